From an optimization exercise on the open Yosys and OpenROAD flow, aimed at a short achievable clock period and few clock cycles; shortcuts taken in it are not production practice.
At most, simulation tests tie the RTL to the original design; equivalence was not proved.
Runs are listed by start time; runs that overlapped did not see each other's results, and the first one shown may already differ from the original design.
Not every run is shown, and edits may drop behaviour that the tests do not exercise.
The RTL of runs 2 to 4 and 6 to 13 was laid out without a check of its function.
Power and IR drop assume default switching activity.

==> flow/design.v <==
`default_nettype none
package sxp_pkg;
  typedef logic [32-1:0] data_t;      
  typedef logic [32-1:0] inst_t;      
  typedef logic [4-1:0]   rf_addr_t;   
  typedef logic [16-1:0]  imm_t;       
  typedef logic [3:0]             cvnz_t;      
  typedef enum logic [1:0] {
    DEST_REG   = 2'b00,
    DEST_JUMP  = 2'b01,
    DEST_STORE = 2'b10,
    DEST_NONE  = 2'b11    
  } dest_cfg_e;
  typedef enum logic [2:0] {
    SRC_RR = 3'b000,   
    SRC_RI = 3'b001,   
    SRC_PR = 3'b010,   
    SRC_PI = 3'b011    
  } src_cfg_e;
  typedef enum logic [2:0] {
    ALU_ADD, ALU_SUB, ALU_AND, ALU_OR, ALU_XOR, ALU_SHL, ALU_SHR, ALU_PASSB
  } alu_op_e;
  typedef enum logic [3:0] {
    WB_RESULT = 4'b0000,
    WB_Z      = 4'b0100,
    WB_N      = 4'b0101,
    WB_V      = 4'b0110,
    WB_C      = 4'b0111
  } wb_cfg_e;
endpackage
`default_nettype wire
`default_nettype none
import sxp_pkg::*;
module sxp_alu
(
  input  wire sxp_pkg::alu_op_e op,
  input  wire sxp_pkg::data_t   a,
  input  wire sxp_pkg::data_t   b,
  output sxp_pkg::data_t        y,
  output sxp_pkg::cvnz_t        cvnz    
);
  localparam int MSB = 32 - 1;
  logic [32:0] sum;    
  logic [32:0] diff;   
  logic v_add;
  logic v_sub;
  logic c;
  logic v;
  assign sum   = {1'b0, a} + {1'b0, b};
  assign diff  = {1'b0, a} - {1'b0, b};
  assign v_add = (a[MSB] == b[MSB]) & (sum[MSB] != a[MSB]);   
  assign v_sub = (a[MSB] != b[MSB]) & (diff[MSB] != a[MSB]);
  always_comb
  begin
    c = 1'b0;
    v = 1'b0;
    case (op)
      ALU_ADD:
      begin
        y = sum[MSB:0];
        c = sum[32];
        v = v_add;
      end
      ALU_SUB:
      begin
        y = diff[MSB:0];
        c = ~diff[32];   
        v = v_sub;
      end
      ALU_AND: y = a & b;
      ALU_OR:  y = a | b;
      ALU_XOR: y = a ^ b;
      ALU_SHL: y = a << b[4:0];
      ALU_SHR: y = a >> b[4:0];   
      default: y = b;             
    endcase
  end
  assign cvnz = {c, v, y[MSB], (y == '0)};
endmodule
`default_nettype wire
`default_nettype none
import sxp_pkg::*;
module sxp_regf
(
  input  wire                  clk,
  input  wire                  reset_b,
  input  wire sxp_pkg::rf_addr_t addra,
  input  wire sxp_pkg::rf_addr_t addrb,
  input  wire sxp_pkg::rf_addr_t addrc,   
  input  wire                  a_en,
  input  wire                  b_en,
  input  wire                  wec,
  input  wire sxp_pkg::data_t  dc,
  output sxp_pkg::data_t       qra,       
  output sxp_pkg::data_t       qrb        
);
  sxp_pkg::data_t regs [0:16-1];
  always_ff @(posedge clk or negedge reset_b)
  begin
    if (!reset_b)
    begin
      for (int i = 0; i < 16; i++)
        regs[i] <= '0;
    end
    else if (wec)
      regs[addrc] <= dc;
  end
  always_ff @(posedge clk or negedge reset_b)
  begin
    if (!reset_b)
    begin
      qra <= '0;
      qrb <= '0;
    end
    else
    begin
      if (a_en)
        qra <= (wec && addrc == addra) ? dc : regs[addra];
      if (b_en)
        qrb <= (wec && addrc == addrb) ? dc : regs[addrb];
    end
  end
endmodule
`default_nettype wire
`default_nettype none
module sxp_regf_status
(
  input  wire                    clk,
  input  wire                    reset_b,
  input  wire                    dest_en,          
  input  wire sxp_pkg::rf_addr_t dest_addr,
  input  wire sxp_pkg::rf_addr_t addra,
  input  wire sxp_pkg::rf_addr_t addrb,
  input  wire sxp_pkg::rf_addr_t addrc,            
  input  wire                    a_en,
  input  wire                    b_en,
  input  wire                    wec,              
  input  wire                    flush_pipeline,   
  output logic                   stall             
);
  logic [16-1:0] pending;   
  logic [16-1:0] clr_mask;
  logic [16-1:0] set_mask;
  logic [16-1:0] busy;      
  assign clr_mask = {{(16-1){1'b0}}, wec} << addrc;
  assign busy     = pending & ~clr_mask;   
  assign stall = (a_en & busy[addra]) |
                 (b_en & busy[addrb]) |
                 (dest_en & busy[dest_addr]);
  assign set_mask = {{(16-1){1'b0}}, dest_en & ~stall} << dest_addr;
  always_ff @(posedge clk or negedge reset_b)
  begin
    if (!reset_b)
      pending <= '0;
    else if (flush_pipeline)
      pending <= '0;                   
    else
      pending <= busy | set_mask;      
  end
endmodule
`default_nettype wire
`default_nettype none
import sxp_pkg::*;
module sxp_fetch
(
  input  wire                      clk,
  input  wire                      reset_b,
  input  wire                      stall,       
  input  wire                      set_pc,      
  input  wire sxp_pkg::data_t      pc_init,     
  input  wire sxp_pkg::inst_t      mem_inst,    
  output sxp_pkg::data_t           mem_pc,
  output sxp_pkg::data_t           pcn,         
  output logic                     inst_vld,
  output sxp_pkg::dest_cfg_e       dest_cfg,
  output sxp_pkg::src_cfg_e        src_cfg,
  output sxp_pkg::alu_op_e         alu_op,
  output sxp_pkg::wb_cfg_e         wb_cfg,
  output sxp_pkg::rf_addr_t        dest_addr,
  output sxp_pkg::rf_addr_t        addra,
  output sxp_pkg::rf_addr_t        addrb,
  output sxp_pkg::imm_t            imm,
  output logic                     cond_jump,
  output logic                     jz,
  output logic                     a_en,        
  output logic                     b_en,
  output logic                     dest_en      
);
  sxp_pkg::data_t pc;         
  sxp_pkg::inst_t inst;       
  sxp_pkg::inst_t inst_r;     
  logic  held;       
  logic  redir_1;    
  logic  redir_2;    
  always_ff @(posedge clk or negedge reset_b)
  begin
    if (!reset_b)
    begin
      pc      <= '0;
      held    <= 1'b0;
      redir_1 <= 1'b1;
      redir_2 <= 1'b1;
    end
    else
    begin
      redir_1 <= set_pc;
      redir_2 <= redir_1;
      held    <= stall & ~set_pc;
      if (set_pc)
        pc <= pc_init;
      else if (!stall && !redir_1)   
        pc <= pc + sxp_pkg::data_t'(1);
    end
  end
  always_ff @(posedge clk)
  begin
    if (stall)
      inst_r <= inst;
  end
  assign inst     = held ? inst_r : mem_inst;
  assign inst_vld = ~redir_1 & ~redir_2;
  assign mem_pc   = pc;
  assign pcn      = pc;   
  assign dest_cfg  = sxp_pkg::dest_cfg_e'(inst[31:30]);
  assign src_cfg   = sxp_pkg::src_cfg_e'(inst[29:27]);
  assign alu_op    = sxp_pkg::alu_op_e'(inst[26:24]);
  assign wb_cfg    = sxp_pkg::wb_cfg_e'(inst[23:20]);
  assign dest_addr = inst[19:16];
  assign addra     = (src_cfg == SRC_RI) ? dest_addr : inst[15:12];
  assign addrb     = inst[11:8];
  assign imm       = inst[15:0];
  assign jz        = inst[1];
  assign cond_jump = inst[0] & b_en;   
  always_comb
  begin
    a_en = 1'b0;
    b_en = 1'b0;
    if (inst_vld)
    begin
      case (src_cfg)
        SRC_RR:  {a_en, b_en} = 2'b11;
        SRC_RI:  a_en = 1'b1;
        SRC_PR:  b_en = 1'b1;
        default: {a_en, b_en} = 2'b00;   
      endcase
    end
  end
  assign dest_en = inst_vld & (dest_cfg == DEST_REG) & ~src_cfg[2];
endmodule
`default_nettype wire
`default_nettype none
import sxp_pkg::*;
module sxp_execute
(
  input  wire                     clk,
  input  wire                     reset_b,
  input  wire                     stall,        
  input  wire                     inst_vld,
  input  wire sxp_pkg::dest_cfg_e dest_cfg,
  input  wire sxp_pkg::src_cfg_e  src_cfg,
  input  wire sxp_pkg::alu_op_e   alu_op,
  input  wire sxp_pkg::wb_cfg_e   wb_cfg,
  input  wire sxp_pkg::rf_addr_t  dest_addr,
  input  wire sxp_pkg::imm_t      imm,
  input  wire sxp_pkg::data_t     pcn,
  input  wire                     cond_jump,
  input  wire                     jz,
  input  wire sxp_pkg::data_t     qra,          
  input  wire sxp_pkg::data_t     qrb,
  input  wire sxp_pkg::data_t     y,            
  input  wire sxp_pkg::cvnz_t     cvnz,
  output sxp_pkg::alu_op_e        alu_op_3,
  output sxp_pkg::data_t          a_3,
  output sxp_pkg::data_t          b_3,
  output logic                    wec,
  output sxp_pkg::rf_addr_t       addrc,
  output sxp_pkg::data_t          wb_data,
  output logic                    set_pc,
  output logic                    flush_pipeline,
  output logic                    spw_we,
  output sxp_pkg::data_t          spw_addr,
  output sxp_pkg::data_t          spw_data
);
  logic      vld_2;
  sxp_pkg::dest_cfg_e dest_cfg_2;
  sxp_pkg::src_cfg_e  src_cfg_2;
  sxp_pkg::alu_op_e   alu_op_2;
  sxp_pkg::wb_cfg_e   wb_cfg_2;
  sxp_pkg::rf_addr_t  dest_addr_2;
  sxp_pkg::imm_t      imm_2;
  sxp_pkg::data_t     pcn_2;
  logic      cond_jump_2;
  logic      jz_2;
  sxp_pkg::data_t     a_2;
  sxp_pkg::data_t     b_2;
  logic      vld_3;
  sxp_pkg::dest_cfg_e dest_cfg_3;
  sxp_pkg::wb_cfg_e   wb_cfg_3;
  sxp_pkg::rf_addr_t  dest_addr_3;
  sxp_pkg::data_t     pcn_3;
  logic      cond_jump_3;
  logic      jz_3;
  logic      vld_4;
  sxp_pkg::dest_cfg_e dest_cfg_4;
  sxp_pkg::wb_cfg_e   wb_cfg_4;
  sxp_pkg::data_t     pcn_4;
  logic      cond_jump_4;
  logic      jz_4;
  sxp_pkg::data_t     y_4;
  sxp_pkg::data_t     b_4;
  sxp_pkg::cvnz_t     cvnz_4;
  logic      take;       
  always_ff @(posedge clk or negedge reset_b)
  begin
    if (!reset_b)
    begin
      vld_2 <= 1'b0;
      vld_3 <= 1'b0;
      vld_4 <= 1'b0;
    end
    else if (flush_pipeline)
    begin
      vld_2 <= 1'b0;
      vld_3 <= 1'b0;
      vld_4 <= 1'b0;
    end
    else
    begin
      vld_2 <= inst_vld & ~stall;
      vld_3 <= vld_2 & ~src_cfg_2[2];   
      vld_4 <= vld_3;
    end
  end
  always_ff @(posedge clk)
  begin
    if (inst_vld && !stall)
    begin
      dest_cfg_2  <= dest_cfg;
      src_cfg_2   <= src_cfg;
      alu_op_2    <= alu_op;
      wb_cfg_2    <= wb_cfg;
      dest_addr_2 <= dest_addr;
      imm_2       <= imm;
      pcn_2       <= pcn;
      cond_jump_2 <= cond_jump;
      jz_2        <= jz;
    end
    if (vld_2)
    begin
      a_3         <= a_2;
      b_3         <= b_2;
      alu_op_3    <= alu_op_2;
      dest_cfg_3  <= dest_cfg_2;
      wb_cfg_3    <= wb_cfg_2;
      dest_addr_3 <= dest_addr_2;
      pcn_3       <= pcn_2;
      cond_jump_3 <= cond_jump_2;
      jz_3        <= jz_2;
    end
    if (vld_3)
    begin
      y_4         <= y;
      cvnz_4      <= cvnz;
      b_4         <= b_3;
      dest_cfg_4  <= dest_cfg_3;
      wb_cfg_4    <= wb_cfg_3;
      addrc       <= dest_addr_3;
      pcn_4       <= pcn_3;
      cond_jump_4 <= cond_jump_3;
      jz_4        <= jz_3;
    end
  end
  always_comb
  begin
    case (src_cfg_2)
      SRC_RR:  {a_2, b_2} = {qra, qrb};
      SRC_RI:  {a_2, b_2} = {qra, sxp_pkg::data_t'(imm_2)};
      SRC_PR:  {a_2, b_2} = {pcn_2, qrb};
      SRC_PI:  {a_2, b_2} = {pcn_2, sxp_pkg::data_t'(imm_2)};
      default: {a_2, b_2} = '0;   
    endcase
  end
  always_comb
  begin
    case (wb_cfg_4)
      WB_Z:    wb_data = sxp_pkg::data_t'(cvnz_4[0]);
      WB_N:    wb_data = sxp_pkg::data_t'(cvnz_4[1]);
      WB_V:    wb_data = sxp_pkg::data_t'(cvnz_4[2]);
      WB_C:    wb_data = sxp_pkg::data_t'(cvnz_4[3]);
      default: wb_data = y_4;   
    endcase
  end
  always_comb
  begin
    wec    = 1'b0;
    spw_we = 1'b0;
    take   = 1'b0;
    if (vld_4)
    begin
      case (dest_cfg_4)
        DEST_REG:   wec = 1'b1;
        DEST_JUMP:  take = cond_jump_4 ? (b_4[0] ^ jz_4) : 1'b1;
        DEST_STORE: spw_we = 1'b1;
        default:    take = 1'b0;   
      endcase
    end
  end
  assign set_pc         = take & (wb_data != pcn_4);   
  assign flush_pipeline = set_pc;
  assign spw_addr       = b_4;
  assign spw_data       = wb_data;
endmodule
`default_nettype wire
`default_nettype none
import sxp_pkg::*;
module sxp
(
  input  wire                 clk,
  input  wire                 reset_b,
  input  wire sxp_pkg::inst_t mem_inst,   
  output sxp_pkg::data_t      mem_pc,     
  output logic                spw_we,     
  output sxp_pkg::data_t      spw_addr,
  output sxp_pkg::data_t      spw_data
);
  logic      inst_vld;
  sxp_pkg::dest_cfg_e dest_cfg;
  sxp_pkg::src_cfg_e  src_cfg;
  sxp_pkg::alu_op_e   alu_op;
  sxp_pkg::wb_cfg_e   wb_cfg;
  sxp_pkg::rf_addr_t  dest_addr;
  sxp_pkg::rf_addr_t  addra;
  sxp_pkg::rf_addr_t  addrb;
  sxp_pkg::imm_t      imm;
  sxp_pkg::data_t     pcn;
  logic      cond_jump;
  logic      jz;
  logic      a_en;
  logic      b_en;
  logic      dest_en;
  logic      stall;
  sxp_pkg::data_t     qra;
  sxp_pkg::data_t     qrb;
  logic      wec;
  sxp_pkg::rf_addr_t  addrc;
  sxp_pkg::data_t     wb_data;
  sxp_pkg::alu_op_e   alu_op_3;
  sxp_pkg::data_t     a_3;
  sxp_pkg::data_t     b_3;
  sxp_pkg::data_t     y;
  sxp_pkg::cvnz_t     cvnz;
  logic      set_pc;
  logic      flush_pipeline;
  sxp_fetch i_fetch (
    .clk(clk), .reset_b(reset_b), .stall(stall), .set_pc(set_pc),
    .pc_init(wb_data), .mem_inst(mem_inst), .mem_pc(mem_pc), .pcn(pcn),
    .inst_vld(inst_vld), .dest_cfg(dest_cfg), .src_cfg(src_cfg), .alu_op(alu_op),
    .wb_cfg(wb_cfg), .dest_addr(dest_addr), .addra(addra), .addrb(addrb), .imm(imm),
    .cond_jump(cond_jump), .jz(jz), .a_en(a_en), .b_en(b_en), .dest_en(dest_en)
  );
  sxp_regf i_regf (
    .clk(clk), .reset_b(reset_b), .addra(addra), .addrb(addrb), .addrc(addrc),
    .a_en(a_en), .b_en(b_en), .wec(wec), .dc(wb_data), .qra(qra), .qrb(qrb)
  );
  sxp_regf_status i_regf_status (
    .clk(clk), .reset_b(reset_b), .dest_en(dest_en), .dest_addr(dest_addr),
    .addra(addra), .addrb(addrb), .addrc(addrc), .a_en(a_en), .b_en(b_en),
    .wec(wec), .flush_pipeline(flush_pipeline), .stall(stall)
  );
  sxp_alu i_alu (
    .op(alu_op_3), .a(a_3), .b(b_3), .y(y), .cvnz(cvnz)
  );
  sxp_execute i_execute (
    .clk(clk), .reset_b(reset_b), .stall(stall), .inst_vld(inst_vld),
    .dest_cfg(dest_cfg), .src_cfg(src_cfg), .alu_op(alu_op), .wb_cfg(wb_cfg),
    .dest_addr(dest_addr), .imm(imm), .pcn(pcn), .cond_jump(cond_jump), .jz(jz),
    .qra(qra), .qrb(qrb), .y(y), .cvnz(cvnz), .alu_op_3(alu_op_3), .a_3(a_3),
    .b_3(b_3), .wec(wec), .addrc(addrc), .wb_data(wb_data), .set_pc(set_pc),
    .flush_pipeline(flush_pipeline), .spw_we(spw_we), .spw_addr(spw_addr),
    .spw_data(spw_data)
  );
endmodule
`default_nettype wire
==> flow/run.sh <==
#!/bin/bash
# synth_recipe.tcl (not shown) runs the flow's synth.tcl, then flattens the netlist and writes it again
# the make line also repeats each setting of config.mk as NAME=value (left out here)
make -C /OpenROAD-flow-scripts/flow DESIGN_CONFIG=/design/flow/config.mk WORK_HOME=/design/flow/orfs CLKGATE_MAP_FILE= SYNTH_SCRIPT=/design/flow/synth_recipe.tcl finish
==> flow/config.mk <==
export PLATFORM = sky130hd
export DESIGN_NAME = sxp
export DESIGN_NICKNAME = sxp
export VERILOG_FILES = /design/flow/design.v
export SDC_FILE = /design/flow/constraint.sdc
export NUM_CORES = 4
export LEC_CHECK = 0
export CAP_MARGIN = 20
export CORE_MARGIN = 2
export CORE_UTILIZATION = 40
export SLEW_MARGIN = 20
==> flow/constraint.sdc <==
create_clock -name core_clock -period 7.0 [get_ports {clk}]
set_input_delay 1.4000 -clock core_clock [delete_from_list [all_inputs] [get_ports {clk}]]
set_output_delay 1.4000 -clock core_clock [all_outputs]
set_load 0.01 [all_outputs]
==> results.sh, run 1 <==
export IMPL_synthAdderAreaFrac_pct=2.701
export IMPL_cp_startpoint="i_execute.b_3[0]$_DFFE_PP_"
export IMPL_synth_area_per_cell_um2=9.637
export IMPL_async_flop_share_pct=66.39
export IMPL_post_route_min_period_ns=5.692
export IMPL_cts_root_buffer="clkbuf_16"
export IMPL_fin_skew_ns=0.03877
export IMPL_start_kind="flop"
export IMPL_clock_sinks=949
export IMPL_rsz0062_at_grt="false"
export IMPL_ant_nets=0
export IMPL_hold_class="reg2reg"
export IMPL_reg2reg_to="i_execute.cvnz_4[0]$_DFFE_PP_"
export IMPL_crit_required_ns=7.52
export IMPL_synth_edf_count=319
export IMPL_fp_dieW_um=361.2
export IMPL_yosysUniqueCellTypes=103
export IMPL_max_freq_mhz=175.7
export IMPL_io_buffers=130
export IMPL_synth_xor_area_share_pct=1.390
export IMPL_viasPerCell=6.449
export IMPL_ys_warn_count=6
export IMPL_hold_slack_ns=0.4051
export IMPL_r2r_start="i_execute.b_3[0]$_DFFE_PP_"
export IMPL_synth_compound_area_share_pct=22.40
export IMPL_cts_tree="built"
export IMPL_internal_power_mw=16.74
export IMPL_drt_iter0_drc=6430
export IMPL_ios=131
export IMPL_p_switching_mw=14.91
export IMPL_core_area_um2=127000
export IMPL_via_count=45130
export IMPL_routed_wl_um=209400
export IMPL_swShare_pct=47.11
export IMPL_dp_hpwl_um=137600
export IMPL_clock_latency_ns=0.72
export IMPL_maxSlewViolCount=0
export IMPL_dieArea_um2=130500
export IMPL_synthesis_area_um2=51050
export IMPL_r2r_cells=13
export IMPL_drive_gt1_share_pct=9.616
export IMPL_fp_row_count=131
export IMPL_gp_congestion=1.053
export IMPL_postPlaceCellArea_um2=54350
export IMPL_worstPathArrival_ns=6.22
export IMPL_maxCapViolCount=0
export IMPL_cts_setup_buffers=0
export IMPL_setup_viol=0
export IMPL_drtPass1Iterations=9
export IMPL_combPwrFrac_pct=46.3
export IMPL_ir_worst_vdd_mv=0.2591
export IMPL_worst_slack_ns=1.308
export IMPL_grt_antenna_before_repair=9
export IMPL_synth_top_cell_by_area="dfrtp_1"
export IMPL_first_global_vias=43070
export IMPL_htreeDepth=3
export IMPL_layout_nets=5390
export IMPL_clock_power_share_pct=17.2
export IMPL_fin_crit_sh_pct=81.31
export IMPL_grt_overflow_total=0
export IMPL_status="timing/DRC/antenna clean"
export IMPL_syn_inst=5297
export IMPL_yosys_area_top_type_share_pct=30.79
export IMPL_initial_core_util_pct=40.19
export IMPL_ys_seq_area_share_pct=49.65
export IMPL_end_kind="flop"
export IMPL_synthMuxAreaShare_pct=5.927
export IMPL_power_density_nw_per_um2=547.2
export IMPL_area_growth_pct=13.29
export IMPL_synthSimpleGateAreaFrac_pct=13.41
export IMPL_nFillCells=12060
export IMPL_path_max_fanout=45
export IMPL_synth_seq_cells=949
export IMPL_drc=0
export IMPL_grt_max_degree=154
export IMPL_p_leak_nw=23.00
export IMPL_pre_cts_ws_ns=1.056
export IMPL_post_cts_resized_instances=0
export IMPL_cts_buffers=101
export IMPL_tightestPinTransition_ns=1.177
export IMPL_synth_ff_type="dfrtp_1"
export IMPL_clockBufferDepth=3
export IMPL_ys_top_cells_by_area="dfrtp_1, edfxtp_1, o21ai_0"
export IMPL_synth_fp_nets=5440
export IMPL_clk_pin_slew_ns=0.07
export IMPL_holdBufCountCts=0
export IMPL_setup_tns_final_ns=0
export IMPL_p_seq_share_pct=36.4
export IMPL_grt_pass1_wl_um=303400
export IMPL_wl_per_cell_um=29.92
export IMPL_hold_viol_final=0
export IMPL_synth_comb_area_leader="compound AO/OA/AOI/OAI gates"
export IMPL_endpoint="i_execute.cvnz_4[0]$_DFFE_PP_"
export IMPL_critical_path_class="reg2reg"
export IMPL_die_h_um=361.2
export IMPL_reg2reg_slack_ns=1.31
export IMPL_maxSlewHeadroom_pct=21.38
export IMPL_grt_total_usage_pct=31.43
export IMPL_final_cell_area_um2=57830
-- cell type report --
class | instances | area (um2) | area share [%]
clock inverter | 55 | 561.8 | 0.9714
antenna | 1 | 2.502 | 0.004327
clock buffer | 136 | 2830 | 4.894
multi-input combinational | 3768 | 23860 | 41.26
tap | 1662 | 2079 | 3.596
timing repair buffer | 266 | 2535 | 4.383
sequential | 949 | 25360 | 43.84
inverter | 161 | 605.6 | 1.047
-- worst max-delay path, stage by stage, from the launching register on --
cell      delay, ns
edfxtp_1       0.41
buf_4          0.61
buf_4          0.45
mux2_4         0.34
mux2i_2        0.53
mux2_2         0.29
o22ai_1        0.09
or3b_1         0.46
o32a_1         0.41
nor4_1         0.37
nand4_1        0.29
or4_1          0.57
or4_1          0.49
nor4_2         0.17
-- power by group through the flow --
stage / clock [mW] / combinational, mW / sequential, mW
floorplan: 0 / 8.73 / 10.6
global placement: 0 / 14.0 / 11.5
detailed placement: 0 / 14.1 / 11.5
CTS: 5.53 / 14.2 / 11.4
global route: 5.76 / 15.5 / 11.8
finish: 5.45 / 14.7 / 11.5
-- metrics by stage --
stage               cells  utilization, %  power, mW
floorplan            5297               -      19.35
global placement     6803           42.78      25.50
detailed placement   6803           42.79      25.62
CTS                  6994           45.46      31.14
global route         6997           45.52      33.11
finish               6998           45.53      31.64
-- how the worst min path moves through the flow --
stage                                       start                             to  slack, ns  cells past startpoint
finish               i_execute.pcn_3[1]$_DFFE_PP_   i_execute.pcn_4[1]$_DFFE_PP_       0.41                      0
floorplan               i_fetch.redir_1$_DFF_PN1_      i_fetch.redir_2$_DFF_PN1_       0.38                      0
CTS                  i_execute.pcn_3[1]$_DFFE_PP_   i_execute.pcn_4[1]$_DFFE_PP_       0.39                      0
global route         i_execute.pcn_3[1]$_DFFE_PP_   i_execute.pcn_4[1]$_DFFE_PP_       0.40                      0
global placement    i_execute.pcn_3[23]$_DFFE_PP_  i_execute.pcn_4[23]$_DFFE_PP_       0.40                      0
detailed placement  i_execute.pcn_3[18]$_DFFE_PP_  i_execute.pcn_4[18]$_DFFE_PP_       0.40                      0
-- cells by family (layout without fill, tap and decap cells) --
group	Yosys count	count (layout)
AOI/OAI and AO/OA	1806	1806
and+or+nand+nor	1543	1543
DFF	949	949
buffers and inverters	580	618
muxes	229	229
adders and majority gates	109	109
xor gates and xnor gates	81	81
other	0	1
-- state kept, by name (all words and copies together), names as in the netlist, 32 cells and up --
signal and flops:
i_execute.a_3 32, i_execute.b_3 32, i_execute.b_4 32, i_execute.pcn_2 32
i_execute.pcn_3 32, i_execute.pcn_4 32, i_fetch.inst_r 32, i_fetch.pc 32
i_regf.qra 32, i_regf.qrb 32, i_regf.regs 512
-- per-layer routing --
metal  track usage (%)  share of wire [%]  wire length [um]
met4             16.23                6.0             12480
met2             47.46                 44             91260
met5                 0              0.021                44
met1             41.14                 39             81460
met3             8.842                 12             24160
-- Yosys cell counts, types with 10 or more instances --
master     number
dfrtp_1       628
and3_1         10
nor2_1        255
o21ai_0       714
o211ai_1       26
a211oi_1       34
mux2_2         46
mux2i_1       128
edfxtp_1      319
nand2_1       831
ha_1          107
clkbuf_1      356
and2_1         31
a22oi_1       348
o22a_1         13
o31ai_1        15
a21o_1         16
a2111oi_0      10
nor2b_1        29
buf_2          27
a32oi_1        10
nand4_1        88
a22o_1         61
nand2b_1       26
inv_1         155
mux4_2         51
a221oi_1       74
nor4_1         27
xnor2_1        72
nand3_1       111
o22ai_1        77
buf_1          23
a21oi_1       258
nor3_1         68
a311oi_1       12
-- cell usage in the layout (no fill, tap or decap), types with 61 or more instances in the layout --
master             n
a21oi_1          258
a221oi_1          74
a22o_1            61
a22oi_1          348
buf_4            120
clkbuf_16        102
clkdlybuf4s50_1  129
dfrtp_1          625
edfxtp_1         319
ha_1             107
inv_1            155
mux2i_1          125
nand2_1          831
nand3_1           93
nand4_1           88
nor2_1           221
nor3_1            64
o21ai_0          714
o22ai_1           77
xnor2_1           72
Testbench counts, summed over its fixed seeds: cycles 45,827.
==> inputs of run 2 (changes only) <==
==> flow/design.v (replaced) <==
`default_nettype none
package sxp_pkg;
  typedef logic [32-1:0] data_t;      
  typedef logic [32-1:0] inst_t;      
  typedef logic [4-1:0]   rf_addr_t;   
  typedef logic [16-1:0]  imm_t;       
  typedef logic [3:0]             cvnz_t;      
  typedef enum logic [1:0] {
    DEST_REG   = 2'b00,
    DEST_JUMP  = 2'b01,
    DEST_STORE = 2'b10,
    DEST_NONE  = 2'b11    
  } dest_cfg_e;
  typedef enum logic [2:0] {
    SRC_RR = 3'b000,   
    SRC_RI = 3'b001,   
    SRC_PR = 3'b010,   
    SRC_PI = 3'b011    
  } src_cfg_e;
  typedef enum logic [2:0] {
    ALU_ADD, ALU_SUB, ALU_AND, ALU_OR, ALU_XOR, ALU_SHL, ALU_SHR, ALU_PASSB
  } alu_op_e;
  typedef enum logic [3:0] {
    WB_RESULT = 4'b0000,
    WB_Z      = 4'b0100,
    WB_N      = 4'b0101,
    WB_V      = 4'b0110,
    WB_C      = 4'b0111
  } wb_cfg_e;
endpackage
`default_nettype wire
`default_nettype none
import sxp_pkg::*;
module sxp_alu
(
  input  wire sxp_pkg::alu_op_e op,
  input  wire sxp_pkg::wb_cfg_e wb,
  input  wire sxp_pkg::data_t   a,
  input  wire sxp_pkg::data_t   b,
  input  wire sxp_pkg::data_t   k,       
  output sxp_pkg::data_t        v,       
  output logic                  v_eq_k
);
  localparam int MSB = 32 - 1;
  logic [32:0] sum;
  logic [32:0] diff;
  sxp_pkg::data_t       y;
  sxp_pkg::data_t       shl;
  sxp_pkg::data_t       shr;
  logic                 z;
  logic                 c;
  logic                 ovf;
  logic                 flag_sel;
  logic                 flag;
  logic                 y_eq_k;
  function automatic logic sum_eq(input logic [32-1:0] x,
                                  input logic [32-1:0] w, input logic cin,
                                  input logic [32-1:0] kk);
    logic [32-1:0] t;
    t      = (x & w) | ((x ^ w) & ~kk);
    sum_eq = ((x ^ w ^ kk) == {t[MSB-1:0], cin});
  endfunction
  assign sum  = {1'b0, a} + {1'b0, b};
  assign diff = {1'b0, a} - {1'b0, b};
  assign shl  = a << b[4:0];
  assign shr  = a >> b[4:0];
  always_comb
  begin
    c   = 1'b0;
    ovf = 1'b0;
    case (op)
      ALU_ADD:
      begin
        y      = sum[MSB:0];
        c      = sum[32];
        ovf    = (a[MSB] == b[MSB]) & (sum[MSB] != a[MSB]);
        z      = (a ^ b) == {(a[MSB-1:0] | b[MSB-1:0]), 1'b0};
        y_eq_k = sum_eq(a, b, 1'b0, k);
      end
      ALU_SUB:
      begin
        y      = diff[MSB:0];
        c      = ~diff[32];
        ovf    = (a[MSB] != b[MSB]) & (diff[MSB] != a[MSB]);
        z      = a == b;
        y_eq_k = sum_eq(a, ~b, 1'b1, k);
      end
      ALU_AND:
      begin
        y      = a & b;
        z      = (a & b) == '0;
        y_eq_k = (a & b) == k;
      end
      ALU_OR:
      begin
        y      = a | b;
        z      = (a | b) == '0;
        y_eq_k = (a | b) == k;
      end
      ALU_XOR:
      begin
        y      = a ^ b;
        z      = a == b;
        y_eq_k = (a ^ b) == k;
      end
      ALU_SHL:
      begin
        y      = shl;
        z      = shl == '0;
        y_eq_k = shl == k;
      end
      ALU_SHR:
      begin
        y      = shr;
        z      = shr == '0;
        y_eq_k = shr == k;
      end
      default:
      begin
        y      = b;
        z      = b == '0;
        y_eq_k = b == k;
      end
    endcase
  end
  assign flag_sel = (wb[3:2] == 2'b01);
  always_comb
  begin
    case (wb[1:0])
      2'd0:    flag = z;
      2'd1:    flag = y[MSB];
      2'd2:    flag = ovf;
      default: flag = c;
    endcase
  end
  assign v      = flag_sel ? sxp_pkg::data_t'(flag) : y;
  assign v_eq_k = flag_sel ? ((k[MSB:1] == '0) & (k[0] == flag)) : y_eq_k;
endmodule
`default_nettype wire
`default_nettype none
import sxp_pkg::*;
module sxp_regf
(
  input  wire                    clk,
  input  wire                    reset_b,
  input  wire sxp_pkg::rf_addr_t addra,
  input  wire sxp_pkg::rf_addr_t addrb,
  input  wire sxp_pkg::rf_addr_t addrc,   
  input  wire                    wec,
  input  wire sxp_pkg::data_t    dc,
  output sxp_pkg::data_t         qra,
  output sxp_pkg::data_t         qrb
);
  sxp_pkg::data_t regs [0:16-1];
  always_ff @(posedge clk or negedge reset_b)
  begin
    if (!reset_b)
    begin
      for (int i = 0; i < 16; i++)
        regs[i] <= '0;
    end
    else if (wec)
      regs[addrc] <= dc;
  end
  assign qra = regs[addra];
  assign qrb = regs[addrb];
endmodule
`default_nettype wire
`default_nettype none
import sxp_pkg::*;
module sxp_fetch
#(
  parameter int N = 8   
)
(
  input  wire                 clk,
  input  wire                 reset_b,
  input  wire                 redirect,      
  input  wire sxp_pkg::data_t redirect_pc,
  input  wire                 upd,           
  input  wire                 upd_taken,     
  input  wire sxp_pkg::data_t upd_pc,
  input  wire sxp_pkg::data_t upd_tgt,
  input  wire [N-1:0]         upd_hit,       
  output sxp_pkg::data_t      mem_pc,
  output logic                vld_d,
  output sxp_pkg::data_t      pc_d,
  output sxp_pkg::data_t      pc1_d,
  output sxp_pkg::data_t      predn_d,       
  output logic                ptaken_d,
  output logic [N-1:0]        hit_d
);
  sxp_pkg::data_t pc;
  sxp_pkg::data_t pc1;
  sxp_pkg::data_t predn;
  sxp_pkg::data_t tgt;
  logic [N-1:0]   hit;
  logic [N-1:0]   bv;
  sxp_pkg::data_t btag [0:N-1];
  sxp_pkg::data_t btgt [0:N-1];
  logic [N-1:0]   alloc;    
  assign pc1 = pc + sxp_pkg::data_t'(1);
  always_comb
  begin
    tgt = '0;
    for (int i = 0; i < N; i++)
    begin
      hit[i] = bv[i] & (btag[i] == pc);
      tgt    = tgt | (hit[i] ? btgt[i] : '0);
    end
  end
  assign predn  = (|hit) ? tgt : pc1;
  assign mem_pc = pc;
  always_ff @(posedge clk or negedge reset_b)
  begin
    if (!reset_b)
    begin
      pc    <= '0;
      vld_d <= 1'b0;
    end
    else
    begin
      pc    <= redirect ? redirect_pc : predn;
      vld_d <= ~redirect;
    end
  end
  always_ff @(posedge clk)
  begin
    pc_d     <= pc;
    pc1_d    <= pc1;
    predn_d  <= predn;
    ptaken_d <= |hit;
    hit_d    <= hit;
  end
  logic [N-1:0] wsel;
  assign wsel = (|upd_hit) ? upd_hit : alloc;
  always_ff @(posedge clk or negedge reset_b)
  begin
    if (!reset_b)
    begin
      bv    <= '0;
      alloc <= {{(N-1){1'b0}}, 1'b1};
    end
    else if (upd)
    begin
      if (upd_taken)
      begin
        bv <= bv | wsel;
        if (!(|upd_hit))
          alloc <= {alloc[N-2:0], alloc[N-1]};
      end
      else
        bv <= bv & ~upd_hit;
    end
  end
  always_ff @(posedge clk)
  begin
    for (int i = 0; i < N; i++)
      if (upd && upd_taken && wsel[i])
      begin
        btag[i] <= upd_pc;
        btgt[i] <= upd_tgt;
      end
  end
endmodule
`default_nettype wire
`default_nettype none
import sxp_pkg::*;
module sxp_execute
#(
  parameter int N = 8
)
(
  input  wire                    clk,
  input  wire                    reset_b,
  input  wire                    vld_d,
  input  wire sxp_pkg::inst_t    inst,
  input  wire sxp_pkg::data_t    pc_d,
  input  wire sxp_pkg::data_t    pc1_d,
  input  wire sxp_pkg::data_t    predn_d,
  input  wire                    ptaken_d,
  input  wire [N-1:0]            hit_d,
  output sxp_pkg::rf_addr_t      addra,
  output sxp_pkg::rf_addr_t      addrb,
  input  wire sxp_pkg::data_t    qra,
  input  wire sxp_pkg::data_t    qrb,
  output logic                   wec,
  output sxp_pkg::rf_addr_t      addrc,
  output sxp_pkg::data_t         wb_data,
  output logic                   redirect,
  output sxp_pkg::data_t         redirect_pc,
  output logic                   upd,
  output logic                   upd_taken,
  output sxp_pkg::data_t         upd_pc,
  output sxp_pkg::data_t         upd_tgt,
  output logic [N-1:0]           upd_hit,
  output logic                   spw_we,
  output sxp_pkg::data_t         spw_addr,
  output sxp_pkg::data_t         spw_data
);
  sxp_pkg::dest_cfg_e dest_cfg;
  sxp_pkg::src_cfg_e  src_cfg;
  sxp_pkg::rf_addr_t  rd;
  logic               a_pc;
  logic               b_imm;
  sxp_pkg::data_t     a_d;
  sxp_pkg::data_t     b_d;
  logic               fa_d;
  logic               fb_d;
  logic               vld_e;
  sxp_pkg::dest_cfg_e dest_e;
  logic               resv_e;
  sxp_pkg::alu_op_e   op_e;
  sxp_pkg::wb_cfg_e   wb_e;
  sxp_pkg::rf_addr_t  rd_e;
  logic               cond_e;
  logic               jz_e;
  sxp_pkg::data_t     a_e;
  sxp_pkg::data_t     b_e;
  logic               fa_e;
  logic               fb_e;
  sxp_pkg::data_t     pc_e;
  sxp_pkg::data_t     pc1_e;
  sxp_pkg::data_t     predn_e;
  logic               ptaken_e;
  logic [N-1:0]       hit_e;
  sxp_pkg::data_t     v_last;
  sxp_pkg::data_t     a;
  sxp_pkg::data_t     b;
  sxp_pkg::data_t     v;
  logic               v_eq_k;
  logic               live;
  logic               is_jump;
  logic               taken;
  logic               mis_w;
  logic               taken_w;
  sxp_pkg::data_t     v_w;
  sxp_pkg::data_t     pc_w;
  sxp_pkg::data_t     pc1_w;
  logic [N-1:0]       hit_w;
  assign dest_cfg = sxp_pkg::dest_cfg_e'(inst[31:30]);
  assign src_cfg  = sxp_pkg::src_cfg_e'(inst[29:27]);
  assign rd       = inst[19:16];
  assign a_pc     = src_cfg[1];
  assign b_imm    = src_cfg[0];
  assign addra    = src_cfg[0] ? rd : inst[15:12];
  assign addrb    = inst[11:8];
  assign a_d  = a_pc  ? pc1_d : qra;
  assign b_d  = b_imm ? sxp_pkg::data_t'(inst[15:0]) : qrb;
  assign fa_d = ~a_pc  & wec & (addrc == addra);
  assign fb_d = ~b_imm & wec & (addrc == addrb);
  always_ff @(posedge clk or negedge reset_b)
  begin
    if (!reset_b)
      vld_e <= 1'b0;
    else
      vld_e <= vld_d & ~redirect;
  end
  always_ff @(posedge clk)
  begin
    dest_e   <= dest_cfg;
    resv_e   <= src_cfg[2];
    op_e     <= sxp_pkg::alu_op_e'(inst[26:24]);
    wb_e     <= sxp_pkg::wb_cfg_e'(inst[23:20]);
    rd_e     <= rd;
    cond_e   <= inst[0] & ~src_cfg[0];   
    jz_e     <= inst[1];
    a_e      <= a_d;
    b_e      <= b_d;
    fa_e     <= fa_d;
    fb_e     <= fb_d;
    pc_e     <= pc_d;
    pc1_e    <= pc1_d;
    predn_e  <= predn_d;
    ptaken_e <= ptaken_d;
    hit_e    <= hit_d;
  end
  assign a = fa_e ? v_last : a_e;
  assign b = fb_e ? v_last : b_e;
  sxp_alu i_alu (
    .op(op_e), .wb(wb_e), .a(a), .b(b), .k(predn_e), .v(v), .v_eq_k(v_eq_k)
  );
  assign live    = vld_e & ~resv_e;
  assign is_jump = live & (dest_e == DEST_JUMP);
  assign taken   = is_jump & (~cond_e | (b[0] ^ jz_e));
  assign wec     = live & (dest_e == DEST_REG);
  assign addrc   = rd_e;
  assign wb_data = v;
  assign redirect    = vld_e & (taken ? ~v_eq_k : ptaken_e);
  assign redirect_pc = taken ? v : pc1_e;
  always_ff @(posedge clk)
  begin
    v_last   <= v;
    spw_addr <= b;
    spw_data <= v;
    taken_w  <= taken;
    v_w      <= v;
    pc_w     <= pc_e;
    pc1_w    <= pc1_e;
    hit_w    <= hit_e;
  end
  always_ff @(posedge clk or negedge reset_b)
  begin
    if (!reset_b)
    begin
      spw_we <= 1'b0;
      mis_w  <= 1'b0;
    end
    else
    begin
      spw_we <= live & (dest_e == DEST_STORE);
      mis_w  <= redirect;
    end
  end
  assign upd       = mis_w;
  assign upd_taken = taken_w & (v_w != pc1_w);
  assign upd_pc    = pc_w;
  assign upd_tgt   = v_w;
  assign upd_hit   = hit_w;
endmodule
`default_nettype wire
`default_nettype none
import sxp_pkg::*;
module sxp
(
  input  wire                 clk,
  input  wire                 reset_b,
  input  wire sxp_pkg::inst_t mem_inst,   
  output sxp_pkg::data_t      mem_pc,     
  output logic                spw_we,     
  output sxp_pkg::data_t      spw_addr,
  output sxp_pkg::data_t      spw_data
);
  localparam int N = 8;
  logic              vld_d;
  sxp_pkg::data_t    pc_d;
  sxp_pkg::data_t    pc1_d;
  sxp_pkg::data_t    predn_d;
  logic              ptaken_d;
  logic [N-1:0]      hit_d;
  sxp_pkg::rf_addr_t addra;
  sxp_pkg::rf_addr_t addrb;
  sxp_pkg::data_t    qra;
  sxp_pkg::data_t    qrb;
  logic              wec;
  sxp_pkg::rf_addr_t addrc;
  sxp_pkg::data_t    wb_data;
  logic              redirect;
  sxp_pkg::data_t    redirect_pc;
  logic              upd;
  logic              upd_taken;
  sxp_pkg::data_t    upd_pc;
  sxp_pkg::data_t    upd_tgt;
  logic [N-1:0]      upd_hit;
  sxp_fetch #(.N(N)) i_fetch (
    .clk(clk), .reset_b(reset_b), .redirect(redirect), .redirect_pc(redirect_pc),
    .upd(upd), .upd_taken(upd_taken), .upd_pc(upd_pc), .upd_tgt(upd_tgt),
    .upd_hit(upd_hit), .mem_pc(mem_pc), .vld_d(vld_d), .pc_d(pc_d), .pc1_d(pc1_d),
    .predn_d(predn_d), .ptaken_d(ptaken_d), .hit_d(hit_d)
  );
  sxp_regf i_regf (
    .clk(clk), .reset_b(reset_b), .addra(addra), .addrb(addrb), .addrc(addrc),
    .wec(wec), .dc(wb_data), .qra(qra), .qrb(qrb)
  );
  sxp_execute #(.N(N)) i_execute (
    .clk(clk), .reset_b(reset_b), .vld_d(vld_d), .inst(mem_inst), .pc_d(pc_d),
    .pc1_d(pc1_d), .predn_d(predn_d), .ptaken_d(ptaken_d), .hit_d(hit_d),
    .addra(addra), .addrb(addrb), .qra(qra), .qrb(qrb), .wec(wec), .addrc(addrc),
    .wb_data(wb_data), .redirect(redirect), .redirect_pc(redirect_pc), .upd(upd),
    .upd_taken(upd_taken), .upd_pc(upd_pc), .upd_tgt(upd_tgt), .upd_hit(upd_hit),
    .spw_we(spw_we), .spw_addr(spw_addr), .spw_data(spw_data)
  );
endmodule
`default_nettype wire
--- a/flow/config.mk
+++ b/flow/config.mk
@@ -6,6 +6,9 @@
 export NUM_CORES = 4
 export LEC_CHECK = 0
+export ABC_CLOCK_PERIOD_IN_PS = 3500
 export CAP_MARGIN = 20
 export CORE_MARGIN = 2
 export CORE_UTILIZATION = 40
+export SETUP_SLACK_MARGIN = 2.5
 export SLEW_MARGIN = 20
+export TNS_END_PERCENT = 20
==> run 2 against run 1 <==
  * Wire length increased by 72%
  * Die area grew 40%
  * Fmax increased by 11%
  * Critical path depth up 8
  * Sequential cell count grew 556
  * Total power shrank 15%
  * Register-to-register slack better by 0.54 ns
  * Clock skew grew 0.022 ns
  * Critical endpoint is now i_fetch.pc[14]$_DFF_PN0_
==> results.sh, run 2 <==
export IMPL_status="timing/DRC/antenna clean"
export IMPL_fin_util_pct=49.26
export IMPL_die_h_um=427.6
export IMPL_wl_per_cell_um=37.70
export IMPL_hold_class="reg2reg"
export IMPL_grt_total_usage_pct=38.66
export IMPL_setup_viol=0
export IMPL_start_kind="flop"
export IMPL_ant_nets=0
export IMPL_max_freq_mhz=194.3
export IMPL_fp_dieW_um=427.6
export IMPL_async_flop_share_pct=37.48
export IMPL_synth_edf_count=512
export IMPL_synth_ff_type="dfrtp_1"
export IMPL_drt_iter0_drc=8424
export IMPL_cts_root_buffer="clkbuf_16"
export IMPL_p_leak_nw=33.79
export IMPL_routed_wl_um=359900
export IMPL_grt_pass1_wl_um=491600
export IMPL_largest_reg_flops=512
export IMPL_ys_warn_count=7
export IMPL_layout_nets=7256
export IMPL_via_count=62440
export IMPL_synth_fp_nets=6798
export IMPL_synth_top_cells_by_count="nand2_1, dfrtp_1, edfxtp_1, a22oi_1, dfxtp_1"
export IMPL_maxCapViolCount=0
export IMPL_ys_seq_area_share_pct=53.04
export IMPL_ys_top_cells_by_area="edfxtp_1, dfrtp_1, dfxtp_1"
export IMPL_fin_skew_ns=0.06086
export IMPL_worst_slack_ns=1.853
export IMPL_grt_antenna_before_repair=22
export IMPL_fp_row_count=155
export IMPL_crit_required_ns=7.70
export IMPL_yosysUniqueCellTypes=91
export IMPL_synth_area_per_cell_um2=10.89
export IMPL_area_growth_pct=22.44
export IMPL_post_route_min_period_ns=5.147
export IMPL_syn_inst=6593
export IMPL_synthesis_area_um2=71790
export IMPL_final_cell_mix="nand2_1, dfrtp_1, buf_4"
export IMPL_stdcell_count=9548
export IMPL_rsz0062_at_grt="true"
export IMPL_end_kind="flop"
export IMPL_synth_seq_cells=1505
export IMPL_pre_cts_ws_ns=0.6633
export IMPL_grt_max_degree=172
export IMPL_dieArea_um2=182900
export IMPL_core_area_um2=178400
export IMPL_htreeDepth=4
export IMPL_final_common_cell="nand2_1"
export IMPL_maxSlewViolCount=0
export IMPL_first_global_vias=59740
export IMPL_path_max_fanout=8
export IMPL_clock_sinks=1505
export IMPL_synth_top_cell_by_area="edfxtp_1"
export IMPL_io_buffers=130
export IMPL_regMostFlops="i_regf.regs"
export IMPL_clock_latency_ns=0.85
export IMPL_setup_tns_final_ns=0
export IMPL_synth_most_common_cell="nand2_1"
export IMPL_clockBufferDepth=3
export IMPL_hold_slack_ns=0.3078
export IMPL_clk_pin_slew_ns=0.06
export IMPL_holdBufCountCts=0
export IMPL_dp_hpwl_um=242300
export IMPL_reg_top3="i_regf.regs x512, i_fetch.btag x256, i_fetch.btgt x256"
export IMPL_hold_viol_final=0
export IMPL_viasPerCell=6.539
export IMPL_cts_tree="built"
export IMPL_cts_buffers=159
export IMPL_maxSlewHeadroom_pct=14.53
export IMPL_gp_congestion=1.072
export IMPL_drc=0
export IMPL_drive_gt1_share_pct=21.96
export IMPL_placed_cells=9044
export IMPL_tightestPinTransition_ns=1.274
export IMPL_yosys_area_top_type_share_pct=21.42
export IMPL_drtPass1Iterations=9
export IMPL_power_density_nw_per_um2=305.9
export IMPL_worstPathArrival_ns=5.84
export IMPL_critical_path_class="reg2reg"
export IMPL_fin_crit_sh_pct=73.53
export IMPL_grt_overflow_total=0
export IMPL_nFillCells=16080
export IMPL_ir_worst_vdd_mv=0.2955
export IMPL_ios=131
export IMPL_initial_core_util_pct=40.23
==> run 2: cell count changes in the layout (fill, tap and decap cells not counted), sizes merged, moves of 146 or more <==
cell | previous run | this run
edfxtp | 319 | 512
o31ai | 16 | 171
mux2 | 47 | 193
buf | 137 | 628
xnor2 | 72 | 353
dfxtp | 0 | 429
o21ai | 723 | 286
==> run 2: final timing paths <==
| check | slack (ns) | cells past startpoint | to | from |
|---|---|---|---|---|
| worst max-delay path | 1.85 | 21 | i_fetch.pc[14]$_DFF_PN0_ | i_execute.fa_e$_DFF_P_ |
| worst min-delay path | 0.31 | 0 | i_execute.predn_e[25]$_DFF_P_ | i_fetch.predn_d[25]$_DFF_P_ |
| worst max register to register | 1.85 | 21 | i_fetch.pc[14]$_DFF_PN0_ | i_execute.fa_e$_DFF_P_ |
| worst min register to register | 0.31 | 0 | i_execute.predn_e[25]$_DFF_P_ | i_fetch.predn_d[25]$_DFF_P_ |
| max in group asynchronous | 4.77 | 2 | i_fetch.pc[12]$_DFF_PN0_ | reset_b |
| min in group asynchronous | 0.61 | 1 | i_regf.regs[15][12]$_DFFE_PN0P_ | reset_b |
==> run 2: layout make-up <==
type / instances / area [um2] / area share [%]
repair buffers: 761 / 6932 / 7.887
diodes: 8 / 20.02 / 0.02278
multi-input cells: 4479 / 33880 / 38.54
flip-flops and latches: 1505 / 38130 / 43.38
inverters: 142 / 664.4 / 0.7559
clock inverters: 57 / 674.4 / 0.7673
repair inverters: 3 / 36.28 / 0.04128
well taps: 2355 / 2947 / 3.353
clock buffers: 238 / 4612 / 5.247
==> run 2: report_power, final <==
group / switching, mW / internal (mW) / leakage [nW]
clock network: 3.73 / 4.81 / 2.58
registers: 1.07 / 9.97 / 15.9
logic: 4.60 / 2.71 / 15.3
total: 9.40 / 17.5 / 33.8
==> run 2: through the flow <==
stage	instance area, um2	total power [mW]
floorplan	72060	13.95
global placement	78320	17.41
detailed placement	78340	17.37
CTS	86650	26.36
global route	87870	27.52
finish	87890	26.88
==> run 2: critical path, cell delays in order (launching register included) <==
cell and delay (ns):
dfxtp_4 0.38, buf_12 0.15, buf_8 0.12, mux2i_1 0.21
buf_6 0.18, clkinvlp_4 0.22, mux2i_2 0.27, buf_4 0.15
mux2i_1 0.12, mux2_2 0.33, o31ai_1 0.34, and4b_1 0.31
o2111ai_4 0.19, o41ai_4 0.53, buf_4 0.21, or3_4 0.12
and4_4 0.25, nor3_4 0.06, o21ai_4 0.21, buf_12 0.19
buf_12 0.15, mux2_4 0.30
==> run 2: repair_timing <==
action,4_1_cts,5_1_grt
resized for setup,378,146
pin swaps,44,23
gates cloned,10,1
setup buffers,140,48
setup endpoints to repair,580,386
==> run 2: routing by layer <==
metal  vias up  GRT usage, %  part of all wire (%)
li1      25440             -                     -
met1     31270         49.06                    38
met2      4376         57.36                    43
met3      1324         11.71                    11
met4        24         24.71                   8.0
met5         -       0.07813                 0.051
==> run 2: kinds of logic (layout without fill, tap and decap cells) <==
kind of cell               count (synthesis)  after routing  synth area share [%]
adders and majority gates                171            171                 3.744
DFF                                     1505           1505                 53.04
and+or+nand+nor                         1719           1719                 11.00
muxes                                    379            379                 6.181
AOI/OAI and AO/OA                       1742           1744                 16.90
buffers and inverters                    611           1201                 3.451
xor gates and xnor gates                 466            466                 5.686
other                                      0              8                     0
==> inputs of run 3 (changes only) <==
==> flow/design.v (replaced) <==
`default_nettype none
package sxp_pkg;
  typedef logic [32-1:0] data_t;      
  typedef logic [32-1:0] inst_t;      
  typedef logic [4-1:0]   rf_addr_t;   
  typedef logic [16-1:0]  imm_t;       
  typedef logic [3:0]             cvnz_t;      
  typedef enum logic [1:0] {
    DEST_REG   = 2'b00,
    DEST_JUMP  = 2'b01,
    DEST_STORE = 2'b10,
    DEST_NONE  = 2'b11    
  } dest_cfg_e;
  typedef enum logic [2:0] {
    SRC_RR = 3'b000,   
    SRC_RI = 3'b001,   
    SRC_PR = 3'b010,   
    SRC_PI = 3'b011    
  } src_cfg_e;
  typedef enum logic [2:0] {
    ALU_ADD, ALU_SUB, ALU_AND, ALU_OR, ALU_XOR, ALU_SHL, ALU_SHR, ALU_PASSB
  } alu_op_e;
  typedef enum logic [3:0] {
    WB_RESULT = 4'b0000,
    WB_Z      = 4'b0100,
    WB_N      = 4'b0101,
    WB_V      = 4'b0110,
    WB_C      = 4'b0111
  } wb_cfg_e;
endpackage
`default_nettype wire
`default_nettype none
import sxp_pkg::*;
module sxp_alu
(
  input  wire [7:0]             op1h,    
  input  wire                   res,     
  input  wire [3:0]             flg1h,   
  input  wire sxp_pkg::data_t   a,
  input  wire sxp_pkg::data_t   b,
  input  wire sxp_pkg::data_t   k,
  output sxp_pkg::data_t        v,
  output logic                  eq
);
  localparam int MSB = 32 - 1;
  logic [32:0] sum;
  logic [32:0] diff;
  sxp_pkg::data_t       shl;
  sxp_pkg::data_t       shr;
  sxp_pkg::data_t       y;
  sxp_pkg::data_t       bn;
  sxp_pkg::data_t       ta;
  sxp_pkg::data_t       ts;
  sxp_pkg::data_t       m;
  logic                 z;
  logic                 n;
  logic                 c;
  logic                 ovf;
  assign sum  = {1'b0, a} + {1'b0, b};
  assign diff = {1'b0, a} - {1'b0, b};
  assign shl  = a << b[4:0];
  assign shr  = a >> b[4:0];
  assign y = ({32{op1h[ALU_ADD]}}   & sum[MSB:0])  |
             ({32{op1h[ALU_SUB]}}   & diff[MSB:0]) |
             ({32{op1h[ALU_AND]}}   & (a & b))     |
             ({32{op1h[ALU_OR]}}    & (a | b))     |
             ({32{op1h[ALU_XOR]}}   & (a ^ b))     |
             ({32{op1h[ALU_SHL]}}   & shl)         |
             ({32{op1h[ALU_SHR]}}   & shr)         |
             ({32{op1h[ALU_PASSB]}} & b);
  assign z = (op1h[ALU_ADD]   & ((a ^ b) == {(a[MSB-1:0] | b[MSB-1:0]), 1'b0})) |
             (op1h[ALU_SUB]   & (a == b))                                       |
             (op1h[ALU_AND]   & ((a & b) == '0))                                |
             (op1h[ALU_OR]    & ((a | b) == '0))                                |
             (op1h[ALU_XOR]   & (a == b))                                       |
             (op1h[ALU_SHL]   & (shl == '0))                                    |
             (op1h[ALU_SHR]   & (shr == '0))                                    |
             (op1h[ALU_PASSB] & (b == '0));
  assign n   = y[MSB];
  assign c   = (op1h[ALU_ADD] & sum[32]) | (op1h[ALU_SUB] & ~diff[32]);
  assign ovf = (op1h[ALU_ADD] & (a[MSB] == b[MSB]) & (sum[MSB] != a[MSB])) |
               (op1h[ALU_SUB] & (a[MSB] != b[MSB]) & (diff[MSB] != a[MSB]));
  assign v[MSB:1] = {(32-1){res}} & y[MSB:1];
  assign v[0]     = (res & y[0]) | (flg1h[0] & z) | (flg1h[1] & n) | (flg1h[2] & ovf) |
                    (flg1h[3] & c);
  assign bn = ~b;
  assign ta = (a & b)  | ((a ^ b)  & ~k);
  assign ts = (a & bn) | ((a ^ bn) & ~k);
  assign m  = ({32{op1h[ALU_ADD]}}   & ~(a ^ b ^ k ^ {ta[MSB-1:0], 1'b0}))  |
              ({32{op1h[ALU_SUB]}}   & ~(a ^ bn ^ k ^ {ts[MSB-1:0], 1'b1})) |
              ({32{op1h[ALU_AND]}}   & ~((a & b) ^ k))                      |
              ({32{op1h[ALU_OR]}}    & ~((a | b) ^ k))                      |
              ({32{op1h[ALU_XOR]}}   & ~((a ^ b) ^ k))                      |
              ({32{op1h[ALU_PASSB]}} & ~(b ^ k));
  assign eq = res & (&m);
endmodule
`default_nettype wire
`default_nettype none
import sxp_pkg::*;
module sxp_regf
(
  input  wire                    clk,
  input  wire                    reset_b,
  input  wire sxp_pkg::rf_addr_t addra,
  input  wire sxp_pkg::rf_addr_t addrb,
  input  wire sxp_pkg::rf_addr_t addrc,   
  input  wire                    wec,
  input  wire sxp_pkg::data_t    dc,
  output sxp_pkg::data_t         qra,
  output sxp_pkg::data_t         qrb
);
  sxp_pkg::data_t regs [0:16-1];
  always_ff @(posedge clk or negedge reset_b)
  begin
    if (!reset_b)
    begin
      for (int i = 0; i < 16; i++)
        regs[i] <= '0;
    end
    else if (wec)
      regs[addrc] <= dc;
  end
  assign qra = regs[addra];
  assign qrb = regs[addrb];
endmodule
`default_nettype wire
`default_nettype none
import sxp_pkg::*;
module sxp_fetch
#(
  parameter int N = 8   
)
(
  input  wire                 clk,
  input  wire                 reset_b,
  input  wire                 redir_v,       
  input  wire                 redir_seq,     
  input  wire sxp_pkg::data_t v,
  input  wire sxp_pkg::data_t seq_pc,
  input  wire                 upd,           
  input  wire                 upd_taken,     
  input  wire sxp_pkg::data_t upd_pc,
  input  wire sxp_pkg::data_t upd_tgt,
  input  wire [N-1:0]         upd_hit,       
  input  wire sxp_pkg::inst_t mem_inst,
  output sxp_pkg::data_t      mem_pc,
  output logic                vld_d,
  output sxp_pkg::inst_t      ir_d,
  output sxp_pkg::rf_addr_t   ra_d,          
  output sxp_pkg::rf_addr_t   rb_d,
  output sxp_pkg::data_t      pc_d,
  output sxp_pkg::data_t      pc1_d,
  output sxp_pkg::data_t      predn_d,       
  output logic                ptaken_d,
  output logic [N-1:0]        hit_d
);
  sxp_pkg::data_t pc;
  sxp_pkg::data_t pc1;
  sxp_pkg::data_t predn;
  sxp_pkg::data_t tgt;
  logic [N-1:0]   hit;
  logic [N-1:0]   bv;
  sxp_pkg::data_t btag [0:N-1];
  sxp_pkg::data_t btgt [0:N-1];
  logic [N-1:0]   alloc;    
  logic           redirect;
  assign redirect = redir_v | redir_seq;
  assign pc1 = pc + sxp_pkg::data_t'(1);
  always_comb
  begin
    tgt = '0;
    for (int i = 0; i < N; i++)
    begin
      hit[i] = bv[i] & (btag[i] == pc);
      tgt    = tgt | (hit[i] ? btgt[i] : '0);
    end
  end
  assign predn  = (|hit) ? tgt : pc1;
  assign mem_pc = pc;
  always_ff @(posedge clk or negedge reset_b)
  begin
    if (!reset_b)
    begin
      pc    <= '0;
      vld_d <= 1'b0;
    end
    else
    begin
      pc    <= redir_v ? v : (redir_seq ? seq_pc : predn);
      vld_d <= ~redirect;
    end
  end
  always_ff @(posedge clk)
  begin
    pc_d     <= pc;
    pc1_d    <= pc1;
    predn_d  <= predn;
    ptaken_d <= |hit;
    hit_d    <= hit;
  end
  assign ir_d = mem_inst;
  assign ra_d = mem_inst[27] ? mem_inst[19:16] : mem_inst[15:12];   
  assign rb_d = mem_inst[11:8];
  logic [N-1:0] wsel;
  assign wsel = (|upd_hit) ? upd_hit : alloc;
  always_ff @(posedge clk or negedge reset_b)
  begin
    if (!reset_b)
    begin
      bv    <= '0;
      alloc <= {{(N-1){1'b0}}, 1'b1};
    end
    else if (upd)
    begin
      if (upd_taken)
      begin
        bv <= bv | wsel;
        if (!(|upd_hit))
          alloc <= {alloc[N-2:0], alloc[N-1]};
      end
      else
        bv <= bv & ~upd_hit;
    end
  end
  always_ff @(posedge clk)
  begin
    for (int i = 0; i < N; i++)
      if (upd && upd_taken && wsel[i])
      begin
        btag[i] <= upd_pc;
        btgt[i] <= upd_tgt;
      end
  end
endmodule
`default_nettype wire
`default_nettype none
import sxp_pkg::*;
module sxp_execute
#(
  parameter int N = 8
)
(
  input  wire                    clk,
  input  wire                    reset_b,
  input  wire                    vld_d,
  input  wire sxp_pkg::inst_t    ir_d,
  input  wire sxp_pkg::rf_addr_t ra_d,
  input  wire sxp_pkg::rf_addr_t rb_d,
  input  wire sxp_pkg::data_t    pc_d,
  input  wire sxp_pkg::data_t    pc1_d,
  input  wire sxp_pkg::data_t    predn_d,
  input  wire                    ptaken_d,
  input  wire [N-1:0]            hit_d,
  input  wire sxp_pkg::data_t    qra,
  input  wire sxp_pkg::data_t    qrb,
  output logic                   wec,
  output sxp_pkg::rf_addr_t      addrc,
  output sxp_pkg::data_t         wb_data,
  output logic                   redir_v,
  output logic                   redir_seq,
  output sxp_pkg::data_t         seq_pc,
  output logic                   upd,
  output logic                   upd_taken,
  output sxp_pkg::data_t         upd_pc,
  output sxp_pkg::data_t         upd_tgt,
  output logic [N-1:0]           upd_hit,
  output logic                   spw_we,
  output sxp_pkg::data_t         spw_addr,
  output sxp_pkg::data_t         spw_data
);
  sxp_pkg::dest_cfg_e dest_cfg;
  sxp_pkg::src_cfg_e  src_cfg;
  sxp_pkg::wb_cfg_e   wb_cfg;
  logic               a_pc;
  logic               b_imm;
  logic               fa;
  logic               fb;
  logic               flag_sel;
  logic [7:0]         op1h_d;
  logic [3:0]         flg1h_d;
  logic               vld_e;
  logic               live_e;       
  sxp_pkg::dest_cfg_e dest_e;
  logic [7:0]         op1h_e;
  logic               res_e;
  logic [3:0]         flg1h_e;
  sxp_pkg::rf_addr_t  rd_e;
  logic               cond_e;
  logic               jz_e;
  sxp_pkg::data_t     a_e;
  sxp_pkg::data_t     b_e;
  sxp_pkg::data_t     pc_e;
  sxp_pkg::data_t     pc1_e;
  sxp_pkg::data_t     predn_e;
  logic               ptaken_e;
  logic [N-1:0]       hit_e;
  sxp_pkg::data_t     v;
  logic               eq;
  logic               taken;
  logic               redirect;
  logic               mis_w;
  logic               taken_w;
  sxp_pkg::data_t     v_w;
  sxp_pkg::data_t     pc_w;
  sxp_pkg::data_t     pc1_w;
  logic [N-1:0]       hit_w;
  assign dest_cfg = sxp_pkg::dest_cfg_e'(ir_d[31:30]);
  assign src_cfg  = sxp_pkg::src_cfg_e'(ir_d[29:27]);
  assign wb_cfg   = sxp_pkg::wb_cfg_e'(ir_d[23:20]);
  assign a_pc     = src_cfg[1];
  assign b_imm    = src_cfg[0];
  assign flag_sel = (wb_cfg[3:2] == 2'b01);
  always_comb
  begin
    op1h_d  = '0;
    flg1h_d = '0;
    op1h_d[ir_d[26:24]] = 1'b1;
    if (flag_sel)
      flg1h_d[wb_cfg[1:0]] = 1'b1;
  end
  assign fa = ~a_pc  & wec & (addrc == ra_d);
  assign fb = ~b_imm & wec & (addrc == rb_d);
  always_ff @(posedge clk or negedge reset_b)
  begin
    if (!reset_b)
      vld_e <= 1'b0;
    else
      vld_e <= vld_d & ~redirect;
  end
  always_ff @(posedge clk)
  begin
    live_e   <= ~src_cfg[2];
    dest_e   <= dest_cfg;
    op1h_e   <= op1h_d;
    res_e    <= ~flag_sel;
    flg1h_e  <= flg1h_d;
    rd_e     <= ir_d[19:16];
    cond_e   <= ir_d[0] & ~src_cfg[0];   
    jz_e     <= ir_d[1];
    a_e      <= fa ? v : (a_pc ? pc1_d : qra);
    b_e      <= fb ? v : (b_imm ? sxp_pkg::data_t'(ir_d[15:0]) : qrb);
    pc_e     <= pc_d;
    pc1_e    <= pc1_d;
    predn_e  <= predn_d;
    ptaken_e <= ptaken_d;
    hit_e    <= hit_d;
  end
  sxp_alu i_alu (
    .op1h(op1h_e), .res(res_e), .flg1h(flg1h_e), .a(a_e), .b(b_e), .k(predn_e),
    .v(v), .eq(eq)
  );
  assign taken   = vld_e & live_e & (dest_e == DEST_JUMP) & (~cond_e | (b_e[0] ^ jz_e));
  assign wec     = vld_e & live_e & (dest_e == DEST_REG);
  assign addrc   = rd_e;
  assign wb_data = v;
  assign redir_v   = taken & ~eq;
  assign redir_seq = vld_e & ~taken & ptaken_e;
  assign redirect  = redir_v | redir_seq;
  assign seq_pc    = pc1_e;
  always_ff @(posedge clk)
  begin
    spw_addr <= b_e;
    spw_data <= v;
    taken_w  <= taken;
    v_w      <= v;
    pc_w     <= pc_e;
    pc1_w    <= pc1_e;
    hit_w    <= hit_e;
  end
  always_ff @(posedge clk or negedge reset_b)
  begin
    if (!reset_b)
    begin
      spw_we <= 1'b0;
      mis_w  <= 1'b0;
    end
    else
    begin
      spw_we <= vld_e & live_e & (dest_e == DEST_STORE);
      mis_w  <= redirect;
    end
  end
  assign upd       = mis_w;
  assign upd_taken = taken_w & (v_w != pc1_w);
  assign upd_pc    = pc_w;
  assign upd_tgt   = v_w;
  assign upd_hit   = hit_w;
endmodule
`default_nettype wire
`default_nettype none
import sxp_pkg::*;
module sxp
(
  input  wire                 clk,
  input  wire                 reset_b,
  input  wire sxp_pkg::inst_t mem_inst,   
  output sxp_pkg::data_t      mem_pc,     
  output logic                spw_we,     
  output sxp_pkg::data_t      spw_addr,
  output sxp_pkg::data_t      spw_data
);
  localparam int N = 8;
  logic              vld_d;
  sxp_pkg::inst_t    ir_d;
  sxp_pkg::rf_addr_t ra_d;
  sxp_pkg::rf_addr_t rb_d;
  sxp_pkg::data_t    pc_d;
  sxp_pkg::data_t    pc1_d;
  sxp_pkg::data_t    predn_d;
  logic              ptaken_d;
  logic [N-1:0]      hit_d;
  sxp_pkg::data_t    qra;
  sxp_pkg::data_t    qrb;
  logic              wec;
  sxp_pkg::rf_addr_t addrc;
  sxp_pkg::data_t    wb_data;
  logic              redir_v;
  logic              redir_seq;
  sxp_pkg::data_t    seq_pc;
  logic              upd;
  logic              upd_taken;
  sxp_pkg::data_t    upd_pc;
  sxp_pkg::data_t    upd_tgt;
  logic [N-1:0]      upd_hit;
  sxp_fetch #(.N(N)) i_fetch (
    .clk(clk), .reset_b(reset_b), .redir_v(redir_v), .redir_seq(redir_seq), .v(wb_data),
    .seq_pc(seq_pc), .upd(upd), .upd_taken(upd_taken), .upd_pc(upd_pc), .upd_tgt(upd_tgt),
    .upd_hit(upd_hit), .mem_inst(mem_inst), .mem_pc(mem_pc), .vld_d(vld_d),
    .ir_d(ir_d), .ra_d(ra_d), .rb_d(rb_d), .pc_d(pc_d), .pc1_d(pc1_d),
    .predn_d(predn_d), .ptaken_d(ptaken_d), .hit_d(hit_d)
  );
  sxp_regf i_regf (
    .clk(clk), .reset_b(reset_b), .addra(ra_d), .addrb(rb_d), .addrc(addrc),
    .wec(wec), .dc(wb_data), .qra(qra), .qrb(qrb)
  );
  sxp_execute #(.N(N)) i_execute (
    .clk(clk), .reset_b(reset_b), .vld_d(vld_d), .ir_d(ir_d), .ra_d(ra_d), .rb_d(rb_d),
    .pc_d(pc_d), .pc1_d(pc1_d), .predn_d(predn_d), .ptaken_d(ptaken_d), .hit_d(hit_d),
    .qra(qra), .qrb(qrb), .wec(wec), .addrc(addrc),
    .wb_data(wb_data), .redir_v(redir_v), .redir_seq(redir_seq), .seq_pc(seq_pc),
    .upd(upd),
    .upd_taken(upd_taken), .upd_pc(upd_pc), .upd_tgt(upd_tgt), .upd_hit(upd_hit),
    .spw_we(spw_we), .spw_addr(spw_addr), .spw_data(spw_data)
  );
endmodule
`default_nettype wire
==> flow/config.mk (replaced) <==
export PLATFORM = sky130hd
export DESIGN_NAME = sxp
export DESIGN_NICKNAME = sxp
export VERILOG_FILES = /design/flow/design.v
export SDC_FILE = /design/flow/constraint.sdc
export NUM_CORES = 4
export LEC_CHECK = 0
export ABC_CLOCK_PERIOD_IN_PS = 3000
export CAP_MARGIN = 50
export CORE_MARGIN = 2
export CORE_UTILIZATION = 40
export SETUP_SLACK_MARGIN = 3.5
export SLEW_MARGIN = 75
export TNS_END_PERCENT = 20
==> run 3 against run 2 <==
  * Still clean on timing, DRC and antenna
  * Register-to-register slack better by 0.99 ns
  * Sequential cell count grew 4
  * Combinational power grew 6.6%
  * Count of clock-buffer cells in the layout shrank 22
  * Non-clock buffer count rose by 32
  * Global-route usage down 4.9 points
  * Final cell count down 1.5%
  * Clock skew up 0.033 ns
  * Sequential share of layout area is 1.1 points lower
  * Worst setup slack improved by 0.99 ns
  * Largest cell class unchanged
==> results.sh, run 3 <==
export IMPL_synth_seq_cells=1509
export IMPL_min_to="i_execute.pc1_e[5]$_DFF_P_"
export IMPL_dieArea_um2=183300
export IMPL_max_freq_mhz=240.7
export IMPL_layout_nets=7100
export IMPL_drtPass1Iterations=8
export IMPL_tightestPinTransition_ns=0.4554
export IMPL_largest_reg_flops=512
export IMPL_ys_top_cells_by_area="edfxtp_1, dfrtp_1, dfxtp_1"
export IMPL_synthesis_area_um2=71980
export IMPL_maxSlewHeadroom_pct=69.64
export IMPL_critical_path_class="reg2reg"
export IMPL_p_total_mw=28.32
export IMPL_final_cell_mix="nand2_1, dfrtp_1, edfxtp_1"
export IMPL_initial_core_util_pct=40.30
export IMPL_fin_skew_ns=0.09401
export IMPL_ys_warn_count=6
export IMPL_fp_row_count=155
export IMPL_holdBufCountCts=0
export IMPL_post_route_min_period_ns=4.154
export IMPL_crit_required_ns=7.67
export IMPL_status="timing/DRC/antenna clean"
export IMPL_viasPerCell=6.477
export IMPL_cts_buffers=157
export IMPL_regMostFlops="i_regf.regs"
export IMPL_fin_crit_sh_pct=59.34
export IMPL_power_density_nw_per_um2=310.7
export IMPL_dp_hpwl_um=221700
export IMPL_path_max_fanout=10
export IMPL_syn_inst=6452
export IMPL_fin_util_pct=51.02
export IMPL_first_global_vias=58670
export IMPL_io_buffers=130
export IMPL_ys_seq_area_share_pct=53.02
export IMPL_synth_edf_count=512
export IMPL_via_count=60890
export IMPL_maxSlewViolCount=0
export IMPL_grt_max_degree=48
export IMPL_synth_fp_nets=6653
export IMPL_reg_top3="i_regf.regs x512, i_fetch.btag x256, i_fetch.btgt x256"
export IMPL_start_kind="flop"
export IMPL_stdcell_count=9401
export IMPL_multi_input_area_um2=35070
export IMPL_r2r_cells=21
export IMPL_worstPathArrival_ns=4.83
export IMPL_clock_latency_ns=0.88
export IMPL_drive_gt1_share_pct=28.12
export IMPL_area_growth_pct=26.62
export IMPL_core_area_um2=178600
export IMPL_holdCritStartpoint="i_fetch.pc1_d[5]$_DFF_P_"
export IMPL_hold_viol_final=0
export IMPL_routed_wl_um=319400
export IMPL_placed_cells=8877
export IMPL_die_h_um=428.2
export IMPL_maxCapViolCount=0
export IMPL_yosys_area_top_type_share_pct=21.36
export IMPL_p_leak_nw=35.33
export IMPL_grt_total_usage_pct=33.77
export IMPL_ant_nets=0
export IMPL_nFillCells=15460
export IMPL_wl_per_cell_um=33.98
export IMPL_ir_worst_vdd_mv=0.2751
export IMPL_synth_area_per_cell_um2=11.16
export IMPL_ios=131
export IMPL_htreeDepth=4
export IMPL_synth_top_cell_by_area="edfxtp_1"
export IMPL_setup_tns_final_ns=0
export IMPL_hold_depth=0
export IMPL_final_common_cell="nand2_1"
export IMPL_hold_class="reg2reg"
export IMPL_reg2reg_slack_ns=2.85
export IMPL_drc=0
export IMPL_cts_root_buffer="clkbuf_16"
export IMPL_synth_ff_type="dfrtp_1"
export IMPL_hold_slack_ns=0.2886
export IMPL_rsz0062_at_grt="true"
export IMPL_fp_dieW_um=428.2
export IMPL_end_kind="flop"
export IMPL_yosysUniqueCellTypes=103
export IMPL_async_flop_share_pct=37.38
export IMPL_grt_pass1_wl_um=448000
export IMPL_clockBufferDepth=3
export IMPL_clock_sinks=1509
export IMPL_synth_most_common_cell="nand2_1"
export IMPL_clk_pin_slew_ns=0.06
export IMPL_grt_antenna_before_repair=20
export IMPL_reg2reg_to="i_execute.b_e[28]$_DFF_P_"
export IMPL_drt_iter0_drc=8871
export IMPL_grt_overflow_total=0
export IMPL_r2r_start="i_execute.b_e[0]$_DFF_P_"
export IMPL_regArea_um2=38500
export IMPL_gp_congestion=1.020
export IMPL_setup_viol=0
export IMPL_cts_tree="built"
export IMPL_synth_top_cells_by_count="nand2_1, dfrtp_1, edfxtp_1, a22oi_1, dfxtp_1"
## run 3: changes by cell type in the layout (fill, tap and decap cells not counted), moves of 104 or more
cell / before / now
dfxtp_1: 408 / 293
xnor2_1: 349 / 158
mux2_2: 161 / 265
xor2_1: 112 / 280
o31ai_1: 152 / 22
nand2_1: 835 / 578
buf_4: 521 / 302
## run 3: report_power, final
part,switching [mW],leakage [nW],total [mW],internal [mW]
combinational,4.64,16.7,7.79,3.16
sequential,1.47,16.0,11.8,10.3
clock,3.82,2.64,8.74,4.93
total,9.92,35.3,28.3,18.4
## run 3: worst max path at each step
stage                                          from                         endpoint  slack (ns)  depth (start not counted)
after floorplan            i_execute.b_e[2]$_DFF_P_   i_regf.regs[10][0]$_DFFE_PN0P_        3.16                         18
after global placement                 mem_inst[11]        i_execute.b_e[28]$_DFF_P_        1.63                          9
after detailed placement   i_execute.b_e[1]$_DFF_P_  i_regf.regs[11][23]$_DFFE_PN0P_        2.16                         19
after CTS                 i_execute.a_e[24]$_DFF_P_   i_regf.regs[1][27]$_DFFE_PN0P_        2.95                         16
after global routing       i_execute.b_e[0]$_DFF_P_  i_regf.regs[12][28]$_DFFE_PN0P_        2.82                         22
final                      i_execute.b_e[0]$_DFF_P_        i_execute.b_e[28]$_DFF_P_        2.85                         21
## run 3: cells by family (layout without fill, tap and decap cells)
logic type               Yosys count  in the layout  share of synthesized area [%]
multiplexers                     416            416                          7.515
adder cells (fa/ha/maj)          167            167                          3.581
buffers and inverters            696           1271                          3.979
AND/OR/NAND/NOR                 1432           1439                          9.384
AO/OA/AOI/OAI                   1776           1777                          16.98
other                              0             11                              0
flip-flops                      1509           1509                          53.02
XOR/XNOR                         456            456                          5.549
## run 3: critical path, stage by stage (launching register included)
cell and delay, ns:
dfxtp_4 0.36, buf_12 0.14, buf_16 0.14, buf_12 0.13, ha_4 0.17, buf_6 0.12
fa_2 0.35, a21o_1 0.20, a311oi_2 0.39, o41a_1 0.22, o21ai_4 0.12, a21oi_4 0.19
buf_4 0.13, buf_6 0.09, buf_12 0.10, o21ai_4 0.07, xnor2_2 0.15, nor2_2 0.07
o41ai_4 0.32, buf_6 0.17, clkbuf_8 0.20, o21ai_2 0.15
## run 3: through the flow
stage	setup slack, ns	cell area, um2
floorplan	3.158	72240
global placement	1.633	76150
CTS	2.949	89300
finish	2.846	91140
detailed placement	2.164	81790
global route	2.821	91110
## run 3: what timing repair did
item | CTS | global route
gates cloned | 14 | 11
setup buffers | 106 | 69
setup endpoints to repair | 576 | 536
gates resized for setup | 239 | 141
endpoints found under the hold margin | 0 | 0
pin swaps | 49 | 27
## run 3: layout make-up
class	count	share of cell area, %
sequential	1509	42.25
multi-input combinational	4255	38.48
timing repair buffer	793	9.159
clock buffer	216	4.868
tap	2355	3.233
clock inverter	79	1.102
inverter	183	0.8800
antenna	11	0.03020
## run 3: layer usage
metal / part of all wire, % / up-vias / track usage, % / routed length [um]
li1: - / 24970 / - / -
met1: 39 / 30360 / 44.66 / 123100
met2: 43 / 4441 / 50.74 / 138500
met3: 11 / 1110 / 8.718 / 35980
met4: 6.8 / 12 / 18.10 / 21730
met5: 0.051 / - / 0 / 162
==> inputs of run 4 (changes only) <==
--- a/flow/design.v
+++ b/flow/design.v
@@ -39,4 +39,6 @@
   input  wire sxp_pkg::data_t   a,
   input  wire sxp_pkg::data_t   b,
+  input  wire [4:0]             shl_n,   
+  input  wire [4:0]             shr_n,
   input  wire sxp_pkg::data_t   k,
   output sxp_pkg::data_t        v,
@@ -44,6 +46,18 @@
 );
   localparam int MSB = 32 - 1;
-  logic [32:0] sum;
-  logic [32:0] diff;
+  sxp_pkg::data_t       pa;      
+  sxp_pkg::data_t       ga;
+  logic [32:0] ca;
+  sxp_pkg::data_t       ps;      
+  sxp_pkg::data_t       gs;
+  logic [32:0] cs;
+  sxp_pkg::data_t       sum;
+  sxp_pkg::data_t       diff;
+  logic                 y31_rest;
+  logic                 v0_rest;
+  logic                 fa0;
+  logic                 fa1;
+  logic                 fs0;
+  logic                 fs1;
   sxp_pkg::data_t       shl;
   sxp_pkg::data_t       shr;
@@ -54,19 +68,29 @@
   sxp_pkg::data_t       m;
   logic                 z;
-  logic                 n;
-  logic                 c;
-  logic                 ovf;
-  assign sum  = {1'b0, a} + {1'b0, b};
-  assign diff = {1'b0, a} - {1'b0, b};
-  assign shl  = a << b[4:0];
-  assign shr  = a >> b[4:0];
-  assign y = ({32{op1h[ALU_ADD]}}   & sum[MSB:0])  |
-             ({32{op1h[ALU_SUB]}}   & diff[MSB:0]) |
-             ({32{op1h[ALU_AND]}}   & (a & b))     |
-             ({32{op1h[ALU_OR]}}    & (a | b))     |
-             ({32{op1h[ALU_XOR]}}   & (a ^ b))     |
-             ({32{op1h[ALU_SHL]}}   & shl)         |
-             ({32{op1h[ALU_SHR]}}   & shr)         |
-             ({32{op1h[ALU_PASSB]}} & b);
+  assign bn = ~b;
+  assign pa = a ^ b;
+  assign ga = a & b;
+  assign ps = a ^ bn;
+  assign gs = a & bn;
+  sxp_carry i_ca (.p(pa), .g(ga), .cin(1'b0), .c(ca));
+  sxp_carry i_cs (.p(ps), .g(gs), .cin(1'b1), .c(cs));
+  assign sum  = pa ^ ca[MSB:0];
+  assign diff = ps ^ cs[MSB:0];
+  assign shl  = a << shl_n;
+  assign shr  = a >> shr_n;
+  assign y[MSB-1:0] = ({(32-1){op1h[ALU_ADD]}}   & sum[MSB-1:0])  |
+                      ({(32-1){op1h[ALU_SUB]}}   & diff[MSB-1:0]) |
+                      ({(32-1){op1h[ALU_AND]}}   & ga[MSB-1:0])   |
+                      ({(32-1){op1h[ALU_OR]}}    & (a[MSB-1:0] | b[MSB-1:0])) |
+                      ({(32-1){op1h[ALU_XOR]}}   & pa[MSB-1:0])   |
+                      ({(32-1){op1h[ALU_SHL]}}   & shl[MSB-1:0])  |
+                      ({(32-1){op1h[ALU_SHR]}}   & shr[MSB-1:0])  |
+                      ({(32-1){op1h[ALU_PASSB]}} & b[MSB-1:0]);
+  assign y31_rest = (op1h[ALU_AND] & ga[MSB]) | (op1h[ALU_OR] & (a[MSB] | b[MSB])) |
+                    (op1h[ALU_XOR] & pa[MSB]) | (op1h[ALU_SHL] & shl[MSB]) |
+                    (op1h[ALU_SHR] & shr[MSB]) | (op1h[ALU_PASSB] & b[MSB]);
+  assign y[MSB] = y31_rest |
+                  (op1h[ALU_ADD] & (ca[MSB] ? ~pa[MSB] : pa[MSB])) |
+                  (op1h[ALU_SUB] & (cs[MSB] ? ~ps[MSB] : ps[MSB]));
   assign z = (op1h[ALU_ADD]   & ((a ^ b) == {(a[MSB-1:0] | b[MSB-1:0]), 1'b0})) |
              (op1h[ALU_SUB]   & (a == b))                                       |
@@ -77,12 +101,14 @@
              (op1h[ALU_SHR]   & (shr == '0))                                    |
              (op1h[ALU_PASSB] & (b == '0));
-  assign n   = y[MSB];
-  assign c   = (op1h[ALU_ADD] & sum[32]) | (op1h[ALU_SUB] & ~diff[32]);
-  assign ovf = (op1h[ALU_ADD] & (a[MSB] == b[MSB]) & (sum[MSB] != a[MSB])) |
-               (op1h[ALU_SUB] & (a[MSB] != b[MSB]) & (diff[MSB] != a[MSB]));
+  assign fa0 = (flg1h[1] & pa[MSB]) | (flg1h[3] & ga[MSB]) | (flg1h[2] & ga[MSB]);
+  assign fa1 = (flg1h[1] & ~pa[MSB]) | (flg1h[3] & (ga[MSB] | pa[MSB])) |
+               (flg1h[2] & ~(ga[MSB] | pa[MSB]));
+  assign fs0 = (flg1h[1] & ps[MSB]) | (flg1h[3] & gs[MSB]) | (flg1h[2] & gs[MSB]);
+  assign fs1 = (flg1h[1] & ~ps[MSB]) | (flg1h[3] & (gs[MSB] | ps[MSB])) |
+               (flg1h[2] & ~(gs[MSB] | ps[MSB]));
+  assign v0_rest = (res & y[0]) | (flg1h[0] & z) | (flg1h[1] & y31_rest);
   assign v[MSB:1] = {(32-1){res}} & y[MSB:1];
-  assign v[0]     = (res & y[0]) | (flg1h[0] & z) | (flg1h[1] & n) | (flg1h[2] & ovf) |
-                    (flg1h[3] & c);
-  assign bn = ~b;
+  assign v[0]     = v0_rest | (op1h[ALU_ADD] & (ca[MSB] ? fa1 : fa0)) |
+                    (op1h[ALU_SUB] & (cs[MSB] ? fs1 : fs0));
   assign ta = (a & b)  | ((a ^ b)  & ~k);
   assign ts = (a & bn) | ((a ^ bn) & ~k);
@@ -97,4 +123,37 @@
 `default_nettype wire
 `default_nettype none
+module sxp_carry
+(
+  input  wire [32-1:0] p,
+  input  wire [32-1:0] g,
+  input  wire                   cin,
+  output logic [32:0]  c
+);
+  localparam int W = 32;
+  localparam int L = $clog2(W);
+  logic [W-1:0] gg [0:L];
+  logic [W-1:0] pp [0:L];
+  always_comb
+  begin
+    gg[0]    = g;
+    pp[0]    = p;
+    gg[0][0] = g[0] | (p[0] & cin);
+    for (int l = 0; l < L; l++)
+      for (int i = 0; i < W; i++)
+        if (i >= (1 << l))
+        begin
+          gg[l+1][i] = gg[l][i] | (pp[l][i] & gg[l][i-(1<<l)]);
+          pp[l+1][i] = pp[l][i] & pp[l][i-(1<<l)];
+        end
+        else
+        begin
+          gg[l+1][i] = gg[l][i];
+          pp[l+1][i] = pp[l][i];
+        end
+  end
+  assign c = {gg[L], cin};
+endmodule
+`default_nettype wire
+`default_nettype none
 import sxp_pkg::*;
 module sxp_regf
@@ -156,4 +215,5 @@
 );
   sxp_pkg::data_t pc;
+  sxp_pkg::data_t pc_o;
   sxp_pkg::data_t pc1;
   sxp_pkg::data_t predn;
@@ -177,5 +237,5 @@
   end
   assign predn  = (|hit) ? tgt : pc1;
-  assign mem_pc = pc;
+  assign mem_pc = pc_o;
   always_ff @(posedge clk or negedge reset_b)
   begin
@@ -183,4 +243,5 @@
     begin
       pc    <= '0;
+      pc_o  <= '0;
       vld_d <= 1'b0;
     end
@@ -188,4 +249,6 @@
     begin
       pc    <= redir_v ? v : (redir_seq ? seq_pc : predn);
+      pc_o  <= ({32{redir_v}} & v) | ({32{~redir_v & redir_seq}} & seq_pc) |
+               ({32{~redir_v & ~redir_seq}} & predn);
       vld_d <= ~redirect;
     end
@@ -202,5 +265,9 @@
   assign ra_d = mem_inst[27] ? mem_inst[19:16] : mem_inst[15:12];   
   assign rb_d = mem_inst[11:8];
-  logic [N-1:0] wsel;
+  logic [N-1:0]   wsel;
+  logic [N-1:0]   wr_2;     
+  logic [N-1:0]   clr_2;    
+  sxp_pkg::data_t upd_pc_2;
+  sxp_pkg::data_t upd_tgt_2;
   assign wsel = (|upd_hit) ? upd_hit : alloc;
   always_ff @(posedge clk or negedge reset_b)
@@ -210,24 +277,25 @@
       bv    <= '0;
       alloc <= {{(N-1){1'b0}}, 1'b1};
+      wr_2  <= '0;
+      clr_2 <= '0;
     end
-    else if (upd)
+    else
     begin
-      if (upd_taken)
-      begin
-        bv <= bv | wsel;
-        if (!(|upd_hit))
-          alloc <= {alloc[N-2:0], alloc[N-1]};
-      end
-      else
-        bv <= bv & ~upd_hit;
+      wr_2  <= (upd && upd_taken) ? wsel : '0;
+      clr_2 <= (upd && !upd_taken) ? upd_hit : '0;
+      if (upd && upd_taken && !(|upd_hit))
+        alloc <= {alloc[N-2:0], alloc[N-1]};
+      bv    <= (bv | wr_2) & ~clr_2;
     end
   end
   always_ff @(posedge clk)
   begin
+    upd_pc_2  <= upd_pc;
+    upd_tgt_2 <= upd_tgt;
     for (int i = 0; i < N; i++)
-      if (upd && upd_taken && wsel[i])
+      if (wr_2[i])
       begin
-        btag[i] <= upd_pc;
-        btgt[i] <= upd_tgt;
+        btag[i] <= upd_pc_2;
+        btgt[i] <= upd_tgt_2;
       end
   end
@@ -290,4 +358,6 @@
   sxp_pkg::data_t     a_e;
   sxp_pkg::data_t     b_e;
+  logic [4:0]         shl_e;        
+  logic [4:0]         shr_e;
   sxp_pkg::data_t     pc_e;
   sxp_pkg::data_t     pc1_e;
@@ -340,4 +410,7 @@
     a_e      <= fa ? v : (a_pc ? pc1_d : qra);
     b_e      <= fb ? v : (b_imm ? sxp_pkg::data_t'(ir_d[15:0]) : qrb);
+    shl_e    <= b_imm ? ir_d[4:0] : (fb ? v[4:0] : qrb[4:0]);
+    shr_e    <= ({5{fb}} & v[4:0]) | ({5{~fb & b_imm}} & ir_d[4:0]) |
+                ({5{~fb & ~b_imm}} & qrb[4:0]);
     pc_e     <= pc_d;
     pc1_e    <= pc1_d;
@@ -347,5 +420,6 @@
   end
   sxp_alu i_alu (
-    .op1h(op1h_e), .res(res_e), .flg1h(flg1h_e), .a(a_e), .b(b_e), .k(predn_e),
+    .op1h(op1h_e), .res(res_e), .flg1h(flg1h_e), .a(a_e), .b(b_e), .shl_n(shl_e),
+    .shr_n(shr_e), .k(predn_e),
     .v(v), .eq(eq)
   );
--- a/flow/config.mk
+++ b/flow/config.mk
@@ -6,9 +6,9 @@
 export NUM_CORES = 4
 export LEC_CHECK = 0
-export ABC_CLOCK_PERIOD_IN_PS = 3000
+export ABC_CLOCK_PERIOD_IN_PS = 1500
 export CAP_MARGIN = 50
 export CORE_MARGIN = 2
 export CORE_UTILIZATION = 40
-export SETUP_SLACK_MARGIN = 3.5
+export SETUP_SLACK_MARGIN = 3.8
 export SLEW_MARGIN = 75
 export TNS_END_PERCENT = 20
==> run 4 against run 3 <==
  * Non-clock buffer count up 151
  * Count of clock-buffer cells in the layout up 24
  * Global-route usage up 1.4 points
  * Sequential power up 3%
  * Synthesized area grew 3.4%
  * Combinational power shrank 9.2%
  * Final cell count grew 5.9%
  * Total power grew 2.4%
  * Hold slack worse by 0.0044 ns
  * Wire length rose by 7.8%
  * Critical path type unchanged
  * Critical endpoint is now i_regf.regs[3][0]$_DFFE_PN0P_
==> results.sh, run 4 <==
export IMPL_hold_slack_ns=0.2842
export IMPL_synth_area_per_cell_um2=11.09
export IMPL_routed_wl_um=344500
export IMPL_gp_congestion=1.077
export IMPL_synth_most_common_cell="nand2_1"
export IMPL_wl_per_cell_um=34.62
export IMPL_syn_inst=6710
export IMPL_ys_top_cells_by_area="edfxtp_1, dfrtp_1, dfxtp_1"
export IMPL_dp_hpwl_um=240200
export IMPL_clock_sinks=1631
export IMPL_setup_viol=0
export IMPL_dieArea_um2=189500
export IMPL_end_kind="flop"
export IMPL_grt_pass1_wl_um=478700
export IMPL_clock_latency_ns=0.89
export IMPL_postPlaceCellArea_um2=85680
export IMPL_critical_path_class="reg2reg"
export IMPL_fp_dieW_um=435.3
export IMPL_p_total_mw=28.99
export IMPL_post_route_min_period_ns=3.937
export IMPL_worstPathArrival_ns=4.66
export IMPL_cts_buffers=169
export IMPL_fin_skew_ns=0.08041
export IMPL_grt_antenna_before_repair=8
export IMPL_path_max_fanout=11
export IMPL_crit_required_ns=7.72
export IMPL_ios=131
export IMPL_power_density_nw_per_um2=296.3
export IMPL_regArea_um2=41160
export IMPL_ir_worst_vdd_mv=0.2591
export IMPL_holdBufCountCts=0
export IMPL_die_h_um=435.3
export IMPL_hold_viol_final=0
export IMPL_synth_fp_nets=6925
export IMPL_initial_core_util_pct=40.18
export IMPL_cts_tree="built"
export IMPL_synthesis_area_um2=74420
export IMPL_viasPerCell=6.499
export IMPL_synth_top_cell_by_area="edfxtp_1"
export IMPL_first_global_vias=61700
export IMPL_grt_overflow_total=0
export IMPL_cts_root_buffer="clkbuf_16"
export IMPL_setup_tns_final_ns=0
export IMPL_maxSlewHeadroom_pct=70.80
export IMPL_drtPass1Iterations=8
export IMPL_ys_seq_area_share_pct=54.88
export IMPL_synth_edf_count=512
export IMPL_ys_warn_count=9
export IMPL_io_buffers=130
export IMPL_fin_crit_sh_pct=56.24
export IMPL_drt_iter0_drc=9075
export IMPL_start_kind="flop"
export IMPL_synth_ff_type="dfrtp_1"
export IMPL_core_area_um2=185200
export IMPL_max_freq_mhz=254.0
export IMPL_final_cell_mix="nand2_1, dfrtp_1, edfxtp_1"
export IMPL_yosysUniqueCellTypes=92
export IMPL_reg_top3="i_regf.regs x512, i_fetch.btag x256, i_fetch.btgt x256"
export IMPL_p_leak_nw=37.42
export IMPL_hold_class="reg2reg"
export IMPL_ant_nets=0
export IMPL_clockBufferDepth=3
export IMPL_via_count=64670
export IMPL_final_cell_area_um2=97850
export IMPL_nFillCells=15740
export IMPL_area_growth_pct=31.48
export IMPL_drive_gt1_share_pct=28.24
export IMPL_regMostFlops="i_regf.regs"
export IMPL_drc=0
export IMPL_grt_total_usage_pct=35.16
export IMPL_tightestPinTransition_ns=0.4375
export IMPL_multi_input_area_um2=35850
export IMPL_maxSlewViolCount=0
export IMPL_async_flop_share_pct=37.52
export IMPL_synth_seq_cells=1631
export IMPL_fp_row_count=158
export IMPL_rsz0062_at_grt="true"
export IMPL_htreeDepth=4
export IMPL_layout_nets=7536
export IMPL_grt_max_degree=50
export IMPL_largest_reg_flops=512
export IMPL_final_common_cell="nand2_1"
export IMPL_synth_top_cells_by_count="nand2_1, dfrtp_1, o21ai_0, edfxtp_1, dfxtp_1"
export IMPL_status="timing/DRC/antenna clean"
export IMPL_maxCapViolCount=0
export IMPL_clk_pin_slew_ns=0.07
export IMPL_yosys_area_top_type_share_pct=20.66
[run 4: worst paths after layout]
| kind | slack [ns] | startpoint | end | depth (start not counted) |
|---|---|---|---|---|
| max | 3.06 | i_execute.a_e[11]$_DFF_P_ | i_regf.regs[3][0]$_DFFE_PN0P_ | 16 |
| min | 0.28 | i_execute.pc_e[20]$_DFF_P_ | i_execute.pc_w[20]$_DFF_P_ | 0 |
| max reg2reg | 3.06 | i_execute.a_e[11]$_DFF_P_ | i_regf.regs[3][0]$_DFFE_PN0P_ | 16 |
| min reg2reg | 0.28 | i_execute.pc_e[20]$_DFF_P_ | i_execute.pc_w[20]$_DFF_P_ | 0 |
| max in group asynchronous | 4.91 | reset_b | i_fetch.alloc[0]$_DFFE_PN1P_ | 7 |
| min in group asynchronous | 0.38 | reset_b | i_regf.regs[15][0]$_DFFE_PN0P_ | 1 |
[run 4: critical path: stages (launching register included)]
cell	delay, ns
dfxtp_2	0.44
buf_4	0.32
ha_1	0.24
nor2b_2	0.28
a211oi_2	0.10
or3_1	0.38
o211a_1	0.20
o221ai_2	0.22
buf_4	0.18
a21oi_2	0.07
o211a_1	0.26
nor4_4	0.26
o211ai_4	0.14
buf_8	0.18
buf_6	0.13
buf_16	0.12
mux2_2	0.25
[run 4: layout make-up]
class / count / area share, %
repair buffers: 944 / 10.97
clock buffers: 240 / 5.099
inverters: 189 / 0.8759
diodes: 6 / 0.01534
multi-input cells: 4386 / 36.64
flip-flops and latches: 1631 / 42.07
well taps: 2480 / 3.171
clock inverters: 75 / 1.159
[run 4: repair_timing]
item | 4_1_cts | 5_1_grt
setup buffers | 169 | 117
pin swaps | 134 | 126
setup endpoints to repair | 755 | 731
cloned | 20 | 13
gates resized for setup | 411 | 279
[run 4: routing by layer]
layer,vias up,track usage (%),part of all wire [%]
met1,32160,44.17,37
li1,26260,-,-
met2,4852,52.89,43
met5,-,0,0.0078
met4,4,24.53,8.9
met3,1389,9.154,11
[run 4: per-stage QoR]
step,instances,setup slack [ns],utilization (%)
after floorplan,6710,3.753,-
after global placement,8995,1.348,42.62
after detailed placement,9298,1.789,46.25
after CTS,9802,3.077,51.33
after global routing,9946,3.004,52.82
final,9951,3.063,52.82
[run 4: power by group]
| part | internal (mW) | switching (mW) |
|---|---|---|
| Sequential | 10.9 | 1.32 |
| Combinational | 2.93 | 4.14 |
| Clock | 5.58 | 4.15 |
[run 4: cells by family after synthesis]
kind of cell	Yosys count	synth area share [%]
AO/OA/AOI/OAI	1999	18.63
flip-flops	1631	54.88
AND/OR/NAND/NOR	1505	9.442
buffers and inverters	701	3.722
XOR/XNOR	468	5.508
multiplexers	225	4.134
adder cells (fa/ha/maj)	181	3.689
==> inputs of run 5 (changes only) <==
--- a/flow/design.v
+++ b/flow/design.v
@@ -46,18 +46,6 @@
 );
   localparam int MSB = 32 - 1;
-  sxp_pkg::data_t       pa;      
-  sxp_pkg::data_t       ga;
-  logic [32:0] ca;
-  sxp_pkg::data_t       ps;      
-  sxp_pkg::data_t       gs;
-  logic [32:0] cs;
-  sxp_pkg::data_t       sum;
-  sxp_pkg::data_t       diff;
-  logic                 y31_rest;
-  logic                 v0_rest;
-  logic                 fa0;
-  logic                 fa1;
-  logic                 fs0;
-  logic                 fs1;
+  logic [32:0] sum;
+  logic [32:0] diff;
   sxp_pkg::data_t       shl;
   sxp_pkg::data_t       shr;
@@ -68,29 +56,19 @@
   sxp_pkg::data_t       m;
   logic                 z;
-  assign bn = ~b;
-  assign pa = a ^ b;
-  assign ga = a & b;
-  assign ps = a ^ bn;
-  assign gs = a & bn;
-  sxp_carry i_ca (.p(pa), .g(ga), .cin(1'b0), .c(ca));
-  sxp_carry i_cs (.p(ps), .g(gs), .cin(1'b1), .c(cs));
-  assign sum  = pa ^ ca[MSB:0];
-  assign diff = ps ^ cs[MSB:0];
+  logic                 n;
+  logic                 c;
+  logic                 ovf;
+  assign sum  = {1'b0, a} + {1'b0, b};
+  assign diff = {1'b0, a} - {1'b0, b};
   assign shl  = a << shl_n;
   assign shr  = a >> shr_n;
-  assign y[MSB-1:0] = ({(32-1){op1h[ALU_ADD]}}   & sum[MSB-1:0])  |
-                      ({(32-1){op1h[ALU_SUB]}}   & diff[MSB-1:0]) |
-                      ({(32-1){op1h[ALU_AND]}}   & ga[MSB-1:0])   |
-                      ({(32-1){op1h[ALU_OR]}}    & (a[MSB-1:0] | b[MSB-1:0])) |
-                      ({(32-1){op1h[ALU_XOR]}}   & pa[MSB-1:0])   |
-                      ({(32-1){op1h[ALU_SHL]}}   & shl[MSB-1:0])  |
-                      ({(32-1){op1h[ALU_SHR]}}   & shr[MSB-1:0])  |
-                      ({(32-1){op1h[ALU_PASSB]}} & b[MSB-1:0]);
-  assign y31_rest = (op1h[ALU_AND] & ga[MSB]) | (op1h[ALU_OR] & (a[MSB] | b[MSB])) |
-                    (op1h[ALU_XOR] & pa[MSB]) | (op1h[ALU_SHL] & shl[MSB]) |
-                    (op1h[ALU_SHR] & shr[MSB]) | (op1h[ALU_PASSB] & b[MSB]);
-  assign y[MSB] = y31_rest |
-                  (op1h[ALU_ADD] & (ca[MSB] ? ~pa[MSB] : pa[MSB])) |
-                  (op1h[ALU_SUB] & (cs[MSB] ? ~ps[MSB] : ps[MSB]));
+  assign y = ({32{op1h[ALU_ADD]}}   & sum[MSB:0])  |
+             ({32{op1h[ALU_SUB]}}   & diff[MSB:0]) |
+             ({32{op1h[ALU_AND]}}   & (a & b))     |
+             ({32{op1h[ALU_OR]}}    & (a | b))     |
+             ({32{op1h[ALU_XOR]}}   & (a ^ b))     |
+             ({32{op1h[ALU_SHL]}}   & shl)         |
+             ({32{op1h[ALU_SHR]}}   & shr)         |
+             ({32{op1h[ALU_PASSB]}} & b);
   assign z = (op1h[ALU_ADD]   & ((a ^ b) == {(a[MSB-1:0] | b[MSB-1:0]), 1'b0})) |
              (op1h[ALU_SUB]   & (a == b))                                       |
@@ -101,14 +79,12 @@
              (op1h[ALU_SHR]   & (shr == '0))                                    |
              (op1h[ALU_PASSB] & (b == '0));
-  assign fa0 = (flg1h[1] & pa[MSB]) | (flg1h[3] & ga[MSB]) | (flg1h[2] & ga[MSB]);
-  assign fa1 = (flg1h[1] & ~pa[MSB]) | (flg1h[3] & (ga[MSB] | pa[MSB])) |
-               (flg1h[2] & ~(ga[MSB] | pa[MSB]));
-  assign fs0 = (flg1h[1] & ps[MSB]) | (flg1h[3] & gs[MSB]) | (flg1h[2] & gs[MSB]);
-  assign fs1 = (flg1h[1] & ~ps[MSB]) | (flg1h[3] & (gs[MSB] | ps[MSB])) |
-               (flg1h[2] & ~(gs[MSB] | ps[MSB]));
-  assign v0_rest = (res & y[0]) | (flg1h[0] & z) | (flg1h[1] & y31_rest);
+  assign n   = y[MSB];
+  assign c   = (op1h[ALU_ADD] & sum[32]) | (op1h[ALU_SUB] & ~diff[32]);
+  assign ovf = (op1h[ALU_ADD] & (a[MSB] == b[MSB]) & (sum[MSB] != a[MSB])) |
+               (op1h[ALU_SUB] & (a[MSB] != b[MSB]) & (diff[MSB] != a[MSB]));
   assign v[MSB:1] = {(32-1){res}} & y[MSB:1];
-  assign v[0]     = v0_rest | (op1h[ALU_ADD] & (ca[MSB] ? fa1 : fa0)) |
-                    (op1h[ALU_SUB] & (cs[MSB] ? fs1 : fs0));
+  assign v[0]     = (res & y[0]) | (flg1h[0] & z) | (flg1h[1] & n) | (flg1h[2] & ovf) |
+                    (flg1h[3] & c);
+  assign bn = ~b;
   assign ta = (a & b)  | ((a ^ b)  & ~k);
   assign ts = (a & bn) | ((a ^ bn) & ~k);
@@ -123,37 +99,4 @@
 `default_nettype wire
 `default_nettype none
-module sxp_carry
-(
-  input  wire [32-1:0] p,
-  input  wire [32-1:0] g,
-  input  wire                   cin,
-  output logic [32:0]  c
-);
-  localparam int W = 32;
-  localparam int L = $clog2(W);
-  logic [W-1:0] gg [0:L];
-  logic [W-1:0] pp [0:L];
-  always_comb
-  begin
-    gg[0]    = g;
-    pp[0]    = p;
-    gg[0][0] = g[0] | (p[0] & cin);
-    for (int l = 0; l < L; l++)
-      for (int i = 0; i < W; i++)
-        if (i >= (1 << l))
-        begin
-          gg[l+1][i] = gg[l][i] | (pp[l][i] & gg[l][i-(1<<l)]);
-          pp[l+1][i] = pp[l][i] & pp[l][i-(1<<l)];
-        end
-        else
-        begin
-          gg[l+1][i] = gg[l][i];
-          pp[l+1][i] = pp[l][i];
-        end
-  end
-  assign c = {gg[L], cin};
-endmodule
-`default_nettype wire
-`default_nettype none
 import sxp_pkg::*;
 module sxp_regf
@@ -215,5 +158,4 @@
 );
   sxp_pkg::data_t pc;
-  sxp_pkg::data_t pc_o;
   sxp_pkg::data_t pc1;
   sxp_pkg::data_t predn;
@@ -237,5 +179,5 @@
   end
   assign predn  = (|hit) ? tgt : pc1;
-  assign mem_pc = pc_o;
+  assign mem_pc = pc;
   always_ff @(posedge clk or negedge reset_b)
   begin
@@ -243,5 +185,4 @@
     begin
       pc    <= '0;
-      pc_o  <= '0;
       vld_d <= 1'b0;
     end
@@ -249,6 +190,4 @@
     begin
       pc    <= redir_v ? v : (redir_seq ? seq_pc : predn);
-      pc_o  <= ({32{redir_v}} & v) | ({32{~redir_v & redir_seq}} & seq_pc) |
-               ({32{~redir_v & ~redir_seq}} & predn);
       vld_d <= ~redirect;
     end
@@ -265,9 +204,5 @@
   assign ra_d = mem_inst[27] ? mem_inst[19:16] : mem_inst[15:12];   
   assign rb_d = mem_inst[11:8];
-  logic [N-1:0]   wsel;
-  logic [N-1:0]   wr_2;     
-  logic [N-1:0]   clr_2;    
-  sxp_pkg::data_t upd_pc_2;
-  sxp_pkg::data_t upd_tgt_2;
+  logic [N-1:0] wsel;
   assign wsel = (|upd_hit) ? upd_hit : alloc;
   always_ff @(posedge clk or negedge reset_b)
@@ -277,25 +212,24 @@
       bv    <= '0;
       alloc <= {{(N-1){1'b0}}, 1'b1};
-      wr_2  <= '0;
-      clr_2 <= '0;
     end
-    else
+    else if (upd)
     begin
-      wr_2  <= (upd && upd_taken) ? wsel : '0;
-      clr_2 <= (upd && !upd_taken) ? upd_hit : '0;
-      if (upd && upd_taken && !(|upd_hit))
-        alloc <= {alloc[N-2:0], alloc[N-1]};
-      bv    <= (bv | wr_2) & ~clr_2;
+      if (upd_taken)
+      begin
+        bv <= bv | wsel;
+        if (!(|upd_hit))
+          alloc <= {alloc[N-2:0], alloc[N-1]};
+      end
+      else
+        bv <= bv & ~upd_hit;
     end
   end
   always_ff @(posedge clk)
   begin
-    upd_pc_2  <= upd_pc;
-    upd_tgt_2 <= upd_tgt;
     for (int i = 0; i < N; i++)
-      if (wr_2[i])
+      if (upd && upd_taken && wsel[i])
       begin
-        btag[i] <= upd_pc_2;
-        btgt[i] <= upd_tgt_2;
+        btag[i] <= upd_pc;
+        btgt[i] <= upd_tgt;
       end
   end
==> run 5 against run 4 <==
  * Worst setup slack better by 0.083 ns
  * Clock skew down 0.028 ns
  * Sequential cell count shrank 112
  * Critical path type unchanged
  * Largest cell class unchanged
==> results.sh, run 5 <==
export IMPL_yosys_area_top_type_share_pct=21.28
export IMPL_min_to="i_execute.pc_w[8]$_DFF_P_"
export IMPL_swShare_pct=35.03
export IMPL_post_route_min_period_ns=3.854
export IMPL_layout_nets=7315
export IMPL_via_count=62800
export IMPL_synth_xor_area_share_pct=5.601
export IMPL_cts_tree="built"
export IMPL_clock_power_share_pct=30.2
export IMPL_synth_compound_area_share_pct=17.60
export IMPL_synthesis_area_um2=72250
export IMPL_internal_power_mw=18.79
export IMPL_holdCritStartpoint="i_execute.pc_e[8]$_DFF_P_"
export IMPL_hold_viol_final=0
export IMPL_combPwrFrac_pct=29.5
export IMPL_first_global_vias=60100
export IMPL_synth_top_cells_by_count="nand2_1, dfrtp_1, edfxtp_1, o21ai_0, dfxtp_1"
export IMPL_nFillCells=15140
export IMPL_fp_row_count=155
export IMPL_clockBufferDepth=3
export IMPL_synthSimpleGateAreaFrac_pct=9.555
export IMPL_reg_top3="i_regf.regs x512, i_fetch.btag x256, i_fetch.btgt x256"
export IMPL_synth_area_per_cell_um2=11.06
export IMPL_drt_iter0_drc=8873
export IMPL_max_freq_mhz=259.5
export IMPL_p_switching_mw=10.13
export IMPL_gp_congestion=1.032
export IMPL_wl_per_cell_um=34.62
export IMPL_maxSlewViolCount=0
export IMPL_tightestPinTransition_ns=0.5096
export IMPL_end_kind="flop"
export IMPL_synth_top_cell_by_area="edfxtp_1"
export IMPL_drive_gt1_share_pct=30.23
export IMPL_clk_pin_slew_ns=0.08
export IMPL_dp_hpwl_um=226800
export IMPL_die_h_um=429.0
export IMPL_grt_max_degree=53
export IMPL_synth_comb_area_leader="compound AO/OA/AOI/OAI gates"
export IMPL_dieArea_um2=184000
export IMPL_routed_wl_um=332600
export IMPL_cts_buffers=156
export IMPL_viasPerCell=6.536
export IMPL_reg2reg_to="i_execute.shl_e[0]$_DFF_P_"
export IMPL_maxSlewHeadroom_pct=65.72
export IMPL_regMostFlops="i_regf.regs"
export IMPL_fin_skew_ns=0.05221
export IMPL_grt_overflow_total=0
export IMPL_worstPathCellList="inv_1, ha_4, inv_1, a221o_1, a221o_1, a22oi_4, o211ai_2, mux2_4, a211o_4, a2bb2oi_4, buf_6, buf_6, a21oi_4, a211o_1"
export IMPL_power_density_nw_per_um2=306.4
export IMPL_synth_edf_count=512
export IMPL_ys_warn_count=6
export IMPL_ant_nets=0
export IMPL_synth_fp_nets=6729
export IMPL_path_max_fanout=6
export IMPL_grt_total_usage_pct=34.87
export IMPL_grt_antenna_before_repair=18
export IMPL_p_seq_share_pct=40.2
export IMPL_critical_path_class="reg2reg"
export IMPL_syn_inst=6531
export IMPL_fp_dieW_um=429.0
export IMPL_maxCapViolCount=0
export IMPL_status="timing/DRC/antenna clean"
export IMPL_fin_crit_sh_pct=55.05
export IMPL_core_area_um2=179000
export IMPL_setup_tns_final_ns=0
export IMPL_ys_top_cells_by_area="edfxtp_1, dfrtp_1, dfxtp_1"
export IMPL_start_kind="flop"
export IMPL_clock_latency_ns=0.86
export IMPL_hold_class="reg2reg"
export IMPL_setup_viol=0
export IMPL_p_leak_nw=36.37
export IMPL_synthAdderAreaFrac_pct=3.505
export IMPL_synth_seq_cells=1519
export IMPL_hold_slack_ns=0.3163
export IMPL_crit_required_ns=7.70
export IMPL_largest_reg_flops=512
export IMPL_cts_root_buffer="clkbuf_16"
export IMPL_initial_core_util_pct=40.36
export IMPL_synthMuxAreaShare_pct=6.576
export IMPL_ir_worst_vdd_mv=0.2266
export IMPL_rsz0062_at_grt="true"
export IMPL_yosysUniqueCellTypes=99
export IMPL_slowest_delay_ns=0.41
export IMPL_worstPathArrival_ns=4.56
export IMPL_crit_path_top_delay_cell="a221o_1"
export IMPL_hold_depth=0
export IMPL_io_buffers=130
export IMPL_ios=131
export IMPL_drc=0
export IMPL_final_common_cell="nand2_1"
export IMPL_clock_sinks=1519
export IMPL_r2r_cells=14
export IMPL_htreeDepth=4
export IMPL_reg2reg_slack_ns=3.15
export IMPL_r2r_start="i_execute.b_e[11]$_DFF_P_"
export IMPL_grt_pass1_wl_um=461600
export IMPL_drtPass1Iterations=7
export IMPL_final_cell_mix="nand2_1, dfrtp_1, edfxtp_1"
export IMPL_ys_seq_area_share_pct=53.09
export IMPL_area_growth_pct=30.63
export IMPL_synth_most_common_cell="nand2_1"
export IMPL_synth_ff_type="dfrtp_1"
export IMPL_async_flop_share_pct=37.13
export IMPL_holdBufCountCts=0
-- run 5: power by group through the flow --
stage | sequential, mW | clock (mW) | combinational, mW
after floorplan | 11.1 | 0 | 3.69
after global placement | 11.8 | 0 | 5.97
after detailed placement | 11.9 | 0 | 6.58
after CTS | 11.6 | 8.78 | 7.75
after global routing | 11.7 | 9.13 | 8.77
final | 11.6 | 8.74 | 8.54
-- run 5: logic make-up after synthesis --
family                   count (synthesis)
AO/OA/AOI/OAI                         1852
XOR/XNOR                               462
adder cells (fa/ha/maj)                164
buffers and inverters                  719
flip-flops                            1519
multiplexers                           359
AND/OR/NAND/NOR                       1456
-- run 5: worst max-delay path, delay by kind of cell (launching register included) --
kind,cells,cell delay [ns]
muxes,1,0.33
buffers and inverters,4,0.51
adders and majority gates,1,0.33
AOI/OAI and AO/OA,8,2.14
DFF,1,0.37
-- run 5: cell type report --
| class | instances | area, um2 | area share [%] |
|---|---|---|---|
| diodes | 5 | 12.51 | 0.01326 |
| clock buffers | 228 | 4607 | 4.881 |
| clock inverters | 61 | 794.5 | 0.8419 |
| inverters | 196 | 855.8 | 0.9068 |
| multi-input cells | 4305 | 35900 | 38.04 |
| flip-flops and latches | 1519 | 38680 | 40.99 |
| well taps | 2355 | 2947 | 3.122 |
| repair buffers | 939 | 10570 | 11.20 |
-- run 5: routing by layer --
layer | part of all wire (%) | track usage (%) | vias up
li1 | - | - | 25590
met1 | 37 | 44.87 | 31250
met2 | 43 | 52.18 | 4657
met3 | 12 | 9.883 | 1282
met4 | 7.6 | 20.83 | 18
met5 | 0.035 | 0 | -
-- run 5: how the worst max path moves through the flow --
stage                     depth (start not counted)                            from                            to  slack, ns
final                                            14       i_execute.b_e[11]$_DFF_P_    i_execute.shl_e[0]$_DFF_P_       3.15
after detailed placement                         15                    mem_inst[16]     i_execute.a_e[29]$_DFF_P_       2.27
after global placement                           11                    mem_inst[27]     i_execute.a_e[24]$_DFF_P_       1.33
after CTS                                        13                    mem_inst[16]     i_execute.a_e[20]$_DFF_P_       3.19
after global routing                             14       i_execute.b_e[20]$_DFF_P_    i_execute.shl_e[0]$_DFF_P_       3.13
after floorplan                                   7  i_execute.spw_data[23]$_DFF_P_  i_fetch.btag[3][0]$_DFFE_PP_       3.48
-- run 5: timing repair --
action	in CTS	in global routing
setup endpoints to repair	656	620
pin swaps	136	89
gates cloned	20	12
setup buffers	218	73
hold endpoints to repair	0	0
resized for setup	485	197
-- run 5: per-stage QoR --
step	utilization, %	setup slack, ns	cells	area [um2]	total power, mW
final	52.72	3.146	9608	94380	28.92
after global routing	52.72	3.131	9603	94360	29.60
after CTS	51.49	3.192	9488	92170	28.13
after detailed placement	46.09	2.266	8961	82510	18.46
after global placement	42.83	1.328	8709	76660	17.77
after floorplan	-	3.476	6531	72550	14.75
Testbench counts for the RTL of run 5, summed over its fixed seeds: cycles 22,220.
==> inputs of run 6 (changes only) <==
--- a/flow/design.v
+++ b/flow/design.v
@@ -42,33 +42,56 @@
   input  wire [4:0]             shr_n,
   input  wire sxp_pkg::data_t   k,
+  input  wire sxp_pkg::data_t   k2,
+  input  wire sxp_pkg::data_t   k3,
   output sxp_pkg::data_t        v,
-  output logic                  eq
+  output logic                  eq,
+  output logic                  eq2,     
+  output logic                  eq3
 );
   localparam int MSB = 32 - 1;
-  logic [32:0] sum;
-  logic [32:0] diff;
+  sxp_pkg::data_t       pa;      
+  sxp_pkg::data_t       ga;
+  logic [32:0] ca;
+  sxp_pkg::data_t       ps;      
+  sxp_pkg::data_t       gs;
+  logic [32:0] cs;
+  sxp_pkg::data_t       sum;
+  sxp_pkg::data_t       diff;
+  logic                 y31_rest;
+  logic                 v0_rest;
+  logic                 fa0;
+  logic                 fa1;
+  logic                 fs0;
+  logic                 fs1;
   sxp_pkg::data_t       shl;
   sxp_pkg::data_t       shr;
   sxp_pkg::data_t       y;
   sxp_pkg::data_t       bn;
-  sxp_pkg::data_t       ta;
-  sxp_pkg::data_t       ts;
-  sxp_pkg::data_t       m;
   logic                 z;
-  logic                 n;
-  logic                 c;
-  logic                 ovf;
-  assign sum  = {1'b0, a} + {1'b0, b};
-  assign diff = {1'b0, a} - {1'b0, b};
+  assign bn = ~b;
+  assign pa = a ^ b;
+  assign ga = a & b;
+  assign ps = a ^ bn;
+  assign gs = a & bn;
+  sxp_carry i_ca (.p(pa), .g(ga), .cin(1'b0), .c(ca));
+  sxp_carry i_cs (.p(ps), .g(gs), .cin(1'b1), .c(cs));
+  assign sum  = pa ^ ca[MSB:0];
+  assign diff = ps ^ cs[MSB:0];
   assign shl  = a << shl_n;
   assign shr  = a >> shr_n;
-  assign y = ({32{op1h[ALU_ADD]}}   & sum[MSB:0])  |
-             ({32{op1h[ALU_SUB]}}   & diff[MSB:0]) |
-             ({32{op1h[ALU_AND]}}   & (a & b))     |
-             ({32{op1h[ALU_OR]}}    & (a | b))     |
-             ({32{op1h[ALU_XOR]}}   & (a ^ b))     |
-             ({32{op1h[ALU_SHL]}}   & shl)         |
-             ({32{op1h[ALU_SHR]}}   & shr)         |
-             ({32{op1h[ALU_PASSB]}} & b);
+  assign y[MSB-1:0] = ({(32-1){op1h[ALU_ADD]}}   & sum[MSB-1:0])  |
+                      ({(32-1){op1h[ALU_SUB]}}   & diff[MSB-1:0]) |
+                      ({(32-1){op1h[ALU_AND]}}   & ga[MSB-1:0])   |
+                      ({(32-1){op1h[ALU_OR]}}    & (a[MSB-1:0] | b[MSB-1:0])) |
+                      ({(32-1){op1h[ALU_XOR]}}   & pa[MSB-1:0])   |
+                      ({(32-1){op1h[ALU_SHL]}}   & shl[MSB-1:0])  |
+                      ({(32-1){op1h[ALU_SHR]}}   & shr[MSB-1:0])  |
+                      ({(32-1){op1h[ALU_PASSB]}} & b[MSB-1:0]);
+  assign y31_rest = (op1h[ALU_AND] & ga[MSB]) | (op1h[ALU_OR] & (a[MSB] | b[MSB])) |
+                    (op1h[ALU_XOR] & pa[MSB]) | (op1h[ALU_SHL] & shl[MSB]) |
+                    (op1h[ALU_SHR] & shr[MSB]) | (op1h[ALU_PASSB] & b[MSB]);
+  assign y[MSB] = y31_rest |
+                  (op1h[ALU_ADD] & (ca[MSB] ? ~pa[MSB] : pa[MSB])) |
+                  (op1h[ALU_SUB] & (cs[MSB] ? ~ps[MSB] : ps[MSB]));
   assign z = (op1h[ALU_ADD]   & ((a ^ b) == {(a[MSB-1:0] | b[MSB-1:0]), 1'b0})) |
              (op1h[ALU_SUB]   & (a == b))                                       |
@@ -79,11 +102,34 @@
              (op1h[ALU_SHR]   & (shr == '0))                                    |
              (op1h[ALU_PASSB] & (b == '0));
-  assign n   = y[MSB];
-  assign c   = (op1h[ALU_ADD] & sum[32]) | (op1h[ALU_SUB] & ~diff[32]);
-  assign ovf = (op1h[ALU_ADD] & (a[MSB] == b[MSB]) & (sum[MSB] != a[MSB])) |
-               (op1h[ALU_SUB] & (a[MSB] != b[MSB]) & (diff[MSB] != a[MSB]));
+  assign fa0 = (flg1h[1] & pa[MSB]) | (flg1h[3] & ga[MSB]) | (flg1h[2] & ga[MSB]);
+  assign fa1 = (flg1h[1] & ~pa[MSB]) | (flg1h[3] & (ga[MSB] | pa[MSB])) |
+               (flg1h[2] & ~(ga[MSB] | pa[MSB]));
+  assign fs0 = (flg1h[1] & ps[MSB]) | (flg1h[3] & gs[MSB]) | (flg1h[2] & gs[MSB]);
+  assign fs1 = (flg1h[1] & ~ps[MSB]) | (flg1h[3] & (gs[MSB] | ps[MSB])) |
+               (flg1h[2] & ~(gs[MSB] | ps[MSB]));
+  assign v0_rest = (res & y[0]) | (flg1h[0] & z) | (flg1h[1] & y31_rest);
   assign v[MSB:1] = {(32-1){res}} & y[MSB:1];
-  assign v[0]     = (res & y[0]) | (flg1h[0] & z) | (flg1h[1] & n) | (flg1h[2] & ovf) |
-                    (flg1h[3] & c);
+  assign v[0]     = v0_rest | (op1h[ALU_ADD] & (ca[MSB] ? fa1 : fa0)) |
+                    (op1h[ALU_SUB] & (cs[MSB] ? fs1 : fs0));
+  sxp_eq i_eq  (.op1h(op1h), .res(res), .a(a), .b(b), .k(k),  .eq(eq));
+  sxp_eq i_eq2 (.op1h(op1h), .res(res), .a(a), .b(b), .k(k2), .eq(eq2));
+  sxp_eq i_eq3 (.op1h(op1h), .res(res), .a(a), .b(b), .k(k3), .eq(eq3));
+endmodule
+`default_nettype wire
+`default_nettype none
+module sxp_eq
+(
+  input  wire [7:0]             op1h,
+  input  wire                   res,
+  input  wire sxp_pkg::data_t   a,
+  input  wire sxp_pkg::data_t   b,
+  input  wire sxp_pkg::data_t   k,
+  output logic                  eq
+);
+  localparam int MSB = 32 - 1;
+  sxp_pkg::data_t bn;
+  sxp_pkg::data_t ta;
+  sxp_pkg::data_t ts;
+  sxp_pkg::data_t m;
   assign bn = ~b;
   assign ta = (a & b)  | ((a ^ b)  & ~k);
@@ -97,4 +143,36 @@
   assign eq = res & (&m);
 endmodule
+`default_nettype none
+module sxp_carry
+(
+  input  wire [32-1:0] p,
+  input  wire [32-1:0] g,
+  input  wire                   cin,
+  output logic [32:0]  c
+);
+  localparam int W = 32;
+  localparam int L = $clog2(W);
+  logic [W-1:0] gg [0:L];
+  logic [W-1:0] pp [0:L];
+  always_comb
+  begin
+    gg[0]    = g;
+    pp[0]    = p;
+    gg[0][0] = g[0] | (p[0] & cin);
+    for (int l = 0; l < L; l++)
+      for (int i = 0; i < W; i++)
+        if (i >= (1 << l))
+        begin
+          gg[l+1][i] = gg[l][i] | (pp[l][i] & gg[l][i-(1<<l)]);
+          pp[l+1][i] = pp[l][i] & pp[l][i-(1<<l)];
+        end
+        else
+        begin
+          gg[l+1][i] = gg[l][i];
+          pp[l+1][i] = pp[l][i];
+        end
+  end
+  assign c = {gg[L], cin};
+endmodule
 `default_nettype wire
 `default_nettype none
@@ -140,4 +218,7 @@
   input  wire sxp_pkg::data_t v,
   input  wire sxp_pkg::data_t seq_pc,
+  input  wire                 redir_d,       
+  input  wire sxp_pkg::data_t tgt_d,
+  input  wire                 kill_x,        
   input  wire                 upd,           
   input  wire                 upd_taken,     
@@ -147,4 +228,6 @@
   input  wire sxp_pkg::inst_t mem_inst,
   output sxp_pkg::data_t      mem_pc,
+  output logic                vld_x,
+  output logic                ptaken_x,
   output logic                vld_d,
   output sxp_pkg::inst_t      ir_d,
@@ -158,4 +241,5 @@
 );
   sxp_pkg::data_t pc;
+  sxp_pkg::data_t pc_o;
   sxp_pkg::data_t pc1;
   sxp_pkg::data_t predn;
@@ -179,5 +263,9 @@
   end
   assign predn  = (|hit) ? tgt : pc1;
-  assign mem_pc = pc;
+  assign mem_pc = pc_o;
+  sxp_pkg::data_t pc_x;
+  sxp_pkg::data_t pc1_x;
+  sxp_pkg::data_t predn_x;
+  logic [N-1:0]   hit_x;
   always_ff @(posedge clk or negedge reset_b)
   begin
@@ -185,24 +273,39 @@
     begin
       pc    <= '0;
+      pc_o  <= '0;
+      vld_x <= 1'b0;
       vld_d <= 1'b0;
     end
     else
     begin
-      pc    <= redir_v ? v : (redir_seq ? seq_pc : predn);
-      vld_d <= ~redirect;
+      pc    <= redir_v ? v : (redir_seq ? seq_pc : (redir_d ? tgt_d : predn));
+      pc_o  <= ({32{redir_v}} & v) | ({32{~redir_v & redir_seq}} & seq_pc) |
+               ({32{~redir_v & ~redir_seq & redir_d}} & tgt_d) |
+               ({32{~redir_v & ~redir_seq & ~redir_d}} & predn);
+      vld_x <= ~redirect & ~redir_d;
+      vld_d <= vld_x & ~redirect & ~redir_d & ~kill_x;
     end
   end
   always_ff @(posedge clk)
   begin
-    pc_d     <= pc;
-    pc1_d    <= pc1;
-    predn_d  <= predn;
-    ptaken_d <= |hit;
-    hit_d    <= hit;
-  end
-  assign ir_d = mem_inst;
-  assign ra_d = mem_inst[27] ? mem_inst[19:16] : mem_inst[15:12];   
-  assign rb_d = mem_inst[11:8];
-  logic [N-1:0] wsel;
+    pc_x     <= pc;
+    pc1_x    <= pc1;
+    predn_x  <= predn;
+    ptaken_x <= |hit;
+    hit_x    <= hit;
+    pc_d     <= pc_x;
+    pc1_d    <= pc1_x;
+    predn_d  <= predn_x;
+    ptaken_d <= ptaken_x;
+    hit_d    <= hit_x;
+    ir_d     <= mem_inst;
+    ra_d     <= mem_inst[27] ? mem_inst[19:16] : mem_inst[15:12];   
+    rb_d     <= mem_inst[11:8];
+  end
+  logic [N-1:0]   wsel;
+  logic [N-1:0]   wr_2;     
+  logic [N-1:0]   clr_2;    
+  sxp_pkg::data_t upd_pc_2;
+  sxp_pkg::data_t upd_tgt_2;
   assign wsel = (|upd_hit) ? upd_hit : alloc;
   always_ff @(posedge clk or negedge reset_b)
@@ -212,24 +315,25 @@
       bv    <= '0;
       alloc <= {{(N-1){1'b0}}, 1'b1};
+      wr_2  <= '0;
+      clr_2 <= '0;
     end
-    else if (upd)
+    else
     begin
-      if (upd_taken)
-      begin
-        bv <= bv | wsel;
-        if (!(|upd_hit))
-          alloc <= {alloc[N-2:0], alloc[N-1]};
-      end
-      else
-        bv <= bv & ~upd_hit;
+      wr_2  <= (upd && upd_taken) ? wsel : '0;
+      clr_2 <= (upd && !upd_taken) ? upd_hit : '0;
+      if (upd && upd_taken && !(|upd_hit))
+        alloc <= {alloc[N-2:0], alloc[N-1]};
+      bv    <= (bv | wr_2) & ~clr_2;
     end
   end
   always_ff @(posedge clk)
   begin
+    upd_pc_2  <= upd_pc;
+    upd_tgt_2 <= upd_tgt;
     for (int i = 0; i < N; i++)
-      if (upd && upd_taken && wsel[i])
+      if (wr_2[i])
       begin
-        btag[i] <= upd_pc;
-        btgt[i] <= upd_tgt;
+        btag[i] <= upd_pc_2;
+        btgt[i] <= upd_tgt_2;
       end
   end
@@ -245,4 +349,6 @@
   input  wire                    clk,
   input  wire                    reset_b,
+  input  wire                    vld_x,
+  input  wire                    ptaken_x,
   input  wire                    vld_d,
   input  wire sxp_pkg::inst_t    ir_d,
@@ -256,5 +362,5 @@
   input  wire sxp_pkg::data_t    qra,
   input  wire sxp_pkg::data_t    qrb,
-  output logic                   wec,
+  output logic                   wec,      
   output sxp_pkg::rf_addr_t      addrc,
   output sxp_pkg::data_t         wb_data,
@@ -262,4 +368,7 @@
   output logic                   redir_seq,
   output sxp_pkg::data_t         seq_pc,
+  output logic                   redir_d,
+  output logic                   kill_x,
+  output sxp_pkg::data_t         tgt_d,
   output logic                   upd,
   output logic                   upd_taken,
@@ -267,4 +376,5 @@
   output sxp_pkg::data_t         upd_tgt,
   output logic [N-1:0]           upd_hit,
+  output sxp_pkg::data_t         v,        
   output logic                   spw_we,
   output sxp_pkg::data_t         spw_addr,
@@ -278,7 +388,12 @@
   logic               fa;
   logic               fb;
+  logic               fa2;
+  logic               fb2;
+  sxp_pkg::data_t     qa;
+  sxp_pkg::data_t     qb;
   logic               flag_sel;
   logic [7:0]         op1h_d;
   logic [3:0]         flg1h_d;
+  logic               imm_jump;     
   logic               vld_e;
   logic               live_e;       
@@ -297,10 +412,17 @@
   sxp_pkg::data_t     pc1_e;
   sxp_pkg::data_t     predn_e;
+  sxp_pkg::data_t     pc2_e;        
+  sxp_pkg::data_t     pc3_e;
+  logic               eq2;
+  logic               eq3;
+  logic               skip1;
+  logic               skip2;
   logic               ptaken_e;
   logic [N-1:0]       hit_e;
-  sxp_pkg::data_t     v;
   logic               eq;
   logic               taken;
   logic               redirect;
+  logic               we_e;
+  sxp_pkg::rf_addr_t  rd_w;
   logic               mis_w;
   logic               taken_w;
@@ -323,6 +445,23 @@
       flg1h_d[wb_cfg[1:0]] = 1'b1;
   end
-  assign fa = ~a_pc  & wec & (addrc == ra_d);
-  assign fb = ~b_imm & wec & (addrc == rb_d);
+  assign imm_jump = vld_d & (dest_cfg == DEST_JUMP) & ~flag_sel &
+                    (((src_cfg == SRC_PI) & (op1h_d[ALU_ADD] | op1h_d[ALU_PASSB])) |
+                     ((src_cfg == SRC_RI) & op1h_d[ALU_PASSB]));
+  assign tgt_d    = op1h_d[ALU_ADD] ? pc1_d + sxp_pkg::data_t'(ir_d[15:0]) :
+                                      sxp_pkg::data_t'(ir_d[15:0]);
+  assign redir_d  = imm_jump & ~tgt_ok & ~redir_seq & ~taken;
+  sxp_pkg::data_t imm_d;
+  sxp_pkg::data_t tk;
+  logic           tgt_ok;
+  assign imm_d  = sxp_pkg::data_t'(ir_d[15:0]);
+  assign tk     = (pc1_d & imm_d) | ((pc1_d ^ imm_d) & ~predn_d);
+  assign tgt_ok = op1h_d[ALU_ADD] ? ((pc1_d ^ imm_d ^ predn_d) == {tk[32-2:0], 1'b0}) :
+                                    (imm_d == predn_d);
+  assign fa  = ~a_pc  & we_e & (rd_e == ra_d);
+  assign fb  = ~b_imm & we_e & (rd_e == rb_d);
+  assign fa2 = wec & (addrc == ra_d);
+  assign fb2 = wec & (addrc == rb_d);
+  assign qa  = fa2 ? wb_data : qra;
+  assign qb  = fb2 ? wb_data : qrb;
   always_ff @(posedge clk or negedge reset_b)
   begin
@@ -330,5 +469,5 @@
       vld_e <= 1'b0;
     else
-      vld_e <= vld_d & ~redirect;
+      vld_e <= vld_d & ~redirect & ~skip1 & ~skip2;
   end
   always_ff @(posedge clk)
@@ -342,12 +481,14 @@
     cond_e   <= ir_d[0] & ~src_cfg[0];   
     jz_e     <= ir_d[1];
-    a_e      <= fa ? v : (a_pc ? pc1_d : qra);
-    b_e      <= fb ? v : (b_imm ? sxp_pkg::data_t'(ir_d[15:0]) : qrb);
-    shl_e    <= b_imm ? ir_d[4:0] : (fb ? v[4:0] : qrb[4:0]);
+    a_e      <= fa ? v : (a_pc ? pc1_d : qa);
+    b_e      <= fb ? v : (b_imm ? sxp_pkg::data_t'(ir_d[15:0]) : qb);
+    shl_e    <= b_imm ? ir_d[4:0] : (fb ? v[4:0] : qb[4:0]);
     shr_e    <= ({5{fb}} & v[4:0]) | ({5{~fb & b_imm}} & ir_d[4:0]) |
-                ({5{~fb & ~b_imm}} & qrb[4:0]);
+                ({5{~fb & ~b_imm}} & qb[4:0]);
     pc_e     <= pc_d;
     pc1_e    <= pc1_d;
-    predn_e  <= predn_d;
+    pc2_e    <= pc1_d + sxp_pkg::data_t'(1);
+    pc3_e    <= pc1_d + sxp_pkg::data_t'(2);
+    predn_e  <= redir_d ? tgt_d : predn_d;
     ptaken_e <= ptaken_d;
     hit_e    <= hit_d;
@@ -355,12 +496,13 @@
   sxp_alu i_alu (
     .op1h(op1h_e), .res(res_e), .flg1h(flg1h_e), .a(a_e), .b(b_e), .shl_n(shl_e),
-    .shr_n(shr_e), .k(predn_e),
-    .v(v), .eq(eq)
+    .shr_n(shr_e), .k(predn_e), .k2(pc2_e), .k3(pc3_e),
+    .v(v), .eq(eq), .eq2(eq2), .eq3(eq3)
   );
   assign taken   = vld_e & live_e & (dest_e == DEST_JUMP) & (~cond_e | (b_e[0] ^ jz_e));
-  assign wec     = vld_e & live_e & (dest_e == DEST_REG);
-  assign addrc   = rd_e;
-  assign wb_data = v;
-  assign redir_v   = taken & ~eq;
+  assign we_e    = vld_e & live_e & (dest_e == DEST_REG);
+  assign skip1     = taken & ~ptaken_e & eq2 & vld_d & ~ptaken_d;
+  assign skip2     = taken & ~ptaken_e & eq3 & vld_d & ~ptaken_d & vld_x & ~ptaken_x;
+  assign kill_x    = skip2;
+  assign redir_v   = taken & ~eq & ~skip1 & ~skip2;
   assign redir_seq = vld_e & ~taken & ptaken_e;
   assign redirect  = redir_v | redir_seq;
@@ -372,4 +514,5 @@
     taken_w  <= taken;
     v_w      <= v;
+    rd_w     <= rd_e;
     pc_w     <= pc_e;
     pc1_w    <= pc1_e;
@@ -382,11 +525,15 @@
       spw_we <= 1'b0;
       mis_w  <= 1'b0;
+      wec    <= 1'b0;
     end
     else
     begin
+      wec    <= we_e;
       spw_we <= vld_e & live_e & (dest_e == DEST_STORE);
-      mis_w  <= redirect;
+      mis_w  <= redirect | skip1 | skip2;
     end
   end
+  assign addrc     = rd_w;
+  assign wb_data   = v_w;
   assign upd       = mis_w;
   assign upd_taken = taken_w & (v_w != pc1_w);
@@ -409,4 +556,7 @@
 );
   localparam int N = 8;
+  logic              vld_x;
+  logic              ptaken_x;
+  logic              kill_x;
   logic              vld_d;
   sxp_pkg::inst_t    ir_d;
@@ -423,7 +573,10 @@
   sxp_pkg::rf_addr_t addrc;
   sxp_pkg::data_t    wb_data;
+  sxp_pkg::data_t    v_e;
   logic              redir_v;
   logic              redir_seq;
   sxp_pkg::data_t    seq_pc;
+  logic              redir_d;
+  sxp_pkg::data_t    tgt_d;
   logic              upd;
   logic              upd_taken;
@@ -432,7 +585,8 @@
   logic [N-1:0]      upd_hit;
   sxp_fetch #(.N(N)) i_fetch (
-    .clk(clk), .reset_b(reset_b), .redir_v(redir_v), .redir_seq(redir_seq), .v(wb_data),
-    .seq_pc(seq_pc), .upd(upd), .upd_taken(upd_taken), .upd_pc(upd_pc), .upd_tgt(upd_tgt),
-    .upd_hit(upd_hit), .mem_inst(mem_inst), .mem_pc(mem_pc), .vld_d(vld_d),
+    .clk(clk), .reset_b(reset_b), .redir_v(redir_v), .redir_seq(redir_seq), .v(v_e),
+    .seq_pc(seq_pc), .redir_d(redir_d), .tgt_d(tgt_d), .kill_x(kill_x), .upd(upd), .upd_taken(upd_taken), .upd_pc(upd_pc), .upd_tgt(upd_tgt),
+    .upd_hit(upd_hit), .mem_inst(mem_inst), .mem_pc(mem_pc), .vld_x(vld_x), .ptaken_x(ptaken_x),
+    .vld_d(vld_d),
     .ir_d(ir_d), .ra_d(ra_d), .rb_d(rb_d), .pc_d(pc_d), .pc1_d(pc1_d),
     .predn_d(predn_d), .ptaken_d(ptaken_d), .hit_d(hit_d)
@@ -447,7 +601,8 @@
     .qra(qra), .qrb(qrb), .wec(wec), .addrc(addrc),
     .wb_data(wb_data), .redir_v(redir_v), .redir_seq(redir_seq), .seq_pc(seq_pc),
+    .redir_d(redir_d), .tgt_d(tgt_d), .kill_x(kill_x), .vld_x(vld_x), .ptaken_x(ptaken_x),
     .upd(upd),
     .upd_taken(upd_taken), .upd_pc(upd_pc), .upd_tgt(upd_tgt), .upd_hit(upd_hit),
-    .spw_we(spw_we), .spw_addr(spw_addr), .spw_data(spw_data)
+    .v(v_e), .spw_we(spw_we), .spw_addr(spw_addr), .spw_data(spw_data)
   );
 endmodule
==> run 6 against run 5 <==
  * Still clean
  * Cell area rose by 21%
  * Die area rose by 24%
  * Fmax fell by 1.1%
  * Hold slack got worse by 0.021 ns
  * Wire length rose by 21%
  * Count of clock-buffer cells in the layout rose by 45
  * Via count rose by 17%
  * Worst setup slack got worse by 0.041 ns
  * Register-to-register slack got worse by 0.04 ns
  * Synthesized area rose by 24%
  * Sequential cell count rose by 322
  * Critical endpoint is now i_fetch.pc[11]$_DFF_PN0_
==> results.sh, run 6 <==
export IMPL_grt_overflow_total=0
export IMPL_ys_seq_area_share_pct=50.33
export IMPL_crit_required_ns=7.77
export IMPL_htreeDepth=4
export IMPL_holdBufCountCts=0
export IMPL_synth_ff_type="dfxtp_1"
export IMPL_cp_buffers_inverters=5
export IMPL_core_area_um2=222300
export IMPL_clk_pin_slew_ns=0.06
export IMPL_p_leak_nw=44.38
export IMPL_end_kind="flop"
export IMPL_drive_gt1_share_pct=32.52
export IMPL_regMostFlops="i_regf.regs"
export IMPL_maxSlewViolCount=0
export IMPL_ys_warn_count=9
export IMPL_fin_skew_ns=0.09750
export IMPL_fp_dieW_um=477.1
export IMPL_ant_nets=0
export IMPL_rsz0062_at_grt="true"
export IMPL_power_density_nw_per_um2=305.0
export IMPL_dp_hpwl_um=285000
export IMPL_fp_row_count=173
export IMPL_grt_max_degree=46
export IMPL_post_route_min_period_ns=3.895
export IMPL_largest_reg_flops=512
export IMPL_synthesis_area_um2=89530
export IMPL_max_freq_mhz=256.8
export IMPL_postPlaceCellArea_um2=102100
export IMPL_cts_root_buffer="clkbuf_16"
export IMPL_clockBufferDepth=3
export IMPL_area_growth_pct=27.61
export IMPL_fin_crit_sh_pct=55.64
export IMPL_final_common_cell="dfrtp_1"
export IMPL_crit_path_top_delay_cell="fa_2"
export IMPL_hold_class="reg2reg"
export IMPL_synth_seq_cells=1841
export IMPL_syn_inst=7736
export IMPL_worstPathArrival_ns=4.66
export IMPL_clock_sinks=1841
export IMPL_final_cell_area_um2=114200
export IMPL_synth_top_cells_by_count="dfxtp_1, dfrtp_1, mux2_2, edfxtp_1, a22oi_1"
export IMPL_synth_fp_nets=8112
export IMPL_grt_pass1_wl_um=559400
export IMPL_maxSlewHeadroom_pct=68.36
export IMPL_synth_edf_count=512
export IMPL_grt_total_usage_pct=34.40
export IMPL_ios=131
export IMPL_wl_per_cell_um=35.08
export IMPL_clock_latency_ns=0.89
export IMPL_via_count=73680
export IMPL_async_flop_share_pct=33.35
export IMPL_first_global_vias=71040
export IMPL_critical_path_class="reg2reg"
export IMPL_drc=0
export IMPL_grt_antenna_before_repair=31
export IMPL_drtPass1Iterations=8
export IMPL_critPathTopFamily="simple AND/OR/NAND/NOR gates"
export IMPL_routed_wl_um=403800
export IMPL_final_cell_mix="dfrtp_1, mux2_2, dfxtp_1"
export IMPL_die_h_um=477.1
export IMPL_yosysUniqueCellTypes=91
export IMPL_worstPathCellList="inv_4, fa_2, xor2_1, a21oi_1, o2111ai_4, nand4_1, nor4_2, buf_2, buf_6, nand4_1, o31ai_4, or2_4, buf_12, buf_16, a211oi_4, or3b_1"
export IMPL_yosys_area_top_type_share_pct=17.17
export IMPL_start_kind="flop"
export IMPL_status="timing/DRC/antenna clean"
export IMPL_layout_nets=8724
export IMPL_path_max_fanout=7
export IMPL_cp_common_cell="nand4_1"
export IMPL_cts_tree="built"
export IMPL_setup_viol=0
export IMPL_ys_top_cells_by_area="edfxtp_1, dfrtp_1, dfxtp_1"
export IMPL_synth_most_common_cell="dfxtp_1"
export IMPL_drt_iter0_drc=10570
export IMPL_dieArea_um2=227600
export IMPL_gp_congestion=1.066
export IMPL_io_buffers=130
export IMPL_reg_top3="i_regf.regs x512, i_fetch.btag x256, i_fetch.btgt x256"
export IMPL_synth_top_cell_by_area="edfxtp_1"
export IMPL_ir_worst_vdd_mv=0.2438
export IMPL_initial_core_util_pct=40.27
export IMPL_cts_buffers=193
export IMPL_setup_tns_final_ns=0
export IMPL_hold_viol_final=0
export IMPL_tightestPinTransition_ns=0.4712
export IMPL_slowest_delay_ns=0.58
export IMPL_viasPerCell=6.402
export IMPL_maxCapViolCount=0
export IMPL_synth_area_per_cell_um2=11.57
## run 6: cell types whose count changed in the layout (fill, tap and decap cells not counted), sizes merged, moves of 73 or more
cell | before | now
xor2 | 269 | 345
nand2b | 35 | 108
mux2 | 229 | 552
o21ai | 501 | 266
xnor2 | 193 | 364
inv | 182 | 266
nand2 | 610 | 378
fa | 64 | 208
dfxtp | 443 | 715
## run 6: power breakdown
| part | leakage [nW] | switching, mW | internal, mW | total [mW] |
|---|---|---|---|---|
| combinational | 22.0 | 5.72 | 3.99 | 9.71 |
| clock | 3.30 | 4.62 | 6.25 | 10.9 |
| sequential | 19.1 | 1.84 | 12.4 | 14.3 |
| total | 44.4 | 12.2 | 22.7 | 34.8 |
## run 6: cell families after synthesis
logic type	after synthesis	share of synthesized area, %
compound gates	1853	14.88
xor+xnor	709	6.936
fa+ha+maj	342	6.524
buf+inv	842	3.685
flops	1841	50.33
mux	689	9.300
simple gates	1460	8.353
## run 6: worst reg2reg max path, cell delays in order, from the launching register on
cell and delay, ns:
dfxtp_4 0.44, inv_4 0.11, fa_2 0.58, xor2_1 0.15, a21oi_1 0.11, o2111ai_4 0.15
nand4_1 0.29, nor4_2 0.31, buf_2 0.20, buf_6 0.11, nand4_1 0.14, o31ai_4 0.28
or2_4 0.19, buf_12 0.16, buf_16 0.16, a211oi_4 0.04, or3b_1 0.38
## run 6: path summary, 6_finish.rpt
kind / startpoint / to / slack [ns] / depth (start not counted)
max reg2reg: i_execute.b_e[22]$_DFF_P_ / i_fetch.pc[11]$_DFF_PN0_ / 3.11 / 16
max in group asynchronous: reset_b / i_regf.regs[12][25]$_DFFE_PN0P_ / 5.17 / 6
min: i_fetch.predn_x[21]$_DFF_P_ / i_fetch.predn_d[21]$_DFF_P_ / 0.30 / 0
max: i_execute.b_e[22]$_DFF_P_ / i_fetch.pc[11]$_DFF_PN0_ / 3.11 / 16
min in group asynchronous: reset_b / i_regf.regs[9][1]$_DFFE_PN0P_ / 0.35 / 1
min reg2reg: i_fetch.predn_x[21]$_DFF_P_ / i_fetch.predn_d[21]$_DFF_P_ / 0.30 / 0
## run 6: timing repair
action | 4_1_cts | 5_1_grt
gates cloned | 14 | 4
setup endpoints to repair | 297 | 278
gates resized for setup | 498 | 158
setup buffers | 198 | 53
pin swaps | 104 | 93
## run 6: cell type report
| class | count | area, um2 |
|---|---|---|
| fillers | 19030 | 108100 |
| multi-input cells | 5058 | 47050 |
| flip-flops and latches | 1841 | 45640 |
| repair buffers | 971 | 9738 |
| clock buffers | 273 | 5535 |
| well taps | 2975 | 3722 |
| inverters | 283 | 1272 |
| clock inverters | 95 | 1260 |
| diodes | 13 | 32.53 |
## run 6: routing by layer
metal	global-route usage (%)	vias to the layer above	wire length, um
met5	0	-	176
met2	51.19	5129	173900
li1	-	29900	-
met4	17.97	26	26610
met3	9.850	1248	47140
met1	45.39	37380	156000
## run 6: through the flow
| stage | power [mW] | instances | hold WS (ns) | util (%) | setup slack, ns |
|---|---|---|---|---|---|
| 4_1_cts | 34.24 | 11420 | 0.2986 | 50.49 | 3.199 |
| 6_report | 34.84 | 11510 | 0.2958 | 51.39 | 3.105 |
| 2_1_floorplan | 18.27 | 7736 | 0.3096 | - | 3.800 |
| 3_5_place_dp | 22.97 | 10840 | 0.3120 | 45.91 | 1.635 |
| 5_1_grt | 35.81 | 11500 | 0.3049 | 51.38 | 3.052 |
| 3_3_place_gp | 21.98 | 10510 | 0.3096 | 42.62 | 1.092 |
==> inputs of run 7 (changes only) <==
--- a/flow/design.v
+++ b/flow/design.v
@@ -39,13 +39,13 @@
   input  wire sxp_pkg::data_t   a,
   input  wire sxp_pkg::data_t   b,
+  input  wire sxp_pkg::data_t   ax,      
+  input  wire sxp_pkg::data_t   bx,
   input  wire [4:0]             shl_n,   
   input  wire [4:0]             shr_n,
   input  wire sxp_pkg::data_t   k,
   input  wire sxp_pkg::data_t   k2,
-  input  wire sxp_pkg::data_t   k3,
   output sxp_pkg::data_t        v,
   output logic                  eq,
-  output logic                  eq2,     
-  output logic                  eq3
+  output logic                  eq2      
 );
   localparam int MSB = 32 - 1;
@@ -112,7 +112,6 @@
   assign v[0]     = v0_rest | (op1h[ALU_ADD] & (ca[MSB] ? fa1 : fa0)) |
                     (op1h[ALU_SUB] & (cs[MSB] ? fs1 : fs0));
-  sxp_eq i_eq  (.op1h(op1h), .res(res), .a(a), .b(b), .k(k),  .eq(eq));
-  sxp_eq i_eq2 (.op1h(op1h), .res(res), .a(a), .b(b), .k(k2), .eq(eq2));
-  sxp_eq i_eq3 (.op1h(op1h), .res(res), .a(a), .b(b), .k(k3), .eq(eq3));
+  sxp_eq i_eq  (.op1h(op1h), .res(res), .a(ax), .b(bx), .k(k),  .eq(eq));
+  sxp_eq i_eq2 (.op1h(op1h), .res(res), .a(ax), .b(bx), .k(k2), .eq(eq2));
 endmodule
 `default_nettype wire
@@ -220,5 +219,4 @@
   input  wire                 redir_d,       
   input  wire sxp_pkg::data_t tgt_d,
-  input  wire                 kill_x,        
   input  wire                 upd,           
   input  wire                 upd_taken,     
@@ -228,6 +226,4 @@
   input  wire sxp_pkg::inst_t mem_inst,
   output sxp_pkg::data_t      mem_pc,
-  output logic                vld_x,
-  output logic                ptaken_x,
   output logic                vld_d,
   output sxp_pkg::inst_t      ir_d,
@@ -264,4 +260,6 @@
   assign predn  = (|hit) ? tgt : pc1;
   assign mem_pc = pc_o;
+  logic           vld_x;
+  logic           ptaken_x;
   sxp_pkg::data_t pc_x;
   sxp_pkg::data_t pc1_x;
@@ -284,5 +282,5 @@
                ({32{~redir_v & ~redir_seq & ~redir_d}} & predn);
       vld_x <= ~redirect & ~redir_d;
-      vld_d <= vld_x & ~redirect & ~redir_d & ~kill_x;
+      vld_d <= vld_x & ~redirect & ~redir_d;
     end
   end
@@ -349,6 +347,4 @@
   input  wire                    clk,
   input  wire                    reset_b,
-  input  wire                    vld_x,
-  input  wire                    ptaken_x,
   input  wire                    vld_d,
   input  wire sxp_pkg::inst_t    ir_d,
@@ -369,5 +365,4 @@
   output sxp_pkg::data_t         seq_pc,
   output logic                   redir_d,
-  output logic                   kill_x,
   output sxp_pkg::data_t         tgt_d,
   output logic                   upd,
@@ -407,4 +402,6 @@
   sxp_pkg::data_t     a_e;
   sxp_pkg::data_t     b_e;
+  sxp_pkg::data_t     a_x;          
+  sxp_pkg::data_t     b_x;
   logic [4:0]         shl_e;        
   logic [4:0]         shr_e;
@@ -413,9 +410,6 @@
   sxp_pkg::data_t     predn_e;
   sxp_pkg::data_t     pc2_e;        
-  sxp_pkg::data_t     pc3_e;
   logic               eq2;
-  logic               eq3;
   logic               skip1;
-  logic               skip2;
   logic               ptaken_e;
   logic [N-1:0]       hit_e;
@@ -469,5 +463,5 @@
       vld_e <= 1'b0;
     else
-      vld_e <= vld_d & ~redirect & ~skip1 & ~skip2;
+      vld_e <= vld_d & ~redirect & ~skip1;
   end
   always_ff @(posedge clk)
@@ -483,4 +477,8 @@
     a_e      <= fa ? v : (a_pc ? pc1_d : qa);
     b_e      <= fb ? v : (b_imm ? sxp_pkg::data_t'(ir_d[15:0]) : qb);
+    a_x      <= ({32{fa}} & v) | ({32{~fa & a_pc}} & pc1_d) |
+                ({32{~fa & ~a_pc}} & qa);
+    b_x      <= ({32{fb}} & v) | ({32{~fb & b_imm}} & imm_d) |
+                ({32{~fb & ~b_imm}} & qb);
     shl_e    <= b_imm ? ir_d[4:0] : (fb ? v[4:0] : qb[4:0]);
     shr_e    <= ({5{fb}} & v[4:0]) | ({5{~fb & b_imm}} & ir_d[4:0]) |
@@ -489,5 +487,4 @@
     pc1_e    <= pc1_d;
     pc2_e    <= pc1_d + sxp_pkg::data_t'(1);
-    pc3_e    <= pc1_d + sxp_pkg::data_t'(2);
     predn_e  <= redir_d ? tgt_d : predn_d;
     ptaken_e <= ptaken_d;
@@ -495,14 +492,13 @@
   end
   sxp_alu i_alu (
-    .op1h(op1h_e), .res(res_e), .flg1h(flg1h_e), .a(a_e), .b(b_e), .shl_n(shl_e),
-    .shr_n(shr_e), .k(predn_e), .k2(pc2_e), .k3(pc3_e),
-    .v(v), .eq(eq), .eq2(eq2), .eq3(eq3)
+    .op1h(op1h_e), .res(res_e), .flg1h(flg1h_e), .a(a_e), .b(b_e), .ax(a_x), .bx(b_x),
+    .shl_n(shl_e),
+    .shr_n(shr_e), .k(predn_e), .k2(pc2_e),
+    .v(v), .eq(eq), .eq2(eq2)
   );
-  assign taken   = vld_e & live_e & (dest_e == DEST_JUMP) & (~cond_e | (b_e[0] ^ jz_e));
+  assign taken   = vld_e & live_e & (dest_e == DEST_JUMP) & (~cond_e | (b_x[0] ^ jz_e));
   assign we_e    = vld_e & live_e & (dest_e == DEST_REG);
   assign skip1     = taken & ~ptaken_e & eq2 & vld_d & ~ptaken_d;
-  assign skip2     = taken & ~ptaken_e & eq3 & vld_d & ~ptaken_d & vld_x & ~ptaken_x;
-  assign kill_x    = skip2;
-  assign redir_v   = taken & ~eq & ~skip1 & ~skip2;
+  assign redir_v   = taken & ~eq & ~skip1;
   assign redir_seq = vld_e & ~taken & ptaken_e;
   assign redirect  = redir_v | redir_seq;
@@ -510,5 +506,5 @@
   always_ff @(posedge clk)
   begin
-    spw_addr <= b_e;
+    spw_addr <= b_x;
     spw_data <= v;
     taken_w  <= taken;
@@ -531,5 +527,5 @@
       wec    <= we_e;
       spw_we <= vld_e & live_e & (dest_e == DEST_STORE);
-      mis_w  <= redirect | skip1 | skip2;
+      mis_w  <= redirect | skip1;
     end
   end
@@ -556,7 +552,4 @@
 );
   localparam int N = 8;
-  logic              vld_x;
-  logic              ptaken_x;
-  logic              kill_x;
   logic              vld_d;
   sxp_pkg::inst_t    ir_d;
@@ -586,7 +579,6 @@
   sxp_fetch #(.N(N)) i_fetch (
     .clk(clk), .reset_b(reset_b), .redir_v(redir_v), .redir_seq(redir_seq), .v(v_e),
-    .seq_pc(seq_pc), .redir_d(redir_d), .tgt_d(tgt_d), .kill_x(kill_x), .upd(upd), .upd_taken(upd_taken), .upd_pc(upd_pc), .upd_tgt(upd_tgt),
-    .upd_hit(upd_hit), .mem_inst(mem_inst), .mem_pc(mem_pc), .vld_x(vld_x), .ptaken_x(ptaken_x),
-    .vld_d(vld_d),
+    .seq_pc(seq_pc), .redir_d(redir_d), .tgt_d(tgt_d), .upd(upd), .upd_taken(upd_taken), .upd_pc(upd_pc), .upd_tgt(upd_tgt),
+    .upd_hit(upd_hit), .mem_inst(mem_inst), .mem_pc(mem_pc), .vld_d(vld_d),
     .ir_d(ir_d), .ra_d(ra_d), .rb_d(rb_d), .pc_d(pc_d), .pc1_d(pc1_d),
     .predn_d(predn_d), .ptaken_d(ptaken_d), .hit_d(hit_d)
@@ -601,5 +593,5 @@
     .qra(qra), .qrb(qrb), .wec(wec), .addrc(addrc),
     .wb_data(wb_data), .redir_v(redir_v), .redir_seq(redir_seq), .seq_pc(seq_pc),
-    .redir_d(redir_d), .tgt_d(tgt_d), .kill_x(kill_x), .vld_x(vld_x), .ptaken_x(ptaken_x),
+    .redir_d(redir_d), .tgt_d(tgt_d),
     .upd(upd),
     .upd_taken(upd_taken), .upd_pc(upd_pc), .upd_tgt(upd_tgt), .upd_hit(upd_hit),
--- a/flow/config.mk
+++ b/flow/config.mk
@@ -9,5 +9,6 @@
 export CAP_MARGIN = 50
 export CORE_MARGIN = 2
-export CORE_UTILIZATION = 40
+export CORE_UTILIZATION = 65
+export PLACE_DENSITY = 0.75
 export SETUP_SLACK_MARGIN = 3.8
 export SLEW_MARGIN = 75
==> run 7 against run 6 <==
  * Still clean
  * Worst setup slack worse by 0.24 ns
  * Combinational power is 2.8% lower
  * Sequential share of layout area rose by 2.3 points
  * Count of clock-buffer cells in the layout fell by 13
  * Clock power is 5% lower
  * Non-clock buffer count decreased by 138
  * Utilization increased by 29 points
  * Wire length decreased by 3.5%
  * Final cell count is 12% lower
  * Total power fell by 0.80%
  * Critical endpoint is now i_fetch.pc[22]$_DFF_PN0_
==> results.sh, run 7 <==
export IMPL_hold_viol_final=0
export IMPL_clk_pin_slew_ns=0.07
export IMPL_fp_row_count=135
export IMPL_hold_class="reg2reg"
export IMPL_tightestPinTransition_ns=0.5372
export IMPL_viasPerCell=7.600
export IMPL_setup_tns_final_ns=0
export IMPL_gp_congestion=1.105
export IMPL_ys_seq_area_share_pct=51.13
export IMPL_initial_core_util_pct=65.69
export IMPL_maxSlewViolCount=0
export IMPL_grt_max_degree=54
export IMPL_p_leak_nw=43.95
export IMPL_synth_top_cell_by_area="edfxtp_1"
export IMPL_ys_warn_count=9
export IMPL_cts_buffers=180
export IMPL_max_freq_mhz=241.9
export IMPL_maxCapViolCount=0
export IMPL_hold_depth=0
export IMPL_setup_viol=0
export IMPL_final_cell_mix="dfrtp_1, mux2_2, dfxtp_1"
export IMPL_yosys_area_top_type_share_pct=17.24
export IMPL_swShare_pct=35.61
export IMPL_synth_ff_type="dfxtp_1"
export IMPL_async_flop_share_pct=32.85
export IMPL_area_growth_pct=22.49
export IMPL_fin_skew_ns=0.08919
export IMPL_grt_total_usage_pct=53.05
export IMPL_p_seq_share_pct=42.5
export IMPL_path_max_fanout=8
export IMPL_ant_nets=0
export IMPL_grt_pass1_wl_um=532400
export IMPL_fp_dieW_um=374.5
export IMPL_synth_most_common_cell="dfxtp_1"
export IMPL_p_switching_mw=12.31
export IMPL_grt_overflow_total=0
export IMPL_syn_inst=7708
export IMPL_ios=131
export IMPL_reg2reg_to="i_fetch.pc[22]$_DFF_PN0_"
export IMPL_rsz0062_at_grt="true"
export IMPL_synth_edf_count=512
export IMPL_status="timing/DRC/antenna clean"
export IMPL_largest_reg_flops=512
export IMPL_ir_worst_vdd_mv=0.2637
export IMPL_via_count=76910
export IMPL_cts_root_buffer="clkbuf_16"
export IMPL_end_kind="flop"
export IMPL_synth_area_per_cell_um2=11.57
export IMPL_post_route_min_period_ns=4.134
export IMPL_wl_per_cell_um=38.51
export IMPL_core_area_um2=135800
export IMPL_crit_required_ns=7.72
export IMPL_htreeDepth=4
export IMPL_critical_path_class="reg2reg"
export IMPL_ys_top_cells_by_area="edfxtp_1, dfrtp_1, dfxtp_1"
export IMPL_grt_antenna_before_repair=31
export IMPL_reg_top3="i_regf.regs x512, i_fetch.btag x256, i_fetch.btgt x256"
export IMPL_dieArea_um2=140200
export IMPL_drive_gt1_share_pct=29.53
export IMPL_synthesis_area_um2=89210
export IMPL_regMostFlops="i_regf.regs"
export IMPL_fin_util_pct=80.46
export IMPL_power_density_nw_per_um2=316.3
export IMPL_synth_fp_nets=8090
export IMPL_p_total_mw=34.56
export IMPL_yosysUniqueCellTypes=93
export IMPL_holdBufCountCts=0
export IMPL_worstPathArrival_ns=4.85
export IMPL_internal_power_mw=22.26
export IMPL_maxSlewHeadroom_pct=64.18
export IMPL_first_global_vias=73480
export IMPL_drc=0
export IMPL_r2r_cells=17
export IMPL_io_buffers=130
export IMPL_routed_wl_um=389700
export IMPL_combPwrFrac_pct=27.3
export IMPL_layout_nets=8560
export IMPL_cts_tree="built"
export IMPL_clock_sinks=1869
export IMPL_fin_crit_sh_pct=59.05
export IMPL_min_to="i_fetch.pc1_d[20]$_DFF_P_"
export IMPL_start_kind="flop"
export IMPL_synth_seq_cells=1869
export IMPL_holdCritStartpoint="i_fetch.pc1_x[20]$_DFF_P_"
export IMPL_clock_power_share_pct=30.2
export IMPL_drtPass1Iterations=11
export IMPL_dp_hpwl_um=249800
export IMPL_reg2reg_slack_ns=2.87
export IMPL_final_common_cell="dfrtp_1"
export IMPL_drt_iter0_drc=14390
export IMPL_clockBufferDepth=3
export IMPL_synth_top_cells_by_count="dfxtp_1, dfrtp_1, a22oi_1, mux2_2, edfxtp_1"
export IMPL_die_h_um=374.5
export IMPL_r2r_start="i_fetch.pc[8]$_DFF_PN0_"
export IMPL_clock_latency_ns=0.89
run 7: changes by cell type after synthesis, sizes merged, moves of 34 or more:
cell    previous run  this run
clkbuf           423       386
o221ai            95        32
xor2             345       482
a22oi            435       540
fa               208       143
a221oi           159       121
nor2b             59        22
ha               134       205
a21oi            280       215
o21ai            266       348
o22ai             74       147
a222oi            37         3
xnor2            364       304
nand2b           108        56
run 7: power by group through the flow:
stage | Sequential (mW) | Clock, mW | Combinational (mW)
2_1_floorplan | 13.6 | 0 | 4.77
3_3_place_gp | 14.6 | 0 | 7.02
3_5_place_dp | 14.7 | 0 | 7.62
4_1_cts | 14.4 | 10.2 | 8.44
5_1_grt | 14.7 | 10.8 | 9.64
6_report | 14.7 | 10.4 | 9.44
run 7: cells by family after synthesis:
logic type	Yosys count	synth area share, %
buffers and inverters	837	3.672
AND/OR/NAND/NOR	1353	7.691
adder cells (fa/ha/maj)	348	6.084
multiplexers	674	9.313
XOR/XNOR	786	7.717
flip-flops	1869	51.13
AO/OA/AOI/OAI	1841	14.39
run 7: per-stage QoR:
| step | cell area [um2] | setup slack [ns] | instances | hold slack (ns) |
|---|---|---|---|---|
| finish | 109300 | 2.866 | 10120 | 0.3036 |
| global route | 109200 | 2.916 | 10110 | 0.3058 |
| CTS | 106600 | 3.078 | 9987 | 0.3035 |
| detailed placement | 97900 | 1.982 | 9505 | 0.3120 |
| global placement | 93000 | 1.831 | 9304 | 0.3095 |
| floorplan | 89370 | 3.541 | 7708 | 0.3096 |
run 7: repair_timing:
action,in CTS,in global routing
cloned,5,4
hold endpoints to repair,0,0
endpoints found under the setup margin,347,352
resized for setup,317,166
setup buffers,145,81
pin swaps,118,70
run 7: worst max path at each step:
| stage | slack [ns] | depth (start not counted) | end | start |
|---|---|---|---|---|
| 6_report | 2.87 | 17 | i_fetch.pc[22]$_DFF_PN0_ | i_fetch.pc[8]$_DFF_PN0_ |
| 5_1_grt | 2.92 | 16 | i_fetch.pc_o[22]$_DFF_PN0_ | i_fetch.pc[4]$_DFF_PN0_ |
| 4_1_cts | 3.08 | 20 | i_fetch.pc_o[12]$_DFF_PN0_ | i_execute.b_x[3]$_DFF_P_ |
| 3_5_place_dp | 1.98 | 16 | i_execute.b_x[19]$_DFF_P_ | i_execute.a_e[4]$_DFF_P_ |
| 3_3_place_gp | 1.83 | 12 | i_fetch.pc_o[22]$_DFF_PN0_ | i_fetch.ir_d[24]$_DFF_P_ |
| 2_1_floorplan | 3.54 | 16 | i_fetch.pc[21]$_DFF_PN0_ | i_execute.b_x[3]$_DFF_P_ |
run 7: critical path, cell delays in order, from the launching register on:
cell	delay, ns
dfrtp_4	0.57
buf_6	0.17
xor2_4	0.18
nor4_4	0.41
nand4_1	0.24
nor4_4	0.36
buf_4	0.17
nor4_2	0.05
buf_2	0.17
buf_6	0.12
nand3_4	0.18
buf_8	0.18
nand4_1	0.22
o21a_1	0.24
a222oi_1	0.33
buf_2	0.19
buf_6	0.12
o21ai_2	0.05
run 7: routing by layer:
layer / wire, um / GRT usage [%] / part of all wire (%)
met4: 40620 / 39.93 / 10
met5: 347 / 0.6518 / 0.089
met2: 157100 / 74.43 / 40
met3: 65970 / 22.13 / 17
met1: 125700 / 65.11 / 32
run 7: area by class of cell:
type                       instances  area, um2
sequential                      1869      46210
multi-input combinational       5002      44610
fill                            7546      26530
timing repair buffer             833       8807
clock buffer                     260       5259
tap                             1781       2228
inverter                         291       1149
clock inverter                    72      974.7
antenna                           11      27.53
timing repair inverter             1      8.758
==> inputs of run 8 (changes only) <==
--- a/flow/design.v
+++ b/flow/design.v
@@ -39,13 +39,7 @@
   input  wire sxp_pkg::data_t   a,
   input  wire sxp_pkg::data_t   b,
-  input  wire sxp_pkg::data_t   ax,      
-  input  wire sxp_pkg::data_t   bx,
   input  wire [4:0]             shl_n,   
   input  wire [4:0]             shr_n,
-  input  wire sxp_pkg::data_t   k,
-  input  wire sxp_pkg::data_t   k2,
-  output sxp_pkg::data_t        v,
-  output logic                  eq,
-  output logic                  eq2      
+  output sxp_pkg::data_t        v
 );
   localparam int MSB = 32 - 1;
@@ -112,35 +106,7 @@
   assign v[0]     = v0_rest | (op1h[ALU_ADD] & (ca[MSB] ? fa1 : fa0)) |
                     (op1h[ALU_SUB] & (cs[MSB] ? fs1 : fs0));
-  sxp_eq i_eq  (.op1h(op1h), .res(res), .a(ax), .b(bx), .k(k),  .eq(eq));
-  sxp_eq i_eq2 (.op1h(op1h), .res(res), .a(ax), .b(bx), .k(k2), .eq(eq2));
 endmodule
 `default_nettype wire
 `default_nettype none
-module sxp_eq
-(
-  input  wire [7:0]             op1h,
-  input  wire                   res,
-  input  wire sxp_pkg::data_t   a,
-  input  wire sxp_pkg::data_t   b,
-  input  wire sxp_pkg::data_t   k,
-  output logic                  eq
-);
-  localparam int MSB = 32 - 1;
-  sxp_pkg::data_t bn;
-  sxp_pkg::data_t ta;
-  sxp_pkg::data_t ts;
-  sxp_pkg::data_t m;
-  assign bn = ~b;
-  assign ta = (a & b)  | ((a ^ b)  & ~k);
-  assign ts = (a & bn) | ((a ^ bn) & ~k);
-  assign m  = ({32{op1h[ALU_ADD]}}   & ~(a ^ b ^ k ^ {ta[MSB-1:0], 1'b0}))  |
-              ({32{op1h[ALU_SUB]}}   & ~(a ^ bn ^ k ^ {ts[MSB-1:0], 1'b1})) |
-              ({32{op1h[ALU_AND]}}   & ~((a & b) ^ k))                      |
-              ({32{op1h[ALU_OR]}}    & ~((a | b) ^ k))                      |
-              ({32{op1h[ALU_XOR]}}   & ~((a ^ b) ^ k))                      |
-              ({32{op1h[ALU_PASSB]}} & ~(b ^ k));
-  assign eq = res & (&m);
-endmodule
-`default_nettype none
 module sxp_carry
 (
@@ -214,4 +180,6 @@
   input  wire                 reset_b,
   input  wire                 redir_v,       
+  input  wire                 redir_w,       
+  input  wire sxp_pkg::data_t v_w,
   input  wire                 redir_seq,     
   input  wire sxp_pkg::data_t v,
@@ -247,5 +215,5 @@
   logic [N-1:0]   alloc;    
   logic           redirect;
-  assign redirect = redir_v | redir_seq;
+  assign redirect = redir_v | redir_w | redir_seq;
   assign pc1 = pc + sxp_pkg::data_t'(1);
   always_comb
@@ -277,8 +245,8 @@
     else
     begin
-      pc    <= redir_v ? v : (redir_seq ? seq_pc : (redir_d ? tgt_d : predn));
-      pc_o  <= ({32{redir_v}} & v) | ({32{~redir_v & redir_seq}} & seq_pc) |
-               ({32{~redir_v & ~redir_seq & redir_d}} & tgt_d) |
-               ({32{~redir_v & ~redir_seq & ~redir_d}} & predn);
+      pc    <= redir_v ? v : (redir_w ? v_w : (redir_seq ? seq_pc : (redir_d ? tgt_d : predn)));
+      pc_o  <= ({32{redir_v}} & v) | ({32{redir_w}} & v_w) |
+               ({32{redir_seq}} & seq_pc) | ({32{redir_d}} & tgt_d) |
+               ({32{~redir_v & ~redir_w & ~redir_seq & ~redir_d}} & predn);
       vld_x <= ~redirect & ~redir_d;
       vld_d <= vld_x & ~redirect & ~redir_d;
@@ -361,6 +329,7 @@
   output sxp_pkg::rf_addr_t      addrc,
   output sxp_pkg::data_t         wb_data,
-  output logic                   redir_v,
-  output logic                   redir_seq,
+  output logic                   redir_v,     
+  output logic                   redir_w,     
+  output logic                   redir_seq,   
   output sxp_pkg::data_t         seq_pc,
   output logic                   redir_d,
@@ -387,9 +356,13 @@
   sxp_pkg::data_t     qa;
   sxp_pkg::data_t     qb;
+  sxp_pkg::data_t     imm_d;
   logic               flag_sel;
   logic [7:0]         op1h_d;
   logic [3:0]         flg1h_d;
   logic               imm_jump;     
+  sxp_pkg::data_t     tk;
+  logic               tgt_ok;       
   logic               vld_e;
+  logic               ok_e;         
   logic               live_e;       
   sxp_pkg::dest_cfg_e dest_e;
@@ -400,8 +373,8 @@
   logic               cond_e;
   logic               jz_e;
+  logic               pr_add_e;     
   sxp_pkg::data_t     a_e;
   sxp_pkg::data_t     b_e;
-  sxp_pkg::data_t     a_x;          
-  sxp_pkg::data_t     b_x;
+  sxp_pkg::data_t     b_x;          
   logic [4:0]         shl_e;        
   logic [4:0]         shr_e;
@@ -409,17 +382,21 @@
   sxp_pkg::data_t     pc1_e;
   sxp_pkg::data_t     predn_e;
-  sxp_pkg::data_t     pc2_e;        
-  logic               eq2;
-  logic               skip1;
-  logic               ptaken_e;
+  logic               ptaken_e;     
   logic [N-1:0]       hit_e;
-  logic               eq;
   logic               taken;
+  logic               to_next;      
+  logic               to_skip;      
+  logic               skip1;
   logic               redirect;
   logic               we_e;
-  sxp_pkg::rf_addr_t  rd_w;
+  logic               st_e;
   logic               mis_w;
+  logic               chk_w;
+  logic               st_w;
+  sxp_pkg::data_t     b_w;
   logic               taken_w;
   sxp_pkg::data_t     v_w;
+  sxp_pkg::data_t     predn_w;
+  sxp_pkg::rf_addr_t  rd_w;
   sxp_pkg::data_t     pc_w;
   sxp_pkg::data_t     pc1_w;
@@ -431,4 +408,5 @@
   assign b_imm    = src_cfg[0];
   assign flag_sel = (wb_cfg[3:2] == 2'b01);
+  assign imm_d    = sxp_pkg::data_t'(ir_d[15:0]);
   always_comb
   begin
@@ -442,14 +420,9 @@
                     (((src_cfg == SRC_PI) & (op1h_d[ALU_ADD] | op1h_d[ALU_PASSB])) |
                      ((src_cfg == SRC_RI) & op1h_d[ALU_PASSB]));
-  assign tgt_d    = op1h_d[ALU_ADD] ? pc1_d + sxp_pkg::data_t'(ir_d[15:0]) :
-                                      sxp_pkg::data_t'(ir_d[15:0]);
-  assign redir_d  = imm_jump & ~tgt_ok & ~redir_seq & ~taken;
-  sxp_pkg::data_t imm_d;
-  sxp_pkg::data_t tk;
-  logic           tgt_ok;
-  assign imm_d  = sxp_pkg::data_t'(ir_d[15:0]);
-  assign tk     = (pc1_d & imm_d) | ((pc1_d ^ imm_d) & ~predn_d);
-  assign tgt_ok = op1h_d[ALU_ADD] ? ((pc1_d ^ imm_d ^ predn_d) == {tk[32-2:0], 1'b0}) :
-                                    (imm_d == predn_d);
+  assign tgt_d    = op1h_d[ALU_ADD] ? pc1_d + imm_d : imm_d;
+  assign tk       = (pc1_d & imm_d) | ((pc1_d ^ imm_d) & ~predn_d);
+  assign tgt_ok   = op1h_d[ALU_ADD] ? ((pc1_d ^ imm_d ^ predn_d) == {tk[32-2:0], 1'b0}) :
+                                      (imm_d == predn_d);
+  assign redir_d  = imm_jump & ~tgt_ok & ~redir_w & ~redir_seq & ~taken;
   assign fa  = ~a_pc  & we_e & (rd_e == ra_d);
   assign fb  = ~b_imm & we_e & (rd_e == rb_d);
@@ -475,8 +448,7 @@
     cond_e   <= ir_d[0] & ~src_cfg[0];   
     jz_e     <= ir_d[1];
+    pr_add_e <= (src_cfg == SRC_PR) & op1h_d[ALU_ADD] & ~flag_sel;
     a_e      <= fa ? v : (a_pc ? pc1_d : qa);
-    b_e      <= fb ? v : (b_imm ? sxp_pkg::data_t'(ir_d[15:0]) : qb);
-    a_x      <= ({32{fa}} & v) | ({32{~fa & a_pc}} & pc1_d) |
-                ({32{~fa & ~a_pc}} & qa);
+    b_e      <= fb ? v : (b_imm ? imm_d : qb);
     b_x      <= ({32{fb}} & v) | ({32{~fb & b_imm}} & imm_d) |
                 ({32{~fb & ~b_imm}} & qb);
@@ -486,28 +458,34 @@
     pc_e     <= pc_d;
     pc1_e    <= pc1_d;
-    pc2_e    <= pc1_d + sxp_pkg::data_t'(1);
     predn_e  <= redir_d ? tgt_d : predn_d;
-    ptaken_e <= ptaken_d;
+    ptaken_e <= ptaken_d | (imm_jump & (redir_d | tgt_ok));
     hit_e    <= hit_d;
   end
   sxp_alu i_alu (
-    .op1h(op1h_e), .res(res_e), .flg1h(flg1h_e), .a(a_e), .b(b_e), .ax(a_x), .bx(b_x),
-    .shl_n(shl_e),
-    .shr_n(shr_e), .k(predn_e), .k2(pc2_e),
-    .v(v), .eq(eq), .eq2(eq2)
+    .op1h(op1h_e), .res(res_e), .flg1h(flg1h_e), .a(a_e), .b(b_e), .shl_n(shl_e),
+    .shr_n(shr_e), .v(v)
   );
-  assign taken   = vld_e & live_e & (dest_e == DEST_JUMP) & (~cond_e | (b_x[0] ^ jz_e));
-  assign we_e    = vld_e & live_e & (dest_e == DEST_REG);
-  assign skip1     = taken & ~ptaken_e & eq2 & vld_d & ~ptaken_d;
-  assign redir_v   = taken & ~eq & ~skip1;
-  assign redir_seq = vld_e & ~taken & ptaken_e;
-  assign redirect  = redir_v | redir_seq;
+  assign ok_e  = vld_e & live_e & ~redir_w;
+  assign taken = ok_e & (dest_e == DEST_JUMP) & (~cond_e | (b_x[0] ^ jz_e));
+  assign we_e  = ok_e & (dest_e == DEST_REG);
+  assign st_e  = ok_e & (dest_e == DEST_STORE);
+  assign to_next   = pr_add_e & (b_x == '0);
+  assign to_skip   = pr_add_e & (b_x == sxp_pkg::data_t'(1));
+  assign skip1     = taken & ~ptaken_e & to_skip & vld_d & ~ptaken_d;
+  assign redir_v   = taken & ~ptaken_e & ~to_next & ~skip1;
+  assign redir_seq = vld_e & ~redir_w & ~taken & ptaken_e;
+  assign redirect  = redir_v | redir_seq | redir_w;
   assign seq_pc    = pc1_e;
   always_ff @(posedge clk)
   begin
-    spw_addr <= b_x;
-    spw_data <= v;
+    if (st_w)
+    begin
+      spw_addr <= b_w;
+      spw_data <= v_w;
+    end
+    b_w      <= b_x;
     taken_w  <= taken;
     v_w      <= v;
+    predn_w  <= predn_e;
     rd_w     <= rd_e;
     pc_w     <= pc_e;
@@ -520,5 +498,7 @@
     begin
       spw_we <= 1'b0;
+      st_w   <= 1'b0;
       mis_w  <= 1'b0;
+      chk_w  <= 1'b0;
       wec    <= 1'b0;
     end
@@ -526,11 +506,14 @@
     begin
       wec    <= we_e;
-      spw_we <= vld_e & live_e & (dest_e == DEST_STORE);
-      mis_w  <= redirect | skip1;
+      st_w   <= st_e;
+      spw_we <= st_w;
+      mis_w  <= redir_v | redir_seq | skip1;
+      chk_w  <= taken & ptaken_e;
     end
   end
   assign addrc     = rd_w;
   assign wb_data   = v_w;
-  assign upd       = mis_w;
+  assign redir_w   = chk_w & (v_w != predn_w);
+  assign upd       = mis_w | redir_w;
   assign upd_taken = taken_w & (v_w != pc1_w);
   assign upd_pc    = pc_w;
@@ -569,4 +552,5 @@
   logic              redir_v;
   logic              redir_seq;
+  logic              redir_w;
   sxp_pkg::data_t    seq_pc;
   logic              redir_d;
@@ -578,5 +562,6 @@
   logic [N-1:0]      upd_hit;
   sxp_fetch #(.N(N)) i_fetch (
-    .clk(clk), .reset_b(reset_b), .redir_v(redir_v), .redir_seq(redir_seq), .v(v_e),
+    .clk(clk), .reset_b(reset_b), .redir_v(redir_v), .redir_w(redir_w), .v_w(wb_data),
+    .redir_seq(redir_seq), .v(v_e),
     .seq_pc(seq_pc), .redir_d(redir_d), .tgt_d(tgt_d), .upd(upd), .upd_taken(upd_taken), .upd_pc(upd_pc), .upd_tgt(upd_tgt),
     .upd_hit(upd_hit), .mem_inst(mem_inst), .mem_pc(mem_pc), .vld_d(vld_d),
@@ -592,5 +577,5 @@
     .pc_d(pc_d), .pc1_d(pc1_d), .predn_d(predn_d), .ptaken_d(ptaken_d), .hit_d(hit_d),
     .qra(qra), .qrb(qrb), .wec(wec), .addrc(addrc),
-    .wb_data(wb_data), .redir_v(redir_v), .redir_seq(redir_seq), .seq_pc(seq_pc),
+    .wb_data(wb_data), .redir_v(redir_v), .redir_w(redir_w), .redir_seq(redir_seq), .seq_pc(seq_pc),
     .redir_d(redir_d), .tgt_d(tgt_d),
     .upd(upd),
--- a/flow/config.mk
+++ b/flow/config.mk
@@ -9,6 +9,5 @@
 export CAP_MARGIN = 50
 export CORE_MARGIN = 2
-export CORE_UTILIZATION = 65
-export PLACE_DENSITY = 0.75
+export CORE_UTILIZATION = 40
 export SETUP_SLACK_MARGIN = 3.8
 export SLEW_MARGIN = 75
==> run 8 against run 7 <==
  * Count of clock-buffer cells in the layout is 22 higher
  * Sequential power hardly changed
  * Clock power is 5% higher
  * Synthesized area is 8.4% lower
  * Non-clock buffer count is 81 higher
  * Sequential cell count is 35 higher
  * Combinational power is 21% lower
==> results.sh, run 8 <==
export IMPL_drtPass1Iterations=8
export IMPL_power_density_nw_per_um2=310.7
export IMPL_start_kind="flop"
export IMPL_placed_cells=9426
export IMPL_ys_warn_count=9
export IMPL_synth_xor_area_share_pct=5.476
export IMPL_hold_viol_final=0
export IMPL_hold_slack_ns=0.2524
export IMPL_ant_nets=0
export IMPL_dieArea_um2=208000
export IMPL_cts_tree="built"
export IMPL_reg_top3="i_regf.regs x512, i_fetch.btag x256, i_fetch.btgt x256"
export IMPL_synth_compound_area_share_pct=14.19
export IMPL_gp_congestion=1.044
export IMPL_crit_path_top_delay_cell="dfrtp_4"
export IMPL_grt_overflow_total=0
export IMPL_fin_util_pct=52.11
export IMPL_stdcell_count=10150
export IMPL_regMostFlops="i_regf.regs"
export IMPL_area_growth_pct=29.27
export IMPL_setup_viol=0
export IMPL_drt_iter0_drc=9062
export IMPL_worstPathCellList="buf_12, buf_4, xor2_2, nor4_2, buf_2, nand4_1, nor3_4, nor4_2, buf_2, buf_6, nand2_8, clkbuf_16, nand4_1, o21a_1, a211oi_2, o22ai_1"
export IMPL_yosysUniqueCellTypes=88
export IMPL_grt_total_usage_pct=32.55
export IMPL_cts_root_buffer="clkbuf_16"
export IMPL_maxSlewHeadroom_pct=66.78
export IMPL_synth_area_per_cell_um2=12.26
export IMPL_clk_pin_slew_ns=0.06
export IMPL_via_count=65500
export IMPL_grt_antenna_before_repair=31
export IMPL_dp_hpwl_um=236000
export IMPL_r2r_cells=16
export IMPL_viasPerCell=6.450
export IMPL_initial_core_util_pct=40.31
export IMPL_maxCapViolCount=0
export IMPL_synth_comb_area_leader="compound AO/OA/AOI/OAI gates"
export IMPL_core_area_um2=202700
export IMPL_path_max_fanout=6
export IMPL_layout_nets=7492
export IMPL_io_buffers=130
export IMPL_clockBufferDepth=3
export IMPL_synthesis_area_um2=81730
export IMPL_synth_most_common_cell="dfxtp_1"
export IMPL_synth_top_cells_by_count="dfxtp_1, dfrtp_1, edfxtp_1, mux2_2, a22oi_1"
export IMPL_use_met3_pct=8.454
export IMPL_syn_inst=6668
export IMPL_ios=131
export IMPL_fp_row_count=165
export IMPL_ys_top_cells_by_area="edfxtp_1, dfrtp_1, dfxtp_1"
export IMPL_tightestPinTransition_ns=0.4982
export IMPL_setup_tns_final_ns=0
export IMPL_largest_reg_flops=512
export IMPL_ir_worst_vdd_mv=0.3180
export IMPL_worstPathArrival_ns=4.45
export IMPL_fp_dieW_um=456.0
export IMPL_die_h_um=456.0
export IMPL_pre_cts_ws_ns=2.465
export IMPL_final_common_cell="edfxtp_1"
export IMPL_clock_latency_ns=0.93
export IMPL_end_kind="flop"
export IMPL_ys_seq_area_share_pct=57.47
export IMPL_maxSlewViolCount=0
export IMPL_rsz0062_at_grt="true"
export IMPL_clock_sinks=1904
export IMPL_fin_skew_ns=0.1134
export IMPL_synthAdderAreaFrac_pct=2.578
export IMPL_synthSimpleGateAreaFrac_pct=7.136
export IMPL_max_freq_mhz=267.4
export IMPL_worst_slack_ns=3.260
export IMPL_hold_depth=0
export IMPL_routed_wl_um=351700
export IMPL_post_route_min_period_ns=3.740
export IMPL_drc=0
export IMPL_final_cell_area_um2=105700
export IMPL_wl_per_cell_um=34.63
export IMPL_synth_edf_count=576
export IMPL_grt_busiest_layer="met2"
export IMPL_grt_use_met1_pct=41.90
export IMPL_synth_seq_cells=1904
export IMPL_p_leak_nw=41.99
export IMPL_grt_max_degree=65
export IMPL_hold_class="reg2reg"
export IMPL_grt_util_met2_pct=49.70
export IMPL_crit_required_ns=7.71
export IMPL_first_global_vias=62900
export IMPL_cp_depth=16
export IMPL_htreeDepth=4
export IMPL_synth_ff_type="dfxtp_1"
export IMPL_cp_buffers_inverters=6
export IMPL_status="timing/DRC/antenna clean"
export IMPL_async_flop_share_pct=32.35
export IMPL_synthMuxAreaShare_pct=9.939
export IMPL_synth_top_cell_by_area="edfxtp_1"
export IMPL_slowest_delay_ns=0.53
export IMPL_fin_crit_sh_pct=53.42
export IMPL_cts_buffers=194
export IMPL_critPathTopFamily="simple AND/OR/NAND/NOR gates"
export IMPL_grt_pass1_wl_um=485000
export IMPL_drive_gt1_share_pct=33.57
export IMPL_p_total_mw=32.82
export IMPL_yosys_area_top_type_share_pct=21.16
export IMPL_postPlaceCellArea_um2=92490
export IMPL_synth_fp_nets=6859
export IMPL_final_cell_mix="edfxtp_1, dfrtp_1, dfxtp_1"
export IMPL_critical_path_class="reg2reg"
==> run 8: area by class of cell <==
cell class / count / area, um2
clock buffer: 282 / 5600
inverter: 182 / 726.9
clock inverter: 82 / 1170
tap: 2672 / 3343
fill: 17110 / 97080
sequential: 1904 / 47440
timing repair buffer: 914 / 10450
multi-input combinational: 4105 / 36890
antenna: 13 / 32.53
==> run 8: path summary, 6_finish.rpt <==
| check | endpoint | slack (ns) | startpoint |
|---|---|---|---|
| setup / recovery | i_fetch.pc_o[28]$_DFF_PN0_ | 3.26 | i_fetch.pc[5]$_DFF_PN0_ |
| max in group asynchronous | i_fetch.alloc[0]$_DFFE_PN1P_ | 4.74 | reset_b |
| hold reg to reg | i_fetch.predn_d[8]$_DFF_P_ | 0.25 | i_fetch.predn_x[8]$_DFF_P_ |
| hold / removal | i_fetch.predn_d[8]$_DFF_P_ | 0.25 | i_fetch.predn_x[8]$_DFF_P_ |
| min in group asynchronous | i_regf.regs[8][10]$_DFFE_PN0P_ | 0.36 | reset_b |
| setup reg to reg | i_fetch.pc_o[28]$_DFF_PN0_ | 3.26 | i_fetch.pc[5]$_DFF_PN0_ |
==> run 8: cells by family (layout without fill, tap and decap cells) <==
logic type      Yosys count  after routing
xor+xnor                511            511
flops                  1904           1904
compound gates         1616           1616
mux                     675            675
fa+ha+maj               157            157
buf+inv                 663           1460
simple gates           1142           1146
other cells               0             13
==> run 8: worst reg2reg max path, stage by stage (launching register included) <==
cell       delay, ns
dfrtp_4         0.53
buf_12          0.17
buf_4           0.15
xor2_2          0.16
nor4_2          0.20
buf_2           0.20
nand4_1         0.21
nor3_4          0.31
nor4_2          0.08
buf_2           0.15
buf_6           0.13
nand2_8         0.13
clkbuf_16       0.17
nand4_1         0.21
o21a_1          0.26
a211oi_2        0.35
o22ai_1         0.12
==> run 8: where the power goes <==
part	switching [mW]	internal, mW	total (mW)
Clock	4.69	6.19	10.9
Combinational	4.43	3.01	7.44
Sequential	1.55	13.0	14.5
Total	10.7	22.2	32.8
==> run 8: per-layer routing <==
layer,wire [um],vias up,share of wire (%)
met2,154600,4769,44
met4,24840,26,7.1
met1,131100,33030,37
met5,308,-,0.088
met3,40780,1313,12
li1,-,26360,-
==> run 8: repair_timing <==
item / in CTS / in global routing
gates resized for setup: 365 / 226
setup buffers: 201 / 101
pin swaps: 117 / 97
setup endpoints to repair: 303 / 287
cloned: 28 / 8
hold buffers: 0 / 0
==> inputs of run 9 (changes only) <==
--- a/flow/design.v
+++ b/flow/design.v
@@ -39,4 +39,5 @@
   input  wire sxp_pkg::data_t   a,
   input  wire sxp_pkg::data_t   b,
+  input  wire sxp_pkg::data_t   bn,      
   input  wire [4:0]             shl_n,   
   input  wire [4:0]             shr_n,
@@ -61,7 +62,5 @@
   sxp_pkg::data_t       shr;
   sxp_pkg::data_t       y;
-  sxp_pkg::data_t       bn;
   logic                 z;
-  assign bn = ~b;
   assign pa = a ^ b;
   assign ga = a & b;
@@ -377,4 +376,5 @@
   sxp_pkg::data_t     b_e;
   sxp_pkg::data_t     b_x;          
+  sxp_pkg::data_t     bn_e;         
   logic [4:0]         shl_e;        
   logic [4:0]         shr_e;
@@ -451,4 +451,5 @@
     a_e      <= fa ? v : (a_pc ? pc1_d : qa);
     b_e      <= fb ? v : (b_imm ? imm_d : qb);
+    bn_e     <= fb ? ~v : (b_imm ? ~imm_d : ~qb);
     b_x      <= ({32{fb}} & v) | ({32{~fb & b_imm}} & imm_d) |
                 ({32{~fb & ~b_imm}} & qb);
@@ -463,5 +464,5 @@
   end
   sxp_alu i_alu (
-    .op1h(op1h_e), .res(res_e), .flg1h(flg1h_e), .a(a_e), .b(b_e), .shl_n(shl_e),
+    .op1h(op1h_e), .res(res_e), .flg1h(flg1h_e), .a(a_e), .b(b_e), .bn(bn_e), .shl_n(shl_e),
     .shr_n(shr_e), .v(v)
   );
==> run 9 against run 8 <==
  * Final cell count increased by 4.5%
  * Total power is 6.9% higher
  * Cell area up 5.2%
  * Non-clock buffer count increased by 32
  * Sequential cell count is 32 higher
  * Critical path depth fell by 2
  * Critical path type unchanged
  * Largest power group unchanged
  * Synthesized area rose by 2.3%
==> results.sh, run 9 <==
export IMPL_async_flop_share_pct=31.82
export IMPL_dieArea_um2=212700
export IMPL_drt_iter0_drc=8562
export IMPL_worstPathArrival_ns=4.39
export IMPL_synth_seq_cells=1936
export IMPL_clk_pin_slew_ns=0.07
export IMPL_synthSimpleGateAreaFrac_pct=8.516
export IMPL_synth_comb_area_leader="compound AO/OA/AOI/OAI gates"
export IMPL_fin_crit_sh_pct=51.29
export IMPL_clockBufferDepth=3
export IMPL_rsz0062_at_grt="true"
export IMPL_grt_max_degree=50
export IMPL_regMostFlops="i_regf.regs"
export IMPL_final_cell_mix="dfxtp_1, edfxtp_1, dfrtp_1"
export IMPL_holdBufCountCts=0
export IMPL_synthMuxAreaShare_pct=9.971
export IMPL_synth_compound_area_share_pct=13.62
export IMPL_path_max_fanout=6
export IMPL_synth_area_per_cell_um2=12.00
export IMPL_maxCapViolCount=0
export IMPL_start_kind="flop"
export IMPL_synthAdderAreaFrac_pct=2.460
export IMPL_drc=0
export IMPL_cts_tree="built"
export IMPL_synth_most_common_cell="dfxtp_1"
export IMPL_pre_cts_ws_ns=2.347
export IMPL_clock_sinks=1936
export IMPL_dr_wl_met3_um=37740
export IMPL_dr_wl_met2_um=165600
export IMPL_fp_row_count=167
export IMPL_end_kind="flop"
export IMPL_grt_antenna_before_repair=27
export IMPL_setup_tns_final_ns=0
export IMPL_setup_viol=0
export IMPL_maxSlewViolCount=0
export IMPL_cp_common_cell="nand4_1"
export IMPL_power_density_nw_per_um2=315.6
export IMPL_worstPathCellList="buf_16, buf_8, mux4_2, mux4_2, a211oi_2, nand4_1, o41ai_2, nand4_1, nand4_1, nor4_4, buf_4, buf_4, buf_6, a21oi_4"
export IMPL_yosys_area_top_type_share_pct=20.69
export IMPL_ant_nets=0
export IMPL_hold_class="reg2reg"
export IMPL_grt_pass1_wl_um=517700
export IMPL_m1WireLength_um=144500
export IMPL_synth_top_cell_by_area="edfxtp_1"
export IMPL_grt_overflow_total=0
export IMPL_p_total_mw=35.09
export IMPL_drive_gt1_share_pct=35.67
export IMPL_synthesis_area_um2=83610
export IMPL_ios=131
export IMPL_placed_cells=9819
export IMPL_io_buffers=130
export IMPL_fp_dieW_um=461.2
export IMPL_synth_xor_area_share_pct=5.415
export IMPL_critical_path_class="reg2reg"
export IMPL_max_freq_mhz=278.5
export IMPL_final_cell_area_um2=111200
export IMPL_hold_slack_ns=0.2979
export IMPL_area_growth_pct=32.99
export IMPL_grt_total_usage_pct=34.58
export IMPL_final_common_cell="dfxtp_1"
export IMPL_layout_nets=7819
export IMPL_p_leak_nw=43.94
export IMPL_ys_seq_area_share_pct=56.94
export IMPL_dp_hpwl_um=255100
export IMPL_cts_buffers=202
export IMPL_routed_wl_um=377200
export IMPL_clock_latency_ns=0.90
export IMPL_post_route_min_period_ns=3.590
export IMPL_wl_per_cell_um=35.54
export IMPL_synth_fp_nets=7157
export IMPL_postPlaceCellArea_um2=95440
export IMPL_maxSlewHeadroom_pct=68.89
export IMPL_first_global_vias=65550
export IMPL_hold_viol_final=0
export IMPL_ys_warn_count=9
export IMPL_synth_ff_type="dfxtp_1"
export IMPL_via_count=67340
export IMPL_multi_input_area_um2=40040
export IMPL_fin_util_pct=53.59
export IMPL_cts_root_buffer="clkbuf_16"
export IMPL_tightestPinTransition_ns=0.4635
export IMPL_worst_slack_ns=3.410
export IMPL_fin_skew_ns=0.06356
export IMPL_syn_inst=6970
export IMPL_core_area_um2=207500
export IMPL_stdcell_count=10610
export IMPL_die_h_um=461.2
export IMPL_ir_worst_vdd_mv=0.2812
export IMPL_synth_edf_count=576
export IMPL_crit_path_top_delay_cell="mux4_2"
export IMPL_drtPass1Iterations=9
export IMPL_topRoutingLayerUsed="met5"
export IMPL_reg_top3="i_regf.regs x512, i_fetch.btag x256, i_fetch.btgt x256"
export IMPL_largest_reg_flops=512
export IMPL_yosysUniqueCellTypes=88
export IMPL_status="timing/DRC/antenna clean"
export IMPL_ys_top_cells_by_area="edfxtp_1, dfrtp_1, dfxtp_1"
export IMPL_slowest_delay_ns=0.55
export IMPL_synth_top_cells_by_count="dfxtp_1, dfrtp_1, edfxtp_1, mux2_2, a22oi_1"
export IMPL_regArea_um2=48050
export IMPL_nFillCells=17090
export IMPL_crit_required_ns=7.80
export IMPL_viasPerCell=6.345
export IMPL_htreeDepth=4
export IMPL_initial_core_util_pct=40.30
export IMPL_gp_congestion=0.9903
## run 9: routing by layer
layer,vias to the layer above,GRT usage (%)
met5,-,0.1148
met4,20,22.11
met3,1240,7.956
met2,4506,52.47
met1,34070,44.45
li1,27510,-
## run 9: worst paths after layout
kind / start / slack, ns / cells past startpoint / to
worst min-delay path: i_execute.predn_e[15]$_DFF_P_ / 0.30 / 0 / i_execute.predn_w[15]$_DFF_P_
worst min register to register: i_execute.predn_e[15]$_DFF_P_ / 0.30 / 0 / i_execute.predn_w[15]$_DFF_P_
min in group asynchronous: reset_b / 0.44 / 2 / i_fetch.bv[6]$_DFF_PN0_
max in group asynchronous: reset_b / 5.13 / 7 / i_regf.regs[0][12]$_DFFE_PN0P_
worst max-delay path: i_execute.shr_e[1]$_DFF_P_ / 3.41 / 14 / i_execute.a_e[0]$_DFF_P_
worst max register to register: i_execute.shr_e[1]$_DFF_P_ / 3.41 / 14 / i_execute.a_e[0]$_DFF_P_
## run 9: logic make-up (layout without fill, tap and decap cells)
| kind of cell | count (synthesis) | in the layout |
|---|---|---|
| flops | 1936 | 1936 |
| mux | 683 | 683 |
| other cells | 0 | 11 |
| simple gates | 1385 | 1388 |
| fa+ha+maj | 153 | 153 |
| compound gates | 1620 | 1620 |
| buf+inv | 676 | 1517 |
| xor+xnor | 517 | 517 |
## run 9: cell type report
cell class	instances	area share, %
antenna	11	0.02475
clock buffer	286	5.452
clock inverter	100	1.196
inverter	185	0.6661
multi-input combinational	4361	36.01
sequential	1936	43.22
tap	2788	3.137
timing repair buffer	946	10.30
## run 9: power by group
part	switching [mW]	internal (mW)
clock	4.89	6.73
sequential	1.57	13.1
combinational	5.21	3.59
## run 9: timing repair
item,4_1_cts,5_1_grt
setup endpoints to repair,343,312
gates cloned,38,9
pin swaps,132,115
endpoints found under the hold margin,0,0
resized for setup,561,238
setup buffers,239,93
## run 9: worst max-delay path, delay by kind of cell (launching register included)
kind / cells / cell delay (ns)
AOI/OAI and AO/OA: 3 / 0.58
DFF: 1 / 0.45
muxes: 2 / 1.07
and+or+nand+nor: 4 / 0.70
buffers and inverters: 5 / 0.69
==> inputs of run 10 (changes only) <==
--- a/flow/design.v
+++ b/flow/design.v
@@ -173,5 +173,6 @@
 module sxp_fetch
 #(
-  parameter int N = 8   
+  parameter int N = 4,   
+  parameter int T = 12   
 )
 (
@@ -210,5 +211,5 @@
   logic [N-1:0]   hit;
   logic [N-1:0]   bv;
-  sxp_pkg::data_t btag [0:N-1];
+  logic [T-1:0]   btag [0:N-1];
   sxp_pkg::data_t btgt [0:N-1];
   logic [N-1:0]   alloc;    
@@ -221,5 +222,5 @@
     for (int i = 0; i < N; i++)
     begin
-      hit[i] = bv[i] & (btag[i] == pc);
+      hit[i] = bv[i] & (btag[i] == pc[T-1:0]);
       tgt    = tgt | (hit[i] ? btgt[i] : '0);
     end
@@ -246,5 +247,6 @@
       pc    <= redir_v ? v : (redir_w ? v_w : (redir_seq ? seq_pc : (redir_d ? tgt_d : predn)));
       pc_o  <= ({32{redir_v}} & v) | ({32{redir_w}} & v_w) |
-               ({32{redir_seq}} & seq_pc) | ({32{redir_d}} & tgt_d) |
+               ({32{redir_seq & ~redir_w}} & seq_pc) |
+               ({32{redir_d & ~redir_w & ~redir_seq}} & tgt_d) |
                ({32{~redir_v & ~redir_w & ~redir_seq & ~redir_d}} & predn);
       vld_x <= ~redirect & ~redir_d;
@@ -299,5 +301,5 @@
       if (wr_2[i])
       begin
-        btag[i] <= upd_pc_2;
+        btag[i] <= upd_pc_2[T-1:0];
         btgt[i] <= upd_tgt_2;
       end
@@ -364,4 +366,6 @@
   logic               vld_e;
   logic               ok_e;         
+  logic               taken_any;
+  logic               we_any;
   logic               live_e;       
   sxp_pkg::dest_cfg_e dest_e;
@@ -424,7 +428,7 @@
   assign tgt_ok   = op1h_d[ALU_ADD] ? ((pc1_d ^ imm_d ^ predn_d) == {tk[32-2:0], 1'b0}) :
                                       (imm_d == predn_d);
-  assign redir_d  = imm_jump & ~tgt_ok & ~redir_w & ~redir_seq & ~taken;
-  assign fa  = ~a_pc  & we_e & (rd_e == ra_d);
-  assign fb  = ~b_imm & we_e & (rd_e == rb_d);
+  assign redir_d  = imm_jump & ~tgt_ok & ~redir_seq & ~taken_any;
+  assign fa  = ~a_pc  & we_any & (rd_e == ra_d);
+  assign fb  = ~b_imm & we_any & (rd_e == rb_d);
   assign fa2 = wec & (addrc == ra_d);
   assign fb2 = wec & (addrc == rb_d);
@@ -467,13 +471,15 @@
     .shr_n(shr_e), .v(v)
   );
-  assign ok_e  = vld_e & live_e & ~redir_w;
-  assign taken = ok_e & (dest_e == DEST_JUMP) & (~cond_e | (b_x[0] ^ jz_e));
-  assign we_e  = ok_e & (dest_e == DEST_REG);
-  assign st_e  = ok_e & (dest_e == DEST_STORE);
+  assign taken_any = vld_e & live_e & (dest_e == DEST_JUMP) & (~cond_e | (b_x[0] ^ jz_e));
+  assign we_any    = vld_e & live_e & (dest_e == DEST_REG);
+  assign ok_e      = ~redir_w;
+  assign taken     = taken_any & ok_e;
+  assign we_e      = we_any & ok_e;
+  assign st_e      = vld_e & live_e & (dest_e == DEST_STORE) & ok_e;
   assign to_next   = pr_add_e & (b_x == '0);
   assign to_skip   = pr_add_e & (b_x == sxp_pkg::data_t'(1));
   assign skip1     = taken & ~ptaken_e & to_skip & vld_d & ~ptaken_d;
   assign redir_v   = taken & ~ptaken_e & ~to_next & ~skip1;
-  assign redir_seq = vld_e & ~redir_w & ~taken & ptaken_e;
+  assign redir_seq = vld_e & ~taken_any & ptaken_e;
   assign redirect  = redir_v | redir_seq | redir_w;
   assign seq_pc    = pc1_e;
@@ -509,5 +515,5 @@
       st_w   <= st_e;
       spw_we <= st_w;
-      mis_w  <= redir_v | redir_seq | skip1;
+      mis_w  <= (redir_v | redir_seq | skip1) & ok_e;
       chk_w  <= taken & ptaken_e;
     end
@@ -535,5 +541,5 @@
   output sxp_pkg::data_t      spw_data
 );
-  localparam int N = 8;
+  localparam int N = 4;
   logic              vld_d;
   sxp_pkg::inst_t    ir_d;
==> run 10 against run 9 <==
  * Sequential cell count fell by 468
  * Still clean on timing, DRC and antenna
  * Critical endpoint is now i_fetch.pc[0]$_DFF_PN0_
  * Largest power group unchanged
  * Utilization down 2.9 points
  * Count of clock-buffer cells in the layout shrank 73
==> results.sh, run 10 <==
export IMPL_grt_pass1_wl_um=400100
export IMPL_syn_inst=5954
export IMPL_synth_top_cell_by_area="dfrtp_1"
export IMPL_swShare_pct=33.12
export IMPL_worstPathArrival_ns=4.59
export IMPL_cts_buffers=153
export IMPL_dieArea_um2=170700
export IMPL_io_buffers=130
export IMPL_drive_gt1_share_pct=32.46
export IMPL_clk_pin_slew_ns=0.06
export IMPL_largest_reg_flops=512
export IMPL_die_h_um=413.1
export IMPL_maxSlewViolCount=0
export IMPL_r2r_start="i_execute.shr_e[1]$_DFF_P_"
export IMPL_final_cell_mix="dfrtp_1, mux2_2, dfxtp_1"
export IMPL_path_max_fanout=6
export IMPL_ys_seq_area_share_pct=51.97
export IMPL_hold_viol_final=0
export IMPL_tightestPinTransition_ns=0.4489
export IMPL_wl_per_cell_um=33.30
export IMPL_worst_slack_ns=3.162
export IMPL_ys_top_cells_by_area="dfrtp_1, dfxtp_1, edfxtp_1"
export IMPL_fp_row_count=150
export IMPL_via_count=56390
export IMPL_rsz0062_at_grt="true"
export IMPL_pre_cts_ws_ns=2.465
export IMPL_grt_overflow_total=0
export IMPL_yosys_area_top_type_share_pct=22.39
export IMPL_ir_worst_vdd_mv=0.2925
export IMPL_synth_edf_count=240
export IMPL_nFillCells=14440
export IMPL_final_common_cell="dfrtp_1"
export IMPL_setup_viol=0
export IMPL_synth_top_cells_by_count="dfxtp_1, dfrtp_1, mux2_2, a22oi_1, clkbuf_1"
export IMPL_ios=131
export IMPL_internal_power_mw=17.13
export IMPL_clockBufferDepth=3
export IMPL_maxCapViolCount=0
export IMPL_status="timing/DRC/antenna clean"
export IMPL_area_growth_pct=26.27
export IMPL_holdBufCountCts=0
export IMPL_clock_latency_ns=0.86
export IMPL_reg_top3="i_regf.regs x512, i_fetch.btgt x128, i_fetch.btag x48"
export IMPL_regMostFlops="i_regf.regs"
export IMPL_yosysUniqueCellTypes=83
export IMPL_synth_most_common_cell="dfxtp_1"
export IMPL_htreeDepth=4
export IMPL_ys_warn_count=9
export IMPL_reg2reg_to="i_fetch.pc[0]$_DFF_PN0_"
export IMPL_setup_tns_final_ns=0
export IMPL_hold_class="reg2reg"
export IMPL_multi_input_area_um2=33760
export IMPL_max_freq_mhz=260.5
export IMPL_viasPerCell=6.534
export IMPL_combPwrFrac_pct=24.0
export IMPL_p_seq_share_pct=43.1
export IMPL_regArea_um2=35110
export IMPL_reg2reg_slack_ns=3.16
export IMPL_clock_sinks=1468
export IMPL_cts_root_buffer="clkbuf_16"
export IMPL_drtPass1Iterations=6
export IMPL_fin_skew_ns=0.09414
export IMPL_fin_crit_sh_pct=54.83
export IMPL_maxSlewHeadroom_pct=69.94
export IMPL_critical_path_class="reg2reg"
export IMPL_synth_area_per_cell_um2=11.24
export IMPL_core_area_um2=166700
export IMPL_async_flop_share_pct=40.87
export IMPL_clock_power_share_pct=32.9
export IMPL_cp_startpoint="i_execute.shr_e[1]$_DFF_P_"
export IMPL_routed_wl_um=287400
export IMPL_endpoint="i_fetch.pc[0]$_DFF_PN0_"
export IMPL_first_global_vias=53590
export IMPL_grt_antenna_before_repair=20
export IMPL_grt_max_degree=65
export IMPL_p_switching_mw=8.485
export IMPL_synth_ff_type="dfxtp_1"
export IMPL_fp_dieW_um=413.1
export IMPL_r2r_cells=15
export IMPL_drt_iter0_drc=7745
export IMPL_start_kind="flop"
export IMPL_initial_core_util_pct=40.17
export IMPL_ant_nets=0
export IMPL_cts_tree="built"
export IMPL_layout_nets=6482
export IMPL_crit_required_ns=7.75
export IMPL_power_density_nw_per_um2=303.1
export IMPL_dp_hpwl_um=199300
export IMPL_p_leak_nw=34.28
export IMPL_end_kind="flop"
export IMPL_gp_congestion=1.080
export IMPL_synthesis_area_um2=66950
export IMPL_drc=0
export IMPL_post_route_min_period_ns=3.838
export IMPL_synth_seq_cells=1468
export IMPL_grt_total_usage_pct=32.69
export IMPL_synth_fp_nets=6141
-- run 10: cell types whose count changed after synthesis, sizes merged, moves of 25 or more --
| cell | change |
|---|---|
| a221oi | -29 |
| buf | -25 |
| nor4 | -61 |
| a21oi | -52 |
| o22ai | -32 |
| edfxtp | -336 |
| xnor2 | -51 |
| xor2 | -167 |
| nand4 | -51 |
| o211ai | +32 |
| dfxtp | -116 |
| a22o | -37 |
-- run 10: final cells by class --
type / instances / share of cell area (%)
timing repair buffer: 656 / 8.227
antenna: 5 / 0.01480
multi-input combinational: 3836 / 39.94
clock inverter: 68 / 1.112
tap: 2204 / 3.262
sequential: 1468 / 41.53
inverter: 180 / 0.8466
clock buffer: 213 / 5.072
-- run 10: what timing repair did --
action / 4_1_cts / 5_1_grt
setup endpoints to repair: 250 / 244
endpoints found under the hold margin: 0 / 0
gates resized for setup: 228 / 214
cloned: 3 / 3
pin swaps: 51 / 81
setup buffers: 85 / 73
-- run 10: how the worst min path moves through the flow --
stage	start	to	depth (start not counted)
6_report	i_execute.predn_e[13]$_DFF_P_	i_execute.predn_w[13]$_DFF_P_	0
5_1_grt	i_execute.predn_e[5]$_DFF_P_	i_execute.predn_w[5]$_DFF_P_	0
4_1_cts	i_execute.predn_e[13]$_DFF_P_	i_execute.predn_w[13]$_DFF_P_	0
2_1_floorplan	i_fetch.hit_d[0]$_DFF_P_	i_execute.hit_e[0]$_DFF_P_	0
3_5_place_dp	i_execute.hit_e[2]$_DFF_P_	i_execute.hit_w[2]$_DFF_P_	0
3_3_place_gp	i_execute.pc_e[3]$_DFF_P_	i_execute.pc_w[3]$_DFF_P_	0
-- run 10: logic make-up (layout without fill, tap and decap cells) --
family / Yosys count / in the layout / share of synthesized area (%)
xor gates and xnor gates: 299 / 299 / 3.912
buffers and inverters: 650 / 1117 / 3.736
AOI/OAI and AO/OA: 1525 / 1525 / 16.06
adders and majority gates: 153 / 153 / 3.072
muxes: 679 / 679 / 12.51
and+or+nand+nor: 1180 / 1180 / 8.735
other: 0 / 5 / 0
DFF: 1468 / 1468 / 51.97
-- run 10: critical path, cell delays in order (launching register included) --
cell and delay (ns):
dfxtp_4 0.38, buf_12 0.16, buf_16 0.13, mux4_2 0.55
buf_4 0.17, mux2i_4 0.24, o2111ai_1 0.24, mux2i_1 0.25
a41oi_1 0.14, or4_4 0.55, nor4b_4 0.31, nor4b_4 0.08
buf_2 0.16, o211ai_4 0.09, buf_6 0.17, a221o_1 0.14
-- run 10: metrics by stage --
stage | hold WS [ns] | area [um2] | power, mW | std cells | utilization, %
2_1_floorplan | 0.3096 | 67040 | 13.58 | 5954 | -
3_3_place_gp | 0.3095 | 71100 | 15.89 | 7995 | 42.66
3_5_place_dp | 0.3121 | 75350 | 16.39 | 8157 | 45.21
4_1_cts | 0.2838 | 82200 | 25.05 | 8526 | 49.32
5_1_grt | 0.2958 | 84520 | 26.35 | 8626 | 50.72
6_report | 0.2742 | 84530 | 25.62 | 8630 | 50.72
-- run 10: power groups by stage --
| stage | Combinational, mW | Clock, mW | Sequential [mW] |
|---|---|---|---|
| 6_report | 6.14 | 8.44 | 11.0 |
| 5_1_grt | 6.38 | 8.85 | 11.1 |
| 4_1_cts | 5.57 | 8.50 | 11.0 |
| 3_5_place_dp | 5.24 | 0 | 11.2 |
| 3_3_place_gp | 4.79 | 0 | 11.1 |
| 2_1_floorplan | 3.05 | 0 | 10.5 |
-- run 10: metal layers --
metal	GRT usage [%]	part of all wire (%)	up-vias
met1	42.66	38	28140
met4	20.31	7.6	22
met2	47.23	42	4126
met3	9.896	12	1102
li1	-	-	23000
met5	0.3392	0.12	-
==> inputs of run 11 (changes only) <==
--- a/flow/design.v
+++ b/flow/design.v
@@ -40,4 +40,5 @@
   input  wire sxp_pkg::data_t   b,
   input  wire sxp_pkg::data_t   bn,      
+  input  wire sxp_pkg::data_t   as,      
   input  wire [4:0]             shl_n,   
   input  wire [4:0]             shr_n,
@@ -71,6 +72,6 @@
   assign sum  = pa ^ ca[MSB:0];
   assign diff = ps ^ cs[MSB:0];
-  assign shl  = a << shl_n;
-  assign shr  = a >> shr_n;
+  assign shl  = as << shl_n;
+  assign shr  = as >> shr_n;
   assign y[MSB-1:0] = ({(32-1){op1h[ALU_ADD]}}   & sum[MSB-1:0])  |
                       ({(32-1){op1h[ALU_SUB]}}   & diff[MSB-1:0]) |
@@ -381,4 +382,5 @@
   sxp_pkg::data_t     b_x;          
   sxp_pkg::data_t     bn_e;         
+  sxp_pkg::data_t     as_e;         
   logic [4:0]         shl_e;        
   logic [4:0]         shr_e;
@@ -456,4 +458,6 @@
     b_e      <= fb ? v : (b_imm ? imm_d : qb);
     bn_e     <= fb ? ~v : (b_imm ? ~imm_d : ~qb);
+    as_e     <= ({32{fa}} & v) | ({32{~fa & a_pc}} & pc1_d) |
+                ({32{~fa & ~a_pc}} & qa);
     b_x      <= ({32{fb}} & v) | ({32{~fb & b_imm}} & imm_d) |
                 ({32{~fb & ~b_imm}} & qb);
@@ -468,5 +472,5 @@
   end
   sxp_alu i_alu (
-    .op1h(op1h_e), .res(res_e), .flg1h(flg1h_e), .a(a_e), .b(b_e), .bn(bn_e), .shl_n(shl_e),
+    .op1h(op1h_e), .res(res_e), .flg1h(flg1h_e), .a(a_e), .b(b_e), .bn(bn_e), .as(as_e), .shl_n(shl_e),
     .shr_n(shr_e), .v(v)
   );
==> run 11 against run 10 <==
  * Worst setup slack gained 0.30 ns
  * Sequential cell count grew 32
  * Sequential power up 4%
  * Still clean
  * Final cell count is 0.12% higher
  * Critical path depth unchanged
  * First-iteration DRC count down 0.92%
  * Cell area grew 1.9%
  * Via count is 0.71% lower
  * Die area rose by 1.1%
  * Total power rose by 4.6%
  * Critical path type unchanged
  * Largest cell class unchanged
  * Global-route usage shrank 0.53 points
  * Fmax rose by 8.5%
==> results.sh, run 11 <==
export IMPL_synth_area_per_cell_um2=11.39
export IMPL_crit_required_ns=7.69
export IMPL_dp_hpwl_um=200400
export IMPL_synthMuxAreaShare_pct=11.99
export IMPL_p_leak_nw=35.03
export IMPL_hold_class="reg2reg"
export IMPL_synth_top_cell_by_area="dfrtp_1"
export IMPL_grt_max_degree=49
export IMPL_ys_warn_count=9
export IMPL_drtPass1Iterations=7
export IMPL_grt_pass1_wl_um=401500
export IMPL_synthesis_area_um2=67660
export IMPL_maxSlewViolCount=0
export IMPL_cts_buffers=159
export IMPL_hold_depth=0
export IMPL_tightestPinTransition_ns=0.5573
export IMPL_power_density_nw_per_um2=311.2
export IMPL_start_kind="flop"
export IMPL_grt_total_usage_pct=32.15
export IMPL_setup_tns_final_ns=0
export IMPL_via_count=55990
export IMPL_largest_reg_flops=512
export IMPL_io_buffers=130
export IMPL_status="timing/DRC/antenna clean"
export IMPL_synthAdderAreaFrac_pct=3.040
export IMPL_drc=0
export IMPL_synth_top_cells_by_count="dfxtp_1, dfrtp_1, mux2_2, a22oi_1, clkbuf_1"
export IMPL_ios=131
export IMPL_ant_nets=0
export IMPL_grt_overflow_total=0
export IMPL_fin_crit_sh_pct=50.55
export IMPL_worstPathArrival_ns=4.22
export IMPL_fin_skew_ns=0.09123
export IMPL_end_kind="flop"
export IMPL_ys_top_cells_by_area="dfrtp_1, dfxtp_1, edfxtp_1"
export IMPL_hold_slack_ns=0.2684
export IMPL_setup_viol=0
export IMPL_synthSimpleGateAreaFrac_pct=8.170
export IMPL_clock_sinks=1500
export IMPL_regMostFlops="i_regf.regs"
export IMPL_yosys_area_top_type_share_pct=22.15
export IMPL_viasPerCell=6.480
export IMPL_dieArea_um2=172500
export IMPL_synth_compound_area_share_pct=16.72
export IMPL_final_cell_mix="dfrtp_1, dfxtp_1, mux2_2"
export IMPL_critical_path_class="reg2reg"
export IMPL_routed_wl_um=287000
export IMPL_rsz0062_at_grt="true"
export IMPL_hold_viol_final=0
export IMPL_path_max_fanout=3
export IMPL_nFillCells=14390
export IMPL_clock_latency_ns=0.86
export IMPL_yosysUniqueCellTypes=108
export IMPL_clockBufferDepth=3
export IMPL_cts_tree="built"
export IMPL_fp_dieW_um=415.3
export IMPL_drive_gt1_share_pct=32.18
export IMPL_grt_antenna_before_repair=17
export IMPL_wl_per_cell_um=33.22
export IMPL_die_h_um=415.3
export IMPL_layout_nets=6479
export IMPL_synth_xor_area_share_pct=4.039
export IMPL_synth_comb_area_leader="compound AO/OA/AOI/OAI gates"
export IMPL_r2r_cells=15
export IMPL_synth_ff_type="dfxtp_1"
export IMPL_synth_most_common_cell="dfxtp_1"
export IMPL_maxCapViolCount=0
export IMPL_initial_core_util_pct=40.37
export IMPL_maxSlewHeadroom_pct=62.45
export IMPL_max_freq_mhz=282.6
export IMPL_post_route_min_period_ns=3.539
export IMPL_first_global_vias=54080
export IMPL_htreeDepth=4
export IMPL_synth_edf_count=240
export IMPL_stdcell_count=8640
export IMPL_fp_row_count=150
export IMPL_ir_worst_vdd_mv=0.2914
export IMPL_ys_seq_area_share_pct=52.37
export IMPL_placed_cells=8161
export IMPL_clk_pin_slew_ns=0.06
export IMPL_fin_util_pct=51.40
export IMPL_synth_seq_cells=1500
export IMPL_final_common_cell="dfrtp_1"
export IMPL_drt_iter0_drc=7674
export IMPL_core_area_um2=167600
export IMPL_async_flop_share_pct=40.00
export IMPL_syn_inst=5941
export IMPL_gp_congestion=1.038
export IMPL_cts_root_buffer="clkbuf_16"
export IMPL_area_growth_pct=27.32
export IMPL_reg_top3="i_regf.regs x512, i_fetch.btgt x128, i_fetch.btag x48"
export IMPL_synth_fp_nets=6128
-- run 11: cell count changes after synthesis, sizes merged, moves of 32 or more --
cell,before,now
dfxtp,628,660
a221o,30,65
nor2,224,267
nand2,353,296
xor2,142,186
a21oi,200,236
o221ai,21,61
-- run 11: report_power, final --
| part | internal (mW) | leakage [nW] | switching [mW] |
|---|---|---|---|
| sequential | 10.1 | 15.9 | 1.27 |
| clock | 4.97 | 2.66 | 3.79 |
| combinational | 2.73 | 16.4 | 3.95 |
-- run 11: repair_timing --
item	CTS	global route
resized for setup	264	101
hold buffers	0	0
pin swaps	101	83
gates cloned	13	2
setup endpoints to repair	304	285
setup buffers	89	48
-- run 11: per-layer routing --
metal	wire length (um)	GRT usage, %	vias up
met5	69	0	-
met4	22320	19.81	12
met3	31870	8.770	1042
met2	124400	48.51	3745
met1	108400	40.97	28140
li1	-	-	23060
-- run 11: cells by family after synthesis --
kind of cell	Yosys count
AOI/OAI and AO/OA	1560
DFF	1500
and+or+nand+nor	1110
muxes	670
buffers and inverters	636
xor gates and xnor gates	312
adders and majority gates	153
-- run 11: cell type report --
cell class / count / area, um2 / area share, %
diodes: 6 / 15.01 / 0.01743
clock buffers: 224 / 4444 / 5.159
clock inverters: 75 / 1080 / 1.253
inverters: 179 / 708.2 / 0.8220
multi-input cells: 3805 / 33820 / 39.26
flip-flops and latches: 1500 / 35640 / 41.37
well taps: 2204 / 2758 / 3.201
repair buffers: 647 / 7685 / 8.920
-- run 11: worst paths after layout --
check	start	to	slack, ns
max	i_execute.a_e[0]$_DFF_P_	i_execute.b_e[30]$_DFF_P_	3.46
min	i_execute.predn_e[14]$_DFF_P_	i_execute.predn_w[14]$_DFF_P_	0.27
max reg2reg	i_execute.a_e[0]$_DFF_P_	i_execute.b_e[30]$_DFF_P_	3.46
min reg2reg	i_execute.predn_e[14]$_DFF_P_	i_execute.predn_w[14]$_DFF_P_	0.27
max in group asynchronous	reset_b	i_regf.regs[3][18]$_DFFE_PN0P_	5.22
min in group asynchronous	reset_b	i_regf.regs[14][7]$_DFFE_PN0P_	0.41
-- run 11: stage by stage --
stage	instance area (um2)	setup slack, ns	power [mW]
final	86150	3.461	26.81
after global routing	86140	3.403	27.60
after CTS	84530	3.404	26.37
after detailed placement	76650	2.887	17.21
after global placement	71590	2.248	16.65
after floorplan	67690	3.811	14.16
-- run 11: critical path, cell delays in order (launching register included) --
cell	delay [ns]
dfxtp_4	0.36
inv_4	0.06
ha_4	0.14
inv_2	0.04
fa_2	0.34
a211o_1	0.30
a21oi_4	0.26
a21oi_4	0.10
a31oi_4	0.26
o211a_4	0.26
o311ai_4	0.11
a311o_1	0.42
xor2_2	0.17
a221oi_4	0.35
buf_4	0.19
o22ai_1	0.07
==> inputs of run 12 (changes only) <==
--- a/flow/design.v
+++ b/flow/design.v
@@ -88,4 +88,12 @@
                   (op1h[ALU_ADD] & (ca[MSB] ? ~pa[MSB] : pa[MSB])) |
                   (op1h[ALU_SUB] & (cs[MSB] ? ~ps[MSB] : ps[MSB]));
+  sxp_pkg::data_t mshl;
+  sxp_pkg::data_t mshr;
+  always_comb
+    for (int i = 0; i < 32; i++)
+    begin
+      mshl[i] = (i + shl_n) < 32;    
+      mshr[i] = i >= shr_n;                   
+    end
   assign z = (op1h[ALU_ADD]   & ((a ^ b) == {(a[MSB-1:0] | b[MSB-1:0]), 1'b0})) |
              (op1h[ALU_SUB]   & (a == b))                                       |
@@ -93,6 +101,6 @@
              (op1h[ALU_OR]    & ((a | b) == '0))                                |
              (op1h[ALU_XOR]   & (a == b))                                       |
-             (op1h[ALU_SHL]   & (shl == '0))                                    |
-             (op1h[ALU_SHR]   & (shr == '0))                                    |
+             (op1h[ALU_SHL]   & ((as & mshl) == '0))                            |
+             (op1h[ALU_SHR]   & ((as & mshr) == '0))                            |
              (op1h[ALU_PASSB] & (b == '0));
   assign fa0 = (flg1h[1] & pa[MSB]) | (flg1h[3] & ga[MSB]) | (flg1h[2] & ga[MSB]);
==> run 12 against run 11 <==
  * Combinational power up 8.2%
  * Largest cell class unchanged
  * Synthesized area increased by 1.1%
  * Clock power grew 2.4%
  * Clock skew fell by 0.014 ns
==> results.sh, run 12 <==
export IMPL_crit_required_ns=7.71
export IMPL_ys_warn_count=10
export IMPL_grt_total_usage_pct=32.92
export IMPL_grt_pass1_wl_um=413100
export IMPL_htreeDepth=4
export IMPL_synth_area_per_cell_um2=11.26
export IMPL_stdcell_count=8756
export IMPL_dieArea_um2=174300
export IMPL_clk_pin_slew_ns=0.06
export IMPL_power_density_nw_per_um2=319.7
export IMPL_tightestPinTransition_ns=0.4045
export IMPL_maxCapViolCount=0
export IMPL_wl_per_cell_um=33.62
export IMPL_largest_reg_flops=512
export IMPL_grt_overflow_total=0
export IMPL_yosys_area_top_type_share_pct=21.91
export IMPL_clockBufferDepth=3
export IMPL_synth_ff_type="dfxtp_1"
export IMPL_drive_gt1_share_pct=31.97
export IMPL_dp_hpwl_um=208200
export IMPL_fp_row_count=151
export IMPL_cts_buffers=159
export IMPL_nFillCells=14570
export IMPL_p_total_mw=27.60
export IMPL_final_cell_mix="dfrtp_1, dfxtp_1, mux2_2"
export IMPL_ios=131
export IMPL_hold_depth=0
export IMPL_synth_top_cells_by_count="dfxtp_1, dfrtp_1, mux2_2, a22oi_1, clkbuf_1"
export IMPL_start_kind="flop"
export IMPL_ir_worst_vdd_mv=0.2844
export IMPL_grt_antenna_before_repair=13
export IMPL_hold_slack_ns=0.2681
export IMPL_drc=0
export IMPL_maxSlewHeadroom_pct=72.26
export IMPL_drtPass1Iterations=7
export IMPL_routed_wl_um=294400
export IMPL_postPlaceCellArea_um2=77170
export IMPL_gp_congestion=1.060
export IMPL_end_kind="flop"
export IMPL_synth_seq_cells=1500
export IMPL_cts_root_buffer="clkbuf_16"
export IMPL_synth_most_common_cell="dfxtp_1"
export IMPL_regMostFlops="i_regf.regs"
export IMPL_final_cell_area_um2=86320
export IMPL_grt_max_degree=45
export IMPL_viasPerCell=6.476
export IMPL_clock_sinks=1500
export IMPL_ys_top_cells_by_area="dfrtp_1, dfxtp_1, edfxtp_1"
export IMPL_area_growth_pct=26.19
export IMPL_fin_skew_ns=0.07705
export IMPL_critical_path_class="reg2reg"
export IMPL_worstPathArrival_ns=4.32
export IMPL_final_common_cell="dfrtp_1"
export IMPL_holdBufCountCts=0
export IMPL_hold_class="reg2reg"
export IMPL_maxSlewViolCount=0
export IMPL_setup_tns_final_ns=0
export IMPL_first_global_vias=55110
export IMPL_async_flop_share_pct=40.00
export IMPL_io_buffers=130
export IMPL_max_freq_mhz=276.7
export IMPL_synth_fp_nets=6263
export IMPL_fin_crit_sh_pct=51.62
export IMPL_placed_cells=8289
export IMPL_path_max_fanout=5
export IMPL_reg_top3="i_regf.regs x512, i_fetch.btgt x128, i_fetch.btag x48"
export IMPL_layout_nets=6583
export IMPL_via_count=56700
export IMPL_synth_edf_count=240
export IMPL_p_leak_nw=35.34
export IMPL_cts_tree="built"
export IMPL_initial_core_util_pct=40.32
export IMPL_syn_inst=6077
export IMPL_hold_viol_final=0
export IMPL_synth_top_cell_by_area="dfrtp_1"
export IMPL_die_h_um=417.5
export IMPL_clock_latency_ns=0.86
export IMPL_fp_dieW_um=417.5
export IMPL_post_route_min_period_ns=3.614
export IMPL_ys_seq_area_share_pct=51.80
export IMPL_r2r_cells=16
export IMPL_rsz0062_at_grt="true"
export IMPL_yosysUniqueCellTypes=113
export IMPL_status="timing/DRC/antenna clean"
export IMPL_core_area_um2=169700
export IMPL_setup_viol=0
export IMPL_synthesis_area_um2=68400
export IMPL_drt_iter0_drc=7973
export IMPL_ant_nets=0
==> run 12: cell types whose count changed in the layout (fill, tap and decap cells not counted), sizes merged, moves of 20 or more <==
cell | before | now
o221ai | 61 | 13
nand2 | 296 | 334
buf | 479 | 502
a21oi | 236 | 216
a31oi | 22 | 46
a21o | 41 | 61
o21ai | 204 | 278
nor2 | 267 | 232
==> run 12: critical path, cell delays in order (launching register included) <==
cell and delay [ns]:
dfxtp_4 0.37, inv_2 0.04, fa_2 0.57, xor2_4 0.29, nand4_1 0.39, nor4_4 0.44
nand3_2 0.14, buf_6 0.14, buf_6 0.10, buf_6 0.10, nand4_1 0.12, buf_4 0.15
buf_6 0.11, nor2_4 0.04, a221oi_2 0.23, buf_4 0.17, o211ai_1 0.08
==> run 12: cell type report <==
type	instances	area (um2)	area share, %
well taps	2218	2775	3.215
flip-flops and latches	1500	35660	41.31
multi-input cells	3903	34080	39.48
clock inverters	74	1006	1.165
repair buffers	651	7436	8.614
diodes	7	17.52	0.02029
clock buffers	221	4629	5.363
inverters	182	715.7	0.8291
==> run 12: final timing paths <==
path	slack, ns	to	from
max	3.39	i_fetch.pc[25]$_DFF_PN0_	i_fetch.predn_d[5]$_DFF_P_
min	0.27	i_execute.rd_e[2]$_DFF_P_	i_fetch.ir_d[18]$_DFF_P_
max reg2reg	3.39	i_fetch.pc[25]$_DFF_PN0_	i_fetch.predn_d[5]$_DFF_P_
min reg2reg	0.27	i_execute.rd_e[2]$_DFF_P_	i_fetch.ir_d[18]$_DFF_P_
max in group asynchronous	4.89	i_regf.regs[1][25]$_DFFE_PN0P_	reset_b
min in group asynchronous	0.47	i_regf.regs[12][11]$_DFFE_PN0P_	reset_b
==> run 12: metrics by stage <==
step / worst slack [ns] / utilization [%]
after floorplan: 3.973 / -
after global placement: 2.292 / 42.59
after CTS: 3.496 / 49.90
final: 3.386 / 50.88
after global routing: 3.311 / 50.87
after detailed placement: 2.931 / 45.48
==> run 12: repair_timing <==
| action | CTS | global route |
|---|---|---|
| setup endpoints to repair | 263 | 237 |
| resized for setup | 227 | 114 |
| cloned | 7 | 3 |
| hold endpoints to repair | 0 | 0 |
| setup buffers | 90 | 55 |
| pin swaps | 91 | 73 |
==> run 12: logic make-up (layout without fill, tap and decap cells) <==
kind of cell / count (synthesis) / count (layout) / synth area share (%)
AOI/OAI and AO/OA: 1617 / 1618 / 16.81
xor gates and xnor gates: 305 / 305 / 3.905
adders and majority gates: 152 / 152 / 2.989
buffers and inverters: 676 / 1128 / 3.964
DFF: 1500 / 1500 / 51.80
muxes: 683 / 683 / 12.11
other: 0 / 7 / 0
and+or+nand+nor: 1144 / 1145 / 8.418
==> run 12: report_power, final <==
group | switching [mW] | leakage, nW | internal, mW
clock network | 3.79 | 2.76 | 5.18
registers | 1.28 | 15.9 | 10.1
logic | 4.32 | 16.7 | 2.91
==> run 12: layer usage <==
layer	part of all wire, %	up-vias	wire length [um]	global-route usage (%)
li1	-	23420	-	-
met1	38	28300	111200	41.54
met2	43	3861	126000	48.91
met3	11	1110	33510	9.905
met4	8.0	18	23520	21.44
met5	0.066	-	195	0.1111
==> inputs of run 13 (changes only) <==
--- a/flow/design.v
+++ b/flow/design.v
@@ -255,8 +255,9 @@
     begin
       pc    <= redir_v ? v : (redir_w ? v_w : (redir_seq ? seq_pc : (redir_d ? tgt_d : predn)));
-      pc_o  <= ({32{redir_v}} & v) | ({32{redir_w}} & v_w) |
-               ({32{redir_seq & ~redir_w}} & seq_pc) |
-               ({32{redir_d & ~redir_w & ~redir_seq}} & tgt_d) |
-               ({32{~redir_v & ~redir_w & ~redir_seq & ~redir_d}} & predn);
+      pc_o  <= redir_v ? v :
+               (({32{redir_w}} & v_w) |
+                ({32{redir_seq & ~redir_w}} & seq_pc) |
+                ({32{redir_d & ~redir_w & ~redir_seq}} & tgt_d) |
+                ({32{~redir_w & ~redir_seq & ~redir_d}} & predn));
       vld_x <= ~redirect & ~redir_d;
       vld_d <= vld_x & ~redirect & ~redir_d;
==> run 13 against run 12 <==
  * Sequential cell count is the same
  * Fmax grew 0.35%
  * Final cell count grew 0.39%
  * Non-clock buffer count shrank 38
  * Register-to-register slack is essentially flat
  * Die area is essentially flat
  * Hold slack gained 0.046 ns
  * Clock skew shrank 0.013 ns
  * Critical path type unchanged
==> results.sh, run 13 <==
export IMPL_status="timing/DRC/antenna clean"
export IMPL_fin_crit_sh_pct=51.44
export IMPL_routed_wl_um=302000
export IMPL_gp_congestion=1.084
export IMPL_worst_slack_ns=3.399
export IMPL_syn_inst=6163
export IMPL_crit_required_ns=7.67
export IMPL_hold_class="reg2reg"
export IMPL_ant_nets=0
export IMPL_ys_top_cells_by_area="dfrtp_1, dfxtp_1, edfxtp_1"
export IMPL_final_cell_area_um2=86530
export IMPL_drc=0
export IMPL_grt_pass1_wl_um=422800
export IMPL_synthesis_area_um2=68450
export IMPL_dieArea_um2=174400
export IMPL_grt_antenna_before_repair=13
export IMPL_cts_tree="built"
export IMPL_reg2reg_to="i_execute.a_e[20]$_DFF_P_"
export IMPL_area_growth_pct=26.42
export IMPL_cts_root_buffer="clkbuf_16"
export IMPL_fin_skew_ns=0.06376
export IMPL_power_density_nw_per_um2=325.6
export IMPL_max_freq_mhz=277.7
export IMPL_hold_viol_final=0
export IMPL_rsz0062_at_grt="true"
export IMPL_maxSlewHeadroom_pct=69.03
export IMPL_maxSlewViolCount=0
export IMPL_reg_top3="i_regf.regs x512, i_fetch.btgt x128, i_fetch.btag x48"
export IMPL_p_total_mw=28.18
export IMPL_end_kind="flop"
export IMPL_synth_ff_type="dfxtp_1"
export IMPL_combPwrFrac_pct=26.1
export IMPL_pre_cts_ws_ns=2.095
export IMPL_regMostFlops="i_regf.regs"
export IMPL_reg2reg_slack_ns=3.40
export IMPL_largest_reg_flops=512
export IMPL_fp_row_count=151
export IMPL_tightestPinTransition_ns=0.4646
export IMPL_drt_iter0_drc=8487
export IMPL_p_seq_share_pct=41.2
export IMPL_synth_area_per_cell_um2=11.11
export IMPL_layout_nets=6620
export IMPL_setup_tns_final_ns=0
export IMPL_drtPass1Iterations=7
export IMPL_yosys_area_top_type_share_pct=21.90
export IMPL_clockBufferDepth=3
export IMPL_start_kind="flop"
export IMPL_viasPerCell=6.521
export IMPL_setup_viol=0
export IMPL_internal_power_mw=18.47
export IMPL_grt_total_usage_pct=33.90
export IMPL_hold_slack_ns=0.3142
export IMPL_synth_most_common_cell="dfxtp_1"
export IMPL_ys_seq_area_share_pct=51.77
export IMPL_first_global_vias=55200
export IMPL_clock_latency_ns=0.85
export IMPL_swShare_pct=34.45
export IMPL_clock_power_share_pct=32.7
export IMPL_worstPathArrival_ns=4.28
export IMPL_drive_gt1_share_pct=31.30
export IMPL_synth_fp_nets=6349
export IMPL_placed_cells=8367
export IMPL_fp_dieW_um=417.7
export IMPL_stdcell_count=8790
export IMPL_synth_top_cells_by_count="dfxtp_1, dfrtp_1, mux2_2, a22oi_1, clkbuf_1"
export IMPL_clock_sinks=1500
export IMPL_maxCapViolCount=0
export IMPL_die_h_um=417.7
export IMPL_core_area_um2=169700
export IMPL_postPlaceCellArea_um2=77830
export IMPL_endpoint="i_execute.a_e[20]$_DFF_P_"
export IMPL_dp_hpwl_um=212800
export IMPL_post_route_min_period_ns=3.601
export IMPL_via_count=57320
export IMPL_ys_warn_count=10
export IMPL_initial_core_util_pct=40.34
export IMPL_wl_per_cell_um=34.36
export IMPL_cp_startpoint="i_execute.a_e[0]$_DFF_P_"
export IMPL_p_switching_mw=9.707
export IMPL_ios=131
export IMPL_final_common_cell="dfrtp_1"
export IMPL_final_cell_mix="dfrtp_1, mux2_2, dfxtp_1"
export IMPL_r2r_cells=15
export IMPL_synth_edf_count=240
export IMPL_path_max_fanout=5
export IMPL_grt_overflow_total=0
export IMPL_grt_max_degree=54
export IMPL_r2r_start="i_execute.a_e[0]$_DFF_P_"
export IMPL_yosysUniqueCellTypes=85
export IMPL_fin_util_pct=51.00
export IMPL_critical_path_class="reg2reg"
export IMPL_cts_buffers=160
export IMPL_ir_worst_vdd_mv=0.2995
export IMPL_io_buffers=130
export IMPL_clk_pin_slew_ns=0.06
export IMPL_p_leak_nw=35.14
export IMPL_htreeDepth=4
export IMPL_synth_top_cell_by_area="dfrtp_1"
export IMPL_async_flop_share_pct=40.00
export IMPL_synth_seq_cells=1500
export IMPL_holdBufCountCts=0
run 13: critical path, cell delays in order, from the launching register on:
cell and delay, ns:
dfxtp_2 0.32, inv_2 0.07, ha_4 0.14, inv_2 0.04, fa_2 0.35, a21o_4 0.24, a221o_1 0.41, o211a_1 0.30
a311oi_4 0.34, buf_4 0.17, buf_6 0.09, nor2_4 0.04, xor2_4 0.22, a221oi_4 0.40, buf_6 0.21, o21ai_1 0.07
run 13: what timing repair did:
item                       in CTS  in global routing
pin swaps                      74                 34
gates resized for setup       244                 73
gates cloned                    8                  0
setup buffers                  74                 23
setup endpoints to repair     245                190
run 13: cells by family (layout without fill, tap and decap cells):
| logic type | Yosys count | after routing | synth area share (%) |
|---|---|---|---|
| AND/OR/NAND/NOR | 1207 | 1208 | 8.754 |
| other | 0 | 3 | 0 |
| flip-flops | 1500 | 1500 | 51.77 |
| buffers and inverters | 688 | 1093 | 3.879 |
| multiplexers | 679 | 679 | 12.17 |
| AO/OA/AOI/OAI | 1638 | 1638 | 16.61 |
| adder cells (fa/ha/maj) | 152 | 152 | 2.987 |
| XOR/XNOR | 299 | 299 | 3.826 |
run 13: per-layer routing:
layer	wire (um)	vias up	global-route usage [%]
met5	141	-	0
met4	22990	8	21.13
met3	33400	1059	9.285
met2	127500	3996	49.40
met1	118000	28660	44.58
li1	-	23600	-
run 13: worst min path at each step:
| stage | startpoint | end | slack [ns] | cells past startpoint |
|---|---|---|---|---|
| floorplan | i_fetch.hit_d[0]$_DFF_P_ | i_execute.hit_e[0]$_DFF_P_ | 0.31 | 0 |
| global placement | i_fetch.pc_d[5]$_DFF_P_ | i_execute.pc_e[5]$_DFF_P_ | 0.31 | 0 |
| finish | i_fetch.predn_x[24]$_DFF_P_ | i_fetch.predn_d[24]$_DFF_P_ | 0.31 | 0 |
| detailed placement | i_execute.hit_e[3]$_DFF_P_ | i_execute.hit_w[3]$_DFF_P_ | 0.31 | 0 |
| global route | i_execute.pc_w[3]$_DFF_P_ | i_fetch.upd_pc_2[3]$_DFF_P_ | 0.33 | 0 |
| CTS | i_execute.pc_w[3]$_DFF_P_ | i_fetch.upd_pc_2[3]$_DFF_P_ | 0.31 | 0 |
run 13: power by group through the flow:
stage,sequential (mW),combinational (mW),clock [mW]
2_1_floorplan,10.9,3.59,0
3_3_place_gp,11.6,5.81,0
3_5_place_dp,11.7,6.44,0
4_1_cts,11.6,6.87,9.28
5_1_grt,11.7,7.63,9.66
6_report,11.6,7.35,9.20
run 13: area by class of cell:
cell class                 instances  area (um2)
antenna                            3       7.507
clock buffer                     214        4489
clock inverter                    83        1299
fill                           14720       83130
inverter                         183       700.7
multi-input combinational       3976       34320
sequential                      1500       35720
tap                             2218        2775
timing repair buffer             613        7221
==> inputs of run 14 (changes only) <==
--- a/flow/design.v
+++ b/flow/design.v
@@ -88,12 +88,4 @@
                   (op1h[ALU_ADD] & (ca[MSB] ? ~pa[MSB] : pa[MSB])) |
                   (op1h[ALU_SUB] & (cs[MSB] ? ~ps[MSB] : ps[MSB]));
-  sxp_pkg::data_t mshl;
-  sxp_pkg::data_t mshr;
-  always_comb
-    for (int i = 0; i < 32; i++)
-    begin
-      mshl[i] = (i + shl_n) < 32;    
-      mshr[i] = i >= shr_n;                   
-    end
   assign z = (op1h[ALU_ADD]   & ((a ^ b) == {(a[MSB-1:0] | b[MSB-1:0]), 1'b0})) |
              (op1h[ALU_SUB]   & (a == b))                                       |
@@ -101,6 +93,6 @@
              (op1h[ALU_OR]    & ((a | b) == '0))                                |
              (op1h[ALU_XOR]   & (a == b))                                       |
-             (op1h[ALU_SHL]   & ((as & mshl) == '0))                            |
-             (op1h[ALU_SHR]   & ((as & mshr) == '0))                            |
+             (op1h[ALU_SHL]   & (shl == '0))                                    |
+             (op1h[ALU_SHR]   & (shr == '0))                                    |
              (op1h[ALU_PASSB] & (b == '0));
   assign fa0 = (flg1h[1] & pa[MSB]) | (flg1h[3] & ga[MSB]) | (flg1h[2] & ga[MSB]);
@@ -125,5 +117,5 @@
 );
   localparam int W = 32;
-  localparam int L = $clog2(W);
+  localparam int L = 5;             
   logic [W-1:0] gg [0:L];
   logic [W-1:0] pp [0:L];
@@ -255,9 +247,8 @@
     begin
       pc    <= redir_v ? v : (redir_w ? v_w : (redir_seq ? seq_pc : (redir_d ? tgt_d : predn)));
-      pc_o  <= redir_v ? v :
-               (({32{redir_w}} & v_w) |
-                ({32{redir_seq & ~redir_w}} & seq_pc) |
-                ({32{redir_d & ~redir_w & ~redir_seq}} & tgt_d) |
-                ({32{~redir_w & ~redir_seq & ~redir_d}} & predn));
+      pc_o  <= ({32{redir_v}} & v) | ({32{redir_w}} & v_w) |
+               ({32{redir_seq & ~redir_w}} & seq_pc) |
+               ({32{redir_d & ~redir_w & ~redir_seq}} & tgt_d) |
+               ({32{~redir_v & ~redir_w & ~redir_seq & ~redir_d}} & predn);
       vld_x <= ~redirect & ~redir_d;
       vld_d <= vld_x & ~redirect & ~redir_d;
==> run 14 against run 13 <==
  * Still clean
  * Fmax up 1.8%
  * First-iteration DRC count down 9.6%
  * Final cell count down 1.7%
  * Critical path depth unchanged
  * Cell area down 0.44%
  * Total power down 4.9%
  * Utilization up 0.40 points
  * Register-to-register slack better by 0.06 ns
  * Global-route usage down 1.7 points
==> results.sh, run 14 <==
export IMPL_reg_top3="i_regf.regs x512, i_fetch.btgt x128, i_fetch.btag x48"
export IMPL_grt_total_usage_pct=32.15
export IMPL_worstPathArrival_ns=4.22
export IMPL_setup_viol=0
export IMPL_start_kind="flop"
export IMPL_cp_buffers_inverters=3
export IMPL_fp_dieW_um=415.3
export IMPL_slowest_delay_ns=0.42
export IMPL_synth_comb_area_leader="compound AO/OA/AOI/OAI gates"
export IMPL_synth_fp_nets=6128
export IMPL_clock_sinks=1500
export IMPL_cp_common_cell="a21oi_4"
export IMPL_max_freq_mhz=282.6
export IMPL_hold_class="reg2reg"
export IMPL_synthesis_area_um2=67660
export IMPL_grt_max_degree=49
export IMPL_multi_input_area_um2=33820
export IMPL_nFillCells=14390
export IMPL_drive_gt1_share_pct=32.18
export IMPL_largest_reg_flops=512
export IMPL_synthMuxAreaShare_pct=11.99
export IMPL_ant_nets=0
export IMPL_swShare_pct=33.59
export IMPL_p_seq_share_pct=42.4
export IMPL_synth_edf_count=240
export IMPL_synthSimpleGateAreaFrac_pct=8.170
export IMPL_dr_wl_met3_um=31870
export IMPL_synth_area_per_cell_um2=11.39
export IMPL_final_common_cell="dfrtp_1"
export IMPL_maxSlewHeadroom_pct=62.45
export IMPL_maxSlewViolCount=0
export IMPL_synth_xor_area_share_pct=4.039
export IMPL_synth_top_cells_by_count="dfxtp_1, dfrtp_1, mux2_2, a22oi_1, clkbuf_1"
export IMPL_tightestPinTransition_ns=0.5573
export IMPL_synth_most_common_cell="dfxtp_1"
export IMPL_hold_viol_final=0
export IMPL_combPwrFrac_pct=24.9
export IMPL_dr_wl_met2_um=124400
export IMPL_topRoutingLayerUsed="met5"
export IMPL_syn_inst=5941
export IMPL_htreeDepth=4
export IMPL_crit_path_top_delay_cell="a311o_1"
export IMPL_maxCapViolCount=0
export IMPL_critPathTopFamily="compound AO/OA/AOI/OAI gates"
export IMPL_post_route_min_period_ns=3.539
export IMPL_power_density_nw_per_um2=311.2
export IMPL_synth_compound_area_share_pct=16.72
export IMPL_ys_top_cells_by_area="dfrtp_1, dfxtp_1, edfxtp_1"
export IMPL_clock_latency_ns=0.86
export IMPL_dieArea_um2=172500
export IMPL_regArea_um2=35640
export IMPL_clk_pin_slew_ns=0.06
export IMPL_core_area_um2=167600
export IMPL_regMostFlops="i_regf.regs"
export IMPL_holdBufCountCts=0
export IMPL_ys_seq_area_share_pct=52.37
export IMPL_layout_nets=6479
export IMPL_wl_per_cell_um=33.22
export IMPL_routed_wl_um=287000
export IMPL_internal_power_mw=17.80
export IMPL_yosys_area_top_type_share_pct=22.15
export IMPL_viasPerCell=6.480
export IMPL_first_global_vias=54080
export IMPL_clockBufferDepth=3
export IMPL_critical_path_class="reg2reg"
export IMPL_end_kind="flop"
export IMPL_area_growth_pct=27.32
export IMPL_io_buffers=130
export IMPL_grt_antenna_before_repair=17
export IMPL_yosysUniqueCellTypes=108
export IMPL_clock_power_share_pct=32.7
export IMPL_drtPass1Iterations=7
export IMPL_fin_crit_sh_pct=50.55
export IMPL_p_leak_nw=35.03
export IMPL_crit_required_ns=7.69
export IMPL_ios=131
export IMPL_p_total_mw=26.81
export IMPL_initial_core_util_pct=40.37
export IMPL_synthAdderAreaFrac_pct=3.040
export IMPL_hold_slack_ns=0.2684
export IMPL_status="timing/DRC/antenna clean"
export IMPL_m1WireLength_um=108400
export IMPL_setup_tns_final_ns=0
export IMPL_rsz0062_at_grt="true"
export IMPL_cts_buffers=159
export IMPL_via_count=55990
export IMPL_dp_hpwl_um=200400
export IMPL_die_h_um=415.3
export IMPL_worstPathCellList="inv_4, ha_4, inv_2, fa_2, a211o_1, a21oi_4, a21oi_4, a31oi_4, o211a_4, o311ai_4, a311o_1, xor2_2, a221oi_4, buf_4, o22ai_1"
export IMPL_ys_warn_count=9
export IMPL_final_cell_mix="dfrtp_1, dfxtp_1, mux2_2"
export IMPL_cts_tree="built"
export IMPL_ir_worst_vdd_mv=0.2914
export IMPL_fp_row_count=150
export IMPL_synth_ff_type="dfxtp_1"
export IMPL_drc=0
export IMPL_synth_seq_cells=1500
export IMPL_gp_congestion=1.038
export IMPL_synth_top_cell_by_area="dfrtp_1"
export IMPL_drt_iter0_drc=7674
export IMPL_async_flop_share_pct=40.00
export IMPL_grt_pass1_wl_um=401500
export IMPL_path_max_fanout=3
export IMPL_fin_skew_ns=0.09123
export IMPL_p_switching_mw=9.006
export IMPL_grt_overflow_total=0
export IMPL_cts_root_buffer="clkbuf_16"
[run 14: changes by cell type after synthesis, moves of 22 or more]
| cell | previous run | this run |
|---|---|---|
| a22oi_1 | 453 | 431 |
| a221o_1 | 31 | 65 |
| nor2_1 | 224 | 263 |
| o21ai_0 | 278 | 193 |
| xor2_1 | 157 | 186 |
| nand3_1 | 137 | 108 |
| nand2_1 | 362 | 296 |
| clkbuf_1 | 401 | 371 |
| a21o_1 | 64 | 41 |
| o221ai_1 | 10 | 61 |
[run 14: final cells by class]
class                   instances  area share, %
flip-flops and latches       1500          41.37
multi-input cells            3805          39.26
repair buffers                647          8.920
clock buffers                 224          5.159
well taps                    2204          3.201
clock inverters                75          1.253
inverters                     179         0.8220
diodes                          6        0.01743
[run 14: worst paths after layout]
path	startpoint	endpoint	slack [ns]	cells past startpoint
setup / recovery	i_execute.a_e[0]$_DFF_P_	i_execute.b_e[30]$_DFF_P_	3.46	15
hold / removal	i_execute.predn_e[14]$_DFF_P_	i_execute.predn_w[14]$_DFF_P_	0.27	0
setup reg to reg	i_execute.a_e[0]$_DFF_P_	i_execute.b_e[30]$_DFF_P_	3.46	15
hold reg to reg	i_execute.predn_e[14]$_DFF_P_	i_execute.predn_w[14]$_DFF_P_	0.27	0
max in group asynchronous	reset_b	i_regf.regs[3][18]$_DFFE_PN0P_	5.22	6
min in group asynchronous	reset_b	i_regf.regs[14][7]$_DFFE_PN0P_	0.41	1
[run 14: timing repair]
action | 4_1_cts | 5_1_grt
gates cloned | 13 | 2
resized for setup | 264 | 101
pin swaps | 101 | 83
setup buffers | 89 | 48
endpoints found under the setup margin | 304 | 285
[run 14: power groups by stage]
stage                     Combinational (mW)  Clock, mW  Sequential, mW
final                                   6.68       8.76            11.4
after floorplan                         3.36          0            10.8
after CTS                               6.21       8.85            11.3
after detailed placement                5.75          0            11.5
after global placement                  5.25          0            11.4
after global routing                    6.96       9.20            11.4
[run 14: cell families after synthesis]
logic type | count (synthesis)
fa+ha+maj | 153
mux | 670
xor+xnor | 312
buf+inv | 636
flops | 1500
compound gates | 1560
simple gates | 1110
[run 14: worst register-to-register path, stage by stage (launching register included)]
cell and delay [ns]:
dfxtp_4 0.36, inv_4 0.06, ha_4 0.14, inv_2 0.04
fa_2 0.34, a211o_1 0.30, a21oi_4 0.26, a21oi_4 0.11
a31oi_4 0.27, o211a_4 0.26, o311ai_4 0.12, a311o_1 0.42
xor2_2 0.17, a221oi_4 0.35, buf_4 0.19, o22ai_1 0.07
[run 14: per-stage QoR]
stage / area (um2) / instances / worst slack, ns / utilization, %
3_3_place_gp: 71590 / 7976 / 2.248 / 42.71
2_1_floorplan: 67690 / 5941 / 3.811 / -
6_report: 86150 / 8640 / 3.461 / 51.40
3_5_place_dp: 76650 / 8161 / 2.887 / 45.74
5_1_grt: 86140 / 8635 / 3.403 / 51.40
4_1_cts: 84530 / 8562 / 3.404 / 50.43
[run 14: routing by layer]
layer	GRT usage (%)	up-vias
li1	-	23060
met1	40.97	28140
met2	48.51	3745
met3	8.770	1042
met4	19.81	12
met5	0	-
Testbench counts for the RTL of run 14, summed over its fixed seeds: cycles 22,940.
==> inputs of run 15 (changes only) <==
--- a/flow/config.mk
+++ b/flow/config.mk
@@ -12,3 +12,3 @@
 export SETUP_SLACK_MARGIN = 3.8
 export SLEW_MARGIN = 75
-export TNS_END_PERCENT = 20
+export TNS_END_PERCENT = 100
==> run 15 against run 14 <==
  * Via count rose by 0.89%
  * Cell area increased by 1.8%
  * Synthesized area unchanged
  * Final cell count rose by 0.83%
  * Sequential share of layout area down 0.72 points
  * Worst setup slack gained 0.011 ns
  * Highest routed layer unchanged
==> results.sh, run 15 <==
export IMPL_drc=0
export IMPL_cts_buffers=159
export IMPL_worstPathArrival_ns=4.24
export IMPL_hold_class="reg2reg"
export IMPL_synth_seq_cells=1500
export IMPL_r2r_cells=15
export IMPL_end_kind="flop"
export IMPL_dp_hpwl_um=200400
export IMPL_synth_area_per_cell_um2=11.39
export IMPL_synthesis_area_um2=67660
export IMPL_fp_row_count=150
export IMPL_setup_viol=0
export IMPL_critical_path_class="reg2reg"
export IMPL_power_density_nw_per_um2=309.2
export IMPL_multi_input_area_um2=34580
export IMPL_ios=131
export IMPL_regMostFlops="i_regf.regs"
export IMPL_grt_overflow_total=0
export IMPL_cts_tree="built"
export IMPL_clockBufferDepth=3
export IMPL_dieArea_um2=172500
export IMPL_tightestPinTransition_ns=0.5016
export IMPL_area_growth_pct=29.66
export IMPL_viasPerCell=6.484
export IMPL_first_global_vias=54410
export IMPL_largest_reg_flops=512
export IMPL_reg2reg_slack_ns=3.47
export IMPL_layout_nets=6554
export IMPL_yosysUniqueCellTypes=108
export IMPL_io_buffers=130
export IMPL_ant_nets=0
export IMPL_synth_edf_count=240
export IMPL_drtPass1Iterations=6
export IMPL_status="timing/DRC/antenna clean"
export IMPL_rsz0062_at_grt="true"
export IMPL_ys_warn_count=9
export IMPL_hold_viol_final=0
export IMPL_hold_depth=0
export IMPL_grt_max_degree=49
export IMPL_holdBufCountCts=0
export IMPL_maxSlewViolCount=0
export IMPL_max_freq_mhz=283.4
export IMPL_start_kind="flop"
export IMPL_synth_top_cell_by_area="dfrtp_1"
export IMPL_ys_top_cells_by_area="dfrtp_1, dfxtp_1, edfxtp_1"
export IMPL_maxSlewHeadroom_pct=66.56
export IMPL_routed_wl_um=289300
export IMPL_reg2reg_to="i_fetch.pc_o[30]$_DFF_PN0_"
export IMPL_holdCritStartpoint="i_execute.predn_e[14]$_DFF_P_"
export IMPL_synth_ff_type="dfxtp_1"
export IMPL_via_count=56490
export IMPL_clk_pin_slew_ns=0.06
export IMPL_core_area_um2=167600
export IMPL_ys_seq_area_share_pct=52.37
export IMPL_fin_skew_ns=0.08393
export IMPL_reg_top3="i_regf.regs x512, i_fetch.btgt x128, i_fetch.btag x48"
export IMPL_synth_top_cells_by_count="dfxtp_1, dfrtp_1, mux2_2, a22oi_1, clkbuf_1"
export IMPL_grt_total_usage_pct=32.30
export IMPL_yosys_area_top_type_share_pct=22.15
export IMPL_regArea_um2=35670
export IMPL_drive_gt1_share_pct=34.88
export IMPL_cts_root_buffer="clkbuf_16"
export IMPL_htreeDepth=4
export IMPL_fp_dieW_um=415.3
export IMPL_grt_pass1_wl_um=403700
export IMPL_post_route_min_period_ns=3.528
export IMPL_r2r_start="i_execute.a_e[0]$_DFF_P_"
export IMPL_synth_most_common_cell="dfxtp_1"
export IMPL_fin_crit_sh_pct=50.40
export IMPL_grt_antenna_before_repair=19
export IMPL_setup_tns_final_ns=0
export IMPL_syn_inst=5941
export IMPL_crit_required_ns=7.71
export IMPL_drt_iter0_drc=7830
export IMPL_maxCapViolCount=0
export IMPL_final_common_cell="dfrtp_1"
export IMPL_gp_congestion=1.038
export IMPL_synth_fp_nets=6128
export IMPL_ir_worst_vdd_mv=0.2924
export IMPL_clock_latency_ns=0.85
export IMPL_initial_core_util_pct=40.37
export IMPL_p_leak_nw=35.74
export IMPL_nFillCells=14220
export IMPL_min_to="i_execute.predn_w[14]$_DFF_P_"
export IMPL_wl_per_cell_um=33.20
export IMPL_p_total_mw=27.13
export IMPL_async_flop_share_pct=40.00
export IMPL_final_cell_mix="dfrtp_1, mux2_2, dfxtp_1"
export IMPL_die_h_um=415.3
export IMPL_clock_sinks=1500
export IMPL_path_max_fanout=5
-- run 15: cell count changes in the layout (fill, tap and decap cells not counted), moves of 13 or more --
cell,delta
buf_4,+45
clkdlybuf4s50_1,-39
dlygate4sd2_1,+39
buf_6,+20
o221ai_1,-19
o221ai_2,+18
o21ai_0,-16
o21ai_2,+13
-- run 15: worst max-delay path by stage --
stage                             startpoint                    endpoint  cells past startpoint
floorplan           i_execute.b_e[1]$_DFF_P_   i_execute.a_e[31]$_DFF_P_                     13
global placement    i_execute.v_w[5]$_DFF_P_    i_fetch.pc[28]$_DFF_PN0_                     12
detailed placement  i_execute.a_e[0]$_DFF_P_  i_execute.as_e[30]$_DFF_P_                     15
CTS                 i_execute.a_e[0]$_DFF_P_   i_execute.b_e[30]$_DFF_P_                     15
global route        i_execute.a_e[0]$_DFF_P_   i_execute.a_e[30]$_DFF_P_                     15
finish              i_execute.a_e[0]$_DFF_P_  i_fetch.pc_o[30]$_DFF_PN0_                     15
-- run 15: cell type report --
class                      instances  share of cell area, %
clock inverter                    75                  1.231
tap                             2204                  3.143
inverter                         179                 0.8072
clock buffer                     224                  5.066
antenna                            3               0.008557
timing repair buffer             722                  9.675
multi-input combinational       3805                  39.41
sequential                      1500                  40.66
-- run 15: timing repair --
item	4_1_cts	5_1_grt
gates resized for setup	432	202
endpoints found under the setup margin	304	232
pin swaps	150	127
gates cloned	13	3
hold endpoints to repair	0	0
setup buffers	110	99
-- run 15: power breakdown --
part | internal [mW] | switching, mW
clock | 4.97 | 3.80
sequential | 10.1 | 1.28
combinational | 2.90 | 4.08
-- run 15: critical path, cell delays in order, from the launching register on --
cell and delay, ns:
dfxtp_2 0.33, inv_2 0.07, ha_4 0.14, inv_2 0.04, fa_2 0.36, a211o_1 0.30, a21oi_4 0.22, a21oi_4 0.10
a31oi_4 0.26, o211a_4 0.26, o311ai_4 0.11, a311o_1 0.42, xor2_2 0.17, a221oi_4 0.37, buf_6 0.20, o211ai_1 0.10
-- run 15: logic make-up (layout without fill, tap and decap cells) --
| logic type | after synthesis | after routing | synth area share, % |
|---|---|---|---|
| muxes | 670 | 670 | 11.99 |
| other | 0 | 3 | 0 |
| buffers and inverters | 636 | 1200 | 3.672 |
| DFF | 1500 | 1500 | 52.37 |
| xor gates and xnor gates | 312 | 312 | 4.039 |
| AOI/OAI and AO/OA | 1560 | 1560 | 16.72 |
| and+or+nand+nor | 1110 | 1110 | 8.170 |
| adders and majority gates | 153 | 153 | 3.040 |
-- run 15: routing by layer --
layer  global-route usage, %  up-vias  wire, um
li1                        -    23190         -
met1                   41.14    28450    109600
met2                   48.67     3797    125900
met3                   8.572     1044     31430
met4                   20.50        8     22320
met5                       0        -        52
-- run 15: per-stage QoR --
stage               hold slack [ns]  setup slack [ns]  instances  utilization [%]  cell area (um2)
global placement             0.3097             2.248       7976            42.71            71590
finish                       0.2715             3.472       8712            52.35            87730
CTS                          0.2760             3.423       8583            50.83            85190
global route                 0.2651             3.467       8710            52.34            87730
detailed placement           0.3120             2.887       8161            45.74            76650
floorplan                    0.3096             3.811       5941                -            67690
==> inputs of run 16 (changes only) <==
--- a/flow/design.v
+++ b/flow/design.v
@@ -88,4 +88,12 @@
                   (op1h[ALU_ADD] & (ca[MSB] ? ~pa[MSB] : pa[MSB])) |
                   (op1h[ALU_SUB] & (cs[MSB] ? ~ps[MSB] : ps[MSB]));
+  sxp_pkg::data_t mshl;
+  sxp_pkg::data_t mshr;
+  always_comb
+    for (int i = 0; i < 32; i++)
+    begin
+      mshl[i] = (i + shl_n) < 32;    
+      mshr[i] = i >= shr_n;                   
+    end
   assign z = (op1h[ALU_ADD]   & ((a ^ b) == {(a[MSB-1:0] | b[MSB-1:0]), 1'b0})) |
              (op1h[ALU_SUB]   & (a == b))                                       |
@@ -93,6 +101,6 @@
              (op1h[ALU_OR]    & ((a | b) == '0))                                |
              (op1h[ALU_XOR]   & (a == b))                                       |
-             (op1h[ALU_SHL]   & (shl == '0))                                    |
-             (op1h[ALU_SHR]   & (shr == '0))                                    |
+             (op1h[ALU_SHL]   & ((as & mshl) == '0))                            |
+             (op1h[ALU_SHR]   & ((as & mshr) == '0))                            |
              (op1h[ALU_PASSB] & (b == '0));
   assign fa0 = (flg1h[1] & pa[MSB]) | (flg1h[3] & ga[MSB]) | (flg1h[2] & ga[MSB]);
@@ -247,8 +255,9 @@
     begin
       pc    <= redir_v ? v : (redir_w ? v_w : (redir_seq ? seq_pc : (redir_d ? tgt_d : predn)));
-      pc_o  <= ({32{redir_v}} & v) | ({32{redir_w}} & v_w) |
-               ({32{redir_seq & ~redir_w}} & seq_pc) |
-               ({32{redir_d & ~redir_w & ~redir_seq}} & tgt_d) |
-               ({32{~redir_v & ~redir_w & ~redir_seq & ~redir_d}} & predn);
+      pc_o  <= redir_v ? v :
+               (({32{redir_w}} & v_w) |
+                ({32{redir_seq & ~redir_w}} & seq_pc) |
+                ({32{redir_d & ~redir_w & ~redir_seq}} & tgt_d) |
+                ({32{~redir_w & ~redir_seq & ~redir_d}} & predn));
       vld_x <= ~redirect & ~redir_d;
       vld_d <= vld_x & ~redirect & ~redir_d;
@@ -363,6 +372,5 @@
   logic [3:0]         flg1h_d;
   logic               imm_jump;     
-  sxp_pkg::data_t     tk;
-  logic               tgt_ok;       
+  logic               seq_ok;       
   logic               vld_e;
   logic               ok_e;         
@@ -427,8 +435,6 @@
                      ((src_cfg == SRC_RI) & op1h_d[ALU_PASSB]));
   assign tgt_d    = op1h_d[ALU_ADD] ? pc1_d + imm_d : imm_d;
-  assign tk       = (pc1_d & imm_d) | ((pc1_d ^ imm_d) & ~predn_d);
-  assign tgt_ok   = op1h_d[ALU_ADD] ? ((pc1_d ^ imm_d ^ predn_d) == {tk[32-2:0], 1'b0}) :
-                                      (imm_d == predn_d);
-  assign redir_d  = imm_jump & ~tgt_ok & ~redir_seq & ~taken_any;
+  assign seq_ok   = op1h_d[ALU_ADD] ? (ir_d[15:0] == '0) : (imm_d == pc1_d);
+  assign redir_d  = imm_jump & ~ptaken_d & ~seq_ok & ~redir_seq & ~taken_any;
   assign fa  = ~a_pc  & we_any & (rd_e == ra_d);
   assign fb  = ~b_imm & we_any & (rd_e == rb_d);
@@ -468,5 +474,5 @@
     pc1_e    <= pc1_d;
     predn_e  <= redir_d ? tgt_d : predn_d;
-    ptaken_e <= ptaken_d | (imm_jump & (redir_d | tgt_ok));
+    ptaken_e <= ptaken_d | (imm_jump & (redir_d | seq_ok));
     hit_e    <= hit_d;
   end
--- a/flow/config.mk
+++ b/flow/config.mk
@@ -12,3 +12,3 @@
 export SETUP_SLACK_MARGIN = 3.8
 export SLEW_MARGIN = 75
-export TNS_END_PERCENT = 100
+export TNS_END_PERCENT = 20
==> run 16 against run 15 <==
  * Hold slack gained 0.042 ns
  * Worst setup slack gained 0.053 ns
  * Count of clock-buffer cells in the layout grew 1
  * Utilization shrank 1.3 points
  * Synthesized cell count grew 3.1%
  * Total power shrank 1.1%
  * Synthesized area shrank 0.24%
  * Die area shrank 0.24%
  * First-iteration DRC count shrank 2.5%
  * Clock power shrank 1%
  * Clock skew shrank 0.041 ns
  * Non-clock buffer count shrank 32
  * Critical path type unchanged
==> results.sh, run 16 <==
export IMPL_status="timing/DRC/antenna clean"
export IMPL_async_flop_share_pct=40.00
export IMPL_via_count=57670
export IMPL_ys_top_cells_by_area="dfrtp_1, dfxtp_1, edfxtp_1"
export IMPL_wl_per_cell_um=33.32
export IMPL_maxSlewHeadroom_pct=71.77
export IMPL_rsz0062_at_grt="true"
export IMPL_tightestPinTransition_ns=0.4190
export IMPL_synth_top_cell_by_area="dfrtp_1"
export IMPL_synth_ff_type="dfxtp_1"
export IMPL_drc=0
export IMPL_stdcell_count=8821
export IMPL_yosys_area_top_type_share_pct=22.21
export IMPL_worstPathArrival_ns=4.21
export IMPL_viasPerCell=6.538
export IMPL_dp_hpwl_um=204300
export IMPL_synth_most_common_cell="dfxtp_1"
export IMPL_crit_path_top_delay_cell="mux4_2"
export IMPL_slowest_delay_ns=0.50
export IMPL_swShare_pct=33.80
export IMPL_placed_cells=8369
export IMPL_hold_depth=0
export IMPL_synth_seq_cells=1500
export IMPL_worstPathCellList="buf_12, buf_12, mux4_2, mux2_4, mux2_4, nor2b_4, o41ai_4, buf_2, o31ai_4, a2111oi_4, buf_4, and4_4, o21a_1"
export IMPL_setup_viol=0
export IMPL_die_h_um=414.8
export IMPL_internal_power_mw=17.76
export IMPL_ios=131
export IMPL_drtPass1Iterations=12
export IMPL_clockBufferDepth=3
export IMPL_power_density_nw_per_um2=314.1
export IMPL_cts_buffers=156
export IMPL_r2r_cells=13
export IMPL_final_common_cell="dfrtp_1"
export IMPL_cts_tree="built"
export IMPL_worst_slack_ns=3.525
export IMPL_clock_sinks=1500
export IMPL_synthesis_area_um2=67500
export IMPL_cts_root_buffer="clkbuf_16"
export IMPL_drt_iter0_drc=7633
export IMPL_area_growth_pct=26.52
export IMPL_ant_nets=0
export IMPL_maxSlewViolCount=0
export IMPL_fp_dieW_um=414.8
export IMPL_ys_warn_count=10
export IMPL_hold_class="reg2reg"
export IMPL_p_leak_nw=34.85
export IMPL_fin_skew_ns=0.04267
export IMPL_yosysUniqueCellTypes=96
export IMPL_routed_wl_um=293900
export IMPL_p_total_mw=26.82
export IMPL_final_cell_mix="dfrtp_1, dfxtp_1, mux2_2"
export IMPL_cp_buffers_inverters=4
export IMPL_largest_reg_flops=512
export IMPL_setup_tns_final_ns=0
export IMPL_path_max_fanout=6
export IMPL_layout_nets=6631
export IMPL_maxCapViolCount=0
export IMPL_combPwrFrac_pct=25.0
export IMPL_gp_congestion=1.055
export IMPL_pre_cts_ws_ns=3.110
export IMPL_reg_top3="i_regf.regs x512, i_fetch.btgt x128, i_fetch.btag x48"
export IMPL_io_buffers=130
export IMPL_synth_top_cells_by_count="dfxtp_1, dfrtp_1, mux2_2, a22oi_1, clkbuf_1"
export IMPL_core_area_um2=167400
export IMPL_first_global_vias=55520
export IMPL_dieArea_um2=172000
export IMPL_ys_seq_area_share_pct=52.50
export IMPL_synth_fp_nets=6284
export IMPL_hold_viol_final=0
export IMPL_htreeDepth=4
export IMPL_ir_worst_vdd_mv=0.2251
export IMPL_fin_crit_sh_pct=49.65
export IMPL_grt_overflow_total=0
export IMPL_synth_edf_count=240
export IMPL_clock_power_share_pct=32.3
export IMPL_syn_inst=6128
export IMPL_grt_antenna_before_repair=16
export IMPL_initial_core_util_pct=40.32
export IMPL_start_kind="flop"
export IMPL_p_seq_share_pct=42.7
export IMPL_end_kind="flop"
export IMPL_drive_gt1_share_pct=31.49
export IMPL_cp_depth=13
export IMPL_p_switching_mw=9.067
export IMPL_grt_pass1_wl_um=410700
export IMPL_critPathTopFamily="multiplexers"
export IMPL_regMostFlops="i_regf.regs"
export IMPL_fp_row_count=150
export IMPL_critical_path_class="reg2reg"
export IMPL_crit_required_ns=7.74
export IMPL_clock_latency_ns=0.83
export IMPL_grt_max_degree=54
export IMPL_holdBufCountCts=0
export IMPL_max_freq_mhz=287.7
export IMPL_nFillCells=14530
export IMPL_synth_area_per_cell_um2=11.01
export IMPL_clk_pin_slew_ns=0.07
export IMPL_post_route_min_period_ns=3.475
export IMPL_grt_total_usage_pct=32.79
[run 16: cells by family (layout without fill, tap and decap cells)]
kind of cell               after synthesis  after routing  share of synthesized area [%]
muxes                                  664            664                          11.68
DFF                                   1500           1500                          52.50
AOI/OAI and AO/OA                     1676           1676                          17.11
xor gates and xnor gates               251            251                          3.257
adders and majority gates              122            122                          2.295
and+or+nand+nor                       1242           1244                          9.250
other                                    0              8                              0
buffers and inverters                  673           1152                          3.906
[run 16: power groups by stage]
stage	clock, mW	sequential (mW)	combinational (mW)
after floorplan	0	10.8	3.19
after global placement	0	11.4	5.11
after detailed placement	0	11.5	5.59
after CTS	8.74	11.4	5.99
after global routing	9.07	11.5	6.94
final	8.67	11.5	6.70
[run 16: area by class of cell]
type / instances / area [um2] / share of cell area (%)
clock inverters: 67 / 828.3 / 0.9699
multi-input cells: 3957 / 33420 / 39.13
diodes: 8 / 20.02 / 0.02344
flip-flops and latches: 1500 / 35700 / 41.81
clock buffers: 225 / 4591 / 5.375
repair buffers: 690 / 7428 / 8.698
inverters: 170 / 655.6 / 0.7677
well taps: 2204 / 2758 / 3.229
[run 16: metrics by stage]
step                      util [%]  cell area (um2)  hold slack, ns
final                        51.01            85400          0.3140
after global routing         51.00            85380          0.3113
after CTS                    49.70            83210          0.3078
after detailed placement     45.42            76040          0.3121
after global placement       42.66            71420          0.3099
after floorplan                  -            67500          0.3096
[run 16: timing repair]
item | 4_1_cts | 5_1_grt
endpoints found under the setup margin | 236 | 213
setup buffers | 58 | 55
gates resized for setup | 230 | 185
hold endpoints to repair | 0 | 0
cloned | 10 | 6
pin swaps | 52 | 62
[run 16: worst paths after layout]
check	startpoint	endpoint	slack [ns]
min in group asynchronous	reset_b	i_regf.regs[8][27]$_DFFE_PN0P_	0.43
hold / removal	i_fetch.predn_x[3]$_DFF_P_	i_fetch.predn_d[3]$_DFF_P_	0.31
hold reg to reg	i_fetch.predn_x[3]$_DFF_P_	i_fetch.predn_d[3]$_DFF_P_	0.31
setup reg to reg	i_execute.shl_e[1]$_DFF_P_	i_execute.bn_e[0]$_DFF_P_	3.52
setup / recovery	i_execute.shl_e[1]$_DFF_P_	i_execute.bn_e[0]$_DFF_P_	3.52
max in group asynchronous	reset_b	i_fetch.alloc[0]$_DFFE_PN1P_	4.89
[run 16: layer usage]
| layer | share of wire [%] | global-route usage, % |
|---|---|---|
| met5 | 0.018 | 0 |
| met4 | 7.9 | 20.78 |
| met3 | 12 | 9.758 |
| met2 | 42 | 48.47 |
| met1 | 38 | 41.89 |
[run 16: worst register-to-register path: cells and delay by family, from the launching register on]
kind                   cells  cell delay (ns)
muxes                      3             1.09
AOI/OAI and AO/OA          4             0.80
buffers and inverters      4             0.63
and+or+nand+nor            2             0.51
DFF                        1             0.36
Testbench counts for the RTL of run 16, summed over its fixed seeds: cycles 22,940.

-- what the ideal ports hide --
No port has a modelled driver above. Below, the same layouts with a new extraction and two added sets of constraints. Step 1 assumes that a clkbuf_16 drives the clock port and a buf_2 every other input. Step 2 moves the port delays by t, midway between the first and last clock arrival at a register: inputs arrive t later, outputs are due t later. That takes back most of the time a late clock gives input paths. Slacks: ideal ports / drivers / drivers and shift; pairs: ideal ports / drivers.
run | t (ns) | setup slack, ns | latest minus earliest clock arrival (ns) | worst data-port slew with drivers (ns) | pins driven straight from the clock port
run 1 | 0.784 | 1.308 / 1.308 / 0.922 | 0.039 / 0.039 | 0.05 | 1
run 2 | 0.903 | 1.853 / 1.853 / 1.658 | 0.065 / 0.065 | 0.06 | 1
run 3 | 0.925 | 2.846 / 2.846 / 2.280 | 0.104 / 0.104 | 0.07 | 1
run 4 | 0.931 | 3.063 / 3.063 / 2.536 | 0.086 / 0.086 | 0.10 | 1
run 5 | 0.915 | 3.146 / 3.146 / 2.631 | 0.056 / 0.057 | 0.21 | 1
run 6 | 0.933 | 3.105 / 3.105 / 3.105 | 0.105 / 0.105 | 0.06 | 1
run 7 | 0.927 | 2.866 / 2.866 / 2.866 | 0.102 / 0.102 | 0.07 | 1
run 8 | 0.962 | 3.260 / 3.260 / 3.260 | 0.114 / 0.113 | 0.06 | 1
run 9 | 0.958 | 3.410 / 3.410 / 3.410 | 0.066 / 0.066 | 0.14 | 1
run 10 | 0.894 | 3.162 / 3.162 / 3.162 | 0.094 / 0.094 | 0.07 | 1
run 11 | 0.889 | 3.461 / 3.461 / 3.461 | 0.093 / 0.093 | 0.06 | 1
run 12 | 0.893 | 3.386 / 3.386 / 3.386 | 0.077 / 0.077 | 0.11 | 1
run 13 | 0.904 | 3.399 / 3.399 / 3.399 | 0.064 / 0.064 | 0.06 | 1
run 14 | 0.889 | 3.461 / 3.461 / 3.461 | 0.093 / 0.093 | 0.06 | 1
run 15 | 0.887 | 3.472 / 3.472 / 3.472 | 0.084 / 0.085 | 0.06 | 1
run 16 | 0.891 | 3.525 / 3.525 / 3.525 | 0.045 / 0.045 | 0.07 | 1
After both steps setup and hold are still met in every run listed. For run 3, which loses most, drivers alone change the setup slack by 0.000 ns; drivers and shift together by -0.566 ns.
